Background: an optimization exercise with open tools, aiming at small area, a short achievable clock period and few clock cycles per item. Do not read the settings as production practice. The RTL was checked by simulation tests, not by an equivalence proof against the original design. Runs are listed by start time; runs that overlapped did not see each other's results, and the first one shown may already differ from the original design. Not every run is shown, and edits may drop behaviour that the tests do not exercise. No activity file was given, so power comes from the tool's default toggle rates.

<file path="design/flow/design.v">
package dsp_pkg;
	localparam int data_width = 16;
	localparam int n_blocks = 16;
	localparam int n_block_regs = 2;
	localparam int n_channels = 16;
	localparam int skid_depth = 2;
	localparam int skid_ptr_width = $clog2(skid_depth);
	typedef logic signed [data_width - 1 : 0] sample_t;
	typedef logic signed [2 * data_width - 1 : 0] product_t;
	typedef logic [$clog2(n_blocks) - 1 : 0] block_addr_t;
	typedef logic [$clog2(n_blocks) : 0] block_count_t;
	typedef logic [$clog2(n_channels) - 1 : 0] channel_addr_t;
	typedef logic [4 : 0] shift_t;
	typedef logic [31 : 0] instr_t;
	localparam channel_addr_t input_channel = 1;
	localparam channel_addr_t output_channel = 0;
	localparam product_t sample_max = 32'sd32767;
	localparam product_t sample_min = -32'sd32768;
	localparam int src_a_lsb = 0;
	localparam int src_b_lsb = 4;
	localparam int src_c_lsb = 8;
	localparam int dest_lsb = 12;
	localparam int shift_lsb = 16;
	localparam int src_b_reg_bit = 21;
	localparam int src_c_reg_bit = 22;
	localparam int saturate_disable_bit = 23;
	typedef struct packed {
		logic instr_write;
		logic reg_write;
		block_addr_t block_target;
		logic reg_target;
		instr_t instr_val;
		sample_t reg_val;
	} command_t;
	typedef struct packed {
		channel_addr_t dest;
		sample_t arg_a;
		sample_t arg_b;
		sample_t arg_c;
		shift_t shift;
		logic saturate_disable;
	} madd_op_t;
	typedef struct packed {
		channel_addr_t dest;
		sample_t value;
	} madd_result_t;
endpackage
`timescale 1ns/10ps
module dsp_core (
	input logic clk,
	input logic reset,
	input logic tick,
	input dsp_pkg::sample_t sample_in,
	input dsp_pkg::command_t command,
	output dsp_pkg::sample_t sample_out,
	output logic ready,
	output dsp_pkg::block_count_t n_blocks_running,
	output logic [31 : 0] commits_accepted
);
	logic [23 : 0] instrs [16];
	logic signed [15 : 0] coef0 [16];
	logic signed [15 : 0] coef1 [16];
	logic signed [15 : 0] ch [16];
	logic busy;
	logic tick_q;
	logic [3 : 0] cur;
	logic [4 : 0] nxt;
	logic [23 : 0] ins_q;
	logic [3 : 0] fetch_addr;
	logic s2_v;
	logic signed [31 : 0] s2_prod;
	logic [3 : 0] s2_dest;
	logic [4 : 0] s2_sh;
	logic s2_satd;
	logic s2_creg;
	logic [3 : 0] s2_caddr;
	logic signed [15 : 0] s2_cconst;
	logic [3 : 0] a_addr, b_addr, c_addr, dest;
	logic breg;
	logic stall, adv, last;
	logic signed [15 : 0] a_val, b_val;
	assign a_addr = ins_q[3 : 0];
	assign b_addr = ins_q[7 : 4];
	assign c_addr = ins_q[11 : 8];
	assign dest = ins_q[15 : 12];
	assign breg = ins_q[21];
	assign stall = s2_v && (a_addr == s2_dest || (!breg && b_addr == s2_dest));
	assign adv = busy && !stall;
	assign last = nxt == n_blocks_running;
	assign a_val = ch[a_addr];
	assign b_val = breg ? coef0[cur] : ch[b_addr];
	always_comb begin
		if (tick)
			fetch_addr = 4'd0;
		else if (adv)
			fetch_addr = nxt[3 : 0];
		else
			fetch_addr = cur;
	end
	always_ff @(posedge clk) begin
		ins_q <= instrs[fetch_addr];
	end
	always_ff @(posedge clk) begin
		if (reset) begin
			busy <= 1'b0;
			tick_q <= 1'b0;
			s2_v <= 1'b0;
		end else begin
			tick_q <= tick;
			s2_v <= adv;
			if (tick)
				busy <= n_blocks_running != '0;
			else if (adv && last)
				busy <= 1'b0;
		end
	end
	always_ff @(posedge clk) begin
		if (tick) begin
			cur <= 4'd0;
			nxt <= 5'd1;
		end else if (adv) begin
			cur <= nxt[3 : 0];
			nxt <= nxt + 5'd1;
		end
	end
	always_ff @(posedge clk) begin
		s2_prod <= 32'(a_val) * 32'(b_val);
		s2_dest <= dest;
		s2_sh <= ins_q[20 : 16];
		s2_satd <= ins_q[23];
		s2_creg <= ins_q[22];
		s2_caddr <= c_addr;
		s2_cconst <= coef1[cur];
	end
	logic signed [15 : 0] c_val;
	logic signed [31 : 0] shifted;
	logic signed [31 : 0] sum;
	logic signed [15 : 0] res;
	assign c_val = s2_creg ? s2_cconst : ch[s2_caddr];
	assign shifted = s2_prod >>> s2_sh;
	assign sum = shifted + 32'(c_val);
	always_comb begin
		if (s2_satd)
			res = sum[15 : 0];
		else if (!sum[31] && sum[30 : 15] != '0)
			res = 16'sh7fff;
		else if (sum[31] && sum[30 : 15] != '1)
			res = 16'sh8000;
		else
			res = sum[15 : 0];
	end
	logic [3 : 0] tgt;
	logic [15 : 0] reg_wdata;
	logic [15 : 0] res_wdata;
	logic [15 : 0] ch1_wdata;
	assign tgt = command.block_target;
	assign reg_wdata = reset ? 16'd0 : command.reg_val;
	assign res_wdata = reset ? 16'd0 : res;
	assign ch1_wdata = reset ? 16'd0 : tick ? sample_in : res;
	always_ff @(posedge clk) begin
		if (command.instr_write)
			instrs[tgt] <= command.instr_val[23 : 0];
	end
	always_ff @(posedge clk) begin
		for (int k = 0; k < 16; k++) begin
			if (reset || (command.reg_write && !command.reg_target && tgt == 4'(k)))
				coef0[k] <= reg_wdata;
			if (reset || (command.reg_write && command.reg_target && tgt == 4'(k)))
				coef1[k] <= reg_wdata;
		end
	end
	always_ff @(posedge clk) begin
		for (int k = 0; k < 16; k++) begin
			if (k == 1) begin
				if (reset || tick || (s2_v && s2_dest == 4'(k)))
					ch[k] <= ch1_wdata;
			end else begin
				if (reset || (s2_v && s2_dest == 4'(k)))
					ch[k] <= res_wdata;
			end
		end
	end
	always_ff @(posedge clk) begin
		if (reset) begin
			sample_out <= '0;
			commits_accepted <= '0;
			n_blocks_running <= '0;
		end else begin
			if (tick) begin
				sample_out <= (s2_v && s2_dest == 4'd0) ? res : ch[0];
				commits_accepted <= commits_accepted + 32'(n_blocks_running);
			end
			if (command.instr_write && {1'b0, tgt} >= n_blocks_running)
				n_blocks_running <= {1'b0, tgt} + 5'd1;
		end
	end
	assign ready = !busy && !tick_q;
endmodule
</file>
<file path="design/flow/run.sh">
#!/bin/bash
# synth_recipe.tcl (not shown) runs the flow's synth.tcl, then flattens the netlist and writes it again
# the make line also repeats each setting of config.mk as NAME=value (left out here)
make -C /OpenROAD-flow-scripts/flow DESIGN_CONFIG=/design/flow/config.mk WORK_HOME=/design/flow/orfs CLKGATE_MAP_FILE= SYNTH_SCRIPT=/design/flow/synth_recipe.tcl finish
</file>
<file path="design/flow/config.mk">
export PLATFORM = sky130hd
export DESIGN_NAME = dsp_core
export DESIGN_NICKNAME = dsp_core
export VERILOG_FILES = /design/flow/design.v
export SDC_FILE = /design/flow/constraint.sdc
export NUM_CORES = 4
export LEC_CHECK = 0
export CAP_MARGIN = 20
export CORE_MARGIN = 2
export CORE_UTILIZATION = 40
export SLEW_MARGIN = 20
</file>
<file path="design/flow/constraint.sdc">
create_clock -name core_clock -period 10.0 [get_ports {clk}]
set_input_delay 2.0000 -clock core_clock [delete_from_list [all_inputs] [get_ports {clk}]]
set_output_delay 2.0000 -clock core_clock [all_outputs]
set_load 0.01 [all_outputs]
</file>
==> out/metrics.cfg, run 1 <==
[cts]
clk_latency_ns = 0.79
max-clock-path-buffers = 3
hold_buffers = 0
post_cts_buffers = 0
cts-resized-gates = 0
clk_pin_slew_ns = 0.06
cts_sinks = 1304
root_buffer = clkbuf_16
htree_levels = 4
cts_buffers = 136
cts_tree = built

[die]
coreArea_um2 = 160900
fp.dieW_um = 406.9
initial_core_util_pct = 40.35
io_pins = 128
dieArea_um2 = 165600
die_h_um = 406.9
rows = 147

[synth]
syn_nets = 5344
seq_area_frac_synth_pct = 57.95
synth_seq_cells = 1304
synth_warnings = 4
synth-async-reset-ratio_pct = 0
synth_cell_types = 75
synthFlopType = edfxtp_1
synth_edf_count = 1152
syn_inst = 4879
avgSynthCellArea_um2 = 13.31
netlist_area_um2 = 64940

[global_routing]
gr-total-overflow = 0
gr-usage-all-layers_pct = 26.21
grt_pass1_wl_mm = 311.0
grt_pass1_vias = 43920
grt_max_degree = 129
grt_antenna_before_repair = 15

[detailed_routing]
vias_per_cell = 6.045
wire_per_inst_um = 29.59
dr.pass1.iters = 7
drc_errors = 0
vias = 44490
drt_iter0_drc = 6223
ant_nets = 0
totalWireLength_mm = 217.8

[sta]
fin_hold_ws_ns = 0.3135
min_period_over_period_pct = 92.99
worst_clock_skew_ns = 0.02672
timing.setup.tns_ns = 0
finalSetupViolCount = 0
slew_viol_final = 0
hold_viol_final = 0
fmax_ghz = 0.1075
max_slew_margin_pct = 18.78
worst_slew_pin_slew_ns = 1.214
grt_setup_unrepaired = false
fin_crit_ns = 9.299

[worst_setup_path]
crit_top_cell = fa_1
cp_slowest_cell = nor3_4
worstPathMaxFanout = 10
cp-end-kind = flip-flop
start_kind = flip-flop
critPathArrivalTime_ns = 10.00
crit_type = reg2reg
slowest_delay_ns = 0.68
cp_data_required_time_ns = 10.70

[finish]
final_common_cell = edfxtp_1
areaGrowthSynthToFinish_pct = 15.19
final_cell_mix = edfxtp_1 (1152), a22oi_1 (436), inv_1 (327)
drive_gt1_share_pct = 12.68
final_nets = 5554

[place]
portBuffers = 119
gp_congestion = 0.9627
post-dp-hpwl_mm = 137.5

[flow_run]
max_cap_violations = 0

[run_status]
status = timing/DRC/antenna clean

[hold_path]
hold_class = reg2reg

worst max-delay path: cells and delay by family (launching register included):
family	cells	cell delay, ns
xor+xnor	1	0.13
simple gates	6	1.83
compound gates	11	2.76
flops	1	0.58
fa+ha+maj	7	3.39
buf+inv	4	0.50
final timing paths:
path                               to  depth (start not counted)  slack [ns]              start
setup reg to reg  s2_prod[31]$_DFF_P_                         29        0.70   ins_q[6]$_DFF_P_
hold / removal        s2_satd$_DFF_P_                          0        0.31  ins_q[23]$_DFF_P_
setup / recovery  s2_prod[31]$_DFF_P_                         29        0.70   ins_q[6]$_DFF_P_
hold reg to reg       s2_satd$_DFF_P_                          0        0.31  ins_q[23]$_DFF_P_
cells in the mapped netlist (60+ instances only):
cell type / n / area share, %
a21oi_1: 176 / 1.4
dfxtp_1: 152 / 4.7
a22oi_1: 436 / 5.0
nand2_1: 209 / 1.2
nor2b_1: 86 / 0.83
a22o_1: 60 / 0.81
clkbuf_1: 211 / 1.2
fa_1: 265 / 8.2
ha_1: 126 / 2.4
nand3_1: 95 / 0.73
nand2b_1: 96 / 0.92
nor2_1: 246 / 1.4
mux2i_1: 253 / 3.9
inv_1: 328 / 1.9
o21ai_0: 136 / 1.0
mux4_2: 61 / 2.1
edfxtp_1: 1152 / 53
a221oi_1: 64 / 0.86
nand4_1: 114 / 1.1
final cells by class:
type,count,area (um2)
Fill cell,14150,86120
Clock buffer,168,3636
Antenna cell,2,5.005
Tap cell,2160,2703
Clock inverter,79,928.4
Timing Repair Buffer,332,2865
Inverter,331,1242
Multi-Input combinational cell,2984,25790
Sequential cell,1304,37640
metrics by stage:
step | util, % | setup slack, ns | instance area (um2) | cells
after floorplan | - | 1.879 | 64940 | 4879
after CTS | 46.46 | 0.7670 | 74770 | 7357
after detailed placement | 43.62 | 0.8488 | 70200 | 7110
after global placement | 43.58 | 0.6648 | 70140 | 7110
final | 46.49 | 0.7010 | 74810 | 7360
after global routing | 46.48 | 0.2768 | 74810 | 7359
cells by family (layout without fill, tap and decap cells):
kind of cell	after synthesis	in the layout	synth area share [%]
flip-flops	1304	1304	57.95
AO/OA/AOI/OAI	1133	1133	12.39
AND/OR/NAND/NOR	1038	1038	8.041
buffers and inverters	591	910	3.512
adder cells (fa/ha/maj)	391	391	10.60
multiplexers	324	324	6.188
XOR/XNOR	98	98	1.322
other	0	2	0
sequential cells by signal, summed over array words and instances (netlist names), 5 cells and up:
name / flops
ins_q: 24
s2_cconst: 16
s2_sh: 5
ch: 256
nxt: 5
sample_out: 16
instrs: 384
coef0: 256
s2_prod: 32
commits_accepted: 32
coef1: 256
n_blocks_running: 5
layer usage:
metal / GRT usage (%) / share of wire (%)
met5: 0.1487 / 0.044
met1: 35.12 / 40
met4: 9.838 / 4.3
met2: 40.37 / 45
met3: 7.513 / 11
Testbench counts, summed over its fixed seeds: cycles 27,927, samples 2,048.
Power of run 1 is left out: the tool's default activity adds up to more than one toggle a clock period on the data nets, which glitch-free logic cannot reach.
==> run 2: changes to the inputs <==
--- a/design/flow/design.v
+++ b/design/flow/design.v
@@ -46,6 +46,862 @@
 	} madd_result_t;
 endpackage
 `timescale 1ns/10ps
+module booth_mul16 (
+	input logic [15 : 0] a,
+	input logic [15 : 0] b,
+	output logic [31 : 0] x,
+	output logic [31 : 0] y
+);
+	logic neg1;
+	logic one2;
+	logic two3;
+	logic pp4;
+	logic pp5;
+	logic pp6;
+	logic pp7;
+	logic pp8;
+	logic pp9;
+	logic pp10;
+	logic pp11;
+	logic pp12;
+	logic pp13;
+	logic pp14;
+	logic pp15;
+	logic pp16;
+	logic pp17;
+	logic pp18;
+	logic pp19;
+	logic pp20;
+	logic ns21;
+	logic neg22;
+	logic one23;
+	logic two24;
+	logic pp25;
+	logic pp26;
+	logic pp27;
+	logic pp28;
+	logic pp29;
+	logic pp30;
+	logic pp31;
+	logic pp32;
+	logic pp33;
+	logic pp34;
+	logic pp35;
+	logic pp36;
+	logic pp37;
+	logic pp38;
+	logic pp39;
+	logic pp40;
+	logic pp41;
+	logic ns42;
+	logic neg43;
+	logic one44;
+	logic two45;
+	logic pp46;
+	logic pp47;
+	logic pp48;
+	logic pp49;
+	logic pp50;
+	logic pp51;
+	logic pp52;
+	logic pp53;
+	logic pp54;
+	logic pp55;
+	logic pp56;
+	logic pp57;
+	logic pp58;
+	logic pp59;
+	logic pp60;
+	logic pp61;
+	logic pp62;
+	logic ns63;
+	logic neg64;
+	logic one65;
+	logic two66;
+	logic pp67;
+	logic pp68;
+	logic pp69;
+	logic pp70;
+	logic pp71;
+	logic pp72;
+	logic pp73;
+	logic pp74;
+	logic pp75;
+	logic pp76;
+	logic pp77;
+	logic pp78;
+	logic pp79;
+	logic pp80;
+	logic pp81;
+	logic pp82;
+	logic pp83;
+	logic ns84;
+	logic neg85;
+	logic one86;
+	logic two87;
+	logic pp88;
+	logic pp89;
+	logic pp90;
+	logic pp91;
+	logic pp92;
+	logic pp93;
+	logic pp94;
+	logic pp95;
+	logic pp96;
+	logic pp97;
+	logic pp98;
+	logic pp99;
+	logic pp100;
+	logic pp101;
+	logic pp102;
+	logic pp103;
+	logic pp104;
+	logic ns105;
+	logic neg106;
+	logic one107;
+	logic two108;
+	logic pp109;
+	logic pp110;
+	logic pp111;
+	logic pp112;
+	logic pp113;
+	logic pp114;
+	logic pp115;
+	logic pp116;
+	logic pp117;
+	logic pp118;
+	logic pp119;
+	logic pp120;
+	logic pp121;
+	logic pp122;
+	logic pp123;
+	logic pp124;
+	logic pp125;
+	logic ns126;
+	logic neg127;
+	logic one128;
+	logic two129;
+	logic pp130;
+	logic pp131;
+	logic pp132;
+	logic pp133;
+	logic pp134;
+	logic pp135;
+	logic pp136;
+	logic pp137;
+	logic pp138;
+	logic pp139;
+	logic pp140;
+	logic pp141;
+	logic pp142;
+	logic pp143;
+	logic pp144;
+	logic pp145;
+	logic pp146;
+	logic ns147;
+	logic neg148;
+	logic one149;
+	logic two150;
+	logic pp151;
+	logic pp152;
+	logic pp153;
+	logic pp154;
+	logic pp155;
+	logic pp156;
+	logic pp157;
+	logic pp158;
+	logic pp159;
+	logic pp160;
+	logic pp161;
+	logic pp162;
+	logic pp163;
+	logic pp164;
+	logic pp165;
+	logic pp166;
+	logic pp167;
+	logic ns168;
+	logic s169;
+	logic c170;
+	logic s171;
+	logic c172;
+	logic s173;
+	logic c174;
+	logic s175;
+	logic c176;
+	logic s177;
+	logic c178;
+	logic s179;
+	logic c180;
+	logic s181;
+	logic c182;
+	logic s183;
+	logic c184;
+	logic s185;
+	logic c186;
+	logic s187;
+	logic c188;
+	logic s189;
+	logic c190;
+	logic s191;
+	logic c192;
+	logic s193;
+	logic c194;
+	logic s195;
+	logic c196;
+	logic s197;
+	logic c198;
+	logic s199;
+	logic c200;
+	logic s201;
+	logic c202;
+	logic s203;
+	logic c204;
+	logic s205;
+	logic c206;
+	logic s207;
+	logic c208;
+	logic s209;
+	logic c210;
+	logic s211;
+	logic c212;
+	logic s213;
+	logic c214;
+	logic s215;
+	logic c216;
+	logic s217;
+	logic c218;
+	logic s219;
+	logic c220;
+	logic s221;
+	logic c222;
+	logic s223;
+	logic c224;
+	logic s225;
+	logic c226;
+	logic s227;
+	logic c228;
+	logic s229;
+	logic c230;
+	logic s231;
+	logic c232;
+	logic s233;
+	logic c234;
+	logic s235;
+	logic c236;
+	logic s237;
+	logic c238;
+	logic s239;
+	logic c240;
+	logic s241;
+	logic c242;
+	logic s243;
+	logic c244;
+	logic s245;
+	logic c246;
+	logic s247;
+	logic c248;
+	logic s249;
+	logic c250;
+	logic s251;
+	logic c252;
+	logic s253;
+	logic c254;
+	logic s255;
+	logic c256;
+	logic s257;
+	logic c258;
+	logic s259;
+	logic c260;
+	logic s261;
+	logic c262;
+	logic s263;
+	logic c264;
+	logic s265;
+	logic c266;
+	logic s267;
+	logic c268;
+	logic s269;
+	logic c270;
+	logic s271;
+	logic c272;
+	logic s273;
+	logic c274;
+	logic s275;
+	logic c276;
+	logic s277;
+	logic c278;
+	logic s279;
+	logic c280;
+	logic s281;
+	logic c282;
+	logic s283;
+	logic c284;
+	logic s285;
+	logic c286;
+	logic s287;
+	logic c288;
+	logic s289;
+	logic c290;
+	logic s291;
+	logic c292;
+	logic s293;
+	logic c294;
+	logic s295;
+	logic c296;
+	logic s297;
+	logic c298;
+	logic s299;
+	logic c300;
+	logic s301;
+	logic c302;
+	logic s303;
+	logic c304;
+	logic s305;
+	logic c306;
+	logic s307;
+	logic c308;
+	logic s309;
+	logic c310;
+	logic s311;
+	logic c312;
+	logic s313;
+	logic c314;
+	logic s315;
+	logic c316;
+	logic s317;
+	logic c318;
+	logic s319;
+	logic c320;
+	logic s321;
+	logic c322;
+	logic s323;
+	logic c324;
+	logic s325;
+	logic c326;
+	logic s327;
+	logic c328;
+	logic s329;
+	logic c330;
+	logic s331;
+	logic c332;
+	logic s333;
+	logic c334;
+	logic s335;
+	logic c336;
+	logic s337;
+	logic c338;
+	logic s339;
+	logic c340;
+	logic s341;
+	logic c342;
+	logic s343;
+	logic c344;
+	logic s345;
+	logic c346;
+	logic s347;
+	logic c348;
+	logic s349;
+	logic c350;
+	logic s351;
+	logic c352;
+	logic s353;
+	logic c354;
+	logic s355;
+	logic c356;
+	logic s357;
+	logic c358;
+	logic s359;
+	logic c360;
+	logic s361;
+	logic c362;
+	logic s363;
+	logic c364;
+	logic s365;
+	logic c366;
+	logic s367;
+	logic c368;
+	logic s369;
+	logic c370;
+	logic s371;
+	logic c372;
+	logic s373;
+	logic c374;
+	logic s375;
+	logic c376;
+	logic s377;
+	logic c378;
+	logic s379;
+	logic c380;
+	logic s381;
+	logic c382;
+	logic s383;
+	logic c384;
+	logic s385;
+	logic c386;
+	logic s387;
+	logic c388;
+	logic s389;
+	logic c390;
+	logic s391;
+	logic c392;
+	assign neg1 = b[1] & ~(b[0] & 1'b0);
+	assign one2 = b[0] ^ 1'b0;
+	assign two3 = (b[1] & ~b[0] & ~1'b0) | (~b[1] & b[0] & 1'b0);
+	assign pp4 = ((one2 & a[0]) | (two3 & 1'b0)) ^ neg1;
+	assign pp5 = ((one2 & a[1]) | (two3 & a[0])) ^ neg1;
+	assign pp6 = ((one2 & a[2]) | (two3 & a[1])) ^ neg1;
+	assign pp7 = ((one2 & a[3]) | (two3 & a[2])) ^ neg1;
+	assign pp8 = ((one2 & a[4]) | (two3 & a[3])) ^ neg1;
+	assign pp9 = ((one2 & a[5]) | (two3 & a[4])) ^ neg1;
+	assign pp10 = ((one2 & a[6]) | (two3 & a[5])) ^ neg1;
+	assign pp11 = ((one2 & a[7]) | (two3 & a[6])) ^ neg1;
+	assign pp12 = ((one2 & a[8]) | (two3 & a[7])) ^ neg1;
+	assign pp13 = ((one2 & a[9]) | (two3 & a[8])) ^ neg1;
+	assign pp14 = ((one2 & a[10]) | (two3 & a[9])) ^ neg1;
+	assign pp15 = ((one2 & a[11]) | (two3 & a[10])) ^ neg1;
+	assign pp16 = ((one2 & a[12]) | (two3 & a[11])) ^ neg1;
+	assign pp17 = ((one2 & a[13]) | (two3 & a[12])) ^ neg1;
+	assign pp18 = ((one2 & a[14]) | (two3 & a[13])) ^ neg1;
+	assign pp19 = ((one2 & a[15]) | (two3 & a[14])) ^ neg1;
+	assign pp20 = ((one2 & a[15]) | (two3 & a[15])) ^ neg1;
+	assign ns21 = ~pp20;
+	assign neg22 = b[3] & ~(b[2] & b[1]);
+	assign one23 = b[2] ^ b[1];
+	assign two24 = (b[3] & ~b[2] & ~b[1]) | (~b[3] & b[2] & b[1]);
+	assign pp25 = ((one23 & a[0]) | (two24 & 1'b0)) ^ neg22;
+	assign pp26 = ((one23 & a[1]) | (two24 & a[0])) ^ neg22;
+	assign pp27 = ((one23 & a[2]) | (two24 & a[1])) ^ neg22;
+	assign pp28 = ((one23 & a[3]) | (two24 & a[2])) ^ neg22;
+	assign pp29 = ((one23 & a[4]) | (two24 & a[3])) ^ neg22;
+	assign pp30 = ((one23 & a[5]) | (two24 & a[4])) ^ neg22;
+	assign pp31 = ((one23 & a[6]) | (two24 & a[5])) ^ neg22;
+	assign pp32 = ((one23 & a[7]) | (two24 & a[6])) ^ neg22;
+	assign pp33 = ((one23 & a[8]) | (two24 & a[7])) ^ neg22;
+	assign pp34 = ((one23 & a[9]) | (two24 & a[8])) ^ neg22;
+	assign pp35 = ((one23 & a[10]) | (two24 & a[9])) ^ neg22;
+	assign pp36 = ((one23 & a[11]) | (two24 & a[10])) ^ neg22;
+	assign pp37 = ((one23 & a[12]) | (two24 & a[11])) ^ neg22;
+	assign pp38 = ((one23 & a[13]) | (two24 & a[12])) ^ neg22;
+	assign pp39 = ((one23 & a[14]) | (two24 & a[13])) ^ neg22;
+	assign pp40 = ((one23 & a[15]) | (two24 & a[14])) ^ neg22;
+	assign pp41 = ((one23 & a[15]) | (two24 & a[15])) ^ neg22;
+	assign ns42 = ~pp41;
+	assign neg43 = b[5] & ~(b[4] & b[3]);
+	assign one44 = b[4] ^ b[3];
+	assign two45 = (b[5] & ~b[4] & ~b[3]) | (~b[5] & b[4] & b[3]);
+	assign pp46 = ((one44 & a[0]) | (two45 & 1'b0)) ^ neg43;
+	assign pp47 = ((one44 & a[1]) | (two45 & a[0])) ^ neg43;
+	assign pp48 = ((one44 & a[2]) | (two45 & a[1])) ^ neg43;
+	assign pp49 = ((one44 & a[3]) | (two45 & a[2])) ^ neg43;
+	assign pp50 = ((one44 & a[4]) | (two45 & a[3])) ^ neg43;
+	assign pp51 = ((one44 & a[5]) | (two45 & a[4])) ^ neg43;
+	assign pp52 = ((one44 & a[6]) | (two45 & a[5])) ^ neg43;
+	assign pp53 = ((one44 & a[7]) | (two45 & a[6])) ^ neg43;
+	assign pp54 = ((one44 & a[8]) | (two45 & a[7])) ^ neg43;
+	assign pp55 = ((one44 & a[9]) | (two45 & a[8])) ^ neg43;
+	assign pp56 = ((one44 & a[10]) | (two45 & a[9])) ^ neg43;
+	assign pp57 = ((one44 & a[11]) | (two45 & a[10])) ^ neg43;
+	assign pp58 = ((one44 & a[12]) | (two45 & a[11])) ^ neg43;
+	assign pp59 = ((one44 & a[13]) | (two45 & a[12])) ^ neg43;
+	assign pp60 = ((one44 & a[14]) | (two45 & a[13])) ^ neg43;
+	assign pp61 = ((one44 & a[15]) | (two45 & a[14])) ^ neg43;
+	assign pp62 = ((one44 & a[15]) | (two45 & a[15])) ^ neg43;
+	assign ns63 = ~pp62;
+	assign neg64 = b[7] & ~(b[6] & b[5]);
+	assign one65 = b[6] ^ b[5];
+	assign two66 = (b[7] & ~b[6] & ~b[5]) | (~b[7] & b[6] & b[5]);
+	assign pp67 = ((one65 & a[0]) | (two66 & 1'b0)) ^ neg64;
+	assign pp68 = ((one65 & a[1]) | (two66 & a[0])) ^ neg64;
+	assign pp69 = ((one65 & a[2]) | (two66 & a[1])) ^ neg64;
+	assign pp70 = ((one65 & a[3]) | (two66 & a[2])) ^ neg64;
+	assign pp71 = ((one65 & a[4]) | (two66 & a[3])) ^ neg64;
+	assign pp72 = ((one65 & a[5]) | (two66 & a[4])) ^ neg64;
+	assign pp73 = ((one65 & a[6]) | (two66 & a[5])) ^ neg64;
+	assign pp74 = ((one65 & a[7]) | (two66 & a[6])) ^ neg64;
+	assign pp75 = ((one65 & a[8]) | (two66 & a[7])) ^ neg64;
+	assign pp76 = ((one65 & a[9]) | (two66 & a[8])) ^ neg64;
+	assign pp77 = ((one65 & a[10]) | (two66 & a[9])) ^ neg64;
+	assign pp78 = ((one65 & a[11]) | (two66 & a[10])) ^ neg64;
+	assign pp79 = ((one65 & a[12]) | (two66 & a[11])) ^ neg64;
+	assign pp80 = ((one65 & a[13]) | (two66 & a[12])) ^ neg64;
+	assign pp81 = ((one65 & a[14]) | (two66 & a[13])) ^ neg64;
+	assign pp82 = ((one65 & a[15]) | (two66 & a[14])) ^ neg64;
+	assign pp83 = ((one65 & a[15]) | (two66 & a[15])) ^ neg64;
+	assign ns84 = ~pp83;
+	assign neg85 = b[9] & ~(b[8] & b[7]);
+	assign one86 = b[8] ^ b[7];
+	assign two87 = (b[9] & ~b[8] & ~b[7]) | (~b[9] & b[8] & b[7]);
+	assign pp88 = ((one86 & a[0]) | (two87 & 1'b0)) ^ neg85;
+	assign pp89 = ((one86 & a[1]) | (two87 & a[0])) ^ neg85;
+	assign pp90 = ((one86 & a[2]) | (two87 & a[1])) ^ neg85;
+	assign pp91 = ((one86 & a[3]) | (two87 & a[2])) ^ neg85;
+	assign pp92 = ((one86 & a[4]) | (two87 & a[3])) ^ neg85;
+	assign pp93 = ((one86 & a[5]) | (two87 & a[4])) ^ neg85;
+	assign pp94 = ((one86 & a[6]) | (two87 & a[5])) ^ neg85;
+	assign pp95 = ((one86 & a[7]) | (two87 & a[6])) ^ neg85;
+	assign pp96 = ((one86 & a[8]) | (two87 & a[7])) ^ neg85;
+	assign pp97 = ((one86 & a[9]) | (two87 & a[8])) ^ neg85;
+	assign pp98 = ((one86 & a[10]) | (two87 & a[9])) ^ neg85;
+	assign pp99 = ((one86 & a[11]) | (two87 & a[10])) ^ neg85;
+	assign pp100 = ((one86 & a[12]) | (two87 & a[11])) ^ neg85;
+	assign pp101 = ((one86 & a[13]) | (two87 & a[12])) ^ neg85;
+	assign pp102 = ((one86 & a[14]) | (two87 & a[13])) ^ neg85;
+	assign pp103 = ((one86 & a[15]) | (two87 & a[14])) ^ neg85;
+	assign pp104 = ((one86 & a[15]) | (two87 & a[15])) ^ neg85;
+	assign ns105 = ~pp104;
+	assign neg106 = b[11] & ~(b[10] & b[9]);
+	assign one107 = b[10] ^ b[9];
+	assign two108 = (b[11] & ~b[10] & ~b[9]) | (~b[11] & b[10] & b[9]);
+	assign pp109 = ((one107 & a[0]) | (two108 & 1'b0)) ^ neg106;
+	assign pp110 = ((one107 & a[1]) | (two108 & a[0])) ^ neg106;
+	assign pp111 = ((one107 & a[2]) | (two108 & a[1])) ^ neg106;
+	assign pp112 = ((one107 & a[3]) | (two108 & a[2])) ^ neg106;
+	assign pp113 = ((one107 & a[4]) | (two108 & a[3])) ^ neg106;
+	assign pp114 = ((one107 & a[5]) | (two108 & a[4])) ^ neg106;
+	assign pp115 = ((one107 & a[6]) | (two108 & a[5])) ^ neg106;
+	assign pp116 = ((one107 & a[7]) | (two108 & a[6])) ^ neg106;
+	assign pp117 = ((one107 & a[8]) | (two108 & a[7])) ^ neg106;
+	assign pp118 = ((one107 & a[9]) | (two108 & a[8])) ^ neg106;
+	assign pp119 = ((one107 & a[10]) | (two108 & a[9])) ^ neg106;
+	assign pp120 = ((one107 & a[11]) | (two108 & a[10])) ^ neg106;
+	assign pp121 = ((one107 & a[12]) | (two108 & a[11])) ^ neg106;
+	assign pp122 = ((one107 & a[13]) | (two108 & a[12])) ^ neg106;
+	assign pp123 = ((one107 & a[14]) | (two108 & a[13])) ^ neg106;
+	assign pp124 = ((one107 & a[15]) | (two108 & a[14])) ^ neg106;
+	assign pp125 = ((one107 & a[15]) | (two108 & a[15])) ^ neg106;
+	assign ns126 = ~pp125;
+	assign neg127 = b[13] & ~(b[12] & b[11]);
+	assign one128 = b[12] ^ b[11];
+	assign two129 = (b[13] & ~b[12] & ~b[11]) | (~b[13] & b[12] & b[11]);
+	assign pp130 = ((one128 & a[0]) | (two129 & 1'b0)) ^ neg127;
+	assign pp131 = ((one128 & a[1]) | (two129 & a[0])) ^ neg127;
+	assign pp132 = ((one128 & a[2]) | (two129 & a[1])) ^ neg127;
+	assign pp133 = ((one128 & a[3]) | (two129 & a[2])) ^ neg127;
+	assign pp134 = ((one128 & a[4]) | (two129 & a[3])) ^ neg127;
+	assign pp135 = ((one128 & a[5]) | (two129 & a[4])) ^ neg127;
+	assign pp136 = ((one128 & a[6]) | (two129 & a[5])) ^ neg127;
+	assign pp137 = ((one128 & a[7]) | (two129 & a[6])) ^ neg127;
+	assign pp138 = ((one128 & a[8]) | (two129 & a[7])) ^ neg127;
+	assign pp139 = ((one128 & a[9]) | (two129 & a[8])) ^ neg127;
+	assign pp140 = ((one128 & a[10]) | (two129 & a[9])) ^ neg127;
+	assign pp141 = ((one128 & a[11]) | (two129 & a[10])) ^ neg127;
+	assign pp142 = ((one128 & a[12]) | (two129 & a[11])) ^ neg127;
+	assign pp143 = ((one128 & a[13]) | (two129 & a[12])) ^ neg127;
+	assign pp144 = ((one128 & a[14]) | (two129 & a[13])) ^ neg127;
+	assign pp145 = ((one128 & a[15]) | (two129 & a[14])) ^ neg127;
+	assign pp146 = ((one128 & a[15]) | (two129 & a[15])) ^ neg127;
+	assign ns147 = ~pp146;
+	assign neg148 = b[15] & ~(b[14] & b[13]);
+	assign one149 = b[14] ^ b[13];
+	assign two150 = (b[15] & ~b[14] & ~b[13]) | (~b[15] & b[14] & b[13]);
+	assign pp151 = ((one149 & a[0]) | (two150 & 1'b0)) ^ neg148;
+	assign pp152 = ((one149 & a[1]) | (two150 & a[0])) ^ neg148;
+	assign pp153 = ((one149 & a[2]) | (two150 & a[1])) ^ neg148;
+	assign pp154 = ((one149 & a[3]) | (two150 & a[2])) ^ neg148;
+	assign pp155 = ((one149 & a[4]) | (two150 & a[3])) ^ neg148;
+	assign pp156 = ((one149 & a[5]) | (two150 & a[4])) ^ neg148;
+	assign pp157 = ((one149 & a[6]) | (two150 & a[5])) ^ neg148;
+	assign pp158 = ((one149 & a[7]) | (two150 & a[6])) ^ neg148;
+	assign pp159 = ((one149 & a[8]) | (two150 & a[7])) ^ neg148;
+	assign pp160 = ((one149 & a[9]) | (two150 & a[8])) ^ neg148;
+	assign pp161 = ((one149 & a[10]) | (two150 & a[9])) ^ neg148;
+	assign pp162 = ((one149 & a[11]) | (two150 & a[10])) ^ neg148;
+	assign pp163 = ((one149 & a[12]) | (two150 & a[11])) ^ neg148;
+	assign pp164 = ((one149 & a[13]) | (two150 & a[12])) ^ neg148;
+	assign pp165 = ((one149 & a[14]) | (two150 & a[13])) ^ neg148;
+	assign pp166 = ((one149 & a[15]) | (two150 & a[14])) ^ neg148;
+	assign pp167 = ((one149 & a[15]) | (two150 & a[15])) ^ neg148;
+	assign ns168 = ~pp167;
+	assign s169 = pp14 ^ pp33;
+	assign c170 = pp14 & pp33;
+	assign s171 = pp15 ^ pp34;
+	assign c172 = pp15 & pp34;
+	assign s173 = pp16 ^ pp35 ^ pp54;
+	assign c174 = (pp16 & pp35) | (pp16 & pp54) | (pp35 & pp54);
+	assign s175 = pp73 ^ pp92;
+	assign c176 = pp73 & pp92;
+	assign s177 = pp17 ^ pp36 ^ pp55;
+	assign c178 = (pp17 & pp36) | (pp17 & pp55) | (pp36 & pp55);
+	assign s179 = pp74 ^ pp93;
+	assign c180 = pp74 & pp93;
+	assign s181 = pp18 ^ pp37 ^ pp56;
+	assign c182 = (pp18 & pp37) | (pp18 & pp56) | (pp37 & pp56);
+	assign s183 = pp75 ^ pp94 ^ pp113;
+	assign c184 = (pp75 & pp94) | (pp75 & pp113) | (pp94 & pp113);
+	assign s185 = pp132 ^ pp151;
+	assign c186 = pp132 & pp151;
+	assign s187 = pp19 ^ pp38 ^ pp57;
+	assign c188 = (pp19 & pp38) | (pp19 & pp57) | (pp38 & pp57);
+	assign s189 = pp76 ^ pp95 ^ pp114;
+	assign c190 = (pp76 & pp95) | (pp76 & pp114) | (pp95 & pp114);
+	assign s191 = pp133 ^ pp152;
+	assign c192 = pp133 & pp152;
+	assign s193 = ns21 ^ pp39 ^ pp58;
+	assign c194 = (ns21 & pp39) | (ns21 & pp58) | (pp39 & pp58);
+	assign s195 = pp77 ^ pp96 ^ pp115;
+	assign c196 = (pp77 & pp96) | (pp77 & pp115) | (pp96 & pp115);
+	assign s197 = pp134 ^ pp153 ^ 1'b1;
+	assign c198 = (pp134 & pp153) | (pp134 & 1'b1) | (pp153 & 1'b1);
+	assign s199 = pp40 ^ pp59 ^ pp78;
+	assign c200 = (pp40 & pp59) | (pp40 & pp78) | (pp59 & pp78);
+	assign s201 = pp97 ^ pp116 ^ pp135;
+	assign c202 = (pp97 & pp116) | (pp97 & pp135) | (pp116 & pp135);
+	assign s203 = pp154 ^ 1'b1;
+	assign c204 = pp154 & 1'b1;
+	assign s205 = ns42 ^ pp60 ^ pp79;
+	assign c206 = (ns42 & pp60) | (ns42 & pp79) | (pp60 & pp79);
+	assign s207 = pp98 ^ pp117 ^ pp136;
+	assign c208 = (pp98 & pp117) | (pp98 & pp136) | (pp117 & pp136);
+	assign s209 = pp61 ^ pp80 ^ pp99;
+	assign c210 = (pp61 & pp80) | (pp61 & pp99) | (pp80 & pp99);
+	assign s211 = pp118 ^ pp137;
+	assign c212 = pp118 & pp137;
+	assign s213 = ns63 ^ pp81 ^ pp100;
+	assign c214 = (ns63 & pp81) | (ns63 & pp100) | (pp81 & pp100);
+	assign s215 = pp82 ^ pp101;
+	assign c216 = pp82 & pp101;
+	assign s217 = pp10 ^ pp29;
+	assign c218 = pp10 & pp29;
+	assign s219 = pp11 ^ pp30;
+	assign c220 = pp11 & pp30;
+	assign s221 = pp12 ^ pp31 ^ pp50;
+	assign c222 = (pp12 & pp31) | (pp12 & pp50) | (pp31 & pp50);
+	assign s223 = pp69 ^ pp88;
+	assign c224 = pp69 & pp88;
+	assign s225 = pp13 ^ pp32 ^ pp51;
+	assign c226 = (pp13 & pp32) | (pp13 & pp51) | (pp32 & pp51);
+	assign s227 = pp70 ^ pp89;
+	assign c228 = pp70 & pp89;
+	assign s229 = s169 ^ pp52 ^ pp71;
+	assign c230 = (s169 & pp52) | (s169 & pp71) | (pp52 & pp71);
+	assign s231 = pp90 ^ pp109 ^ neg106;
+	assign c232 = (pp90 & pp109) | (pp90 & neg106) | (pp109 & neg106);
+	assign s233 = c170 ^ s171 ^ pp53;
+	assign c234 = (c170 & s171) | (c170 & pp53) | (s171 & pp53);
+	assign s235 = pp72 ^ pp91 ^ pp110;
+	assign c236 = (pp72 & pp91) | (pp72 & pp110) | (pp91 & pp110);
+	assign s237 = c172 ^ s173 ^ s175;
+	assign c238 = (c172 & s173) | (c172 & s175) | (s173 & s175);
+	assign s239 = pp111 ^ pp130 ^ neg127;
+	assign c240 = (pp111 & pp130) | (pp111 & neg127) | (pp130 & neg127);
+	assign s241 = c174 ^ c176 ^ s177;
+	assign c242 = (c174 & c176) | (c174 & s177) | (c176 & s177);
+	assign s243 = s179 ^ pp112 ^ pp131;
+	assign c244 = (s179 & pp112) | (s179 & pp131) | (pp112 & pp131);
+	assign s245 = c178 ^ c180 ^ s181;
+	assign c246 = (c178 & c180) | (c178 & s181) | (c180 & s181);
+	assign s247 = s183 ^ s185 ^ neg148;
+	assign c248 = (s183 & s185) | (s183 & neg148) | (s185 & neg148);
+	assign s249 = c182 ^ c184 ^ c186;
+	assign c250 = (c182 & c184) | (c182 & c186) | (c184 & c186);
+	assign s251 = s187 ^ s189 ^ s191;
+	assign c252 = (s187 & s189) | (s187 & s191) | (s189 & s191);
+	assign s253 = c188 ^ c190 ^ c192;
+	assign c254 = (c188 & c190) | (c188 & c192) | (c190 & c192);
+	assign s255 = s193 ^ s195 ^ s197;
+	assign c256 = (s193 & s195) | (s193 & s197) | (s195 & s197);
+	assign s257 = c194 ^ c196 ^ c198;
+	assign c258 = (c194 & c196) | (c194 & c198) | (c196 & c198);
+	assign s259 = s199 ^ s201 ^ s203;
+	assign c260 = (s199 & s201) | (s199 & s203) | (s201 & s203);
+	assign s261 = c200 ^ c202 ^ c204;
+	assign c262 = (c200 & c202) | (c200 & c204) | (c202 & c204);
+	assign s263 = s205 ^ s207 ^ pp155;
+	assign c264 = (s205 & s207) | (s205 & pp155) | (s207 & pp155);
+	assign s265 = c206 ^ c208 ^ s209;
+	assign c266 = (c206 & c208) | (c206 & s209) | (c208 & s209);
+	assign s267 = s211 ^ pp156 ^ 1'b1;
+	assign c268 = (s211 & pp156) | (s211 & 1'b1) | (pp156 & 1'b1);
+	assign s269 = c210 ^ c212 ^ s213;
+	assign c270 = (c210 & c212) | (c210 & s213) | (c212 & s213);
+	assign s271 = pp119 ^ pp138 ^ pp157;
+	assign c272 = (pp119 & pp138) | (pp119 & pp157) | (pp138 & pp157);
+	assign s273 = c214 ^ s215 ^ pp120;
+	assign c274 = (c214 & s215) | (c214 & pp120) | (s215 & pp120);
+	assign s275 = pp139 ^ pp158 ^ 1'b1;
+	assign c276 = (pp139 & pp158) | (pp139 & 1'b1) | (pp158 & 1'b1);
+	assign s277 = c216 ^ ns84 ^ pp102;
+	assign c278 = (c216 & ns84) | (c216 & pp102) | (ns84 & pp102);
+	assign s279 = pp121 ^ pp140 ^ pp159;
+	assign c280 = (pp121 & pp140) | (pp121 & pp159) | (pp140 & pp159);
+	assign s281 = pp103 ^ pp122 ^ pp141;
+	assign c282 = (pp103 & pp122) | (pp103 & pp141) | (pp122 & pp141);
+	assign s283 = pp160 ^ 1'b1;
+	assign c284 = pp160 & 1'b1;
+	assign s285 = ns105 ^ pp123 ^ pp142;
+	assign c286 = (ns105 & pp123) | (ns105 & pp142) | (pp123 & pp142);
+	assign s287 = pp124 ^ pp143;
+	assign c288 = pp124 & pp143;
+	assign s289 = pp8 ^ pp27;
+	assign c290 = pp8 & pp27;
+	assign s291 = pp9 ^ pp28;
+	assign c292 = pp9 & pp28;
+	assign s293 = s217 ^ pp48 ^ pp67;
+	assign c294 = (s217 & pp48) | (s217 & pp67) | (pp48 & pp67);
+	assign s295 = c218 ^ s219 ^ pp49;
+	assign c296 = (c218 & s219) | (c218 & pp49) | (s219 & pp49);
+	assign s297 = c220 ^ s221 ^ s223;
+	assign c298 = (c220 & s221) | (c220 & s223) | (s221 & s223);
+	assign s299 = c222 ^ c224 ^ s225;
+	assign c300 = (c222 & c224) | (c222 & s225) | (c224 & s225);
+	assign s301 = c226 ^ c228 ^ s229;
+	assign c302 = (c226 & c228) | (c226 & s229) | (c228 & s229);
+	assign s303 = c230 ^ c232 ^ s233;
+	assign c304 = (c230 & c232) | (c230 & s233) | (c232 & s233);
+	assign s305 = c234 ^ c236 ^ s237;
+	assign c306 = (c234 & c236) | (c234 & s237) | (c236 & s237);
+	assign s307 = c238 ^ c240 ^ s241;
+	assign c308 = (c238 & c240) | (c238 & s241) | (c240 & s241);
+	assign s309 = c242 ^ c244 ^ s245;
+	assign c310 = (c242 & c244) | (c242 & s245) | (c244 & s245);
+	assign s311 = c246 ^ c248 ^ s249;
+	assign c312 = (c246 & c248) | (c246 & s249) | (c248 & s249);
+	assign s313 = c250 ^ c252 ^ s253;
+	assign c314 = (c250 & c252) | (c250 & s253) | (c252 & s253);
+	assign s315 = c254 ^ c256 ^ s257;
+	assign c316 = (c254 & c256) | (c254 & s257) | (c256 & s257);
+	assign s317 = c258 ^ c260 ^ s261;
+	assign c318 = (c258 & c260) | (c258 & s261) | (c260 & s261);
+	assign s319 = c262 ^ c264 ^ s265;
+	assign c320 = (c262 & c264) | (c262 & s265) | (c264 & s265);
+	assign s321 = c266 ^ c268 ^ s269;
+	assign c322 = (c266 & c268) | (c266 & s269) | (c268 & s269);
+	assign s323 = c270 ^ c272 ^ s273;
+	assign c324 = (c270 & c272) | (c270 & s273) | (c272 & s273);
+	assign s325 = c274 ^ c276 ^ s277;
+	assign c326 = (c274 & c276) | (c274 & s277) | (c276 & s277);
+	assign s327 = c278 ^ c280 ^ s281;
+	assign c328 = (c278 & c280) | (c278 & s281) | (c280 & s281);
+	assign s329 = c282 ^ c284 ^ s285;
+	assign c330 = (c282 & c284) | (c282 & s285) | (c284 & s285);
+	assign s331 = c286 ^ s287 ^ pp162;
+	assign c332 = (c286 & s287) | (c286 & pp162) | (s287 & pp162);
+	assign s333 = c288 ^ ns126 ^ pp144;
+	assign c334 = (c288 & ns126) | (c288 & pp144) | (ns126 & pp144);
+	assign s335 = pp145 ^ pp164;
+	assign c336 = pp145 & pp164;
+	assign s337 = pp6 ^ pp25;
+	assign c338 = pp6 & pp25;
+	assign s339 = pp7 ^ pp26;
+	assign c340 = pp7 & pp26;
+	assign s341 = s289 ^ pp46 ^ neg43;
+	assign c342 = (s289 & pp46) | (s289 & neg43) | (pp46 & neg43);
+	assign s343 = c290 ^ s291 ^ pp47;
+	assign c344 = (c290 & s291) | (c290 & pp47) | (s291 & pp47);
+	assign s345 = c292 ^ s293 ^ neg64;
+	assign c346 = (c292 & s293) | (c292 & neg64) | (s293 & neg64);
+	assign s347 = c294 ^ s295 ^ pp68;
+	assign c348 = (c294 & s295) | (c294 & pp68) | (s295 & pp68);
+	assign s349 = c296 ^ s297 ^ neg85;
+	assign c350 = (c296 & s297) | (c296 & neg85) | (s297 & neg85);
+	assign s351 = c298 ^ s299 ^ s227;
+	assign c352 = (c298 & s299) | (c298 & s227) | (s299 & s227);
+	assign s353 = c300 ^ s301 ^ s231;
+	assign c354 = (c300 & s301) | (c300 & s231) | (s301 & s231);
+	assign s355 = c302 ^ s303 ^ s235;
+	assign c356 = (c302 & s303) | (c302 & s235) | (s303 & s235);
+	assign s357 = c304 ^ s305 ^ s239;
+	assign c358 = (c304 & s305) | (c304 & s239) | (s305 & s239);
+	assign s359 = c306 ^ s307 ^ s243;
+	assign c360 = (c306 & s307) | (c306 & s243) | (s307 & s243);
+	assign s361 = c308 ^ s309 ^ s247;
+	assign c362 = (c308 & s309) | (c308 & s247) | (s309 & s247);
+	assign s363 = c310 ^ s311 ^ s251;
+	assign c364 = (c310 & s311) | (c310 & s251) | (s311 & s251);
+	assign s365 = c312 ^ s313 ^ s255;
+	assign c366 = (c312 & s313) | (c312 & s255) | (s313 & s255);
+	assign s367 = c314 ^ s315 ^ s259;
+	assign c368 = (c314 & s315) | (c314 & s259) | (s315 & s259);
+	assign s369 = c316 ^ s317 ^ s263;
+	assign c370 = (c316 & s317) | (c316 & s263) | (s317 & s263);
+	assign s371 = c318 ^ s319 ^ s267;
+	assign c372 = (c318 & s319) | (c318 & s267) | (s319 & s267);
+	assign s373 = c320 ^ s321 ^ s271;
+	assign c374 = (c320 & s321) | (c320 & s271) | (s321 & s271);
+	assign s375 = c322 ^ s323 ^ s275;
+	assign c376 = (c322 & s323) | (c322 & s275) | (s323 & s275);
+	assign s377 = c324 ^ s325 ^ s279;
+	assign c378 = (c324 & s325) | (c324 & s279) | (s325 & s279);
+	assign s379 = c326 ^ s327 ^ s283;
+	assign c380 = (c326 & s327) | (c326 & s283) | (s327 & s283);
+	assign s381 = c328 ^ s329 ^ pp161;
+	assign c382 = (c328 & s329) | (c328 & pp161) | (s329 & pp161);
+	assign s383 = c330 ^ s331 ^ 1'b1;
+	assign c384 = (c330 & s331) | (c330 & 1'b1) | (s331 & 1'b1);
+	assign s385 = c332 ^ s333 ^ pp163;
+	assign c386 = (c332 & s333) | (c332 & pp163) | (s333 & pp163);
+	assign s387 = c334 ^ s335 ^ 1'b1;
+	assign c388 = (c334 & s335) | (c334 & 1'b1) | (s335 & 1'b1);
+	assign s389 = c336 ^ ns147 ^ pp165;
+	assign c390 = (c336 & ns147) | (c336 & pp165) | (ns147 & pp165);
+	assign s391 = pp166 ^ 1'b1;
+	assign c392 = pp166 & 1'b1;
+	assign x[0] = pp4;
+	assign y[0] = neg1;
+	assign x[1] = pp5;
+	assign y[1] = 1'b0;
+	assign x[2] = s337;
+	assign y[2] = neg22;
+	assign x[3] = c338;
+	assign y[3] = s339;
+	assign x[4] = c340;
+	assign y[4] = s341;
+	assign x[5] = c342;
+	assign y[5] = s343;
+	assign x[6] = c344;
+	assign y[6] = s345;
+	assign x[7] = c346;
+	assign y[7] = s347;
+	assign x[8] = c348;
+	assign y[8] = s349;
+	assign x[9] = c350;
+	assign y[9] = s351;
+	assign x[10] = c352;
+	assign y[10] = s353;
+	assign x[11] = c354;
+	assign y[11] = s355;
+	assign x[12] = c356;
+	assign y[12] = s357;
+	assign x[13] = c358;
+	assign y[13] = s359;
+	assign x[14] = c360;
+	assign y[14] = s361;
+	assign x[15] = c362;
+	assign y[15] = s363;
+	assign x[16] = c364;
+	assign y[16] = s365;
+	assign x[17] = c366;
+	assign y[17] = s367;
+	assign x[18] = c368;
+	assign y[18] = s369;
+	assign x[19] = c370;
+	assign y[19] = s371;
+	assign x[20] = c372;
+	assign y[20] = s373;
+	assign x[21] = c374;
+	assign y[21] = s375;
+	assign x[22] = c376;
+	assign y[22] = s377;
+	assign x[23] = c378;
+	assign y[23] = s379;
+	assign x[24] = c380;
+	assign y[24] = s381;
+	assign x[25] = c382;
+	assign y[25] = s383;
+	assign x[26] = c384;
+	assign y[26] = s385;
+	assign x[27] = c386;
+	assign y[27] = s387;
+	assign x[28] = c388;
+	assign y[28] = s389;
+	assign x[29] = c390;
+	assign y[29] = s391;
+	assign x[30] = c392;
+	assign y[30] = ns168;
+	assign x[31] = 1'b1;
+	assign y[31] = 1'b0;
+endmodule
+`timescale 1ns/10ps
 module dsp_core (
 	input logic clk,
 	input logic reset,
@@ -66,7 +922,6 @@
 	logic [3 : 0] cur;
 	logic [4 : 0] nxt;
 	logic [23 : 0] ins_q;
-	logic [3 : 0] fetch_addr;
 	logic s2_v;
 	logic signed [31 : 0] s2_prod;
 	logic [3 : 0] s2_dest;
@@ -77,28 +932,35 @@
 	logic signed [15 : 0] s2_cconst;
 	logic [3 : 0] a_addr, b_addr, c_addr, dest;
 	logic breg;
-	logic stall, adv, last;
+	logic s1_valid, stall, adv, last, go_idle;
 	logic signed [15 : 0] a_val, b_val;
+	logic [31 : 0] px, py;
+	logic [23 : 0] instr0;
 	assign a_addr = ins_q[3 : 0];
 	assign b_addr = ins_q[7 : 4];
 	assign c_addr = ins_q[11 : 8];
 	assign dest = ins_q[15 : 12];
 	assign breg = ins_q[21];
-	assign stall = s2_v && (a_addr == s2_dest || (!breg && b_addr == s2_dest));
-	assign adv = busy && !stall;
+	assign s1_valid = busy || (tick && n_blocks_running != '0);
+	assign stall = (s2_v && (a_addr == s2_dest || (!breg && b_addr == s2_dest)))
+		|| (tick && (a_addr == 4'd1 || (!breg && b_addr == 4'd1)));
+	assign adv = s1_valid && !stall;
 	assign last = nxt == n_blocks_running;
+	assign go_idle = reset || (adv && last) || !s1_valid;
 	assign a_val = ch[a_addr];
 	assign b_val = breg ? coef0[cur] : ch[b_addr];
-	always_comb begin
-		if (tick)
-			fetch_addr = 4'd0;
-		else if (adv)
-			fetch_addr = nxt[3 : 0];
-		else
-			fetch_addr = cur;
-	end
+	assign instr0 = (command.instr_write && command.block_target == 4'd0)
+		? command.instr_val[23 : 0] : instrs[0];
 	always_ff @(posedge clk) begin
-		ins_q <= instrs[fetch_addr];
+		if (go_idle) begin
+			ins_q <= instr0;
+			cur <= 4'd0;
+			nxt <= 5'd1;
+		end else if (adv) begin
+			ins_q <= instrs[nxt[3 : 0]];
+			cur <= nxt[3 : 0];
+			nxt <= nxt + 5'd1;
+		end
 	end
 	always_ff @(posedge clk) begin
 		if (reset) begin
@@ -108,23 +970,17 @@
 		end else begin
 			tick_q <= tick;
 			s2_v <= adv;
-			if (tick)
-				busy <= n_blocks_running != '0;
-			else if (adv && last)
-				busy <= 1'b0;
-		end
-	end
-	always_ff @(posedge clk) begin
-		if (tick) begin
-			cur <= 4'd0;
-			nxt <= 5'd1;
-		end else if (adv) begin
-			cur <= nxt[3 : 0];
-			nxt <= nxt + 5'd1;
+			busy <= s1_valid && !(adv && last);
 		end
 	end
+	booth_mul16 mul (
+		.a(a_val),
+		.b(b_val),
+		.x(px),
+		.y(py)
+	);
 	always_ff @(posedge clk) begin
-		s2_prod <= 32'(a_val) * 32'(b_val);
+		s2_prod <= px + py;
 		s2_dest <= dest;
 		s2_sh <= ins_q[20 : 16];
 		s2_satd <= ins_q[23];
--- a/design/flow/config.mk
+++ b/design/flow/config.mk
@@ -8,4 +8,5 @@
 export CAP_MARGIN = 20
 export CORE_MARGIN = 2
 export CORE_UTILIZATION = 40
+export SETUP_SLACK_MARGIN = 4
 export SLEW_MARGIN = 20
==> out/metrics.cfg, run 2 <==
[sta]
min_period_over_period_pct = 72.54
worst_clock_skew_ns = 0.04672
max_slew_margin_pct = 15.66
timing.setup.tns_ns = 0
finalSetupViolCount = 0
slew_viol_final = 0
fin_crit_ns = 7.254
hold_viol_final = 0
worst_slew_pin_slew_ns = 1.260
grt_setup_unrepaired = true
fin_hold_ws_ns = 0.3409
worst_slack_ns = 2.746
fmax_ghz = 0.1379

[die]
fp.dieW_um = 400.5
rows = 145
coreArea_um2 = 156200
die_h_um = 400.5
io_pins = 128
dieArea_um2 = 160400
initial_core_util_pct = 40.26

[synth]
syn_nets = 4903
synth_edf_count = 1176
synthFlopType = edfxtp_1
netlist_area_um2 = 62880
synth_seq_cells = 1308
synth_warnings = 4
synth_top_area_share_pct = 56.16
synth_cell_types = 108
synthTopCellsByArea = edfxtp_1 (56%), a22oi_1 (5.7%), mux4_2 (4.8%)
ys_top_cells_by_count = edfxtp_1 (1176), a22oi_1 (479), nor2_1 (219)
seq_area_frac_synth_pct = 60.36
synth_top_area_cell = edfxtp_1
syn_inst = 4638
avgSynthCellArea_um2 = 13.56
synth.most_common_cell = edfxtp_1
synth-async-reset-ratio_pct = 0

[detailed_routing]
wire_per_inst_um = 30.75
drc_errors = 0
dr.pass1.iters = 14
ant_nets = 0
totalWireLength_mm = 222.2
vias_per_cell = 6.272
drt_iter0_drc = 5979
vias = 45320

[worst_setup_path]
critPathArrivalTime_ns = 7.97
cp_slowest_cell = fa_1
cp_num_buf_inv = 9
cp-end-kind = flip-flop
cp_top_family = adder cells
crit_type = reg2reg
cp_data_required_time_ns = 10.71
crit_top_cell = fa_1
start_kind = flip-flop
worstPathMaxFanout = 9
slowest_delay_ns = 0.51

[finish]
fin_cells = 7226
areaGrowthSynthToFinish_pct = 21.69
drive_gt1_share_pct = 24.42
largest_reg_flops = 384
final_cell_mix = edfxtp_1 (1176), a22oi_1 (464), buf_4 (360)
final_common_cell = edfxtp_1
final_nets = 5308
largest_register = instrs

[cts]
max-clock-path-buffers = 3
cts_buffers = 140
htree_levels = 4
clk_latency_ns = 0.81
root_buffer = clkbuf_16
clk_pin_slew_ns = 0.06
cts_sinks = 1308
cts_tree = built

[global_routing]
grt_pass1_wl_mm = 316.0
grt_antenna_before_repair = 18
grt_max_degree = 69
grt_pass1_vias = 44050
gr-total-overflow = 0
gr-usage-all-layers_pct = 27.09

[hold_path]
hold_class = reg2reg

[run_status]
status = timing/DRC/antenna clean

[place]
post-dp-hpwl_mm = 133.1
placed_cells = 6676
gp_congestion = 0.9729
portBuffers = 119
dp_slack_ns = 1.311

[flow_run]
max_cap_violations = 0

run 2: cell types whose count changed after synthesis, sizes merged, moves of 63 or more:
cell    delta
fa       -180
mux2i    -162
inv      -137
xnor2     +76
mux4      +73
buf       +71
nand2b    -63
run 2: area by class of cell:
cell class	instances	area [um2]
well taps	2058	2575
diodes	16	40.04
clock buffers	190	3774
clock inverters	61	696.9
inverters	194	762.0
fillers	13330	79680
flip-flops and latches	1308	38000
multi-input cells	2825	25310
repair buffers	574	5364
run 2: worst paths after layout:
check,slack (ns),endpoint,depth (start not counted),from
worst max-delay path,2.75,s2_prod[24]$_DFF_P_,31,ins_q[7]$_DFFE_PP_
worst min-delay path,0.34,s2_caddr[0]$_DFF_P_,0,ins_q[8]$_DFFE_PP_
worst max register to register,2.75,s2_prod[24]$_DFF_P_,31,ins_q[7]$_DFFE_PP_
worst min register to register,0.34,s2_caddr[0]$_DFF_P_,0,ins_q[8]$_DFFE_PP_
run 2: repair_timing:
action / in CTS / in global routing
gates cloned: 8 / 1
endpoints found under the setup margin: 299 / 291
pin swaps: 115 / 67
gates resized for setup: 339 / 71
setup buffers: 247 / 25
hold buffers: 0 / 0
run 2: cell families after synthesis:
kind of cell               synth area share (%)
AOI/OAI and AO/OA                         14.90
xor gates and xnor gates                  3.022
adders and majority gates                 4.815
buffers and inverters                     3.311
DFF                                       60.36
muxes                                     6.608
and+or+nand+nor                           6.982
run 2: layer usage:
| metal | up-vias | wire length [um] | GRT usage (%) |
|---|---|---|---|
| li1 | 19110 | - | - |
| met1 | 22820 | 87710 | 35.76 |
| met2 | 2756 | 97980 | 40.98 |
| met3 | 620 | 25570 | 8.582 |
| met4 | 10 | 10890 | 11.95 |
| met5 | - | 65 | 0 |
run 2: per-stage QoR:
step | utilization [%] | area (um2)
finish | 48.99 | 76520
detailed placement | 43.33 | 67680
global route | 48.98 | 76510
floorplan | - | 63410
CTS | 48.55 | 75830
global placement | 43.32 | 67670
Testbench counts for the RTL of run 2, summed over its fixed seeds: cycles 26,197, samples 2,048.
Power of run 2 is left out for the same reason.
==> run 3: changes to the inputs <==
--- a/design/flow/design.v
+++ b/design/flow/design.v
@@ -922,27 +922,35 @@
 	logic [3 : 0] cur;
 	logic [4 : 0] nxt;
 	logic [23 : 0] ins_q;
+	logic [3 : 0] a_addr, b_addr, dest;
+	logic breg;
+	logic s1_valid, stall, adv, last, go_idle;
+	logic signed [15 : 0] a_val, b_val;
+	logic [31 : 0] px, py;
+	logic [23 : 0] instr0;
 	logic s2_v;
-	logic signed [31 : 0] s2_prod;
+	logic [31 : 0] s2_px, s2_py;
 	logic [3 : 0] s2_dest;
 	logic [4 : 0] s2_sh;
 	logic s2_satd;
 	logic s2_creg;
 	logic [3 : 0] s2_caddr;
-	logic signed [15 : 0] s2_cconst;
-	logic [3 : 0] a_addr, b_addr, c_addr, dest;
-	logic breg;
-	logic s1_valid, stall, adv, last, go_idle;
-	logic signed [15 : 0] a_val, b_val;
-	logic [31 : 0] px, py;
-	logic [23 : 0] instr0;
+	logic [3 : 0] s2_blk;
+	logic s3_v;
+	logic [15 : 0] s3_qlo;
+	logic s3_hi_zero, s3_hi_m1, s3_hi_p1, s3_hi_m2, s3_neg;
+	logic [3 : 0] s3_dest;
+	logic s3_satd;
+	logic s3_creg;
+	logic [3 : 0] s3_caddr;
+	logic [3 : 0] s3_blk;
 	assign a_addr = ins_q[3 : 0];
 	assign b_addr = ins_q[7 : 4];
-	assign c_addr = ins_q[11 : 8];
 	assign dest = ins_q[15 : 12];
 	assign breg = ins_q[21];
 	assign s1_valid = busy || (tick && n_blocks_running != '0);
 	assign stall = (s2_v && (a_addr == s2_dest || (!breg && b_addr == s2_dest)))
+		|| (s3_v && (a_addr == s3_dest || (!breg && b_addr == s3_dest)))
 		|| (tick && (a_addr == 4'd1 || (!breg && b_addr == 4'd1)));
 	assign adv = s1_valid && !stall;
 	assign last = nxt == n_blocks_running;
@@ -967,9 +975,11 @@
 			busy <= 1'b0;
 			tick_q <= 1'b0;
 			s2_v <= 1'b0;
+			s3_v <= 1'b0;
 		end else begin
 			tick_q <= tick;
 			s2_v <= adv;
+			s3_v <= s2_v;
 			busy <= s1_valid && !(adv && last);
 		end
 	end
@@ -980,30 +990,62 @@
 		.y(py)
 	);
 	always_ff @(posedge clk) begin
-		s2_prod <= px + py;
+		s2_px <= px;
+		s2_py <= py;
 		s2_dest <= dest;
 		s2_sh <= ins_q[20 : 16];
 		s2_satd <= ins_q[23];
 		s2_creg <= ins_q[22];
-		s2_caddr <= c_addr;
-		s2_cconst <= coef1[cur];
+		s2_caddr <= ins_q[11 : 8];
+		s2_blk <= cur;
+	end
+	logic signed [31 : 0] prod;
+	logic [15 : 0] p_hi;
+	logic [15 : 0] m_hi;
+	logic [15 : 0] m_bit;
+	logic [15 : 0] m_above;
+	assign prod = s2_px + s2_py;
+	assign p_hi = prod[31 : 16];
+	always_comb begin
+		for (int k = 0; k < 16; k++) begin
+			m_hi[k] = k >= 32'(s2_sh) || k == 15;
+			m_bit[k] = k == 32'(s2_sh) && k != 15;
+		end
+	end
+	assign m_above = m_hi & ~m_bit;
+	always_ff @(posedge clk) begin
+		s3_qlo <= 16'(prod >>> s2_sh);
+		s3_hi_zero <= (p_hi & m_hi) == '0;
+		s3_hi_m1 <= (p_hi | ~m_hi) == '1;
+		s3_hi_p1 <= (p_hi & m_bit) != '0 && (p_hi & m_above) == '0;
+		s3_hi_m2 <= m_bit != '0 && (p_hi & m_bit) == '0 && (p_hi | ~m_above) == '1;
+		s3_neg <= prod[31];
+		s3_dest <= s2_dest;
+		s3_satd <= s2_satd;
+		s3_creg <= s2_creg;
+		s3_caddr <= s2_caddr;
+		s3_blk <= s2_blk;
 	end
 	logic signed [15 : 0] c_val;
-	logic signed [31 : 0] shifted;
-	logic signed [31 : 0] sum;
+	logic [16 : 0] s_lo;
+	logic d_up, d_down;
+	logic h_zero, h_m1, in_range, neg;
 	logic signed [15 : 0] res;
-	assign c_val = s2_creg ? s2_cconst : ch[s2_caddr];
-	assign shifted = s2_prod >>> s2_sh;
-	assign sum = shifted + 32'(c_val);
+	assign c_val = s3_creg ? coef1[s3_blk] : ch[s3_caddr];
+	assign s_lo = {1'b0, s3_qlo} + {1'b0, c_val};
+	assign d_up = s_lo[16] && !c_val[15];
+	assign d_down = !s_lo[16] && c_val[15];
+	assign h_zero = d_up ? s3_hi_m1 : d_down ? s3_hi_p1 : s3_hi_zero;
+	assign h_m1 = d_up ? s3_hi_m2 : d_down ? s3_hi_zero : s3_hi_m1;
+	assign in_range = s_lo[15] ? h_m1 : h_zero;
+	assign neg = s3_neg ? !(s3_hi_m1 && d_up) : (s3_hi_zero && d_down);
 	always_comb begin
-		if (s2_satd)
-			res = sum[15 : 0];
-		else if (!sum[31] && sum[30 : 15] != '0)
-			res = 16'sh7fff;
-		else if (sum[31] && sum[30 : 15] != '1)
+		if (s3_satd || in_range)
+			res = s_lo[15 : 0];
+		else if (neg)
 			res = 16'sh8000;
 		else
-			res = sum[15 : 0];
+			res = 16'sh7fff;
 	end
 	logic [3 : 0] tgt;
 	logic [15 : 0] reg_wdata;
@@ -1028,10 +1070,10 @@
 	always_ff @(posedge clk) begin
 		for (int k = 0; k < 16; k++) begin
 			if (k == 1) begin
-				if (reset || tick || (s2_v && s2_dest == 4'(k)))
+				if (reset || tick || (s3_v && s3_dest == 4'(k)))
 					ch[k] <= ch1_wdata;
 			end else begin
-				if (reset || (s2_v && s2_dest == 4'(k)))
+				if (reset || (s3_v && s3_dest == 4'(k)))
 					ch[k] <= res_wdata;
 			end
 		end
@@ -1043,12 +1085,12 @@
 			n_blocks_running <= '0;
 		end else begin
 			if (tick) begin
-				sample_out <= (s2_v && s2_dest == 4'd0) ? res : ch[0];
+				sample_out <= (s3_v && s3_dest == 4'd0) ? res : ch[0];
 				commits_accepted <= commits_accepted + 32'(n_blocks_running);
 			end
 			if (command.instr_write && {1'b0, tgt} >= n_blocks_running)
 				n_blocks_running <= {1'b0, tgt} + 5'd1;
 		end
 	end
-	assign ready = !busy && !tick_q;
+	assign ready = !busy && !s2_v && !tick_q;
 endmodule
--- a/design/flow/config.mk
+++ b/design/flow/config.mk
@@ -8,5 +8,5 @@
 export CAP_MARGIN = 20
 export CORE_MARGIN = 2
 export CORE_UTILIZATION = 40
-export SETUP_SLACK_MARGIN = 4
+export SETUP_SLACK_MARGIN = 5
 export SLEW_MARGIN = 20
==> out/metrics.cfg, run 3 <==
[global_routing]
gr-total-overflow = 0
gr-usage-all-layers_pct = 26.65
grt_pass1_wl_mm = 313.6
grt_pass1_vias = 43980
grt_antenna_before_repair = 9
grt_max_degree = 63

[synth]
synthTopCellsByArea = edfxtp_1 (56%), a22oi_1 (6.0%), dfxtp_1 (5.8%)
synth_top_area_cell = edfxtp_1
synth-compound-area-share_pct = 14.64
syn_nets = 4925
synthFlopType = edfxtp_1
synth_mux_area_share_pct = 5.932
ys_top_cells_by_count = edfxtp_1 (1176), a22oi_1 (507), clkbuf_1 (241)
synth_comb_area_leader = compound AO/OA/AOI/OAI gates
synth_seq_cells = 1361
seq_area_frac_synth_pct = 61.60
synth_cell_types = 99
synth_top_area_share_pct = 55.75
syn_inst = 4675
yosys.area_share.simple_pct = 7.384
netlist_area_um2 = 63340
synth-async-reset-ratio_pct = 0
synth.most_common_cell = edfxtp_1
synth_warnings = 4
avgSynthCellArea_um2 = 13.55
synth_edf_count = 1176
synthXorXnorAreaFrac_pct = 2.969
synth_fa_ha_area_share_pct = 4.484

[sta]
slew_viol_final = 0
hold_viol_final = 0
fmax_ghz = 0.1849
fin_hold_ws_ns = 0.3255
worst_clock_skew_ns = 0.09004
finalSetupViolCount = 0
min_period_over_period_pct = 54.09
grt_setup_unrepaired = true
max_slew_margin_pct = 21.66
timing.setup.tns_ns = 0
worst_slew_pin_slew_ns = 1.171
fin_crit_ns = 5.409

[worst_setup_path]
crit_path_end = s2_py[14]$_DFF_P_
cp_data_required_time_ns = 10.71
critPathArrivalTime_ns = 6.11
timing.rr.end = s2_py[14]$_DFF_P_
ff2ff_setup_slack_ns = 4.59
crit_type = reg2reg
start_kind = flip-flop
rr_startpoint = ins_q[4]$_DFFE_PP_
reg2reg_depth = 22
cp-end-kind = flip-flop
worstPathMaxFanout = 6
crit_path_start = ins_q[4]$_DFFE_PP_

[die]
rows = 146
dieArea_um2 = 161500
fp.dieW_um = 401.9
io_pins = 128
coreArea_um2 = 157800
initial_core_util_pct = 40.13
die_h_um = 401.9

[cts]
hold_buffers = 0
root_buffer = clkbuf_16
clk_pin_slew_ns = 0.06
cts_sinks = 1361
clk_latency_ns = 0.83
max-clock-path-buffers = 3
cts_buffers = 146
cts_tree = built
htree_levels = 4

[finish]
final_nets = 5326
areaGrowthSynthToFinish_pct = 23.41
final_cell_mix = edfxtp_1 (1176), a22oi_1 (465), buf_4 (298)
largest_reg_flops = 384
drive_gt1_share_pct = 24.86
final_common_cell = edfxtp_1
largest_register = instrs
fillers = 13330

[detailed_routing]
vias_per_cell = 6.315
vias = 45940
dr.pass1.iters = 11
wire_per_inst_um = 30.45
drc_errors = 0
ant_nets = 0
drt_iter0_drc = 6702
totalWireLength_mm = 221.5

[run_status]
status = timing/DRC/antenna clean

[flow_run]
max_cap_violations = 0

[place]
post-dp-hpwl_mm = 128.9
portBuffers = 119
gp_congestion = 0.9719

[hold_path]
hold_class = reg2reg

## run 3: final cells by class
cell class                 instances  area [um2]  share of cell area [%]
antenna                            2       5.005                0.006403
clock buffer                     179        3860                   4.938
clock inverter                    94        1161                   1.485
inverter                         164       646.9                  0.8275
multi-input combinational       2835       25010                   32.00
sequential                      1361       39070                   49.98
tap                             2072        2592                   3.317
timing repair buffer             567        5808                   7.430
timing repair inverter             1       11.26                 0.01441
## run 3: worst min path at each step
stage | cells past startpoint | from | endpoint
global placement | 0 | s2_creg$_DFF_P_ | s3_creg$_DFF_P_
floorplan | 0 | s2_blk[0]$_DFF_P_ | s3_blk[0]$_DFF_P_
detailed placement | 0 | s2_creg$_DFF_P_ | s3_creg$_DFF_P_
global route | 0 | s2_caddr[0]$_DFF_P_ | s3_caddr[0]$_DFF_P_
CTS | 0 | s2_caddr[0]$_DFF_P_ | s3_caddr[0]$_DFF_P_
finish | 0 | s2_caddr[0]$_DFF_P_ | s3_caddr[0]$_DFF_P_
## run 3: through the flow
stage	area (um2)	setup WS (ns)	instances	utilization, %
after floorplan	63700	4.953	4675	-
after global placement	67790	2.470	6701	42.95
after detailed placement	67830	2.399	6702	42.98
after CTS	76750	4.719	7208	48.63
after global routing	78160	4.527	7273	49.52
final	78170	4.591	7275	49.53
## run 3: repair_timing
item	4_1_cts	5_1_grt
setup buffers	226	59
gates cloned	7	3
gates resized for setup	419	181
endpoints found under the setup margin	325	309
pin swaps	134	123
## run 3: logic make-up (layout without fill, tap and decap cells)
group | Yosys count | after routing
other | 0 | 2
adders and majority gates | 176 | 176
buffers and inverters | 481 | 1005
DFF | 1361 | 1361
and+or+nand+nor | 921 | 922
AOI/OAI and AO/OA | 1310 | 1311
xor gates and xnor gates | 213 | 213
muxes | 213 | 213
## run 3: critical path, stage by stage (launching register included)
cell      delay, ns
edfxtp_1       0.38
buf_6          0.16
buf_12         0.13
buf_16         0.14
and4bb_4       0.23
buf_8          0.14
buf_12         0.13
a22oi_2        0.11
nand3_1        0.10
or3_4          0.40
o21ai_4        0.15
o21ai_4        0.14
buf_6          0.17
nor3_4         0.25
a31o_4         0.20
a22oi_2        0.09
xnor2_2        0.19
fa_1           0.46
fa_1           0.55
inv_1          0.05
fa_2           0.55
inv_2          0.05
fa_2           0.50
## run 3: per-layer routing
metal | share of wire [%] | track usage [%]
met2 | 44 | 40.09
met4 | 4.6 | 10.82
met3 | 12 | 8.775
met5 | 0.15 | 0
met1 | 39 | 35.51
Testbench counts for the RTL of run 3, summed over its fixed seeds: cycles 32,277, samples 2,048.
Power of run 3 is not shown: the default activity estimate is doubtful for this run.
==> run 4: changes to the inputs <==
--- a/design/flow/design.v
+++ b/design/flow/design.v
@@ -46,11 +46,10 @@
 	} madd_result_t;
 endpackage
 `timescale 1ns/10ps
-module booth_mul16 (
+module booth_pp16 (
 	input logic [15 : 0] a,
 	input logic [15 : 0] b,
-	output logic [31 : 0] x,
-	output logic [31 : 0] y
+	output logic [103 : 0] mid
 );
 	logic neg1;
 	logic one2;
@@ -340,110 +339,6 @@
 	logic c286;
 	logic s287;
 	logic c288;
-	logic s289;
-	logic c290;
-	logic s291;
-	logic c292;
-	logic s293;
-	logic c294;
-	logic s295;
-	logic c296;
-	logic s297;
-	logic c298;
-	logic s299;
-	logic c300;
-	logic s301;
-	logic c302;
-	logic s303;
-	logic c304;
-	logic s305;
-	logic c306;
-	logic s307;
-	logic c308;
-	logic s309;
-	logic c310;
-	logic s311;
-	logic c312;
-	logic s313;
-	logic c314;
-	logic s315;
-	logic c316;
-	logic s317;
-	logic c318;
-	logic s319;
-	logic c320;
-	logic s321;
-	logic c322;
-	logic s323;
-	logic c324;
-	logic s325;
-	logic c326;
-	logic s327;
-	logic c328;
-	logic s329;
-	logic c330;
-	logic s331;
-	logic c332;
-	logic s333;
-	logic c334;
-	logic s335;
-	logic c336;
-	logic s337;
-	logic c338;
-	logic s339;
-	logic c340;
-	logic s341;
-	logic c342;
-	logic s343;
-	logic c344;
-	logic s345;
-	logic c346;
-	logic s347;
-	logic c348;
-	logic s349;
-	logic c350;
-	logic s351;
-	logic c352;
-	logic s353;
-	logic c354;
-	logic s355;
-	logic c356;
-	logic s357;
-	logic c358;
-	logic s359;
-	logic c360;
-	logic s361;
-	logic c362;
-	logic s363;
-	logic c364;
-	logic s365;
-	logic c366;
-	logic s367;
-	logic c368;
-	logic s369;
-	logic c370;
-	logic s371;
-	logic c372;
-	logic s373;
-	logic c374;
-	logic s375;
-	logic c376;
-	logic s377;
-	logic c378;
-	logic s379;
-	logic c380;
-	logic s381;
-	logic c382;
-	logic s383;
-	logic c384;
-	logic s385;
-	logic c386;
-	logic s387;
-	logic c388;
-	logic s389;
-	logic c390;
-	logic s391;
-	logic c392;
 	assign neg1 = b[1] & ~(b[0] & 1'b0);
 	assign one2 = b[0] ^ 1'b0;
 	assign two3 = (b[1] & ~b[0] & ~1'b0) | (~b[1] & b[0] & 1'b0);
@@ -732,172 +627,386 @@
 	assign c286 = (ns105 & pp123) | (ns105 & pp142) | (pp123 & pp142);
 	assign s287 = pp124 ^ pp143;
 	assign c288 = pp124 & pp143;
-	assign s289 = pp8 ^ pp27;
-	assign c290 = pp8 & pp27;
-	assign s291 = pp9 ^ pp28;
-	assign c292 = pp9 & pp28;
-	assign s293 = s217 ^ pp48 ^ pp67;
-	assign c294 = (s217 & pp48) | (s217 & pp67) | (pp48 & pp67);
-	assign s295 = c218 ^ s219 ^ pp49;
-	assign c296 = (c218 & s219) | (c218 & pp49) | (s219 & pp49);
-	assign s297 = c220 ^ s221 ^ s223;
-	assign c298 = (c220 & s221) | (c220 & s223) | (s221 & s223);
-	assign s299 = c222 ^ c224 ^ s225;
-	assign c300 = (c222 & c224) | (c222 & s225) | (c224 & s225);
-	assign s301 = c226 ^ c228 ^ s229;
-	assign c302 = (c226 & c228) | (c226 & s229) | (c228 & s229);
-	assign s303 = c230 ^ c232 ^ s233;
-	assign c304 = (c230 & c232) | (c230 & s233) | (c232 & s233);
-	assign s305 = c234 ^ c236 ^ s237;
-	assign c306 = (c234 & c236) | (c234 & s237) | (c236 & s237);
-	assign s307 = c238 ^ c240 ^ s241;
-	assign c308 = (c238 & c240) | (c238 & s241) | (c240 & s241);
-	assign s309 = c242 ^ c244 ^ s245;
-	assign c310 = (c242 & c244) | (c242 & s245) | (c244 & s245);
-	assign s311 = c246 ^ c248 ^ s249;
-	assign c312 = (c246 & c248) | (c246 & s249) | (c248 & s249);
-	assign s313 = c250 ^ c252 ^ s253;
-	assign c314 = (c250 & c252) | (c250 & s253) | (c252 & s253);
-	assign s315 = c254 ^ c256 ^ s257;
-	assign c316 = (c254 & c256) | (c254 & s257) | (c256 & s257);
-	assign s317 = c258 ^ c260 ^ s261;
-	assign c318 = (c258 & c260) | (c258 & s261) | (c260 & s261);
-	assign s319 = c262 ^ c264 ^ s265;
-	assign c320 = (c262 & c264) | (c262 & s265) | (c264 & s265);
-	assign s321 = c266 ^ c268 ^ s269;
-	assign c322 = (c266 & c268) | (c266 & s269) | (c268 & s269);
-	assign s323 = c270 ^ c272 ^ s273;
-	assign c324 = (c270 & c272) | (c270 & s273) | (c272 & s273);
-	assign s325 = c274 ^ c276 ^ s277;
-	assign c326 = (c274 & c276) | (c274 & s277) | (c276 & s277);
-	assign s327 = c278 ^ c280 ^ s281;
-	assign c328 = (c278 & c280) | (c278 & s281) | (c280 & s281);
-	assign s329 = c282 ^ c284 ^ s285;
-	assign c330 = (c282 & c284) | (c282 & s285) | (c284 & s285);
-	assign s331 = c286 ^ s287 ^ pp162;
-	assign c332 = (c286 & s287) | (c286 & pp162) | (s287 & pp162);
-	assign s333 = c288 ^ ns126 ^ pp144;
-	assign c334 = (c288 & ns126) | (c288 & pp144) | (ns126 & pp144);
-	assign s335 = pp145 ^ pp164;
-	assign c336 = pp145 & pp164;
-	assign s337 = pp6 ^ pp25;
-	assign c338 = pp6 & pp25;
-	assign s339 = pp7 ^ pp26;
-	assign c340 = pp7 & pp26;
-	assign s341 = s289 ^ pp46 ^ neg43;
-	assign c342 = (s289 & pp46) | (s289 & neg43) | (pp46 & neg43);
-	assign s343 = c290 ^ s291 ^ pp47;
-	assign c344 = (c290 & s291) | (c290 & pp47) | (s291 & pp47);
-	assign s345 = c292 ^ s293 ^ neg64;
-	assign c346 = (c292 & s293) | (c292 & neg64) | (s293 & neg64);
-	assign s347 = c294 ^ s295 ^ pp68;
-	assign c348 = (c294 & s295) | (c294 & pp68) | (s295 & pp68);
-	assign s349 = c296 ^ s297 ^ neg85;
-	assign c350 = (c296 & s297) | (c296 & neg85) | (s297 & neg85);
-	assign s351 = c298 ^ s299 ^ s227;
-	assign c352 = (c298 & s299) | (c298 & s227) | (s299 & s227);
-	assign s353 = c300 ^ s301 ^ s231;
-	assign c354 = (c300 & s301) | (c300 & s231) | (s301 & s231);
-	assign s355 = c302 ^ s303 ^ s235;
-	assign c356 = (c302 & s303) | (c302 & s235) | (s303 & s235);
-	assign s357 = c304 ^ s305 ^ s239;
-	assign c358 = (c304 & s305) | (c304 & s239) | (s305 & s239);
-	assign s359 = c306 ^ s307 ^ s243;
-	assign c360 = (c306 & s307) | (c306 & s243) | (s307 & s243);
-	assign s361 = c308 ^ s309 ^ s247;
-	assign c362 = (c308 & s309) | (c308 & s247) | (s309 & s247);
-	assign s363 = c310 ^ s311 ^ s251;
-	assign c364 = (c310 & s311) | (c310 & s251) | (s311 & s251);
-	assign s365 = c312 ^ s313 ^ s255;
-	assign c366 = (c312 & s313) | (c312 & s255) | (s313 & s255);
-	assign s367 = c314 ^ s315 ^ s259;
-	assign c368 = (c314 & s315) | (c314 & s259) | (s315 & s259);
-	assign s369 = c316 ^ s317 ^ s263;
-	assign c370 = (c316 & s317) | (c316 & s263) | (s317 & s263);
-	assign s371 = c318 ^ s319 ^ s267;
-	assign c372 = (c318 & s319) | (c318 & s267) | (s319 & s267);
-	assign s373 = c320 ^ s321 ^ s271;
-	assign c374 = (c320 & s321) | (c320 & s271) | (s321 & s271);
-	assign s375 = c322 ^ s323 ^ s275;
-	assign c376 = (c322 & s323) | (c322 & s275) | (s323 & s275);
-	assign s377 = c324 ^ s325 ^ s279;
-	assign c378 = (c324 & s325) | (c324 & s279) | (s325 & s279);
-	assign s379 = c326 ^ s327 ^ s283;
-	assign c380 = (c326 & s327) | (c326 & s283) | (s327 & s283);
-	assign s381 = c328 ^ s329 ^ pp161;
-	assign c382 = (c328 & s329) | (c328 & pp161) | (s329 & pp161);
-	assign s383 = c330 ^ s331 ^ 1'b1;
-	assign c384 = (c330 & s331) | (c330 & 1'b1) | (s331 & 1'b1);
-	assign s385 = c332 ^ s333 ^ pp163;
-	assign c386 = (c332 & s333) | (c332 & pp163) | (s333 & pp163);
-	assign s387 = c334 ^ s335 ^ 1'b1;
-	assign c388 = (c334 & s335) | (c334 & 1'b1) | (s335 & 1'b1);
-	assign s389 = c336 ^ ns147 ^ pp165;
-	assign c390 = (c336 & ns147) | (c336 & pp165) | (ns147 & pp165);
-	assign s391 = pp166 ^ 1'b1;
-	assign c392 = pp166 & 1'b1;
-	assign x[0] = pp4;
-	assign y[0] = neg1;
-	assign x[1] = pp5;
+	assign mid[0] = pp4;
+	assign mid[1] = neg1;
+	assign mid[2] = pp5;
+	assign mid[3] = pp6;
+	assign mid[4] = pp25;
+	assign mid[5] = neg22;
+	assign mid[6] = pp7;
+	assign mid[7] = pp26;
+	assign mid[8] = pp8;
+	assign mid[9] = pp27;
+	assign mid[10] = pp46;
+	assign mid[11] = neg43;
+	assign mid[12] = pp9;
+	assign mid[13] = pp28;
+	assign mid[14] = pp47;
+	assign mid[15] = s217;
+	assign mid[16] = pp48;
+	assign mid[17] = pp67;
+	assign mid[18] = neg64;
+	assign mid[19] = c218;
+	assign mid[20] = s219;
+	assign mid[21] = pp49;
+	assign mid[22] = pp68;
+	assign mid[23] = c220;
+	assign mid[24] = s221;
+	assign mid[25] = s223;
+	assign mid[26] = neg85;
+	assign mid[27] = c222;
+	assign mid[28] = c224;
+	assign mid[29] = s225;
+	assign mid[30] = s227;
+	assign mid[31] = c226;
+	assign mid[32] = c228;
+	assign mid[33] = s229;
+	assign mid[34] = s231;
+	assign mid[35] = c230;
+	assign mid[36] = c232;
+	assign mid[37] = s233;
+	assign mid[38] = s235;
+	assign mid[39] = c234;
+	assign mid[40] = c236;
+	assign mid[41] = s237;
+	assign mid[42] = s239;
+	assign mid[43] = c238;
+	assign mid[44] = c240;
+	assign mid[45] = s241;
+	assign mid[46] = s243;
+	assign mid[47] = c242;
+	assign mid[48] = c244;
+	assign mid[49] = s245;
+	assign mid[50] = s247;
+	assign mid[51] = c246;
+	assign mid[52] = c248;
+	assign mid[53] = s249;
+	assign mid[54] = s251;
+	assign mid[55] = c250;
+	assign mid[56] = c252;
+	assign mid[57] = s253;
+	assign mid[58] = s255;
+	assign mid[59] = c254;
+	assign mid[60] = c256;
+	assign mid[61] = s257;
+	assign mid[62] = s259;
+	assign mid[63] = c258;
+	assign mid[64] = c260;
+	assign mid[65] = s261;
+	assign mid[66] = s263;
+	assign mid[67] = c262;
+	assign mid[68] = c264;
+	assign mid[69] = s265;
+	assign mid[70] = s267;
+	assign mid[71] = c266;
+	assign mid[72] = c268;
+	assign mid[73] = s269;
+	assign mid[74] = s271;
+	assign mid[75] = c270;
+	assign mid[76] = c272;
+	assign mid[77] = s273;
+	assign mid[78] = s275;
+	assign mid[79] = c274;
+	assign mid[80] = c276;
+	assign mid[81] = s277;
+	assign mid[82] = s279;
+	assign mid[83] = c278;
+	assign mid[84] = c280;
+	assign mid[85] = s281;
+	assign mid[86] = s283;
+	assign mid[87] = c282;
+	assign mid[88] = c284;
+	assign mid[89] = s285;
+	assign mid[90] = pp161;
+	assign mid[91] = c286;
+	assign mid[92] = s287;
+	assign mid[93] = pp162;
+	assign mid[94] = c288;
+	assign mid[95] = ns126;
+	assign mid[96] = pp144;
+	assign mid[97] = pp163;
+	assign mid[98] = pp145;
+	assign mid[99] = pp164;
+	assign mid[100] = ns147;
+	assign mid[101] = pp165;
+	assign mid[102] = pp166;
+	assign mid[103] = ns168;
+endmodule
+module booth_sum16 (
+	input logic [103 : 0] mid,
+	output logic [31 : 0] x,
+	output logic [31 : 0] y
+);
+	logic s1;
+	logic c2;
+	logic s3;
+	logic c4;
+	logic s5;
+	logic c6;
+	logic s7;
+	logic c8;
+	logic s9;
+	logic c10;
+	logic s11;
+	logic c12;
+	logic s13;
+	logic c14;
+	logic s15;
+	logic c16;
+	logic s17;
+	logic c18;
+	logic s19;
+	logic c20;
+	logic s21;
+	logic c22;
+	logic s23;
+	logic c24;
+	logic s25;
+	logic c26;
+	logic s27;
+	logic c28;
+	logic s29;
+	logic c30;
+	logic s31;
+	logic c32;
+	logic s33;
+	logic c34;
+	logic s35;
+	logic c36;
+	logic s37;
+	logic c38;
+	logic s39;
+	logic c40;
+	logic s41;
+	logic c42;
+	logic s43;
+	logic c44;
+	logic s45;
+	logic c46;
+	logic s47;
+	logic c48;
+	logic s49;
+	logic c50;
+	logic s51;
+	logic c52;
+	logic s53;
+	logic c54;
+	logic s55;
+	logic c56;
+	logic s57;
+	logic c58;
+	logic s59;
+	logic c60;
+	logic s61;
+	logic c62;
+	logic s63;
+	logic c64;
+	logic s65;
+	logic c66;
+	logic s67;
+	logic c68;
+	logic s69;
+	logic c70;
+	logic s71;
+	logic c72;
+	logic s73;
+	logic c74;
+	logic s75;
+	logic c76;
+	logic s77;
+	logic c78;
+	logic s79;
+	logic c80;
+	logic s81;
+	logic c82;
+	logic s83;
+	logic c84;
+	logic s85;
+	logic c86;
+	logic s87;
+	logic c88;
+	logic s89;
+	logic c90;
+	logic s91;
+	logic c92;
+	logic s93;
+	logic c94;
+	logic s95;
+	logic c96;
+	logic s97;
+	logic c98;
+	logic s99;
+	logic c100;
+	logic s101;
+	logic c102;
+	logic s103;
+	logic c104;
+	assign s1 = mid[8] ^ mid[9];
+	assign c2 = mid[8] & mid[9];
+	assign s3 = mid[12] ^ mid[13];
+	assign c4 = mid[12] & mid[13];
+	assign s5 = mid[15] ^ mid[16] ^ mid[17];
+	assign c6 = (mid[15] & mid[16]) | (mid[15] & mid[17]) | (mid[16] & mid[17]);
+	assign s7 = mid[19] ^ mid[20] ^ mid[21];
+	assign c8 = (mid[19] & mid[20]) | (mid[19] & mid[21]) | (mid[20] & mid[21]);
+	assign s9 = mid[23] ^ mid[24] ^ mid[25];
+	assign c10 = (mid[23] & mid[24]) | (mid[23] & mid[25]) | (mid[24] & mid[25]);
+	assign s11 = mid[27] ^ mid[28] ^ mid[29];
+	assign c12 = (mid[27] & mid[28]) | (mid[27] & mid[29]) | (mid[28] & mid[29]);
+	assign s13 = mid[31] ^ mid[32] ^ mid[33];
+	assign c14 = (mid[31] & mid[32]) | (mid[31] & mid[33]) | (mid[32] & mid[33]);
+	assign s15 = mid[35] ^ mid[36] ^ mid[37];
+	assign c16 = (mid[35] & mid[36]) | (mid[35] & mid[37]) | (mid[36] & mid[37]);
+	assign s17 = mid[39] ^ mid[40] ^ mid[41];
+	assign c18 = (mid[39] & mid[40]) | (mid[39] & mid[41]) | (mid[40] & mid[41]);
+	assign s19 = mid[43] ^ mid[44] ^ mid[45];
+	assign c20 = (mid[43] & mid[44]) | (mid[43] & mid[45]) | (mid[44] & mid[45]);
+	assign s21 = mid[47] ^ mid[48] ^ mid[49];
+	assign c22 = (mid[47] & mid[48]) | (mid[47] & mid[49]) | (mid[48] & mid[49]);
+	assign s23 = mid[51] ^ mid[52] ^ mid[53];
+	assign c24 = (mid[51] & mid[52]) | (mid[51] & mid[53]) | (mid[52] & mid[53]);
+	assign s25 = mid[55] ^ mid[56] ^ mid[57];
+	assign c26 = (mid[55] & mid[56]) | (mid[55] & mid[57]) | (mid[56] & mid[57]);
+	assign s27 = mid[59] ^ mid[60] ^ mid[61];
+	assign c28 = (mid[59] & mid[60]) | (mid[59] & mid[61]) | (mid[60] & mid[61]);
+	assign s29 = mid[63] ^ mid[64] ^ mid[65];
+	assign c30 = (mid[63] & mid[64]) | (mid[63] & mid[65]) | (mid[64] & mid[65]);
+	assign s31 = mid[67] ^ mid[68] ^ mid[69];
+	assign c32 = (mid[67] & mid[68]) | (mid[67] & mid[69]) | (mid[68] & mid[69]);
+	assign s33 = mid[71] ^ mid[72] ^ mid[73];
+	assign c34 = (mid[71] & mid[72]) | (mid[71] & mid[73]) | (mid[72] & mid[73]);
+	assign s35 = mid[75] ^ mid[76] ^ mid[77];
+	assign c36 = (mid[75] & mid[76]) | (mid[75] & mid[77]) | (mid[76] & mid[77]);
+	assign s37 = mid[79] ^ mid[80] ^ mid[81];
+	assign c38 = (mid[79] & mid[80]) | (mid[79] & mid[81]) | (mid[80] & mid[81]);
+	assign s39 = mid[83] ^ mid[84] ^ mid[85];
+	assign c40 = (mid[83] & mid[84]) | (mid[83] & mid[85]) | (mid[84] & mid[85]);
+	assign s41 = mid[87] ^ mid[88] ^ mid[89];
+	assign c42 = (mid[87] & mid[88]) | (mid[87] & mid[89]) | (mid[88] & mid[89]);
+	assign s43 = mid[91] ^ mid[92] ^ mid[93];
+	assign c44 = (mid[91] & mid[92]) | (mid[91] & mid[93]) | (mid[92] & mid[93]);
+	assign s45 = mid[94] ^ mid[95] ^ mid[96];
+	assign c46 = (mid[94] & mid[95]) | (mid[94] & mid[96]) | (mid[95] & mid[96]);
+	assign s47 = mid[98] ^ mid[99];
+	assign c48 = mid[98] & mid[99];
+	assign s49 = mid[3] ^ mid[4];
+	assign c50 = mid[3] & mid[4];
+	assign s51 = mid[6] ^ mid[7];
+	assign c52 = mid[6] & mid[7];
+	assign s53 = s1 ^ mid[10] ^ mid[11];
+	assign c54 = (s1 & mid[10]) | (s1 & mid[11]) | (mid[10] & mid[11]);
+	assign s55 = c2 ^ s3 ^ mid[14];
+	assign c56 = (c2 & s3) | (c2 & mid[14]) | (s3 & mid[14]);
+	assign s57 = c4 ^ s5 ^ mid[18];
+	assign c58 = (c4 & s5) | (c4 & mid[18]) | (s5 & mid[18]);
+	assign s59 = c6 ^ s7 ^ mid[22];
+	assign c60 = (c6 & s7) | (c6 & mid[22]) | (s7 & mid[22]);
+	assign s61 = c8 ^ s9 ^ mid[26];
+	assign c62 = (c8 & s9) | (c8 & mid[26]) | (s9 & mid[26]);
+	assign s63 = c10 ^ s11 ^ mid[30];
+	assign c64 = (c10 & s11) | (c10 & mid[30]) | (s11 & mid[30]);
+	assign s65 = c12 ^ s13 ^ mid[34];
+	assign c66 = (c12 & s13) | (c12 & mid[34]) | (s13 & mid[34]);
+	assign s67 = c14 ^ s15 ^ mid[38];
+	assign c68 = (c14 & s15) | (c14 & mid[38]) | (s15 & mid[38]);
+	assign s69 = c16 ^ s17 ^ mid[42];
+	assign c70 = (c16 & s17) | (c16 & mid[42]) | (s17 & mid[42]);
+	assign s71 = c18 ^ s19 ^ mid[46];
+	assign c72 = (c18 & s19) | (c18 & mid[46]) | (s19 & mid[46]);
+	assign s73 = c20 ^ s21 ^ mid[50];
+	assign c74 = (c20 & s21) | (c20 & mid[50]) | (s21 & mid[50]);
+	assign s75 = c22 ^ s23 ^ mid[54];
+	assign c76 = (c22 & s23) | (c22 & mid[54]) | (s23 & mid[54]);
+	assign s77 = c24 ^ s25 ^ mid[58];
+	assign c78 = (c24 & s25) | (c24 & mid[58]) | (s25 & mid[58]);
+	assign s79 = c26 ^ s27 ^ mid[62];
+	assign c80 = (c26 & s27) | (c26 & mid[62]) | (s27 & mid[62]);
+	assign s81 = c28 ^ s29 ^ mid[66];
+	assign c82 = (c28 & s29) | (c28 & mid[66]) | (s29 & mid[66]);
+	assign s83 = c30 ^ s31 ^ mid[70];
+	assign c84 = (c30 & s31) | (c30 & mid[70]) | (s31 & mid[70]);
+	assign s85 = c32 ^ s33 ^ mid[74];
+	assign c86 = (c32 & s33) | (c32 & mid[74]) | (s33 & mid[74]);
+	assign s87 = c34 ^ s35 ^ mid[78];
+	assign c88 = (c34 & s35) | (c34 & mid[78]) | (s35 & mid[78]);
+	assign s89 = c36 ^ s37 ^ mid[82];
+	assign c90 = (c36 & s37) | (c36 & mid[82]) | (s37 & mid[82]);
+	assign s91 = c38 ^ s39 ^ mid[86];
+	assign c92 = (c38 & s39) | (c38 & mid[86]) | (s39 & mid[86]);
+	assign s93 = c40 ^ s41 ^ mid[90];
+	assign c94 = (c40 & s41) | (c40 & mid[90]) | (s41 & mid[90]);
+	assign s95 = c42 ^ s43 ^ 1'b1;
+	assign c96 = (c42 & s43) | (c42 & 1'b1) | (s43 & 1'b1);
+	assign s97 = c44 ^ s45 ^ mid[97];
+	assign c98 = (c44 & s45) | (c44 & mid[97]) | (s45 & mid[97]);
+	assign s99 = c46 ^ s47 ^ 1'b1;
+	assign c100 = (c46 & s47) | (c46 & 1'b1) | (s47 & 1'b1);
+	assign s101 = c48 ^ mid[100] ^ mid[101];
+	assign c102 = (c48 & mid[100]) | (c48 & mid[101]) | (mid[100] & mid[101]);
+	assign s103 = mid[102] ^ 1'b1;
+	assign c104 = mid[102] & 1'b1;
+	assign x[0] = mid[0];
+	assign y[0] = mid[1];
+	assign x[1] = mid[2];
 	assign y[1] = 1'b0;
-	assign x[2] = s337;
-	assign y[2] = neg22;
-	assign x[3] = c338;
-	assign y[3] = s339;
-	assign x[4] = c340;
-	assign y[4] = s341;
-	assign x[5] = c342;
-	assign y[5] = s343;
-	assign x[6] = c344;
-	assign y[6] = s345;
-	assign x[7] = c346;
-	assign y[7] = s347;
-	assign x[8] = c348;
-	assign y[8] = s349;
-	assign x[9] = c350;
-	assign y[9] = s351;
-	assign x[10] = c352;
-	assign y[10] = s353;
-	assign x[11] = c354;
-	assign y[11] = s355;
-	assign x[12] = c356;
-	assign y[12] = s357;
-	assign x[13] = c358;
-	assign y[13] = s359;
-	assign x[14] = c360;
-	assign y[14] = s361;
-	assign x[15] = c362;
-	assign y[15] = s363;
-	assign x[16] = c364;
-	assign y[16] = s365;
-	assign x[17] = c366;
-	assign y[17] = s367;
-	assign x[18] = c368;
-	assign y[18] = s369;
-	assign x[19] = c370;
-	assign y[19] = s371;
-	assign x[20] = c372;
-	assign y[20] = s373;
-	assign x[21] = c374;
-	assign y[21] = s375;
-	assign x[22] = c376;
-	assign y[22] = s377;
-	assign x[23] = c378;
-	assign y[23] = s379;
-	assign x[24] = c380;
-	assign y[24] = s381;
-	assign x[25] = c382;
-	assign y[25] = s383;
-	assign x[26] = c384;
-	assign y[26] = s385;
-	assign x[27] = c386;
-	assign y[27] = s387;
-	assign x[28] = c388;
-	assign y[28] = s389;
-	assign x[29] = c390;
-	assign y[29] = s391;
-	assign x[30] = c392;
-	assign y[30] = ns168;
+	assign x[2] = s49;
+	assign y[2] = mid[5];
+	assign x[3] = c50;
+	assign y[3] = s51;
+	assign x[4] = c52;
+	assign y[4] = s53;
+	assign x[5] = c54;
+	assign y[5] = s55;
+	assign x[6] = c56;
+	assign y[6] = s57;
+	assign x[7] = c58;
+	assign y[7] = s59;
+	assign x[8] = c60;
+	assign y[8] = s61;
+	assign x[9] = c62;
+	assign y[9] = s63;
+	assign x[10] = c64;
+	assign y[10] = s65;
+	assign x[11] = c66;
+	assign y[11] = s67;
+	assign x[12] = c68;
+	assign y[12] = s69;
+	assign x[13] = c70;
+	assign y[13] = s71;
+	assign x[14] = c72;
+	assign y[14] = s73;
+	assign x[15] = c74;
+	assign y[15] = s75;
+	assign x[16] = c76;
+	assign y[16] = s77;
+	assign x[17] = c78;
+	assign y[17] = s79;
+	assign x[18] = c80;
+	assign y[18] = s81;
+	assign x[19] = c82;
+	assign y[19] = s83;
+	assign x[20] = c84;
+	assign y[20] = s85;
+	assign x[21] = c86;
+	assign y[21] = s87;
+	assign x[22] = c88;
+	assign y[22] = s89;
+	assign x[23] = c90;
+	assign y[23] = s91;
+	assign x[24] = c92;
+	assign y[24] = s93;
+	assign x[25] = c94;
+	assign y[25] = s95;
+	assign x[26] = c96;
+	assign y[26] = s97;
+	assign x[27] = c98;
+	assign y[27] = s99;
+	assign x[28] = c100;
+	assign y[28] = s101;
+	assign x[29] = c102;
+	assign y[29] = s103;
+	assign x[30] = c104;
+	assign y[30] = mid[103];
 	assign x[31] = 1'b1;
 	assign y[31] = 1'b0;
 endmodule
@@ -922,28 +1031,35 @@
 	logic [3 : 0] cur;
 	logic [4 : 0] nxt;
 	logic [23 : 0] ins_q;
+	logic [15 : 0] a_oh;
+	logic [15 : 0] b_oh;
+	logic [15 : 0] bc_oh;
+	logic [23 : 0] nins;
+	logic [3 : 0] ncur;
 	logic [3 : 0] a_addr, b_addr, dest;
 	logic breg;
 	logic s1_valid, stall, adv, last, go_idle;
 	logic signed [15 : 0] a_val, b_val;
-	logic [31 : 0] px, py;
+	logic [103 : 0] mid;
 	logic [23 : 0] instr0;
 	logic s2_v;
-	logic [31 : 0] s2_px, s2_py;
+	logic [103 : 0] s2_mid;
 	logic [3 : 0] s2_dest;
 	logic [4 : 0] s2_sh;
 	logic s2_satd;
 	logic s2_creg;
 	logic [3 : 0] s2_caddr;
 	logic [3 : 0] s2_blk;
+	logic [31 : 0] px, py;
 	logic s3_v;
 	logic [15 : 0] s3_qlo;
 	logic s3_hi_zero, s3_hi_m1, s3_hi_p1, s3_hi_m2, s3_neg;
 	logic [3 : 0] s3_dest;
 	logic s3_satd;
-	logic s3_creg;
-	logic [3 : 0] s3_caddr;
-	logic [3 : 0] s3_blk;
+	logic signed [15 : 0] s3_c;
+	logic s3_cfwd;
+	logic signed [15 : 0] last_res;
+	logic signed [15 : 0] res;
 	assign a_addr = ins_q[3 : 0];
 	assign b_addr = ins_q[7 : 4];
 	assign dest = ins_q[15 : 12];
@@ -955,22 +1071,42 @@
 	assign adv = s1_valid && !stall;
 	assign last = nxt == n_blocks_running;
 	assign go_idle = reset || (adv && last) || !s1_valid;
-	assign a_val = ch[a_addr];
-	assign b_val = breg ? coef0[cur] : ch[b_addr];
+	always_comb begin
+		a_val = '0;
+		b_val = '0;
+		for (int k = 0; k < 16; k++) begin
+			a_val = a_val | (ch[k] & {16{a_oh[k]}});
+			b_val = b_val | (ch[k] & {16{b_oh[k]}}) | (coef0[k] & {16{bc_oh[k]}});
+		end
+	end
 	assign instr0 = (command.instr_write && command.block_target == 4'd0)
 		? command.instr_val[23 : 0] : instrs[0];
-	always_ff @(posedge clk) begin
+	always_comb begin
 		if (go_idle) begin
-			ins_q <= instr0;
-			cur <= 4'd0;
-			nxt <= 5'd1;
+			nins = instr0;
+			ncur = 4'd0;
 		end else if (adv) begin
-			ins_q <= instrs[nxt[3 : 0]];
-			cur <= nxt[3 : 0];
-			nxt <= nxt + 5'd1;
+			nins = instrs[nxt[3 : 0]];
+			ncur = nxt[3 : 0];
+		end else begin
+			nins = ins_q;
+			ncur = cur;
 		end
 	end
 	always_ff @(posedge clk) begin
+		ins_q <= nins;
+		cur <= ncur;
+		for (int k = 0; k < 16; k++) begin
+			a_oh[k] <= nins[3 : 0] == 4'(k);
+			b_oh[k] <= !nins[21] && nins[7 : 4] == 4'(k);
+			bc_oh[k] <= nins[21] && ncur == 4'(k);
+		end
+		if (go_idle)
+			nxt <= 5'd1;
+		else if (adv)
+			nxt <= nxt + 5'd1;
+	end
+	always_ff @(posedge clk) begin
 		if (reset) begin
 			busy <= 1'b0;
 			tick_q <= 1'b0;
@@ -983,15 +1119,13 @@
 			busy <= s1_valid && !(adv && last);
 		end
 	end
-	booth_mul16 mul (
-		.a(a_val),
-		.b(b_val),
-		.x(px),
-		.y(py)
+	booth_pp16 mul_pp (
+		.a(b_val),
+		.b(a_val),
+		.mid(mid)
 	);
 	always_ff @(posedge clk) begin
-		s2_px <= px;
-		s2_py <= py;
+		s2_mid <= mid;
 		s2_dest <= dest;
 		s2_sh <= ins_q[20 : 16];
 		s2_satd <= ins_q[23];
@@ -1004,7 +1138,12 @@
 	logic [15 : 0] m_hi;
 	logic [15 : 0] m_bit;
 	logic [15 : 0] m_above;
-	assign prod = s2_px + s2_py;
+	booth_sum16 mul_sum (
+		.mid(s2_mid),
+		.x(px),
+		.y(py)
+	);
+	assign prod = px + py;
 	assign p_hi = prod[31 : 16];
 	always_comb begin
 		for (int k = 0; k < 16; k++) begin
@@ -1022,16 +1161,15 @@
 		s3_neg <= prod[31];
 		s3_dest <= s2_dest;
 		s3_satd <= s2_satd;
-		s3_creg <= s2_creg;
-		s3_caddr <= s2_caddr;
-		s3_blk <= s2_blk;
+		s3_c <= s2_creg ? coef1[s2_blk] : ch[s2_caddr];
+		s3_cfwd <= s3_v && !s2_creg && s2_caddr == s3_dest;
+		last_res <= res;
 	end
 	logic signed [15 : 0] c_val;
 	logic [16 : 0] s_lo;
 	logic d_up, d_down;
 	logic h_zero, h_m1, in_range, neg;
-	logic signed [15 : 0] res;
-	assign c_val = s3_creg ? coef1[s3_blk] : ch[s3_caddr];
+	assign c_val = s3_cfwd ? last_res : s3_c;
 	assign s_lo = {1'b0, s3_qlo} + {1'b0, c_val};
 	assign d_up = s_lo[16] && !c_val[15];
 	assign d_down = !s_lo[16] && c_val[15];
==> out/metrics.cfg, run 4 <==
[die]
io_pins = 128
die_h_um = 408.4
dieArea_um2 = 166800
initial_core_util_pct = 40.24
coreArea_um2 = 162600
fp.dieW_um = 408.4
rows = 148

[synth]
synth.most_common_cell = edfxtp_1
syn_nets = 4972
synth-async-reset-ratio_pct = 0
ys_top_cells_by_count = edfxtp_1 (1167), a22oi_1 (544), dfxtp_1 (309)
synth_edf_count = 1167
synthFlopType = edfxtp_1
synth_top_area_share_pct = 53.56
netlist_area_um2 = 65430
seq_area_frac_synth_pct = 63.02
synth_top_area_cell = edfxtp_1
avgSynthCellArea_um2 = 13.86
syn_inst = 4721
synth_cell_types = 97
synthTopCellsByArea = edfxtp_1 (54%), dfxtp_1 (9.5%), a22oi_1 (6.2%)
synth_seq_cells = 1476
synth_warnings = 4

[cts]
clk_pin_slew_ns = 0.07
clk_latency_ns = 0.84
cts_sinks = 1476
cts_tree = built
cts_buffers = 156
hold_buffers = 0
root_buffer = clkbuf_16
max-clock-path-buffers = 3
htree_levels = 4

[sta]
min_period_over_period_pct = 48.67
fin_crit_ns = 4.867
worst_slew_pin_slew_ns = 1.231
fmax_ghz = 0.2055
slew_viol_final = 0
finalSetupViolCount = 0
hold_viol_final = 0
grt_setup_unrepaired = true
max_slew_margin_pct = 17.60
worst_clock_skew_ns = 0.07509
timing.setup.tns_ns = 0

[detailed_routing]
dr.pass1.iters = 7
vias = 46100
drt_iter0_drc = 7360
vias_per_cell = 6.440
wire_per_inst_um = 33.08
totalWireLength_mm = 236.8
drc_errors = 0
ant_nets = 0

[global_routing]
grt_max_degree = 70
grt.met1_usage_pct = 36.39
grt_antenna_before_repair = 8
gr-usage-all-layers_pct = 27.71
gr-total-overflow = 0
use_met3_pct = 9.948
global_route.usage.met2_pct = 40.56
busiest_layer = met2
grt_pass1_vias = 44140
grt_pass1_wl_mm = 331.5

[worst_setup_path]
critPathArrivalTime_ns = 5.55
cp_top_family = compound AO/OA/AOI/OAI gates
slowest_delay_ns = 0.71
crit_type = reg2reg
reg2reg_depth = 15
ff2ff_setup_slack_ns = 5.13
cp_slowest_cell = xor2_1
rr_startpoint = s2_mid[15]$_DFF_P_
worstPathMaxFanout = 9
cp-end-kind = flip-flop
crit_path_cell_trace = fa_1 -> inv_1 -> fa_1 -> inv_1 -> ha_1 -> o211a_1 -> o31a_1 -> a21boi_1 -> a21oi_2 -> o211a_1 -> xor2_1 -> o21ai_0 -> o2bb2ai_1 -> a211o_1 -> nor3_1
cp_num_buf_inv = 2
cp_data_required_time_ns = 10.68
crit_path_start = s2_mid[15]$_DFF_P_
timing.rr.end = s3_hi_m2$_DFF_P_
start_kind = flip-flop

[place]
placed_cells = 6847
gp_congestion = 0.9499
post-dp-hpwl_mm = 143.0
portBuffers = 119

[finish]
final_nets = 5103
areaGrowthSynthToFinish_pct = 16.02
final_common_cell = edfxtp_1
fin_cells = 7158
largest_register = instrs
final_cell_mix = edfxtp_1 (1167), a22oi_1 (544), dfxtp_1 (290)
drive_gt1_share_pct = 15.50
largest_reg_flops = 384

[hold_path]
min_from = ins_q[22]$_DFFE_PP_
hold_class = reg2reg
hold_end = s2_creg$_DFF_P_
min_path_cells = 0

[run_status]
status = timing/DRC/antenna clean

[flow_run]
max_cap_violations = 0

-- run 4: changes by cell type in the layout (fill, tap and decap cells not counted), moves of 36 or more --
cell,change
buf_12,-57
a22o_1,+39
nand2_1,-69
buf_4,-136
fa_1,+36
buf_6,-67
a22oi_1,+79
dfxtp_1,+120
a22oi_2,-43
-- run 4: how the worst max path moves through the flow --
stage	to	slack [ns]	depth (start not counted)
global placement	ch[11][8]$_DFFE_PP_	4.63	12
floorplan	ins_q[16]$_DFFE_PP_	5.12	8
detailed placement	ch[2][8]$_DFFE_PP_	4.58	12
finish	s3_hi_m2$_DFF_P_	5.13	15
global route	s3_qlo[8]$_DFF_P_	4.99	13
CTS	ch[2][8]$_DFFE_PP_	5.03	12
-- run 4: kinds of logic after synthesis --
| family | share of synthesized area [%] |
|---|---|
| AO/OA/AOI/OAI | 14.75 |
| XOR/XNOR | 2.783 |
| adder cells (fa/ha/maj) | 4.387 |
| buffers and inverters | 2.607 |
| flip-flops | 63.02 |
| multiplexers | 6.108 |
| AND/OR/NAND/NOR | 6.345 |
-- run 4: worst reg2reg max path: cells and delay by family, from the launching register on --
| kind | cells | cell delay [ns] |
|---|---|---|
| adders and majority gates | 3 | 1.41 |
| DFF | 1 | 0.32 |
| xor gates and xnor gates | 1 | 0.71 |
| buffers and inverters | 2 | 0.09 |
| and+or+nand+nor | 1 | 0.33 |
| AOI/OAI and AO/OA | 8 | 1.87 |
-- run 4: final cells by class --
cell class	count	area [um2]
fillers	14230	86680
inverters	119	446.7
diodes	1	2.502
multi-input cells	2801	23400
repair buffers	298	2839
well taps	2175	2721
clock inverters	91	1074
clock buffers	197	4169
flip-flops and latches	1476	41260
-- run 4: layer usage --
metal	up-vias	wire length (um)
li1	18970	-
met3	816	31000
met1	22930	90200
met4	13	13600
met2	3371	101700
met5	-	238
-- run 4: per-stage QoR --
stage          setup WS [ns]  instance area, um2  utilization [%]  hold slack, ns
4_1_cts                5.032               75410            46.38          0.3434
5_1_grt                4.989               75910            46.69          0.3533
2_1_floorplan          5.125               65430                -          0.3096
6_report               5.133               75910            46.69          0.3441
3_3_place_gp           4.627               70020            43.07          0.3281
3_5_place_dp           4.583               70150            43.15          0.3296
-- run 4: timing repair --
action	CTS	global route
pin swaps	0	1
setup buffers	0	9
resized for setup	6	27
endpoints found under the setup margin	183	247
Testbench counts for the RTL of run 4, summed over its fixed seeds: cycles 32,277, samples 2,048.
Power of run 4 is not shown: the default activity estimate is doubtful for this run.
==> run 5: changes to the inputs <==
--- a/design/flow/design.v
+++ b/design/flow/design.v
@@ -49,7 +49,7 @@
 module booth_pp16 (
 	input logic [15 : 0] a,
 	input logic [15 : 0] b,
-	output logic [103 : 0] mid
+	output logic [60 : 0] mid
 );
 	logic neg1;
 	logic one2;
@@ -339,6 +339,110 @@
 	logic c286;
 	logic s287;
 	logic c288;
+	logic s289;
+	logic c290;
+	logic s291;
+	logic c292;
+	logic s293;
+	logic c294;
+	logic s295;
+	logic c296;
+	logic s297;
+	logic c298;
+	logic s299;
+	logic c300;
+	logic s301;
+	logic c302;
+	logic s303;
+	logic c304;
+	logic s305;
+	logic c306;
+	logic s307;
+	logic c308;
+	logic s309;
+	logic c310;
+	logic s311;
+	logic c312;
+	logic s313;
+	logic c314;
+	logic s315;
+	logic c316;
+	logic s317;
+	logic c318;
+	logic s319;
+	logic c320;
+	logic s321;
+	logic c322;
+	logic s323;
+	logic c324;
+	logic s325;
+	logic c326;
+	logic s327;
+	logic c328;
+	logic s329;
+	logic c330;
+	logic s331;
+	logic c332;
+	logic s333;
+	logic c334;
+	logic s335;
+	logic c336;
+	logic s337;
+	logic c338;
+	logic s339;
+	logic c340;
+	logic s341;
+	logic c342;
+	logic s343;
+	logic c344;
+	logic s345;
+	logic c346;
+	logic s347;
+	logic c348;
+	logic s349;
+	logic c350;
+	logic s351;
+	logic c352;
+	logic s353;
+	logic c354;
+	logic s355;
+	logic c356;
+	logic s357;
+	logic c358;
+	logic s359;
+	logic c360;
+	logic s361;
+	logic c362;
+	logic s363;
+	logic c364;
+	logic s365;
+	logic c366;
+	logic s367;
+	logic c368;
+	logic s369;
+	logic c370;
+	logic s371;
+	logic c372;
+	logic s373;
+	logic c374;
+	logic s375;
+	logic c376;
+	logic s377;
+	logic c378;
+	logic s379;
+	logic c380;
+	logic s381;
+	logic c382;
+	logic s383;
+	logic c384;
+	logic s385;
+	logic c386;
+	logic s387;
+	logic c388;
+	logic s389;
+	logic c390;
+	logic s391;
+	logic c392;
 	assign neg1 = b[1] & ~(b[0] & 1'b0);
 	assign one2 = b[0] ^ 1'b0;
 	assign two3 = (b[1] & ~b[0] & ~1'b0) | (~b[1] & b[0] & 1'b0);
@@ -627,386 +731,239 @@
 	assign c286 = (ns105 & pp123) | (ns105 & pp142) | (pp123 & pp142);
 	assign s287 = pp124 ^ pp143;
 	assign c288 = pp124 & pp143;
+	assign s289 = pp8 ^ pp27;
+	assign c290 = pp8 & pp27;
+	assign s291 = pp9 ^ pp28;
+	assign c292 = pp9 & pp28;
+	assign s293 = s217 ^ pp48 ^ pp67;
+	assign c294 = (s217 & pp48) | (s217 & pp67) | (pp48 & pp67);
+	assign s295 = c218 ^ s219 ^ pp49;
+	assign c296 = (c218 & s219) | (c218 & pp49) | (s219 & pp49);
+	assign s297 = c220 ^ s221 ^ s223;
+	assign c298 = (c220 & s221) | (c220 & s223) | (s221 & s223);
+	assign s299 = c222 ^ c224 ^ s225;
+	assign c300 = (c222 & c224) | (c222 & s225) | (c224 & s225);
+	assign s301 = c226 ^ c228 ^ s229;
+	assign c302 = (c226 & c228) | (c226 & s229) | (c228 & s229);
+	assign s303 = c230 ^ c232 ^ s233;
+	assign c304 = (c230 & c232) | (c230 & s233) | (c232 & s233);
+	assign s305 = c234 ^ c236 ^ s237;
+	assign c306 = (c234 & c236) | (c234 & s237) | (c236 & s237);
+	assign s307 = c238 ^ c240 ^ s241;
+	assign c308 = (c238 & c240) | (c238 & s241) | (c240 & s241);
+	assign s309 = c242 ^ c244 ^ s245;
+	assign c310 = (c242 & c244) | (c242 & s245) | (c244 & s245);
+	assign s311 = c246 ^ c248 ^ s249;
+	assign c312 = (c246 & c248) | (c246 & s249) | (c248 & s249);
+	assign s313 = c250 ^ c252 ^ s253;
+	assign c314 = (c250 & c252) | (c250 & s253) | (c252 & s253);
+	assign s315 = c254 ^ c256 ^ s257;
+	assign c316 = (c254 & c256) | (c254 & s257) | (c256 & s257);
+	assign s317 = c258 ^ c260 ^ s261;
+	assign c318 = (c258 & c260) | (c258 & s261) | (c260 & s261);
+	assign s319 = c262 ^ c264 ^ s265;
+	assign c320 = (c262 & c264) | (c262 & s265) | (c264 & s265);
+	assign s321 = c266 ^ c268 ^ s269;
+	assign c322 = (c266 & c268) | (c266 & s269) | (c268 & s269);
+	assign s323 = c270 ^ c272 ^ s273;
+	assign c324 = (c270 & c272) | (c270 & s273) | (c272 & s273);
+	assign s325 = c274 ^ c276 ^ s277;
+	assign c326 = (c274 & c276) | (c274 & s277) | (c276 & s277);
+	assign s327 = c278 ^ c280 ^ s281;
+	assign c328 = (c278 & c280) | (c278 & s281) | (c280 & s281);
+	assign s329 = c282 ^ c284 ^ s285;
+	assign c330 = (c282 & c284) | (c282 & s285) | (c284 & s285);
+	assign s331 = c286 ^ s287 ^ pp162;
+	assign c332 = (c286 & s287) | (c286 & pp162) | (s287 & pp162);
+	assign s333 = c288 ^ ns126 ^ pp144;
+	assign c334 = (c288 & ns126) | (c288 & pp144) | (ns126 & pp144);
+	assign s335 = pp145 ^ pp164;
+	assign c336 = pp145 & pp164;
+	assign s337 = pp6 ^ pp25;
+	assign c338 = pp6 & pp25;
+	assign s339 = pp7 ^ pp26;
+	assign c340 = pp7 & pp26;
+	assign s341 = s289 ^ pp46 ^ neg43;
+	assign c342 = (s289 & pp46) | (s289 & neg43) | (pp46 & neg43);
+	assign s343 = c290 ^ s291 ^ pp47;
+	assign c344 = (c290 & s291) | (c290 & pp47) | (s291 & pp47);
+	assign s345 = c292 ^ s293 ^ neg64;
+	assign c346 = (c292 & s293) | (c292 & neg64) | (s293 & neg64);
+	assign s347 = c294 ^ s295 ^ pp68;
+	assign c348 = (c294 & s295) | (c294 & pp68) | (s295 & pp68);
+	assign s349 = c296 ^ s297 ^ neg85;
+	assign c350 = (c296 & s297) | (c296 & neg85) | (s297 & neg85);
+	assign s351 = c298 ^ s299 ^ s227;
+	assign c352 = (c298 & s299) | (c298 & s227) | (s299 & s227);
+	assign s353 = c300 ^ s301 ^ s231;
+	assign c354 = (c300 & s301) | (c300 & s231) | (s301 & s231);
+	assign s355 = c302 ^ s303 ^ s235;
+	assign c356 = (c302 & s303) | (c302 & s235) | (s303 & s235);
+	assign s357 = c304 ^ s305 ^ s239;
+	assign c358 = (c304 & s305) | (c304 & s239) | (s305 & s239);
+	assign s359 = c306 ^ s307 ^ s243;
+	assign c360 = (c306 & s307) | (c306 & s243) | (s307 & s243);
+	assign s361 = c308 ^ s309 ^ s247;
+	assign c362 = (c308 & s309) | (c308 & s247) | (s309 & s247);
+	assign s363 = c310 ^ s311 ^ s251;
+	assign c364 = (c310 & s311) | (c310 & s251) | (s311 & s251);
+	assign s365 = c312 ^ s313 ^ s255;
+	assign c366 = (c312 & s313) | (c312 & s255) | (s313 & s255);
+	assign s367 = c314 ^ s315 ^ s259;
+	assign c368 = (c314 & s315) | (c314 & s259) | (s315 & s259);
+	assign s369 = c316 ^ s317 ^ s263;
+	assign c370 = (c316 & s317) | (c316 & s263) | (s317 & s263);
+	assign s371 = c318 ^ s319 ^ s267;
+	assign c372 = (c318 & s319) | (c318 & s267) | (s319 & s267);
+	assign s373 = c320 ^ s321 ^ s271;
+	assign c374 = (c320 & s321) | (c320 & s271) | (s321 & s271);
+	assign s375 = c322 ^ s323 ^ s275;
+	assign c376 = (c322 & s323) | (c322 & s275) | (s323 & s275);
+	assign s377 = c324 ^ s325 ^ s279;
+	assign c378 = (c324 & s325) | (c324 & s279) | (s325 & s279);
+	assign s379 = c326 ^ s327 ^ s283;
+	assign c380 = (c326 & s327) | (c326 & s283) | (s327 & s283);
+	assign s381 = c328 ^ s329 ^ pp161;
+	assign c382 = (c328 & s329) | (c328 & pp161) | (s329 & pp161);
+	assign s383 = c330 ^ s331 ^ 1'b1;
+	assign c384 = (c330 & s331) | (c330 & 1'b1) | (s331 & 1'b1);
+	assign s385 = c332 ^ s333 ^ pp163;
+	assign c386 = (c332 & s333) | (c332 & pp163) | (s333 & pp163);
+	assign s387 = c334 ^ s335 ^ 1'b1;
+	assign c388 = (c334 & s335) | (c334 & 1'b1) | (s335 & 1'b1);
+	assign s389 = c336 ^ ns147 ^ pp165;
+	assign c390 = (c336 & ns147) | (c336 & pp165) | (ns147 & pp165);
+	assign s391 = pp166 ^ 1'b1;
+	assign c392 = pp166 & 1'b1;
 	assign mid[0] = pp4;
 	assign mid[1] = neg1;
 	assign mid[2] = pp5;
-	assign mid[3] = pp6;
-	assign mid[4] = pp25;
-	assign mid[5] = neg22;
-	assign mid[6] = pp7;
-	assign mid[7] = pp26;
-	assign mid[8] = pp8;
-	assign mid[9] = pp27;
-	assign mid[10] = pp46;
-	assign mid[11] = neg43;
-	assign mid[12] = pp9;
-	assign mid[13] = pp28;
-	assign mid[14] = pp47;
-	assign mid[15] = s217;
-	assign mid[16] = pp48;
-	assign mid[17] = pp67;
-	assign mid[18] = neg64;
-	assign mid[19] = c218;
-	assign mid[20] = s219;
-	assign mid[21] = pp49;
-	assign mid[22] = pp68;
-	assign mid[23] = c220;
-	assign mid[24] = s221;
-	assign mid[25] = s223;
-	assign mid[26] = neg85;
-	assign mid[27] = c222;
-	assign mid[28] = c224;
-	assign mid[29] = s225;
-	assign mid[30] = s227;
-	assign mid[31] = c226;
-	assign mid[32] = c228;
-	assign mid[33] = s229;
-	assign mid[34] = s231;
-	assign mid[35] = c230;
-	assign mid[36] = c232;
-	assign mid[37] = s233;
-	assign mid[38] = s235;
-	assign mid[39] = c234;
-	assign mid[40] = c236;
-	assign mid[41] = s237;
-	assign mid[42] = s239;
-	assign mid[43] = c238;
-	assign mid[44] = c240;
-	assign mid[45] = s241;
-	assign mid[46] = s243;
-	assign mid[47] = c242;
-	assign mid[48] = c244;
-	assign mid[49] = s245;
-	assign mid[50] = s247;
-	assign mid[51] = c246;
-	assign mid[52] = c248;
-	assign mid[53] = s249;
-	assign mid[54] = s251;
-	assign mid[55] = c250;
-	assign mid[56] = c252;
-	assign mid[57] = s253;
-	assign mid[58] = s255;
-	assign mid[59] = c254;
-	assign mid[60] = c256;
-	assign mid[61] = s257;
-	assign mid[62] = s259;
-	assign mid[63] = c258;
-	assign mid[64] = c260;
-	assign mid[65] = s261;
-	assign mid[66] = s263;
-	assign mid[67] = c262;
-	assign mid[68] = c264;
-	assign mid[69] = s265;
-	assign mid[70] = s267;
-	assign mid[71] = c266;
-	assign mid[72] = c268;
-	assign mid[73] = s269;
-	assign mid[74] = s271;
-	assign mid[75] = c270;
-	assign mid[76] = c272;
-	assign mid[77] = s273;
-	assign mid[78] = s275;
-	assign mid[79] = c274;
-	assign mid[80] = c276;
-	assign mid[81] = s277;
-	assign mid[82] = s279;
-	assign mid[83] = c278;
-	assign mid[84] = c280;
-	assign mid[85] = s281;
-	assign mid[86] = s283;
-	assign mid[87] = c282;
-	assign mid[88] = c284;
-	assign mid[89] = s285;
-	assign mid[90] = pp161;
-	assign mid[91] = c286;
-	assign mid[92] = s287;
-	assign mid[93] = pp162;
-	assign mid[94] = c288;
-	assign mid[95] = ns126;
-	assign mid[96] = pp144;
-	assign mid[97] = pp163;
-	assign mid[98] = pp145;
-	assign mid[99] = pp164;
-	assign mid[100] = ns147;
-	assign mid[101] = pp165;
-	assign mid[102] = pp166;
-	assign mid[103] = ns168;
+	assign mid[3] = s337;
+	assign mid[4] = neg22;
+	assign mid[5] = c338;
+	assign mid[6] = s339;
+	assign mid[7] = c340;
+	assign mid[8] = s341;
+	assign mid[9] = c342;
+	assign mid[10] = s343;
+	assign mid[11] = c344;
+	assign mid[12] = s345;
+	assign mid[13] = c346;
+	assign mid[14] = s347;
+	assign mid[15] = c348;
+	assign mid[16] = s349;
+	assign mid[17] = c350;
+	assign mid[18] = s351;
+	assign mid[19] = c352;
+	assign mid[20] = s353;
+	assign mid[21] = c354;
+	assign mid[22] = s355;
+	assign mid[23] = c356;
+	assign mid[24] = s357;
+	assign mid[25] = c358;
+	assign mid[26] = s359;
+	assign mid[27] = c360;
+	assign mid[28] = s361;
+	assign mid[29] = c362;
+	assign mid[30] = s363;
+	assign mid[31] = c364;
+	assign mid[32] = s365;
+	assign mid[33] = c366;
+	assign mid[34] = s367;
+	assign mid[35] = c368;
+	assign mid[36] = s369;
+	assign mid[37] = c370;
+	assign mid[38] = s371;
+	assign mid[39] = c372;
+	assign mid[40] = s373;
+	assign mid[41] = c374;
+	assign mid[42] = s375;
+	assign mid[43] = c376;
+	assign mid[44] = s377;
+	assign mid[45] = c378;
+	assign mid[46] = s379;
+	assign mid[47] = c380;
+	assign mid[48] = s381;
+	assign mid[49] = c382;
+	assign mid[50] = s383;
+	assign mid[51] = c384;
+	assign mid[52] = s385;
+	assign mid[53] = c386;
+	assign mid[54] = s387;
+	assign mid[55] = c388;
+	assign mid[56] = s389;
+	assign mid[57] = c390;
+	assign mid[58] = s391;
+	assign mid[59] = c392;
+	assign mid[60] = ns168;
 endmodule
 module booth_sum16 (
-	input logic [103 : 0] mid,
+	input logic [60 : 0] mid,
 	output logic [31 : 0] x,
 	output logic [31 : 0] y
 );
-	logic s1;
-	logic c2;
-	logic s3;
-	logic c4;
-	logic s5;
-	logic c6;
-	logic s7;
-	logic c8;
-	logic s9;
-	logic c10;
-	logic s11;
-	logic c12;
-	logic s13;
-	logic c14;
-	logic s15;
-	logic c16;
-	logic s17;
-	logic c18;
-	logic s19;
-	logic c20;
-	logic s21;
-	logic c22;
-	logic s23;
-	logic c24;
-	logic s25;
-	logic c26;
-	logic s27;
-	logic c28;
-	logic s29;
-	logic c30;
-	logic s31;
-	logic c32;
-	logic s33;
-	logic c34;
-	logic s35;
-	logic c36;
-	logic s37;
-	logic c38;
-	logic s39;
-	logic c40;
-	logic s41;
-	logic c42;
-	logic s43;
-	logic c44;
-	logic s45;
-	logic c46;
-	logic s47;
-	logic c48;
-	logic s49;
-	logic c50;
-	logic s51;
-	logic c52;
-	logic s53;
-	logic c54;
-	logic s55;
-	logic c56;
-	logic s57;
-	logic c58;
-	logic s59;
-	logic c60;
-	logic s61;
-	logic c62;
-	logic s63;
-	logic c64;
-	logic s65;
-	logic c66;
-	logic s67;
-	logic c68;
-	logic s69;
-	logic c70;
-	logic s71;
-	logic c72;
-	logic s73;
-	logic c74;
-	logic s75;
-	logic c76;
-	logic s77;
-	logic c78;
-	logic s79;
-	logic c80;
-	logic s81;
-	logic c82;
-	logic s83;
-	logic c84;
-	logic s85;
-	logic c86;
-	logic s87;
-	logic c88;
-	logic s89;
-	logic c90;
-	logic s91;
-	logic c92;
-	logic s93;
-	logic c94;
-	logic s95;
-	logic c96;
-	logic s97;
-	logic c98;
-	logic s99;
-	logic c100;
-	logic s101;
-	logic c102;
-	logic s103;
-	logic c104;
-	assign s1 = mid[8] ^ mid[9];
-	assign c2 = mid[8] & mid[9];
-	assign s3 = mid[12] ^ mid[13];
-	assign c4 = mid[12] & mid[13];
-	assign s5 = mid[15] ^ mid[16] ^ mid[17];
-	assign c6 = (mid[15] & mid[16]) | (mid[15] & mid[17]) | (mid[16] & mid[17]);
-	assign s7 = mid[19] ^ mid[20] ^ mid[21];
-	assign c8 = (mid[19] & mid[20]) | (mid[19] & mid[21]) | (mid[20] & mid[21]);
-	assign s9 = mid[23] ^ mid[24] ^ mid[25];
-	assign c10 = (mid[23] & mid[24]) | (mid[23] & mid[25]) | (mid[24] & mid[25]);
-	assign s11 = mid[27] ^ mid[28] ^ mid[29];
-	assign c12 = (mid[27] & mid[28]) | (mid[27] & mid[29]) | (mid[28] & mid[29]);
-	assign s13 = mid[31] ^ mid[32] ^ mid[33];
-	assign c14 = (mid[31] & mid[32]) | (mid[31] & mid[33]) | (mid[32] & mid[33]);
-	assign s15 = mid[35] ^ mid[36] ^ mid[37];
-	assign c16 = (mid[35] & mid[36]) | (mid[35] & mid[37]) | (mid[36] & mid[37]);
-	assign s17 = mid[39] ^ mid[40] ^ mid[41];
-	assign c18 = (mid[39] & mid[40]) | (mid[39] & mid[41]) | (mid[40] & mid[41]);
-	assign s19 = mid[43] ^ mid[44] ^ mid[45];
-	assign c20 = (mid[43] & mid[44]) | (mid[43] & mid[45]) | (mid[44] & mid[45]);
-	assign s21 = mid[47] ^ mid[48] ^ mid[49];
-	assign c22 = (mid[47] & mid[48]) | (mid[47] & mid[49]) | (mid[48] & mid[49]);
-	assign s23 = mid[51] ^ mid[52] ^ mid[53];
-	assign c24 = (mid[51] & mid[52]) | (mid[51] & mid[53]) | (mid[52] & mid[53]);
-	assign s25 = mid[55] ^ mid[56] ^ mid[57];
-	assign c26 = (mid[55] & mid[56]) | (mid[55] & mid[57]) | (mid[56] & mid[57]);
-	assign s27 = mid[59] ^ mid[60] ^ mid[61];
-	assign c28 = (mid[59] & mid[60]) | (mid[59] & mid[61]) | (mid[60] & mid[61]);
-	assign s29 = mid[63] ^ mid[64] ^ mid[65];
-	assign c30 = (mid[63] & mid[64]) | (mid[63] & mid[65]) | (mid[64] & mid[65]);
-	assign s31 = mid[67] ^ mid[68] ^ mid[69];
-	assign c32 = (mid[67] & mid[68]) | (mid[67] & mid[69]) | (mid[68] & mid[69]);
-	assign s33 = mid[71] ^ mid[72] ^ mid[73];
-	assign c34 = (mid[71] & mid[72]) | (mid[71] & mid[73]) | (mid[72] & mid[73]);
-	assign s35 = mid[75] ^ mid[76] ^ mid[77];
-	assign c36 = (mid[75] & mid[76]) | (mid[75] & mid[77]) | (mid[76] & mid[77]);
-	assign s37 = mid[79] ^ mid[80] ^ mid[81];
-	assign c38 = (mid[79] & mid[80]) | (mid[79] & mid[81]) | (mid[80] & mid[81]);
-	assign s39 = mid[83] ^ mid[84] ^ mid[85];
-	assign c40 = (mid[83] & mid[84]) | (mid[83] & mid[85]) | (mid[84] & mid[85]);
-	assign s41 = mid[87] ^ mid[88] ^ mid[89];
-	assign c42 = (mid[87] & mid[88]) | (mid[87] & mid[89]) | (mid[88] & mid[89]);
-	assign s43 = mid[91] ^ mid[92] ^ mid[93];
-	assign c44 = (mid[91] & mid[92]) | (mid[91] & mid[93]) | (mid[92] & mid[93]);
-	assign s45 = mid[94] ^ mid[95] ^ mid[96];
-	assign c46 = (mid[94] & mid[95]) | (mid[94] & mid[96]) | (mid[95] & mid[96]);
-	assign s47 = mid[98] ^ mid[99];
-	assign c48 = mid[98] & mid[99];
-	assign s49 = mid[3] ^ mid[4];
-	assign c50 = mid[3] & mid[4];
-	assign s51 = mid[6] ^ mid[7];
-	assign c52 = mid[6] & mid[7];
-	assign s53 = s1 ^ mid[10] ^ mid[11];
-	assign c54 = (s1 & mid[10]) | (s1 & mid[11]) | (mid[10] & mid[11]);
-	assign s55 = c2 ^ s3 ^ mid[14];
-	assign c56 = (c2 & s3) | (c2 & mid[14]) | (s3 & mid[14]);
-	assign s57 = c4 ^ s5 ^ mid[18];
-	assign c58 = (c4 & s5) | (c4 & mid[18]) | (s5 & mid[18]);
-	assign s59 = c6 ^ s7 ^ mid[22];
-	assign c60 = (c6 & s7) | (c6 & mid[22]) | (s7 & mid[22]);
-	assign s61 = c8 ^ s9 ^ mid[26];
-	assign c62 = (c8 & s9) | (c8 & mid[26]) | (s9 & mid[26]);
-	assign s63 = c10 ^ s11 ^ mid[30];
-	assign c64 = (c10 & s11) | (c10 & mid[30]) | (s11 & mid[30]);
-	assign s65 = c12 ^ s13 ^ mid[34];
-	assign c66 = (c12 & s13) | (c12 & mid[34]) | (s13 & mid[34]);
-	assign s67 = c14 ^ s15 ^ mid[38];
-	assign c68 = (c14 & s15) | (c14 & mid[38]) | (s15 & mid[38]);
-	assign s69 = c16 ^ s17 ^ mid[42];
-	assign c70 = (c16 & s17) | (c16 & mid[42]) | (s17 & mid[42]);
-	assign s71 = c18 ^ s19 ^ mid[46];
-	assign c72 = (c18 & s19) | (c18 & mid[46]) | (s19 & mid[46]);
-	assign s73 = c20 ^ s21 ^ mid[50];
-	assign c74 = (c20 & s21) | (c20 & mid[50]) | (s21 & mid[50]);
-	assign s75 = c22 ^ s23 ^ mid[54];
-	assign c76 = (c22 & s23) | (c22 & mid[54]) | (s23 & mid[54]);
-	assign s77 = c24 ^ s25 ^ mid[58];
-	assign c78 = (c24 & s25) | (c24 & mid[58]) | (s25 & mid[58]);
-	assign s79 = c26 ^ s27 ^ mid[62];
-	assign c80 = (c26 & s27) | (c26 & mid[62]) | (s27 & mid[62]);
-	assign s81 = c28 ^ s29 ^ mid[66];
-	assign c82 = (c28 & s29) | (c28 & mid[66]) | (s29 & mid[66]);
-	assign s83 = c30 ^ s31 ^ mid[70];
-	assign c84 = (c30 & s31) | (c30 & mid[70]) | (s31 & mid[70]);
-	assign s85 = c32 ^ s33 ^ mid[74];
-	assign c86 = (c32 & s33) | (c32 & mid[74]) | (s33 & mid[74]);
-	assign s87 = c34 ^ s35 ^ mid[78];
-	assign c88 = (c34 & s35) | (c34 & mid[78]) | (s35 & mid[78]);
-	assign s89 = c36 ^ s37 ^ mid[82];
-	assign c90 = (c36 & s37) | (c36 & mid[82]) | (s37 & mid[82]);
-	assign s91 = c38 ^ s39 ^ mid[86];
-	assign c92 = (c38 & s39) | (c38 & mid[86]) | (s39 & mid[86]);
-	assign s93 = c40 ^ s41 ^ mid[90];
-	assign c94 = (c40 & s41) | (c40 & mid[90]) | (s41 & mid[90]);
-	assign s95 = c42 ^ s43 ^ 1'b1;
-	assign c96 = (c42 & s43) | (c42 & 1'b1) | (s43 & 1'b1);
-	assign s97 = c44 ^ s45 ^ mid[97];
-	assign c98 = (c44 & s45) | (c44 & mid[97]) | (s45 & mid[97]);
-	assign s99 = c46 ^ s47 ^ 1'b1;
-	assign c100 = (c46 & s47) | (c46 & 1'b1) | (s47 & 1'b1);
-	assign s101 = c48 ^ mid[100] ^ mid[101];
-	assign c102 = (c48 & mid[100]) | (c48 & mid[101]) | (mid[100] & mid[101]);
-	assign s103 = mid[102] ^ 1'b1;
-	assign c104 = mid[102] & 1'b1;
 	assign x[0] = mid[0];
 	assign y[0] = mid[1];
 	assign x[1] = mid[2];
 	assign y[1] = 1'b0;
-	assign x[2] = s49;
-	assign y[2] = mid[5];
-	assign x[3] = c50;
-	assign y[3] = s51;
-	assign x[4] = c52;
-	assign y[4] = s53;
-	assign x[5] = c54;
-	assign y[5] = s55;
-	assign x[6] = c56;
-	assign y[6] = s57;
-	assign x[7] = c58;
-	assign y[7] = s59;
-	assign x[8] = c60;
-	assign y[8] = s61;
-	assign x[9] = c62;
-	assign y[9] = s63;
-	assign x[10] = c64;
-	assign y[10] = s65;
-	assign x[11] = c66;
-	assign y[11] = s67;
-	assign x[12] = c68;
-	assign y[12] = s69;
-	assign x[13] = c70;
-	assign y[13] = s71;
-	assign x[14] = c72;
-	assign y[14] = s73;
-	assign x[15] = c74;
-	assign y[15] = s75;
-	assign x[16] = c76;
-	assign y[16] = s77;
-	assign x[17] = c78;
-	assign y[17] = s79;
-	assign x[18] = c80;
-	assign y[18] = s81;
-	assign x[19] = c82;
-	assign y[19] = s83;
-	assign x[20] = c84;
-	assign y[20] = s85;
-	assign x[21] = c86;
-	assign y[21] = s87;
-	assign x[22] = c88;
-	assign y[22] = s89;
-	assign x[23] = c90;
-	assign y[23] = s91;
-	assign x[24] = c92;
-	assign y[24] = s93;
-	assign x[25] = c94;
-	assign y[25] = s95;
-	assign x[26] = c96;
-	assign y[26] = s97;
-	assign x[27] = c98;
-	assign y[27] = s99;
-	assign x[28] = c100;
-	assign y[28] = s101;
-	assign x[29] = c102;
-	assign y[29] = s103;
-	assign x[30] = c104;
-	assign y[30] = mid[103];
+	assign x[2] = mid[3];
+	assign y[2] = mid[4];
+	assign x[3] = mid[5];
+	assign y[3] = mid[6];
+	assign x[4] = mid[7];
+	assign y[4] = mid[8];
+	assign x[5] = mid[9];
+	assign y[5] = mid[10];
+	assign x[6] = mid[11];
+	assign y[6] = mid[12];
+	assign x[7] = mid[13];
+	assign y[7] = mid[14];
+	assign x[8] = mid[15];
+	assign y[8] = mid[16];
+	assign x[9] = mid[17];
+	assign y[9] = mid[18];
+	assign x[10] = mid[19];
+	assign y[10] = mid[20];
+	assign x[11] = mid[21];
+	assign y[11] = mid[22];
+	assign x[12] = mid[23];
+	assign y[12] = mid[24];
+	assign x[13] = mid[25];
+	assign y[13] = mid[26];
+	assign x[14] = mid[27];
+	assign y[14] = mid[28];
+	assign x[15] = mid[29];
+	assign y[15] = mid[30];
+	assign x[16] = mid[31];
+	assign y[16] = mid[32];
+	assign x[17] = mid[33];
+	assign y[17] = mid[34];
+	assign x[18] = mid[35];
+	assign y[18] = mid[36];
+	assign x[19] = mid[37];
+	assign y[19] = mid[38];
+	assign x[20] = mid[39];
+	assign y[20] = mid[40];
+	assign x[21] = mid[41];
+	assign y[21] = mid[42];
+	assign x[22] = mid[43];
+	assign y[22] = mid[44];
+	assign x[23] = mid[45];
+	assign y[23] = mid[46];
+	assign x[24] = mid[47];
+	assign y[24] = mid[48];
+	assign x[25] = mid[49];
+	assign y[25] = mid[50];
+	assign x[26] = mid[51];
+	assign y[26] = mid[52];
+	assign x[27] = mid[53];
+	assign y[27] = mid[54];
+	assign x[28] = mid[55];
+	assign y[28] = mid[56];
+	assign x[29] = mid[57];
+	assign y[29] = mid[58];
+	assign x[30] = mid[59];
+	assign y[30] = mid[60];
 	assign x[31] = 1'b1;
 	assign y[31] = 1'b0;
 endmodule
@@ -1027,23 +984,29 @@
 	logic signed [15 : 0] coef1 [16];
 	logic signed [15 : 0] ch [16];
 	logic busy;
-	logic tick_q;
+	logic stall_q;
+	logic pick1_q;
+	logic ready_q;
 	logic [3 : 0] cur;
 	logic [4 : 0] nxt;
 	logic [23 : 0] ins_q;
-	logic [15 : 0] a_oh;
-	logic [15 : 0] b_oh;
-	logic [15 : 0] bc_oh;
+	logic signed [15 : 0] a_q;
+	logic signed [15 : 0] b_q;
+	logic [23 : 0] w0_ins, w1_ins;
+	logic [3 : 0] w0_blk, w1_blk;
+	logic w0_v, w1_v;
 	logic [23 : 0] nins;
 	logic [3 : 0] ncur;
-	logic [3 : 0] a_addr, b_addr, dest;
-	logic breg;
-	logic s1_valid, stall, adv, last, go_idle;
+	logic [3 : 0] dest;
+	logic adv, go_idle;
+	logic pick1;
+	logic [23 : 0] w0_next, w1_next;
+	logic w0_v_next, w1_v_next, busy_next;
 	logic signed [15 : 0] a_val, b_val;
-	logic [103 : 0] mid;
-	logic [23 : 0] instr0;
+	logic [60 : 0] mid;
+	logic [23 : 0] fetched;
 	logic s2_v;
-	logic [103 : 0] s2_mid;
+	logic [60 : 0] s2_mid;
 	logic [3 : 0] s2_dest;
 	logic [4 : 0] s2_sh;
 	logic s2_satd;
@@ -1057,71 +1020,118 @@
 	logic [3 : 0] s3_dest;
 	logic s3_satd;
 	logic signed [15 : 0] s3_c;
-	logic s3_cfwd;
-	logic signed [15 : 0] last_res;
 	logic signed [15 : 0] res;
-	assign a_addr = ins_q[3 : 0];
-	assign b_addr = ins_q[7 : 4];
 	assign dest = ins_q[15 : 12];
-	assign breg = ins_q[21];
-	assign s1_valid = busy || (tick && n_blocks_running != '0);
-	assign stall = (s2_v && (a_addr == s2_dest || (!breg && b_addr == s2_dest)))
-		|| (s3_v && (a_addr == s3_dest || (!breg && b_addr == s3_dest)))
-		|| (tick && (a_addr == 4'd1 || (!breg && b_addr == 4'd1)));
-	assign adv = s1_valid && !stall;
-	assign last = nxt == n_blocks_running;
-	assign go_idle = reset || (adv && last) || !s1_valid;
-	always_comb begin
-		a_val = '0;
-		b_val = '0;
-		for (int k = 0; k < 16; k++) begin
-			a_val = a_val | (ch[k] & {16{a_oh[k]}});
-			b_val = b_val | (ch[k] & {16{b_oh[k]}}) | (coef0[k] & {16{bc_oh[k]}});
-		end
-	end
-	assign instr0 = (command.instr_write && command.block_target == 4'd0)
-		? command.instr_val[23 : 0] : instrs[0];
+	function automatic reads_ab(input logic [23 : 0] ins, input logic [3 : 0] chn);
+		reads_ab = ins[3 : 0] == chn || (!ins[21] && ins[7 : 4] == chn);
+	endfunction
+	function automatic reads_any(input logic [23 : 0] ins, input logic [3 : 0] chn);
+		reads_any = ins[3 : 0] == chn || (!ins[21] && ins[7 : 4] == chn)
+			|| (!ins[22] && ins[11 : 8] == chn);
+	endfunction
+	assign adv = busy && !stall_q;
+	assign go_idle = !busy || (adv && !w0_v);
+	assign pick1 = pick1_q;
+	assign fetched = instrs[nxt[3 : 0]];
 	always_comb begin
 		if (go_idle) begin
-			nins = instr0;
+			nins = instrs[0];
 			ncur = 4'd0;
+		end else if (adv && pick1) begin
+			nins = w1_ins;
+			ncur = w1_blk;
 		end else if (adv) begin
-			nins = instrs[nxt[3 : 0]];
-			ncur = nxt[3 : 0];
+			nins = w0_ins;
+			ncur = w0_blk;
 		end else begin
 			nins = ins_q;
 			ncur = cur;
 		end
 	end
+	function automatic logic [15 : 0] ch_next(input logic [3 : 0] chn,
+		input logic [15 : 0] ch_now, input logic s3_wr, input logic [3 : 0] s3_chn,
+		input logic [15 : 0] res_now);
+		if (s3_wr && s3_chn == chn)
+			ch_next = res_now;
+		else
+			ch_next = ch_now;
+	endfunction
+	assign a_val = ch_next(nins[3 : 0], ch[nins[3 : 0]], s3_v, s3_dest, res);
+	assign b_val = nins[21] ? coef0[ncur]
+		: ch_next(nins[7 : 4], ch[nins[7 : 4]], s3_v, s3_dest, res);
+	always_comb begin
+		if (go_idle) begin
+			w0_next = instrs[1];
+			w1_next = instrs[2];
+		end else if (adv) begin
+			w0_next = pick1 ? w0_ins : w1_ins;
+			w1_next = fetched;
+		end else begin
+			w0_next = w0_ins;
+			w1_next = w1_ins;
+		end
+		if (!busy) begin
+			busy_next = tick && n_blocks_running != '0;
+			w0_v_next = n_blocks_running > 5'd1;
+			w1_v_next = n_blocks_running > 5'd2;
+		end else if (adv) begin
+			busy_next = w0_v;
+			w0_v_next = pick1 ? w0_v : w1_v;
+			w1_v_next = nxt < n_blocks_running;
+		end else begin
+			busy_next = busy;
+			w0_v_next = w0_v;
+			w1_v_next = w1_v;
+		end
+	end
 	always_ff @(posedge clk) begin
 		ins_q <= nins;
 		cur <= ncur;
-		for (int k = 0; k < 16; k++) begin
-			a_oh[k] <= nins[3 : 0] == 4'(k);
-			b_oh[k] <= !nins[21] && nins[7 : 4] == 4'(k);
-			bc_oh[k] <= nins[21] && ncur == 4'(k);
-		end
-		if (go_idle)
-			nxt <= 5'd1;
-		else if (adv)
+		a_q <= a_val;
+		b_q <= b_val;
+		w0_ins <= w0_next;
+		w1_ins <= w1_next;
+		if (go_idle) begin
+			w0_blk <= 4'd1;
+			w1_blk <= 4'd2;
+			nxt <= 5'd3;
+		end else if (adv) begin
+			if (!pick1)
+				w0_blk <= w1_blk;
+			w1_blk <= nxt[3 : 0];
 			nxt <= nxt + 5'd1;
+		end
 	end
 	always_ff @(posedge clk) begin
 		if (reset) begin
 			busy <= 1'b0;
-			tick_q <= 1'b0;
+			stall_q <= 1'b0;
+			pick1_q <= 1'b0;
+			ready_q <= 1'b0;
+			w0_v <= 1'b0;
+			w1_v <= 1'b0;
 			s2_v <= 1'b0;
 			s3_v <= 1'b0;
 		end else begin
-			tick_q <= tick;
 			s2_v <= adv;
 			s3_v <= s2_v;
-			busy <= s1_valid && !(adv && last);
+			stall_q <= (adv && reads_ab(nins, dest)) || (s2_v && reads_ab(nins, s2_dest))
+				|| (tick && reads_ab(nins, 4'd1));
+			pick1_q <= w1_v_next
+				&& (reads_ab(w0_next, nins[15 : 12]) || (adv && reads_ab(w0_next, dest)))
+				&& !(reads_ab(w1_next, nins[15 : 12]) || (adv && reads_ab(w1_next, dest)))
+				&& !reads_any(w0_next, w1_next[15 : 12]) && !reads_any(w1_next, w0_next[15 : 12])
+				&& w0_next[15 : 12] != w1_next[15 : 12];
+			busy <= busy_next;
+			w0_v <= w0_v_next;
+			w1_v <= w1_v_next;
+			ready_q <= !busy_next && !tick
+				&& (!adv || (dest != 4'd0 && dest != 4'd1));
 		end
 	end
 	booth_pp16 mul_pp (
-		.a(b_val),
-		.b(a_val),
+		.a(b_q),
+		.b(a_q),
 		.mid(mid)
 	);
 	always_ff @(posedge clk) begin
@@ -1161,15 +1171,18 @@
 		s3_neg <= prod[31];
 		s3_dest <= s2_dest;
 		s3_satd <= s2_satd;
-		s3_c <= s2_creg ? coef1[s2_blk] : ch[s2_caddr];
-		s3_cfwd <= s3_v && !s2_creg && s2_caddr == s3_dest;
-		last_res <= res;
+		if (s2_creg)
+			s3_c <= coef1[s2_blk];
+		else if (s3_v && s2_caddr == s3_dest)
+			s3_c <= res;
+		else
+			s3_c <= ch[s2_caddr];
 	end
 	logic signed [15 : 0] c_val;
 	logic [16 : 0] s_lo;
 	logic d_up, d_down;
 	logic h_zero, h_m1, in_range, neg;
-	assign c_val = s3_cfwd ? last_res : s3_c;
+	assign c_val = s3_c;
 	assign s_lo = {1'b0, s3_qlo} + {1'b0, c_val};
 	assign d_up = s_lo[16] && !c_val[15];
 	assign d_down = !s_lo[16] && c_val[15];
@@ -1230,5 +1243,5 @@
 				n_blocks_running <= {1'b0, tgt} + 5'd1;
 		end
 	end
-	assign ready = !busy && !s2_v && !tick_q;
+	assign ready = ready_q;
 endmodule
==> design/flow/flow/run.sh (new file) <==
#!/bin/bash
# The standard layout, with timing repair aiming for 6.5 ns of setup slack
# (a 3.5 ns period) instead of stopping at the 10 ns clock.
set -e
cp standard.sh standard.sh.txt
export SETUP_SLACK_MARGIN=6.5
bash standard.sh > standard.log 2>&1
==> design/flow/standard.sh (new file) <==
#!/bin/bash
# synth_recipe.tcl (not shown) runs the flow's synth.tcl, then flattens the netlist and writes it again
# the make line also repeats each setting of config.mk as NAME=value (left out here)
make -C /OpenROAD-flow-scripts/flow DESIGN_CONFIG=/design/flow/config.mk WORK_HOME=/design/flow/orfs CLKGATE_MAP_FILE= SYNTH_SCRIPT=/design/flow/synth_recipe.tcl "${@:-finish}"
--- a/design/flow/config.mk
+++ b/design/flow/config.mk
@@ -7,6 +7,5 @@
 export LEC_CHECK = 0
 export CAP_MARGIN = 20
 export CORE_MARGIN = 2
-export CORE_UTILIZATION = 40
-export SETUP_SLACK_MARGIN = 5
+export CORE_UTILIZATION = 60
 export SLEW_MARGIN = 20
removed: design/flow/run.sh
==> out/metrics.cfg, run 5 <==
[detailed_routing]
drc_errors = 0
drt_iter0_drc = 7932
dr.pass1.iters = 10
vias_per_cell = 7.226
vias = 52210
totalWireLength_mm = 242.3
ant_nets = 0
wire_per_inst_um = 33.54

[run_status]
status = timing/DRC/antenna clean

[worst_setup_path]
crit_path_start = reset
start_kind = input port
worstPathMaxFanout = 52
crit_type = in2reg
rr_startpoint = stall_q$_SDFF_PP0_
cp_data_required_time_ns = 10.40
critPathArrivalTime_ns = 3.97
cp-end-kind = flip-flop

[finish]
final_nets = 5850
drive_gt1_share_pct = 22.18
largest_register = instrs
fillers = 7464
final_common_cell = edfxtp_1
final_cell_mix = edfxtp_1 (1175), a22oi_1 (478), buf_4 (313)
post-route-util_pct = 72.46
fin_area_um2 = 81740
areaGrowthSynthToFinish_pct = 19.59
largest_reg_flops = 384

[die]
die_h_um = 341.5
dieArea_um2 = 116600
io_pins = 128
coreArea_um2 = 112800
rows = 123
initial_core_util_pct = 60.60
fp.dieW_um = 341.5

[sta]
worst_slack_ns = 6.428
worst_clock_skew_ns = 0.03195
worst_slew_pin_slew_ns = 1.266
hold_viol_final = 0
slew_viol_final = 0
fmax_ghz = 0.2799
grt_setup_unrepaired = true
finalSetupViolCount = 0
timing.setup.tns_ns = 0
fin_crit_ns = 3.572
max_slew_margin_pct = 15.57
min_period_over_period_pct = 35.72

[synth]
synth.most_common_cell = edfxtp_1
syn_nets = 5524
synth_top_area_cell = edfxtp_1
synth_top_area_share_pct = 51.62
ys_top_cells_by_count = edfxtp_1 (1175), a22oi_1 (487), dfxtp_1 (285)
avgSynthCellArea_um2 = 12.97
synthFlopType = edfxtp_1
seq_area_frac_synth_pct = 59.96
synth-async-reset-ratio_pct = 0
synth_cell_types = 89
syn_inst = 5270
synth_warnings = 4
netlist_area_um2 = 68360
synth_seq_cells = 1460
synth_edf_count = 1175
synthTopCellsByArea = edfxtp_1 (52%), dfxtp_1 (8.3%), a22oi_1 (5.3%)

[cts]
root_buffer = clkbuf_16
cts_tree = built
max-clock-path-buffers = 3
hold_buffers = 0
clk_latency_ns = 0.79
htree_levels = 4
cts_sinks = 1460
clk_pin_slew_ns = 0.06
cts_buffers = 149

[hold_path]
min_from = ins_q[10]$_DFFE_PP_
hold_class = reg2reg

[global_routing]
grt_pass1_wl_mm = 343.4
gr-total-overflow = 0
gr-usage-all-layers_pct = 40.51
grt_max_degree = 56
grt_antenna_before_repair = 9
grt_pass1_vias = 50060

[place]
dp_slack_ns = 4.895
post-dp-hpwl_mm = 145.1
gp_congestion = 1.055
dpl_cell_area_um2 = 72140
portBuffers = 119

[flow_run]
max_cap_violations = 0

[power_and_ir_drop]
peakVddDrop_v = 0.0004696
totalPowerFinal_w = 0.02723
leakagePower_nw = 28.49
powerDensity_nw_per_um2 = 333.1

==> run 5: cell types whose count changed in the layout (fill, tap and decap cells not counted), sizes merged, moves of 35 or more <==
cell,before,now
inv,122,165
xor2,87,164
a22oi,544,489
o221ai,21,66
a21oi,168,203
nand2,143,262
buf,181,387
dlygate4sd2,0,47
clkdlybuf4s50,117,62
o21ai,148,219
==> run 5: worst paths after layout <==
kind	to	cells after the start	slack, ns
worst max register to register	b_q[3]$_DFF_P_	14	6.45
worst max-delay path	ch[0][1]$_DFFE_PP_	3	6.43
worst min register to register	s2_caddr[2]$_DFF_P_	0	0.34
worst min-delay path	s2_caddr[2]$_DFF_P_	0	0.34
==> run 5: cell type report <==
cell class | instances | area (um2) | area share (%)
antenna | 3 | 7.507 | 0.009184
inverter | 167 | 654.4 | 0.8005
tap | 1500 | 1877 | 2.296
clock inverter | 75 | 730.7 | 0.8939
multi-input combinational | 3308 | 28440 | 34.79
timing repair inverter | 1 | 5.005 | 0.006122
timing repair buffer | 509 | 4840 | 5.920
sequential | 1460 | 41100 | 50.28
clock buffer | 202 | 4093 | 5.007
==> run 5: metal layers <==
metal / vias up / part of all wire [%] / global-route usage [%] / routed length, um
li1: 21400 / - / - / -
met1: 25610 / 35 / 52.49 / 84490
met2: 4117 / 45 / 62.39 / 109700
met3: 1067 / 13 / 12.21 / 32160
met4: 16 / 6.5 / 20.35 / 15840
met5: - / 0.057 / 0 / 139
==> run 5: kinds of logic after synthesis <==
kind of cell | count (synthesis) | synth area share, %
AO/OA/AOI/OAI | 1578 | 16.52
XOR/XNOR | 297 | 3.805
adder cells (fa/ha/maj) | 180 | 4.228
buffers and inverters | 519 | 2.936
flip-flops | 1460 | 59.96
multiplexers | 233 | 5.504
AND/OR/NAND/NOR | 1003 | 7.040
==> run 5: timing repair <==
item | in CTS | in global routing
hold endpoints to repair | 0 | 0
gates resized for setup | 372 | 236
setup buffers | 129 | 80
cloned | 18 | 8
pin swaps | 79 | 72
endpoints found under the setup margin | 1251 | 684
==> run 5: report_power, final <==
part / leakage [nW] / total, W / internal, W / switching (W)
combinational: 12.5 / 0.0126 / 0.00508 / 0.00756
clock: 2.34 / 0.00551 / 0.00311 / 0.00240
sequential: 13.7 / 0.00908 / 0.00814 / 0.000938
==> run 5: worst max-delay path, cell delays in order <==
cell and delay, ns:
buf_4 0.13, buf_4 0.88, or2_2 0.81
==> run 5: through the flow <==
stage	hold slack, ns	std cells
after global placement	0.3266	6709
after floorplan	0.3096	5270
after global routing	0.3580	7222
after CTS	0.3420	7133
final	0.3427	7225
after detailed placement	0.3296	6709
Testbench counts for the RTL of run 5, summed over its fixed seeds: cycles 29,716, samples 2,048.
==> run 6: changes to the inputs <==
--- a/design/flow/design.v
+++ b/design/flow/design.v
@@ -984,6 +984,7 @@
 	logic signed [15 : 0] coef1 [16];
 	logic signed [15 : 0] ch [16];
 	logic busy;
+	logic [15 : 0] blk_on;
 	logic stall_q;
 	logic pick1_q;
 	logic ready_q;
@@ -1002,6 +1003,8 @@
 	logic pick1;
 	logic [23 : 0] w0_next, w1_next;
 	logic w0_v_next, w1_v_next, busy_next;
+	logic stall_next;
+	logic last_out, next_out;
 	logic signed [15 : 0] a_val, b_val;
 	logic [60 : 0] mid;
 	logic [23 : 0] fetched;
@@ -1012,7 +1015,7 @@
 	logic s2_satd;
 	logic s2_creg;
 	logic [3 : 0] s2_caddr;
-	logic [3 : 0] s2_blk;
+	logic signed [15 : 0] s2_cconst;
 	logic [31 : 0] px, py;
 	logic s3_v;
 	logic [15 : 0] s3_qlo;
@@ -1070,20 +1073,25 @@
 			w0_next = w0_ins;
 			w1_next = w1_ins;
 		end
-		if (!busy) begin
-			busy_next = tick && n_blocks_running != '0;
-			w0_v_next = n_blocks_running > 5'd1;
-			w1_v_next = n_blocks_running > 5'd2;
+		if (go_idle) begin
+			busy_next = tick && blk_on[0];
+			w0_v_next = blk_on[1];
+			w1_v_next = blk_on[2];
 		end else if (adv) begin
 			busy_next = w0_v;
 			w0_v_next = pick1 ? w0_v : w1_v;
-			w1_v_next = nxt < n_blocks_running;
+			w1_v_next = !nxt[4] && blk_on[nxt[3 : 0]];
 		end else begin
 			busy_next = busy;
 			w0_v_next = w0_v;
 			w1_v_next = w1_v;
 		end
 	end
+	assign stall_next = (adv && reads_ab(nins, dest)) || (s2_v && reads_ab(nins, s2_dest))
+		|| (tick && reads_ab(nins, 4'd1));
+	assign last_out = !adv || (dest != 4'd0 && dest != 4'd1);
+	assign next_out = nins[15 : 12] != 4'd0 && nins[15 : 12] != 4'd1
+		&& (nins[22] || nins[11 : 8] != 4'd1);
 	always_ff @(posedge clk) begin
 		ins_q <= nins;
 		cur <= ncur;
@@ -1115,8 +1123,7 @@
 		end else begin
 			s2_v <= adv;
 			s3_v <= s2_v;
-			stall_q <= (adv && reads_ab(nins, dest)) || (s2_v && reads_ab(nins, s2_dest))
-				|| (tick && reads_ab(nins, 4'd1));
+			stall_q <= stall_next;
 			pick1_q <= w1_v_next
 				&& (reads_ab(w0_next, nins[15 : 12]) || (adv && reads_ab(w0_next, dest)))
 				&& !(reads_ab(w1_next, nins[15 : 12]) || (adv && reads_ab(w1_next, dest)))
@@ -1125,8 +1132,8 @@
 			busy <= busy_next;
 			w0_v <= w0_v_next;
 			w1_v <= w1_v_next;
-			ready_q <= !busy_next && !tick
-				&& (!adv || (dest != 4'd0 && dest != 4'd1));
+			ready_q <= !tick && last_out
+				&& (!busy_next || (!w0_v_next && !stall_next && next_out));
 		end
 	end
 	booth_pp16 mul_pp (
@@ -1141,7 +1148,7 @@
 		s2_satd <= ins_q[23];
 		s2_creg <= ins_q[22];
 		s2_caddr <= ins_q[11 : 8];
-		s2_blk <= cur;
+		s2_cconst <= coef1[cur];
 	end
 	logic signed [31 : 0] prod;
 	logic [15 : 0] p_hi;
@@ -1172,7 +1179,7 @@
 		s3_dest <= s2_dest;
 		s3_satd <= s2_satd;
 		if (s2_creg)
-			s3_c <= coef1[s2_blk];
+			s3_c <= s2_cconst;
 		else if (s3_v && s2_caddr == s3_dest)
 			s3_c <= res;
 		else
@@ -1233,14 +1240,20 @@
 		if (reset) begin
 			sample_out <= '0;
 			commits_accepted <= '0;
+			blk_on <= '0;
 			n_blocks_running <= '0;
 		end else begin
 			if (tick) begin
 				sample_out <= (s3_v && s3_dest == 4'd0) ? res : ch[0];
 				commits_accepted <= commits_accepted + 32'(n_blocks_running);
 			end
-			if (command.instr_write && {1'b0, tgt} >= n_blocks_running)
-				n_blocks_running <= {1'b0, tgt} + 5'd1;
+			if (command.instr_write) begin
+				for (int k = 0; k < 16; k++)
+					if (4'(k) <= tgt)
+						blk_on[k] <= 1'b1;
+				if (!blk_on[tgt])
+					n_blocks_running <= {1'b0, tgt} + 5'd1;
+			end
 		end
 	end
 	assign ready = ready_q;
--- a/design/flow/config.mk
+++ b/design/flow/config.mk
@@ -7,5 +7,8 @@
 export LEC_CHECK = 0
 export CAP_MARGIN = 20
 export CORE_MARGIN = 2
-export CORE_UTILIZATION = 60
+export CORE_UTILIZATION = 55
+export CTS_BUF_LIST = sky130_fd_sc_hd__clkbuf_8
+export CTS_CLUSTER_DIAMETER = 50
+export CTS_CLUSTER_SIZE = 16
 export SLEW_MARGIN = 20
==> out/metrics.cfg, run 6 <==
[worst_setup_path]
crit_type = reg2reg
cp_top_family = buffers and inverters
worstPathMaxFanout = 7
critPathArrivalTime_ns = 4.45
start_kind = flip-flop
path_depth = 18
slowest_delay_ns = 0.47
crit_path_cell_trace = ha_4 -> fa_2 -> a211oi_4 -> o21ai_2 -> nand4_1 -> a221oi_4 -> buf_4 -> nor3_2 -> nor4_2 -> buf_4 -> mux2i_4 -> buf_12 -> nor2_4 -> buf_6 -> a21oi_4 -> buf_12 -> nor2_4 -> clkbuf_16
reg2reg_depth = 18
cp_num_buf_inv = 6
cp_slowest_cell = a221oi_4
rr_startpoint = s3_c[0]$_DFF_P_
crit_path_start = s3_c[0]$_DFF_P_
cp_data_required_time_ns = 10.81
cp-end-kind = flip-flop

[cts]
clk_pin_slew_ns = 0.10
cts_tree = built
cts_sinks = 1488
clk_latency_ns = 0.96
max-clock-path-buffers = 3
htree_levels = 4
root_buffer = clkbuf_8
cts_buffers = 141
hold_buffers = 0

[finish]
fin_area_um2 = 81930
final_common_cell = edfxtp_1
seq_area_um2 = 41690
post-route-util_pct = 65.24
final_nets = 6006
final_cell_mix = edfxtp_1 (1170), a22oi_1 (479), buf_4 (282)
fillers = 9241
drive_gt1_share_pct = 23.83
largest_register = instrs
areaGrowthSynthToFinish_pct = 17.65
multi_input_area_um2 = 29120
largest_reg_flops = 384

[synth]
syn_inst = 5462
netlist_area_um2 = 69640
synth_cell_types = 95
synth.most_common_cell = edfxtp_1
synth_top_area_share_pct = 50.45
synth-async-reset-ratio_pct = 0
synthFlopType = edfxtp_1
synth_warnings = 4
seq_area_frac_synth_pct = 59.59
syn_nets = 5708
synth_seq_cells = 1488
avgSynthCellArea_um2 = 12.75
synth_top_area_cell = edfxtp_1
synthTopCellsByArea = edfxtp_1 (50%), dfxtp_1 (9.1%), a22oi_1 (5.3%)
ys_top_cells_by_count = edfxtp_1 (1170), a22oi_1 (489), nor2_1 (347)
synth_edf_count = 1170

[detailed_routing]
vias = 52750
dr.pass1.iters = 10
drt_iter0_drc = 8509
totalWireLength_mm = 250.3
drc_errors = 0
ant_nets = 0
wire_per_inst_um = 33.25
vias_per_cell = 7.008

[power_and_ir_drop]
p_seq_share_pct = 35.1
intPower_w = 0.01519
totalPowerFinal_w = 0.02572
power_frac_comb_pct = 48.8
p_switching_w = 0.01053
clock_power_share_pct = 16.1
netSwitchingFraction_pct = 40.94
powerDensity_nw_per_um2 = 313.9
leakagePower_nw = 28.50
peakVddDrop_v = 0.0003681

[sta]
min_period_over_period_pct = 36.40
hold_viol_final = 0
worst_clock_skew_ns = 0.04912
slew_viol_final = 0
worst_slew_pin_slew_ns = 1.212
max_slew_margin_pct = 18.90
fin_hold_ws_ns = 0.3423
finalSetupViolCount = 0
grt_setup_unrepaired = true
timing.setup.tns_ns = 0
fmax_ghz = 0.2748
fin_crit_ns = 3.640

[hold_path]
min_path_cells = 0
min_from = ins_q[23]$_DFFE_PP_
hold_class = reg2reg

[run_status]
status = timing/DRC/antenna clean

[die]
die_h_um = 359.8
fp.dieW_um = 359.8
rows = 130
io_pins = 128
initial_core_util_pct = 55.46
coreArea_um2 = 125600
dieArea_um2 = 129500

[global_routing]
grt_max_degree = 64
gr-total-overflow = 0
gr-usage-all-layers_pct = 37.49
grt_pass1_vias = 49710
grt_pass1_wl_mm = 352.9
grt_antenna_before_repair = 15

[place]
gp_congestion = 0.9818
portBuffers = 119
dpl_cell_area_um2 = 73360
post-dp-hpwl_mm = 152.4

[flow_run]
max_cap_violations = 0

[run 6: power groups by stage]
stage | Combinational, W | Clock [W] | Sequential (W)
after floorplan | 0.00684 | 0 | 0.00861
after CTS | 0.0111 | 0.00416 | 0.00895
after global placement | 0.00974 | 0 | 0.00905
final | 0.0126 | 0.00414 | 0.00902
after global routing | 0.0136 | 0.00439 | 0.00908
after detailed placement | 0.00984 | 0 | 0.00906
[run 6: path summary, 6_finish.rpt]
path | end | slack [ns]
worst max register to register | ch[9][12]$_DFFE_PP_ | 6.36
worst min register to register | s2_satd$_DFF_P_ | 0.34
worst max-delay path | ch[9][12]$_DFFE_PP_ | 6.36
worst min-delay path | s2_satd$_DFF_P_ | 0.34
[run 6: what timing repair did]
item,4_1_cts,5_1_grt
pin swaps,47,130
setup buffers,124,107
setup endpoints to repair,1176,879
gates cloned,9,8
resized for setup,670,243
[run 6: routing by layer]
metal	track usage, %	part of all wire, %	vias up
li1	-	-	22030
met1	50.89	38	26220
met2	57.15	45	3618
met3	8.887	11	877
met4	17.97	6.0	10
met5	0.3330	0.045	-
[run 6: layout make-up]
type | instances | share of cell area (%)
clock inverter | 106 | 1.402
multi-input combinational | 3452 | 35.54
tap | 1650 | 2.520
clock buffer | 144 | 2.419
sequential | 1488 | 50.89
antenna | 10 | 0.03054
inverter | 160 | 0.7789
timing repair buffer | 517 | 6.416
[run 6: logic make-up after synthesis]
group                      synth area share, %
AOI/OAI and AO/OA                        16.48
xor gates and xnor gates                 3.279
adders and majority gates                4.007
buffers and inverters                    2.997
DFF                                      59.59
muxes                                    5.520
and+or+nand+nor                          8.127
[run 6: per-stage QoR]
| stage | setup WS, ns | cells |
|---|---|---|
| 6_report | 6.360 | 7527 |
| 5_1_grt | 6.237 | 7523 |
| 4_1_cts | 6.265 | 7400 |
| 3_5_place_dp | 4.976 | 7017 |
| 3_3_place_gp | 4.979 | 7016 |
| 2_1_floorplan | 6.248 | 5462 |
Testbench counts for the RTL of run 6, summed over its fixed seeds: cycles 28,751, samples 2,048.
==> run 7: changes to the inputs <==
==> design/flow/config.mk (replaced) <==
export PLATFORM = sky130hd
export DESIGN_NAME = dsp_core
export DESIGN_NICKNAME = dsp_core
export VERILOG_FILES = /design/flow/design.v
export SDC_FILE = /design/flow/constraint.sdc
export NUM_CORES = 4
export LEC_CHECK = 0
export CAP_MARGIN = 20
export CORE_MARGIN = 2
export CORE_UTILIZATION = 60
export SLEW_MARGIN = 20
==> out/metrics.cfg, run 7 <==
[cts]
cts_buffers = 152
htree_levels = 4
clk_pin_slew_ns = 0.06
hold_buffers = 0
max-clock-path-buffers = 3
root_buffer = clkbuf_16
cts_sinks = 1488
cts_tree = built
clk_latency_ns = 0.80

[worst_setup_path]
timing.rr.end = ch[9][12]$_DFFE_PP_
crit_top_cell = buf_6
critPathArrivalTime_ns = 4.26
crit_type = reg2reg
cp_data_required_time_ns = 10.54
crit_path_start = s3_qlo[0]$_DFF_P_
reg2reg_depth = 18
worstPathMaxFanout = 8
cp_slowest_cell = a221oi_4
cp_top_family = buffers and inverters
ff2ff_setup_slack_ns = 6.28
slowest_delay_ns = 0.48
crit_path_cell_trace = ha_4 -> fa_2 -> a211oi_2 -> o21ai_1 -> nand4_1 -> a221oi_4 -> buf_6 -> mux2i_4 -> nor4_4 -> mux2i_4 -> buf_12 -> buf_6 -> buf_6 -> buf_6 -> buf_6 -> a21oi_4 -> nor2_4 -> buf_12
cp-end-kind = flip-flop
start_kind = flip-flop
rr_startpoint = s3_qlo[0]$_DFF_P_
cp_num_buf_inv = 7

[die]
coreArea_um2 = 114700
rows = 124
io_pins = 128
dieArea_um2 = 118800
die_h_um = 344.7
fp.dieW_um = 344.7
initial_core_util_pct = 60.74

[sta]
timing.setup.tns_ns = 0
fin_crit_ns = 3.720
worst_slack_ns = 6.280
max_slew_margin_pct = 16.25
slew_viol_final = 0
worst_clock_skew_ns = 0.04810
fmax_ghz = 0.2688
worst_slew_pin_slew_ns = 1.252
finalSetupViolCount = 0
hold_viol_final = 0
grt_setup_unrepaired = true
min_period_over_period_pct = 37.20

[place]
portBuffers = 119
post-dp-hpwl_mm = 150.9
placed_cells = 6875
gp_congestion = 0.9769
dp_slack_ns = 4.902

[finish]
fin_cells = 7362
final_nets = 5971
final_cell_mix = edfxtp_1 (1170), a22oi_1 (479), nand2_1 (269)
final_common_cell = edfxtp_1
largest_reg_flops = 384
largest_register = instrs
areaGrowthSynthToFinish_pct = 19.35
drive_gt1_share_pct = 21.68

[global_routing]
gr-usage-all-layers_pct = 41.11
grt_pass1_vias = 51000
grt_antenna_before_repair = 20
busiest_layer = met2
grt.met1_usage_pct = 54.97
grt_max_degree = 67
gr-total-overflow = 0
use_met3_pct = 11.12
global_route.usage.met2_pct = 61.88
grt_pass1_wl_mm = 352.5

[synth]
synth_warnings = 4
synth_fa_ha_area_share_pct = 4.007
synth_cell_types = 95
seq_area_frac_synth_pct = 59.59
synth_edf_count = 1170
synthXorXnorAreaFrac_pct = 3.279
synth-async-reset-ratio_pct = 0
synthTopCellsByArea = edfxtp_1 (50%), dfxtp_1 (9.1%), a22oi_1 (5.3%)
netlist_area_um2 = 69640
synth.most_common_cell = edfxtp_1
synth_top_area_cell = edfxtp_1
avgSynthCellArea_um2 = 12.75
yosys.area_share.simple_pct = 8.127
synth_top_area_share_pct = 50.45
synth_mux_area_share_pct = 5.520
syn_inst = 5462
synth_comb_area_leader = compound AO/OA/AOI/OAI gates
synthFlopType = edfxtp_1
synth-compound-area-share_pct = 16.48
syn_nets = 5708
synth_seq_cells = 1488
ys_top_cells_by_count = edfxtp_1 (1170), a22oi_1 (489), nor2_1 (347)

[power_and_ir_drop]
leakagePower_nw = 29.04
peakVddDrop_v = 0.0003611
totalPowerFinal_w = 0.02733
powerDensity_nw_per_um2 = 328.9

[detailed_routing]
dr.pass1.iters = 12
totalWireLength_mm = 249.9
ant_nets = 0
vias_per_cell = 7.225
drt_iter0_drc = 8478
drc_errors = 0
wire_per_inst_um = 33.95
vias = 53190

[hold_path]
min_path_cells = 0
min_from = s2_satd$_DFF_P_
hold_end = s3_satd$_DFF_P_
hold_class = reg2reg

[flow_run]
max_cap_violations = 0

[run_status]
status = timing/DRC/antenna clean

## run 7: how the worst max path moves through the flow
stage / end / cells past startpoint
3_3_place_gp: coef1[15][2]$_DFFE_PP_ / 5
4_1_cts: instrs[13][6]$_DFFE_PP_ / 5
3_5_place_dp: ch[9][12]$_DFFE_PP_ / 13
5_1_grt: ch[9][12]$_DFFE_PP_ / 18
2_1_floorplan: n_blocks_running[4]$_SDFFE_PP0P_ / 5
6_report: ch[9][12]$_DFFE_PP_ / 18
## run 7: logic make-up after synthesis
group           count (synthesis)
fa+ha+maj                     172
buf+inv                       526
flops                        1488
compound gates               1597
mux                           232
xor+xnor                      259
simple gates                 1188
## run 7: metal layers
metal | routed length [um] | up-vias
li1 | - | 21980
met2 | 111300 | 4038
met4 | 15620 | 16
met5 | 103 | -
met1 | 90470 | 26200
met3 | 32420 | 948
## run 7: cell type report
type                    count  area, um2
flip-flops and latches   1488      41620
fillers                  7478      31550
multi-input cells        3451      29050
repair buffers            472       4927
clock buffers             195       4058
well taps                1512       1892
clock inverters            78      925.9
inverters                 160      623.1
diodes                      6      15.01
## run 7: power breakdown
group	leakage [nW]	switching, W	internal, W
combinational	12.7	0.00728	0.00534
clock	2.43	0.00251	0.00318
sequential	13.9	0.000905	0.00812
total	29.0	0.0107	0.0166
## run 7: what timing repair did
| item | 4_1_cts | 5_1_grt |
|---|---|---|
| setup buffers | 111 | 81 |
| pin swaps | 70 | 87 |
| endpoints found under the setup margin | 1359 | 1007 |
| gates resized for setup | 460 | 257 |
| gates cloned | 9 | 7 |
## run 7: through the flow
| step | hold slack, ns | utilization [%] | area [um2] |
|---|---|---|---|
| finish | 0.2967 | 72.49 | 83110 |
| global route | 0.3214 | 72.48 | 83100 |
| CTS | 0.2973 | 70.77 | 81140 |
| detailed placement | 0.3121 | 63.80 | 73150 |
| global placement | 0.3180 | 63.78 | 73120 |
| floorplan | 0.3096 | - | 69960 |
==> run 8: changes to the inputs <==
--- a/design/flow/design.v
+++ b/design/flow/design.v
@@ -1206,32 +1206,35 @@
 			res = 16'sh7fff;
 	end
 	logic [3 : 0] tgt;
+	logic rst_q;
 	logic [15 : 0] reg_wdata;
 	logic [15 : 0] res_wdata;
 	logic [15 : 0] ch1_wdata;
 	assign tgt = command.block_target;
-	assign reg_wdata = reset ? 16'd0 : command.reg_val;
-	assign res_wdata = reset ? 16'd0 : res;
-	assign ch1_wdata = reset ? 16'd0 : tick ? sample_in : res;
+	always_ff @(posedge clk)
+		rst_q <= reset;
+	assign reg_wdata = rst_q ? 16'd0 : command.reg_val;
+	assign res_wdata = rst_q ? 16'd0 : res;
+	assign ch1_wdata = rst_q ? 16'd0 : tick ? sample_in : res;
 	always_ff @(posedge clk) begin
 		if (command.instr_write)
 			instrs[tgt] <= command.instr_val[23 : 0];
 	end
 	always_ff @(posedge clk) begin
 		for (int k = 0; k < 16; k++) begin
-			if (reset || (command.reg_write && !command.reg_target && tgt == 4'(k)))
+			if (rst_q || (command.reg_write && !command.reg_target && tgt == 4'(k)))
 				coef0[k] <= reg_wdata;
-			if (reset || (command.reg_write && command.reg_target && tgt == 4'(k)))
+			if (rst_q || (command.reg_write && command.reg_target && tgt == 4'(k)))
 				coef1[k] <= reg_wdata;
 		end
 	end
 	always_ff @(posedge clk) begin
 		for (int k = 0; k < 16; k++) begin
 			if (k == 1) begin
-				if (reset || tick || (s3_v && s3_dest == 4'(k)))
+				if (rst_q || tick || (s3_v && s3_dest == 4'(k)))
 					ch[k] <= ch1_wdata;
 			end else begin
-				if (reset || (s3_v && s3_dest == 4'(k)))
+				if (rst_q || (s3_v && s3_dest == 4'(k)))
 					ch[k] <= res_wdata;
 			end
 		end
--- a/design/flow/config.mk
+++ b/design/flow/config.mk
@@ -8,4 +8,7 @@
 export CAP_MARGIN = 20
 export CORE_MARGIN = 2
 export CORE_UTILIZATION = 60
+export CTS_BUF_LIST = sky130_fd_sc_hd__clkbuf_8
+export CTS_CLUSTER_DIAMETER = 50
+export CTS_CLUSTER_SIZE = 16
 export SLEW_MARGIN = 20
==> out/metrics.cfg, run 8 <==
[synth]
ys_top_cells_by_count = edfxtp_1 (1170), a22oi_1 (519), nand2_1 (347)
synth_warnings = 4
synth_fa_ha_area_share_pct = 3.988
netlist_area_um2 = 70220
synth_seq_cells = 1489
synthTopCellsByArea = edfxtp_1 (50%), dfxtp_1 (9.1%), a22oi_1 (5.5%)
synth_cell_types = 96
synth_top_area_share_pct = 50.03
synthFlopType = edfxtp_1
syn_nets = 5718
synth_top_area_cell = edfxtp_1
syn_inst = 5472
avgSynthCellArea_um2 = 12.83
synthXorXnorAreaFrac_pct = 3.530
synth_comb_area_leader = compound AO/OA/AOI/OAI gates
seq_area_frac_synth_pct = 59.13
synth.most_common_cell = edfxtp_1
synth-async-reset-ratio_pct = 0
synth_edf_count = 1170
yosys.area_share.simple_pct = 8.084
synth-compound-area-share_pct = 16.23
synth_mux_area_share_pct = 5.889

[sta]
fin_crit_ns = 3.715
max_slew_margin_pct = 19.96
timing.setup.tns_ns = 0
worst_slew_pin_slew_ns = 1.196
fin_hold_ws_ns = 0.3212
min_period_over_period_pct = 37.15
slew_viol_final = 0
worst_clock_skew_ns = 0.07007
hold_viol_final = 0
finalSetupViolCount = 0
grt_setup_unrepaired = true
worst_slack_ns = 6.285
fmax_ghz = 0.2692

[worst_setup_path]
cp-end-kind = flip-flop
cp_slowest_cell = o211ai_1
ff2ff_setup_slack_ns = 6.28
cp_top_family = compound AO/OA/AOI/OAI gates
path_depth = 12
cp_data_required_time_ns = 10.73
critPathArrivalTime_ns = 4.44
start_kind = flip-flop
crit_path_cell_trace = ha_1 -> inv_1 -> o311a_1 -> o41ai_4 -> a31oi_1 -> xor2_1 -> a31oi_1 -> or3b_4 -> buf_6 -> buf_12 -> mux2i_4 -> o211ai_1
reg2reg_depth = 12
slowest_delay_ns = 0.47
crit_top_cell = a31oi_1
cp_num_buf_inv = 3
worstPathMaxFanout = 5
timing.rr.end = b_q[2]$_DFF_P_
rr_startpoint = s3_qlo[3]$_DFF_P_
crit_type = reg2reg

[cts]
htree_levels = 4
clk_pin_slew_ns = 0.09
cts_tree = built
root_buffer = clkbuf_8
cts_sinks = 1489
hold_buffers = 0
max-clock-path-buffers = 3
clk_latency_ns = 0.94
cts_buffers = 142

[detailed_routing]
vias_per_cell = 7.200
drt_iter0_drc = 8305
drc_errors = 0
dr.pass1.iters = 9
wire_per_inst_um = 33.70
ant_nets = 0
totalWireLength_mm = 250.5
vias = 53520

[power_and_ir_drop]
peakVddDrop_v = 0.0002835
clock_power_share_pct = 17.2
p_switching_w = 0.009272
totalPowerFinal_w = 0.02340
power_frac_comb_pct = 47.1
p_seq_share_pct = 35.7
netSwitchingFraction_pct = 39.62
powerDensity_nw_per_um2 = 283.0
leakagePower_nw = 29.06
intPower_w = 0.01413

[place]
post-dp-hpwl_mm = 150.5
gp_congestion = 0.9931
dp_slack_ns = 5.060
portBuffers = 119
placed_cells = 6893

[finish]
final_common_cell = edfxtp_1
largest_reg_flops = 384
fin_cells = 7434
drive_gt1_share_pct = 23.42
final_cell_mix = edfxtp_1 (1170), a22oi_1 (511), nand2_1 (332)
largest_register = instrs
areaGrowthSynthToFinish_pct = 17.76
final_nets = 6039
fillers = 7828

[die]
coreArea_um2 = 116200
fp.dieW_um = 346.1
dieArea_um2 = 119800
die_h_um = 346.1
io_pins = 128
rows = 125
initial_core_util_pct = 60.43

[global_routing]
grt_pass1_wl_mm = 354.5
grt_max_degree = 85
grt_pass1_vias = 51300
grt_antenna_before_repair = 13
gr-total-overflow = 0
gr-usage-all-layers_pct = 40.85

[flow_run]
max_cap_violations = 0

[hold_path]
hold_end = s3_satd$_DFF_P_
min_path_cells = 0
min_from = s2_satd$_DFF_P_
hold_class = reg2reg

[run_status]
status = timing/DRC/antenna clean

[run 8: changes by cell type in the layout (fill, tap and decap cells not counted), sizes merged, moves of 30 or more]
cell         previous run  this run
xnor2                 126       157
nor2                  350       279
nand2                 293       347
a21oi                 238       177
a22oi                 489       519
o22ai                  92        37
o21ai                 159       196
clkbuf                205       153
inv                   163       221
buf                   352       473
dlygate4sd2            31         0
[run 8: worst max-delay path by stage]
stage	from	slack (ns)	to
after CTS	command[49]	6.30	instrs[8][0]$_DFFE_PP_
after global routing	s3_qlo[0]$_DFF_P_	6.25	b_q[2]$_DFF_P_
after detailed placement	busy$_SDFF_PP0_	5.06	b_q[2]$_DFF_P_
final	s3_qlo[3]$_DFF_P_	6.28	b_q[2]$_DFF_P_
after floorplan	command[52]	6.34	coef0[14][0]$_DFFE_PP_
after global placement	busy$_SDFF_PP0_	4.98	b_q[2]$_DFF_P_
[run 8: final cells by class]
type	instances	area, um2	share of cell area, %
tap	1524	1907	2.306
sequential	1489	41680	50.41
clock buffer	150	2064	2.497
clock inverter	105	1008	1.220
multi-input combinational	3438	29490	35.66
antenna	6	15.01	0.01816
timing repair buffer	545	5817	7.034
inverter	177	708.2	0.8564
[run 8: logic make-up after synthesis]
group,after synthesis
simple gates,1161
compound gates,1573
xor+xnor,283
flops,1489
buf+inv,552
mux,241
fa+ha+maj,173
[run 8: metal layers]
layer | GRT usage (%) | share of wire [%] | routed length (um) | vias up
met1 | 52.73 | 35 | 88250 | 26430
met4 | 25.23 | 7.6 | 19140 | 18
met2 | 61.63 | 44 | 111400 | 3943
met3 | 11.36 | 13 | 31580 | 1021
li1 | - | - | - | 22110
met5 | 0 | 0.048 | 120 | -
[run 8: power by group through the flow]
stage          sequential [W]  combinational [W]  clock, W
2_1_floorplan         0.00811            0.00583         0
3_3_place_gp          0.00840            0.00847         0
3_5_place_dp          0.00841            0.00858         0
4_1_cts               0.00829             0.0101   0.00406
5_1_grt               0.00839             0.0118   0.00428
6_report              0.00835             0.0110   0.00403
[run 8: stage by stage]
step	utilization [%]	area [um2]
6_report	71.16	82690
5_1_grt	71.15	82680
2_1_floorplan	-	70650
3_3_place_gp	63.67	73990
4_1_cts	69.91	81240
3_5_place_dp	63.71	74030
[run 8: timing repair]
item | in CTS | in global routing
setup buffers | 187 | 60
cloned | 23 | 6
pin swaps | 90 | 84
gates resized for setup | 633 | 177
endpoints found under the setup margin | 1152 | 812
Testbench counts for the RTL of run 8, summed over its fixed seeds: cycles 28,751, samples 2,048.
==> run 9: changes to the inputs <==
--- a/design/flow/design.v
+++ b/design/flow/design.v
@@ -1206,35 +1206,32 @@
 			res = 16'sh7fff;
 	end
 	logic [3 : 0] tgt;
-	logic rst_q;
 	logic [15 : 0] reg_wdata;
 	logic [15 : 0] res_wdata;
 	logic [15 : 0] ch1_wdata;
 	assign tgt = command.block_target;
-	always_ff @(posedge clk)
-		rst_q <= reset;
-	assign reg_wdata = rst_q ? 16'd0 : command.reg_val;
-	assign res_wdata = rst_q ? 16'd0 : res;
-	assign ch1_wdata = rst_q ? 16'd0 : tick ? sample_in : res;
+	assign reg_wdata = reset ? 16'd0 : command.reg_val;
+	assign res_wdata = reset ? 16'd0 : res;
+	assign ch1_wdata = reset ? 16'd0 : tick ? sample_in : res;
 	always_ff @(posedge clk) begin
 		if (command.instr_write)
 			instrs[tgt] <= command.instr_val[23 : 0];
 	end
 	always_ff @(posedge clk) begin
 		for (int k = 0; k < 16; k++) begin
-			if (rst_q || (command.reg_write && !command.reg_target && tgt == 4'(k)))
+			if (reset || (command.reg_write && !command.reg_target && tgt == 4'(k)))
 				coef0[k] <= reg_wdata;
-			if (rst_q || (command.reg_write && command.reg_target && tgt == 4'(k)))
+			if (reset || (command.reg_write && command.reg_target && tgt == 4'(k)))
 				coef1[k] <= reg_wdata;
 		end
 	end
 	always_ff @(posedge clk) begin
 		for (int k = 0; k < 16; k++) begin
 			if (k == 1) begin
-				if (rst_q || tick || (s3_v && s3_dest == 4'(k)))
+				if (reset || tick || (s3_v && s3_dest == 4'(k)))
 					ch[k] <= ch1_wdata;
 			end else begin
-				if (rst_q || (s3_v && s3_dest == 4'(k)))
+				if (reset || (s3_v && s3_dest == 4'(k)))
 					ch[k] <= res_wdata;
 			end
 		end
==> out/metrics.cfg, run 9 <==
[cts]
cts_sinks = 1488
clk_pin_slew_ns = 0.10
root_buffer = clkbuf_8
hold_buffers = 0
cts_buffers = 138
max-clock-path-buffers = 3
cts_tree = built
clk_latency_ns = 0.93
htree_levels = 4

[power_and_ir_drop]
p_switching_w = 0.01054
p_seq_share_pct = 35.1
peakVddDrop_v = 0.0002778
power_frac_comb_pct = 49.6
clock_power_share_pct = 15.3
powerDensity_nw_per_um2 = 315.4
leakagePower_nw = 28.32
netSwitchingFraction_pct = 41.04
intPower_w = 0.01513

[synth]
synth-async-reset-ratio_pct = 0
synth_top_area_cell = edfxtp_1
synth_cell_types = 95
synth_edf_count = 1170
avgSynthCellArea_um2 = 12.75
synth.most_common_cell = edfxtp_1
syn_inst = 5462
synthFlopType = edfxtp_1
ys_top_cells_by_count = edfxtp_1 (1170), a22oi_1 (489), nor2_1 (347)
seq_area_frac_synth_pct = 59.59
synth_warnings = 4
netlist_area_um2 = 69640
syn_nets = 5708
synth_top_area_share_pct = 50.45
synthTopCellsByArea = edfxtp_1 (50%), dfxtp_1 (9.1%), a22oi_1 (5.3%)
synth_seq_cells = 1488

[worst_setup_path]
timing.rr.end = ch[3][0]$_DFFE_PP_
crit_path_cell_trace = ha_4 -> fa_2 -> a211oi_2 -> o21ai_1 -> nand4_1 -> a221oi_4 -> buf_4 -> nor2b_4 -> nor4_2 -> buf_4 -> mux2i_4 -> buf_12 -> buf_4 -> buf_12 -> mux2i_4 -> buf_12 -> nor2_4
slowest_delay_ns = 0.47
critPathArrivalTime_ns = 4.21
cp_slowest_cell = a221oi_4
crit_type = reg2reg
reg2reg_depth = 17
rr_startpoint = s3_c[0]$_DFF_P_
worstPathMaxFanout = 8
ff2ff_setup_slack_ns = 6.38
cp_top_family = buffers and inverters
start_kind = flip-flop
cp-end-kind = flip-flop
cp_data_required_time_ns = 10.59
cp_num_buf_inv = 6

[detailed_routing]
totalWireLength_mm = 249.4
drc_errors = 0
wire_per_inst_um = 33.86
dr.pass1.iters = 10
vias = 53130
vias_per_cell = 7.212
ant_nets = 0
drt_iter0_drc = 8306

[sta]
finalSetupViolCount = 0
worst_slack_ns = 6.378
max_slew_margin_pct = 7.451
timing.setup.tns_ns = 0
min_period_over_period_pct = 36.22
grt_setup_unrepaired = true
fin_hold_ws_ns = 0.3262
worst_slew_pin_slew_ns = 1.388
slew_viol_final = 0
worst_clock_skew_ns = 0.07261
fin_crit_ns = 3.622
hold_viol_final = 0
fmax_ghz = 0.2761

[global_routing]
gr-usage-all-layers_pct = 40.97
grt_pass1_vias = 50560
grt_pass1_wl_mm = 350.6
grt_antenna_before_repair = 20
grt.met1_usage_pct = 54.51
use_met3_pct = 11.75
busiest_layer = met2
gr-total-overflow = 0
grt_max_degree = 68
global_route.usage.met2_pct = 61.18

[run_status]
status = timing/DRC/antenna clean

[finish]
multi_input_area_um2 = 29260
largest_register = instrs
largest_reg_flops = 384
final_common_cell = edfxtp_1
drive_gt1_share_pct = 23.81
final_nets = 5992
final_cell_mix = edfxtp_1 (1170), a22oi_1 (478), buf_4 (270)
fillers = 7784
fin_area_um2 = 81400
seq_area_um2 = 41690
areaGrowthSynthToFinish_pct = 16.89

[die]
io_pins = 128
fp.dieW_um = 344.7
die_h_um = 344.7
dieArea_um2 = 118800
rows = 124
coreArea_um2 = 114700
initial_core_util_pct = 60.74

[place]
post-dp-hpwl_mm = 150.9
dpl_cell_area_um2 = 73150
gp_congestion = 0.9769
portBuffers = 119
dp_slack_ns = 4.902

[hold_path]
min_from = s2_satd$_DFF_P_
min_path_cells = 0
hold_end = s3_satd$_DFF_P_
hold_class = reg2reg

[flow_run]
max_cap_violations = 0

[run 9: worst max path at each step]
stage,startpoint,endpoint,slack (ns),depth (start not counted)
after global placement,command[49],coef1[15][2]$_DFFE_PP_,4.94,5
after detailed placement,s3_c[0]$_DFF_P_,ch[9][12]$_DFFE_PP_,4.90,13
after CTS,command[54],instrs[7][17]$_DFFE_PP_,6.35,4
final,s3_c[0]$_DFF_P_,ch[3][0]$_DFFE_PP_,6.38,17
after global routing,s3_c[0]$_DFF_P_,ch[3][0]$_DFFE_PP_,6.27,17
after floorplan,command[49],n_blocks_running[4]$_SDFFE_PP0P_,6.25,5
[run 9: power groups by stage]
stage | logic [W] | clock network, W | registers [W]
after floorplan | 0.00684 | 0 | 0.00861
after global placement | 0.00942 | 0 | 0.00904
after detailed placement | 0.00961 | 0 | 0.00905
after CTS | 0.0110 | 0.00394 | 0.00894
after global routing | 0.0138 | 0.00415 | 0.00908
final | 0.0127 | 0.00393 | 0.00901
[run 9: worst register-to-register path, delay by kind of cell, from the launching register on]
kind                     cells  cell delay, ns
AO/OA/AOI/OAI                3            0.74
adder cells (fa/ha/maj)      2            0.37
buffers and inverters        6            0.92
flip-flops                   1            0.37
multiplexers                 2            0.44
AND/OR/NAND/NOR              4            0.49
[run 9: metal layers]
metal / share of wire [%] / vias up
met2: 44 / 4105
met1: 36 / 26050
met5: 0.036 / -
li1: - / 21970
met4: 6.4 / 14
met3: 13 / 995
[run 9: cells by family after synthesis]
family,Yosys count,share of synthesized area [%]
AO/OA/AOI/OAI,1597,16.48
flip-flops,1488,59.59
AND/OR/NAND/NOR,1188,8.127
buffers and inverters,526,2.997
XOR/XNOR,259,3.279
multiplexers,232,5.520
adder cells (fa/ha/maj),172,4.007
[run 9: repair_timing]
action	in CTS	in global routing
setup buffers	126	95
gates resized for setup	630	277
pin swaps	57	114
hold endpoints to repair	0	0
setup endpoints to repair	1197	629
cloned	10	12
[run 9: final cells by class]
class | instances | area share [%]
repair buffers | 501 | 6.131
multi-input cells | 3457 | 35.95
clock inverters | 100 | 1.208
clock buffers | 141 | 2.384
diodes | 8 | 0.02459
inverters | 160 | 0.7685
flip-flops and latches | 1488 | 51.21
well taps | 1512 | 2.324
[run 9: through the flow]
step	power [W]	std cells	util, %
after floorplan	0.01546	5462	-
after global placement	0.01846	6874	63.78
after detailed placement	0.01866	6875	63.80
after global routing	0.02706	7363	70.99
after CTS	0.02388	7252	69.04
final	0.02567	7367	71.00
Testbench counts for the RTL of run 9, summed over its fixed seeds: cycles 28,751, samples 2,048.

-- afterwards: timing with drivers on the ports --
The flow's constraints put no driver on any port. The routed layouts listed below were extracted and timed again, unchanged, in two steps. Step 1, drivers: a clkbuf_16 drives clk and a buf_2 each remaining input, both assumed. Step 2 adds t to the input delays and takes it off the output delays; t is the mean of the earliest and latest rising clock arrival at the registers after step 1. Input paths then give back, and output paths get back, about the clock's delay inside the block. Three values: no drivers, after step 1, after step 2; two values: the first two.
| run | shift t [ns] | setup WS [ns] | worst setup path after step 2 | worst data-port slew with drivers (ns) | cell pins on the clock port's net |
|---|---|---|---|---|---|
| run 1 | 0.855 | 0.701 / 0.701 / 0.701 | register to register | 0.13 | 1 |
| run 2 | 0.873 | 2.746 / 2.746 / 2.746 | register to register | 0.30 | 1 |
| run 3 | 0.865 | 4.591 / 4.591 / 4.304 | input to register | 0.11 | 1 |
| run 4 | 0.873 | 5.133 / 5.133 / 4.637 | input to register | 0.11 | 1 |
| run 5 | 0.853 | 6.428 / 6.377 / 5.524 | input to register | 0.23 | 1 |
| run 6 | 1.015 | 6.360 / 6.360 / 5.454 | input to register | 0.17 | 1 |
| run 7 | 0.855 | 6.280 / 6.280 / 5.703 | input to register | 0.16 | 1 |
| run 8 | 0.983 | 6.285 / 6.285 / 5.500 | input to register | 0.11 | 1 |
| run 9 | 0.970 | 6.378 / 6.378 / 5.516 | input to register | 0.17 | 1 |
After both steps every run listed still meets setup and hold. The setup slack of run 6, which loses most, moves by 0.000 ns with the drivers and by -0.906 ns with both steps.
